From an optimization exercise on the open Yosys and OpenROAD flow, aimed at small area, a short achievable clock period and few clock cycles; shortcuts taken in it are not production practice.
In this exercise RTL edits were held to simulation tests only and were not proved equivalent to the original.
The runs stand in the order in which they began. Some may have run side by side, so a run need not build on the results above it, and the first need not be the original design.
Some runs may be left out. An edit can pass the tests and still lose a function that they never use.
No activity file was given, so power comes from the tool's default toggle rates.

===== design/flow/design.v =====
package md5_pkg;
  localparam logic [31:0] INIT_A = 32'h67452301;
  localparam logic [31:0] INIT_B = 32'hefcdab89;
  localparam logic [31:0] INIT_C = 32'h98badcfe;
  localparam logic [31:0] INIT_D = 32'h10325476;
  localparam logic [7:0]  PAD_MARK = 8'h80;
  localparam int unsigned BLOCK_BYTES = 64;
  localparam int unsigned BLOCK_WORDS = 16;
  localparam int unsigned LEN_LIMIT = 55;
  localparam logic KIND_DATA = 1'b0;
  localparam logic KIND_FINISH = 1'b1;
  typedef enum logic [1:0] {
    ST_IDLE,
    ST_LOAD,
    ST_ROUND,
    ST_FOLD
  } md5_state_t;
  typedef struct packed {
    logic [6:0] len;
    logic       mark;
    logic       len_words;
  } blk_ctrl_t;
endpackage
import md5_pkg::*;
module md5_blkbuf (
  input  logic               clk,
  input  logic               we,
  input  logic [5:0]         waddr,
  input  logic [7:0]         wdata,
  input  logic [3:0]         raddr,
  input  md5_pkg::blk_ctrl_t ctrl,
  input  logic [63:0]        bit_len,
  output logic [31:0]        word
);
  logic [31:0] mem [BLOCK_WORDS];
  logic [31:0] rdata;
  logic [3:0]  rg;
  logic [6:0]  idx [4];
  logic [31:0] padded;
  always_ff @(posedge clk) begin
    if (we) begin
      mem[waddr[5:2]][8*waddr[1:0] +: 8] <= wdata;
    end
    rdata <= mem[raddr];
    rg <= raddr;
  end
  always_comb begin
    for (int i = 0; i < 4; i++) begin
      idx[i] = {1'b0, rg, 2'(i)};
      if (idx[i] < ctrl.len) begin
        padded[8*i +: 8] = rdata[8*i +: 8];
      end else if (ctrl.mark && idx[i] == ctrl.len) begin
        padded[8*i +: 8] = PAD_MARK;
      end else begin
        padded[8*i +: 8] = 8'h00;
      end
    end
    if (ctrl.len_words && rg == 4'd14) begin
      word = bit_len[31:0];
    end else if (ctrl.len_words && rg == 4'd15) begin
      word = bit_len[63:32];
    end else begin
      word = padded;
    end
  end
endmodule
import md5_pkg::*;
module md5_byte_stream_digest (
  input  logic        clk,
  input  logic        rst,
  input  logic        msg_valid,
  output logic        msg_ready,
  input  logic        msg_kind,
  input  logic [7:0]  msg_data_byte,
  output logic        digest_valid,
  input  logic        digest_ready,
  output logic [31:0] digest_word_a,
  output logic [31:0] digest_word_b,
  output logic [31:0] digest_word_c,
  output logic [31:0] digest_word_d
);
  function automatic logic [3:0] msg_index(input logic [5:0] r);
    logic [3:0] lo;
    lo = r[3:0];
    case (r[5:4])
      2'd0:    msg_index = lo;
      2'd1:    msg_index = lo * 4'd5 + 4'd1;
      2'd2:    msg_index = lo * 4'd3 + 4'd5;
      default: msg_index = lo * 4'd7;
    endcase
  endfunction
  function automatic logic [31:0] round_f(input logic [5:0] r, input logic [31:0] b,
                                          input logic [31:0] c, input logic [31:0] d);
    case (r[5:4])
      2'd0:    round_f = (b & c) | (~b & d);
      2'd1:    round_f = (b & d) | (c & ~d);
      2'd2:    round_f = b ^ c ^ d;
      default: round_f = c ^ (b | ~d);
    endcase
  endfunction
  function automatic logic [31:0] rotl32(input logic [31:0] v, input logic [4:0] n);
    logic [63:0] t;
    t = {v, v} << n;
    rotl32 = t[63:32];
  endfunction
  md5_pkg::md5_state_t state;
  md5_pkg::md5_state_t state_next;
  logic [5:0]  round;
  logic [31:0] chain_a, chain_b, chain_c, chain_d;
  logic [31:0] wa, wb, wc, wd;
  logic [5:0]  off;
  logic [63:0] byte_count;
  md5_pkg::blk_ctrl_t ctrl;
  logic        blk_final, blk_more;
  logic        out_valid;
  logic [31:0] dig_a, dig_b, dig_c, dig_d;
  logic        msg_acc;
  logic [3:0]  raddr;
  logic [31:0] word;
  logic [31:0] sum, new_b;
  logic [31:0] k_const;
  logic [4:0]  rot_n;
  logic [31:0] fa, fb, fc, fd;
  logic        slot_free;
  assign msg_ready = (state == ST_IDLE);
  assign msg_acc = msg_valid && msg_ready;
  assign raddr = (state == ST_ROUND) ? msg_index(round + 6'd1) : msg_index(6'd0);
  md5_blkbuf u_buf (
    .clk     (clk),
    .we      (msg_acc && msg_kind == KIND_DATA),
    .waddr   (off),
    .wdata   (msg_data_byte),
    .raddr   (raddr),
    .ctrl    (ctrl),
    .bit_len ({byte_count[60:0], 3'b000}),
    .word    (word)
  );
  always_comb begin
    case (round)
      6'd0:  k_const = 32'hd76aa478;  6'd1:  k_const = 32'he8c7b756;
      6'd2:  k_const = 32'h242070db;  6'd3:  k_const = 32'hc1bdceee;
      6'd4:  k_const = 32'hf57c0faf;  6'd5:  k_const = 32'h4787c62a;
      6'd6:  k_const = 32'ha8304613;  6'd7:  k_const = 32'hfd469501;
      6'd8:  k_const = 32'h698098d8;  6'd9:  k_const = 32'h8b44f7af;
      6'd10: k_const = 32'hffff5bb1;  6'd11: k_const = 32'h895cd7be;
      6'd12: k_const = 32'h6b901122;  6'd13: k_const = 32'hfd987193;
      6'd14: k_const = 32'ha679438e;  6'd15: k_const = 32'h49b40821;
      6'd16: k_const = 32'hf61e2562;  6'd17: k_const = 32'hc040b340;
      6'd18: k_const = 32'h265e5a51;  6'd19: k_const = 32'he9b6c7aa;
      6'd20: k_const = 32'hd62f105d;  6'd21: k_const = 32'h02441453;
      6'd22: k_const = 32'hd8a1e681;  6'd23: k_const = 32'he7d3fbc8;
      6'd24: k_const = 32'h21e1cde6;  6'd25: k_const = 32'hc33707d6;
      6'd26: k_const = 32'hf4d50d87;  6'd27: k_const = 32'h455a14ed;
      6'd28: k_const = 32'ha9e3e905;  6'd29: k_const = 32'hfcefa3f8;
      6'd30: k_const = 32'h676f02d9;  6'd31: k_const = 32'h8d2a4c8a;
      6'd32: k_const = 32'hfffa3942;  6'd33: k_const = 32'h8771f681;
      6'd34: k_const = 32'h6d9d6122;  6'd35: k_const = 32'hfde5380c;
      6'd36: k_const = 32'ha4beea44;  6'd37: k_const = 32'h4bdecfa9;
      6'd38: k_const = 32'hf6bb4b60;  6'd39: k_const = 32'hbebfbc70;
      6'd40: k_const = 32'h289b7ec6;  6'd41: k_const = 32'heaa127fa;
      6'd42: k_const = 32'hd4ef3085;  6'd43: k_const = 32'h04881d05;
      6'd44: k_const = 32'hd9d4d039;  6'd45: k_const = 32'he6db99e5;
      6'd46: k_const = 32'h1fa27cf8;  6'd47: k_const = 32'hc4ac5665;
      6'd48: k_const = 32'hf4292244;  6'd49: k_const = 32'h432aff97;
      6'd50: k_const = 32'hab9423a7;  6'd51: k_const = 32'hfc93a039;
      6'd52: k_const = 32'h655b59c3;  6'd53: k_const = 32'h8f0ccc92;
      6'd54: k_const = 32'hffeff47d;  6'd55: k_const = 32'h85845dd1;
      6'd56: k_const = 32'h6fa87e4f;  6'd57: k_const = 32'hfe2ce6e0;
      6'd58: k_const = 32'ha3014314;  6'd59: k_const = 32'h4e0811a1;
      6'd60: k_const = 32'hf7537e82;  6'd61: k_const = 32'hbd3af235;
      6'd62: k_const = 32'h2ad7d2bb;  default: k_const = 32'heb86d391;
    endcase
  end
  always_comb begin
    case ({round[5:4], round[1:0]})
      4'd0:    rot_n = 5'd7;
      4'd1:    rot_n = 5'd12;
      4'd2:    rot_n = 5'd17;
      4'd3:    rot_n = 5'd22;
      4'd4:    rot_n = 5'd5;
      4'd5:    rot_n = 5'd9;
      4'd6:    rot_n = 5'd14;
      4'd7:    rot_n = 5'd20;
      4'd8:    rot_n = 5'd4;
      4'd9:    rot_n = 5'd11;
      4'd10:   rot_n = 5'd16;
      4'd11:   rot_n = 5'd23;
      4'd12:   rot_n = 5'd6;
      4'd13:   rot_n = 5'd10;
      4'd14:   rot_n = 5'd15;
      default: rot_n = 5'd21;
    endcase
  end
  assign sum = round_f(round, wb, wc, wd) + wa + k_const + word;
  assign new_b = wb + rotl32(sum, rot_n);
  assign fa = chain_a + wa;
  assign fb = chain_b + wb;
  assign fc = chain_c + wc;
  assign fd = chain_d + wd;
  assign slot_free = !out_valid || digest_ready;
  assign digest_valid = out_valid;
  assign digest_word_a = dig_a;
  assign digest_word_b = dig_b;
  assign digest_word_c = dig_c;
  assign digest_word_d = dig_d;
  always_comb begin
    state_next = state;
    unique case (state)
      ST_IDLE: begin
        if (msg_acc && (msg_kind == KIND_FINISH || off == 6'd63)) begin
          state_next = ST_LOAD;
        end
      end
      ST_LOAD: state_next = ST_ROUND;
      ST_ROUND: begin
        if (round == 6'd63) begin
          state_next = ST_FOLD;
        end
      end
      ST_FOLD: begin
        if (blk_more) begin
          state_next = ST_LOAD;
        end else if (!blk_final || slot_free) begin
          state_next = ST_IDLE;
        end
      end
      default: state_next = ST_IDLE;
    endcase
  end
  always_ff @(posedge clk) begin
    if (rst) begin
      state <= ST_IDLE;
    end else begin
      state <= state_next;
    end
  end
  always_ff @(posedge clk) begin
    if (rst) begin
      round <= 6'd0;
      off <= 6'd0;
      byte_count <= 64'd0;
      chain_a <= INIT_A;
      chain_b <= INIT_B;
      chain_c <= INIT_C;
      chain_d <= INIT_D;
      out_valid <= 1'b0;
    end else begin
      if (out_valid && digest_ready && !(state == ST_FOLD && !blk_more && blk_final)) begin
        out_valid <= 1'b0;
      end
      if (msg_acc && msg_kind == KIND_DATA) begin
        off <= off + 6'd1;
        byte_count <= byte_count + 64'd1;
      end
      if (state == ST_LOAD) begin
        round <= 6'd0;
      end else if (state == ST_ROUND) begin
        round <= round + 6'd1;
      end
      if (state == ST_FOLD) begin
        if (blk_more || !blk_final) begin
          chain_a <= fa;
          chain_b <= fb;
          chain_c <= fc;
          chain_d <= fd;
        end else if (slot_free) begin
          out_valid <= 1'b1;
          chain_a <= INIT_A;
          chain_b <= INIT_B;
          chain_c <= INIT_C;
          chain_d <= INIT_D;
          off <= 6'd0;
          byte_count <= 64'd0;
        end
      end
    end
  end
  always_ff @(posedge clk) begin
    if (msg_acc) begin
      if (msg_kind == KIND_DATA) begin
        ctrl <= {7'(BLOCK_BYTES), 1'b0, 1'b0};   
        blk_final <= 1'b0;
        blk_more <= 1'b0;
      end else begin
        ctrl <= {{1'b0, off}, 1'b1, (off <= 6'(LEN_LIMIT))};   
        blk_final <= (off <= 6'(LEN_LIMIT));
        blk_more <= (off > 6'(LEN_LIMIT));
      end
    end
    if (state == ST_LOAD) begin
      wa <= chain_a;
      wb <= chain_b;
      wc <= chain_c;
      wd <= chain_d;
    end else if (state == ST_ROUND) begin
      wa <= wd;
      wd <= wc;
      wc <= wb;
      wb <= new_b;
    end
    if (state == ST_FOLD && blk_more) begin
      ctrl <= {7'd0, 1'b0, 1'b1};   
      blk_more <= 1'b0;
      blk_final <= 1'b1;
    end
    if (state == ST_FOLD && !blk_more && blk_final && slot_free) begin
      dig_a <= fa;
      dig_b <= fb;
      dig_c <= fc;
      dig_d <= fd;
    end
  end
endmodule

===== design/flow/run.sh =====
#!/bin/bash
# synth_recipe.tcl (not shown) runs the flow's synth.tcl, then flattens the netlist and writes it again
# the make line also repeats each setting of config.mk as NAME=value (left out here)
make -C /OpenROAD-flow-scripts/flow DESIGN_CONFIG=/design/flow/config.mk WORK_HOME=/design/flow/orfs CLKGATE_MAP_FILE= SYNTH_SCRIPT=/design/flow/synth_recipe.tcl finish

===== design/flow/config.mk =====
export PLATFORM = sky130hd
export DESIGN_NAME = md5_byte_stream_digest
export DESIGN_NICKNAME = md5_byte_stream_digest
export VERILOG_FILES = /design/flow/design.v
export SDC_FILE = /design/flow/constraint.sdc
export NUM_CORES = 4
export LEC_CHECK = 0
export CAP_MARGIN = 20
export CORE_MARGIN = 2
export CORE_UTILIZATION = 40
export SLEW_MARGIN = 20

===== design/flow/constraint.sdc =====
create_clock -name core_clock -period 10.0 [get_ports {clk}]
set_input_delay 2.0000 -clock core_clock [delete_from_list [all_inputs] [get_ports {clk}]]
set_output_delay 2.0000 -clock core_clock [all_outputs]
set_load 0.01 [all_outputs]

==> results.sh, run 1 <==
export IMPL_met2_usage_pct=35.8
export IMPL_timing_fmax_mhz=108
export IMPL_synth_avg_cell_area_um2=11.1
export IMPL_slew_violations=0
export IMPL_syn_nets=5597
export IMPL_dieArea_um2=150000
export IMPL_ios=143
export IMPL_cp_endpoint="wb[28]$_DFFE_PP_"
export IMPL_yosysSeqAreaShare_pct=49.1
export IMPL_yosysWarningCount=3
export IMPL_ys_types=91
export IMPL_via_per_inst=5.81
export IMPL_grt_pass1_vias=40600
export IMPL_grt_ovfl_total=0
export IMPL_busiest_layer="met2"
export IMPL_hp_class="flop to flop"
export IMPL_grt_pass1_wl_mm=257
export IMPL_rsz0062_at_grt="false"
export IMPL_insertion_delay_ps=760
export IMPL_min_period_ps=9280
export IMPL_worst_pin_slew_ps=1170
export IMPL_path_class="flop to flop"
export IMPL_cts_root_buffer="clkbuf_16"
export IMPL_grt_max_degree=133
export IMPL_portBuffers=142
export IMPL_status="complete, no violations"
export IMPL_cts_reportedPaths_clkPinSlew_ps=60
export IMPL_rows=140
export IMPL_reg2reg_slack_ps=720
export IMPL_cap_viol_max_count=0
export IMPL_syn2layout_area_growth_pct=11.9
export IMPL_critPathMaxStageDelay_ps=540
export IMPL_dr_pass1_iters=6
export IMPL_r2r_cells=36
export IMPL_dp_hpwl_mm=122
export IMPL_clockBufferDepth=3
export IMPL_cp_max_fo=7
export IMPL_cts_tree="built"
export IMPL_worst_r2r_endpoint="wb[28]$_DFFE_PP_"
export IMPL_synth_area_um2=58700
export IMPL_die_height_um=387
export IMPL_slew_headroom_pct=21.7
export IMPL_grt_antenna_before_repair=3
export IMPL_timing_rr_start="ctrl[4]$_SDFFE_PP0P_"
export IMPL_synthTopCellsByArea="edfxtp_1 (39%), dfxtp_1 (9.8%), mux2i_1 (6.1%), ha_1 (4.8%), mux4_2 (3.2%)"
export IMPL_final_hold_viol_count=0
export IMPL_globalRouteMet1Util_pct=30.9
export IMPL_cts_made_buffers=112
export IMPL_synth_edf_count=768
export IMPL_timing_final_crit_share_pct=92.8
export IMPL_ys_async_sr_fraction_pct=0
export IMPL_finalSetupViolCount=0
export IMPL_drc=0
export IMPL_vias=42600
export IMPL_grt_usage_pct=22.4
export IMPL_crit_path_top_delay_cell="fa_1"
export IMPL_drive_above_1_share_pct=8.83
export IMPL_synth_seq_cells=1055
export IMPL_synth_main_ff_cell="edfxtp_1"
export IMPL_crit_start="ctrl[4]$_SDFFE_PP0P_"
export IMPL_yosysTopAreaCell="edfxtp_1"
export IMPL_synth_top_area_share_pct=39.3
export IMPL_required_ps=10410
export IMPL_placed_cell_area_um2=61900
export IMPL_cp_start_kind="flop"
export IMPL_dr_first_iter_drc_count=3788
export IMPL_core_um2=146000
export IMPL_wl_per_cell_um=23.5
export IMPL_crit_path_end_kind="flop"
export IMPL_die_w_um=387
export IMPL_clock_skew_ps=67.6
export IMPL_syn_inst=5294
export IMPL_path_common_cell="o21ai_0"
export IMPL_clock_sinks=1055
export IMPL_htreeDepth=3
export IMPL_final_core_util_pct=45.1
export IMPL_crit_arrival_ps=9690
export IMPL_drt_total_wl_mm=172
export IMPL_start_util_pct=40.3
export IMPL_timing_setup_tns_ps=0
export IMPL_finalInstanceArea_um2=65600
export IMPL_drtAntennaViolNets=0
export IMPL_fin_nets=5619
export IMPL_use_met3_pct=3.27
export IMPL_gp_congestion=0.936
==> layer usage <==
layer / vias up / routed length [µm] / part of all wire [%]
met5: - / 13 / 0.0075
met4: 2 / 6550 / 3.8
met3: 288 / 10200 / 5.9
met2: 1456 / 78800 / 46
met1: 21000 / 76700 / 45
li1: 19900 / - / -
==> placed cells by master (no fill, tap or decap), types with 59 or more instances in the layout <==
| master | instances |
|---|---|
| fa_1 | 67 |
| clkdlybuf4s50_1 | 141 |
| nand2_1 | 318 |
| a21oi_1 | 324 |
| mux2i_1 | 360 |
| edfxtp_1 | 768 |
| nand3_1 | 125 |
| o21ai_0 | 280 |
| clkbuf_16 | 112 |
| and3_1 | 62 |
| nor3_1 | 165 |
| mux2_2 | 110 |
| nor2_1 | 392 |
| dfxtp_1 | 285 |
| inv_1 | 247 |
| xnor2_1 | 140 |
| xor2_1 | 142 |
| buf_4 | 60 |
| a21o_1 | 88 |
| ha_1 | 221 |
| a221o_1 | 59 |
| mux4_2 | 83 |
==> critical path: cells and delay by family (launching register included) <==
kind / cells / cell delay (ps)
compound gates: 19 / 4400
fa+ha+maj: 7 / 2620
simple gates: 4 / 650
xor+xnor: 2 / 490
flops: 1 / 360
buf+inv: 3 / 280
mux: 1 / 130
==> timing repair <==
| item | 4_1_cts | 5_1_grt |
|---|---|---|
| hold buffers | 0 | 0 |
| resized for setup | 0 | 4 |
| setup buffers | 0 | 2 |
| setup endpoints to repair | 0 | 6 |
==> cell families (layout without fill, tap and decap cells) <==
| kind of cell | Yosys count | count (layout) | synth area share [%] |
|---|---|---|---|
| adders and majority gates | 292 | 292 | 7.08 |
| DFF | 1055 | 1055 | 49.1 |
| xor gates and xnor gates | 284 | 284 | 4.26 |
| AOI/OAI and AO/OA | 1234 | 1234 | 13.8 |
| other | 0 | 3 | 0 |
| and+or+nand+nor | 1323 | 1323 | 10.7 |
| muxes | 554 | 554 | 11.5 |
| buffers and inverters | 552 | 672 | 3.62 |
==> cell usage after synthesis, drive strengths merged (22+ instances only) <==
master  count
nand4      35
o311a      33
clkbuf    233
xnor2     140
inv       250
and3       63
o21a       30
o211ai     40
o31ai      22
nor2      394
mux2      111
a221o      59
buf        65
a31oi      46
nand2     319
or3        35
nor2b      28
nor3      167
mux4       83
ha        223
nor3b      43
o21ai     292
dfxtp     287
a211oi     40
nand2b     28
mux2i     360
a21o       88
fa         67
a22oi      56
xor2      143
and2       25
o22ai      45
a21oi     325
nand3     125
edfxtp    768
==> worst min-delay path by stage <==
stage | from | slack, ps | depth (start not counted) | endpoint
after global routing | ctrl[5]$_SDFFE_PP0P_ | 470 | 2 | ctrl[5]$_SDFFE_PP0P_
after detailed placement | ctrl[6]$_SDFFE_PP0P_ | 450 | 2 | ctrl[6]$_SDFFE_PP0P_
after floorplan | ctrl[5]$_SDFFE_PP0P_ | 430 | 2 | ctrl[5]$_SDFFE_PP0P_
after global placement | ctrl[6]$_SDFFE_PP0P_ | 450 | 2 | ctrl[6]$_SDFFE_PP0P_
after CTS | ctrl[6]$_SDFFE_PP0P_ | 460 | 2 | ctrl[6]$_SDFFE_PP0P_
final | ctrl[5]$_SDFFE_PP0P_ | 450 | 2 | ctrl[5]$_SDFFE_PP0P_
==> per-stage QoR <==
step	setup WS (ps)	std cells	hold slack (ps)
after CTS	593	7328	456
final	725	7334	453
after detailed placement	693	7116	449
after global placement	826	7115	448
after floorplan	614	5294	432
after global routing	18.9	7331	475
==> area by class of cell <==
type                       count  area, µm²
antenna                        3       7.51
clock buffer                 142       2970
clock inverter                70        694
fill                       13400      79900
inverter                     254        953
multi-input combinational   3687      27800
sequential                  1055      28800
tap                         1917       2400
timing repair buffer         206       1970
==> state kept, by name (all words and copies together) (netlist names), 5 cells and up <==
| signal | flops |
|---|---|
| u_buf.mem | 512 |
| byte_count | 61 |
| chain_a | 32 |
| chain_b | 32 |
| chain_c | 32 |
| chain_d | 32 |
| dig_a | 32 |
| dig_b | 32 |
| dig_c | 32 |
| dig_d | 32 |
| k_const | 32 |
| u_buf.rdata | 32 |
| wa | 32 |
| wb | 32 |
| wc | 32 |
| wd | 32 |
| ctrl | 9 |
| off | 6 |
| round | 6 |
| rot_n | 5 |
Testbench counts, summed over its fixed seeds: cycles 55,468.
Power of run 1 is left out: the tool's default activity adds up to more than one toggle a clock period on the data nets, which glitch-free logic cannot reach.
==> run 2: changes to the inputs <==
==> design/flow/design.v (replaced) <==
package md5_pkg;
  localparam logic [31:0] INIT_A = 32'h67452301;
  localparam logic [31:0] INIT_B = 32'hefcdab89;
  localparam logic [31:0] INIT_C = 32'h98badcfe;
  localparam logic [31:0] INIT_D = 32'h10325476;
  localparam logic [7:0]  PAD_MARK = 8'h80;
  localparam logic KIND_DATA = 1'b0;
  localparam logic KIND_FINISH = 1'b1;
  typedef enum logic [1:0] {
    C_IDLE,
    C_LOAD,
    C_RUN,
    C_FOLD
  } cst_t;
endpackage
module md5_blkbuf (
  input  logic        clk,
  input  logic        we,
  input  logic        wbank,
  input  logic [5:0]  waddr,
  input  logic [7:0]  wdata,
  input  logic        rbank,
  input  logic [3:0]  raddr,
  output logic [31:0] rdata
);
  logic [1023:0] mem;
  always_ff @(posedge clk) begin
    for (int i = 0; i < 128; i++) begin
      if (we && {wbank, waddr} == 7'(i)) begin
        mem[8*i +: 8] <= wdata;
      end
    end
  end
  assign rdata = mem[32*{rbank, raddr} +: 32];
endmodule
import md5_pkg::*;
module md5_byte_stream_digest (
  input  logic        clk,
  input  logic        rst,
  input  logic        msg_valid,
  output logic        msg_ready,
  input  logic        msg_kind,
  input  logic [7:0]  msg_data_byte,
  output logic        digest_valid,
  input  logic        digest_ready,
  output logic [31:0] digest_word_a,
  output logic [31:0] digest_word_b,
  output logic [31:0] digest_word_c,
  output logic [31:0] digest_word_d
);
  logic        cur;             
  logic        cont;            
  logic [5:0]  off;             
  logic [1:0]  busy;            
  logic [1:0]  first;           
  logic [1:0]  padb;            
  logic [5:0]  fill [2];        
  logic [54:0] hi [2];          
  logic        acc;
  logic        blk_end;
  assign msg_ready = !busy[cur];
  assign acc = msg_valid && msg_ready;
  assign blk_end = acc && (msg_kind == KIND_FINISH || off == 6'd63);
  always_ff @(posedge clk) begin
    if (rst) begin
      cur <= 1'b0;
      cont <= 1'b0;
      off <= 6'd0;
    end else if (acc) begin
      if (blk_end) begin
        off <= 6'd0;
        cur <= !cur;
        cont <= (msg_kind == KIND_DATA);
      end else begin
        off <= off + 6'd1;
      end
    end
  end
  always_ff @(posedge clk) begin
    for (int i = 0; i < 2; i++) begin
      if (acc && cur == 1'(i)) begin
        if (off == 6'd0) begin
          hi[i] <= cont ? hi[1-i] + 55'd1 : 55'd0;
          first[i] <= !cont;
        end
        fill[i] <= off;
        padb[i] <= (msg_kind == KIND_FINISH);
      end
    end
  end
  md5_pkg::cst_t cst;
  logic        cb;              
  logic        ph2;             
  logic [5:0]  rnd;
  logic        out_valid;
  logic [31:0] wb, wc, wd;      
  logic [31:0] tq;              
  logic [31:0] wq;              
  logic [3:0]  fs;              
  logic [15:0] rs;              
  logic [31:0] s0, s1, s2, s3;  
  logic        c_first, c_spill, c_final;
  logic        nx_bank, nx_ph2, nx_ready;
  logic        go;
  logic        shift;
  logic [31:0] fbase, fo;
  assign c_first = first[cb] && !ph2;
  assign c_spill = padb[cb] && (fill[cb][5:3] == 3'd7) && !ph2;
  assign c_final = padb[cb] && !c_spill;
  assign nx_bank = c_spill ? cb : !cb;
  assign nx_ph2  = c_spill;
  assign nx_ready = c_spill || busy[!cb];
  assign go = busy[cb] && !(first[cb] && !ph2 && out_valid && !digest_ready);
  logic        rd_bank, rd_ph2;
  logic [3:0]  rd_g;
  logic [5:0]  rd_r;
  logic [31:0] raw, wsel;
  logic [63:0] bit_len;
  logic        lenw;
  assign rd_r = rnd + 6'd2;
  always_comb begin
    rd_bank = cb;
    rd_ph2 = ph2;
    rd_g = 4'd0;
    unique case (cst)
      C_IDLE: rd_g = 4'd0;
      C_LOAD: rd_g = 4'd1;
      C_RUN: begin
        case (rd_r[5:4])
          2'd0:    rd_g = rd_r[3:0];
          2'd1:    rd_g = rd_r[3:0] * 4'd5 + 4'd1;
          2'd2:    rd_g = rd_r[3:0] * 4'd3 + 4'd5;
          default: rd_g = rd_r[3:0] * 4'd7;
        endcase
      end
      default: begin
        rd_bank = nx_bank;
        rd_ph2 = nx_ph2;
        rd_g = 4'd0;
      end
    endcase
  end
  md5_blkbuf u_buf (
    .clk   (clk),
    .we    (acc),
    .wbank (cur),
    .waddr (off),
    .wdata (msg_kind == KIND_FINISH ? PAD_MARK : msg_data_byte),
    .rbank (rd_bank),
    .raddr (rd_g),
    .rdata (raw)
  );
  assign bit_len = {hi[rd_bank], fill[rd_bank], 3'b000};
  assign lenw = padb[rd_bank] && (rd_ph2 || fill[rd_bank][5:3] != 3'd7);
  always_comb begin
    for (int i = 0; i < 4; i++) begin
      if (!rd_ph2 && (!padb[rd_bank] || {rd_g, 2'(i)} <= fill[rd_bank])) begin
        wsel[8*i +: 8] = raw[8*i +: 8];
      end else begin
        wsel[8*i +: 8] = 8'h00;
      end
    end
    if (lenw && rd_g == 4'd14) begin
      wsel = bit_len[31:0];
    end else if (lenw && rd_g == 4'd15) begin
      wsel = bit_len[63:32];
    end
  end
  logic [5:0]  nidx;
  logic [31:0] k_const;
  assign nidx = (cst == C_RUN) ? rnd + 6'd1 : 6'd0;
  always_comb begin
    case (nidx)
      6'd0:  k_const = 32'hd76aa478;  6'd1:  k_const = 32'he8c7b756;
      6'd2:  k_const = 32'h242070db;  6'd3:  k_const = 32'hc1bdceee;
      6'd4:  k_const = 32'hf57c0faf;  6'd5:  k_const = 32'h4787c62a;
      6'd6:  k_const = 32'ha8304613;  6'd7:  k_const = 32'hfd469501;
      6'd8:  k_const = 32'h698098d8;  6'd9:  k_const = 32'h8b44f7af;
      6'd10: k_const = 32'hffff5bb1;  6'd11: k_const = 32'h895cd7be;
      6'd12: k_const = 32'h6b901122;  6'd13: k_const = 32'hfd987193;
      6'd14: k_const = 32'ha679438e;  6'd15: k_const = 32'h49b40821;
      6'd16: k_const = 32'hf61e2562;  6'd17: k_const = 32'hc040b340;
      6'd18: k_const = 32'h265e5a51;  6'd19: k_const = 32'he9b6c7aa;
      6'd20: k_const = 32'hd62f105d;  6'd21: k_const = 32'h02441453;
      6'd22: k_const = 32'hd8a1e681;  6'd23: k_const = 32'he7d3fbc8;
      6'd24: k_const = 32'h21e1cde6;  6'd25: k_const = 32'hc33707d6;
      6'd26: k_const = 32'hf4d50d87;  6'd27: k_const = 32'h455a14ed;
      6'd28: k_const = 32'ha9e3e905;  6'd29: k_const = 32'hfcefa3f8;
      6'd30: k_const = 32'h676f02d9;  6'd31: k_const = 32'h8d2a4c8a;
      6'd32: k_const = 32'hfffa3942;  6'd33: k_const = 32'h8771f681;
      6'd34: k_const = 32'h6d9d6122;  6'd35: k_const = 32'hfde5380c;
      6'd36: k_const = 32'ha4beea44;  6'd37: k_const = 32'h4bdecfa9;
      6'd38: k_const = 32'hf6bb4b60;  6'd39: k_const = 32'hbebfbc70;
      6'd40: k_const = 32'h289b7ec6;  6'd41: k_const = 32'heaa127fa;
      6'd42: k_const = 32'hd4ef3085;  6'd43: k_const = 32'h04881d05;
      6'd44: k_const = 32'hd9d4d039;  6'd45: k_const = 32'he6db99e5;
      6'd46: k_const = 32'h1fa27cf8;  6'd47: k_const = 32'hc4ac5665;
      6'd48: k_const = 32'hf4292244;  6'd49: k_const = 32'h432aff97;
      6'd50: k_const = 32'hab9423a7;  6'd51: k_const = 32'hfc93a039;
      6'd52: k_const = 32'h655b59c3;  6'd53: k_const = 32'h8f0ccc92;
      6'd54: k_const = 32'hffeff47d;  6'd55: k_const = 32'h85845dd1;
      6'd56: k_const = 32'h6fa87e4f;  6'd57: k_const = 32'hfe2ce6e0;
      6'd58: k_const = 32'ha3014314;  6'd59: k_const = 32'h4e0811a1;
      6'd60: k_const = 32'hf7537e82;  6'd61: k_const = 32'hbd3af235;
      6'd62: k_const = 32'h2ad7d2bb;  default: k_const = 32'heb86d391;
    endcase
  end
  logic [31:0] f, sum, rot, new_b, xa, xt;
  assign f = ({32{fs[0]}} & ((wb & wc) | (~wb & wd)))
           | ({32{fs[1]}} & ((wb & wd) | (wc & ~wd)))
           | ({32{fs[2]}} & (wb ^ wc ^ wd))
           | ({32{fs[3]}} & (wc ^ (wb | ~wd)));
  assign sum = f + tq;
  always_comb begin
    rot = '0;
    for (int i = 0; i < 16; i++) begin
      if (rs[i]) begin
        case (i)
          0:  rot = rot | {sum[24:0], sum[31:25]};   
          1:  rot = rot | {sum[19:0], sum[31:20]};   
          2:  rot = rot | {sum[14:0], sum[31:15]};   
          3:  rot = rot | {sum[9:0],  sum[31:10]};   
          4:  rot = rot | {sum[26:0], sum[31:27]};   
          5:  rot = rot | {sum[22:0], sum[31:23]};   
          6:  rot = rot | {sum[17:0], sum[31:18]};   
          7:  rot = rot | {sum[11:0], sum[31:12]};   
          8:  rot = rot | {sum[27:0], sum[31:28]};   
          9:  rot = rot | {sum[20:0], sum[31:21]};   
          10: rot = rot | {sum[15:0], sum[31:16]};   
          11: rot = rot | {sum[8:0],  sum[31:9]};    
          12: rot = rot | {sum[25:0], sum[31:26]};   
          13: rot = rot | {sum[21:0], sum[31:22]};   
          14: rot = rot | {sum[16:0], sum[31:17]};   
          default: rot = rot | {sum[10:0], sum[31:11]};   
        endcase
      end
    end
  end
  assign new_b = wb + rot;
  assign xa = c_first ? INIT_A : s3;
  assign xt = (cst == C_RUN) ? wd : xa;
  assign shift = (cst == C_RUN && rnd >= 6'd61) || cst == C_FOLD;
  always_comb begin
    if (!c_first) begin
      fbase = s3;
    end else if (cst == C_FOLD) begin
      fbase = INIT_B;
    end else if (rnd == 6'd61) begin
      fbase = INIT_A;
    end else if (rnd == 6'd62) begin
      fbase = INIT_D;
    end else begin
      fbase = INIT_C;
    end
  end
  assign fo = fbase + wb;
  always_ff @(posedge clk) begin
    if (shift) begin
      s3 <= s2;
      s2 <= s1;
      s1 <= s0;
      s0 <= fo;
    end
  end
  always_ff @(posedge clk) begin
    wq <= wsel;
    tq <= xt + k_const + wq;
    fs <= 4'b0001 << nidx[5:4];
    rs <= 16'd1 << {nidx[5:4], nidx[1:0]};
    if (cst == C_LOAD) begin
      wb <= c_first ? INIT_B : s0;
      wc <= c_first ? INIT_C : s1;
      wd <= c_first ? INIT_D : s2;
    end else begin
      wb <= new_b;
      wc <= wb;
      wd <= wc;
    end
  end
  always_ff @(posedge clk) begin
    if (rst) begin
      cst <= C_IDLE;
      cb <= 1'b0;
      ph2 <= 1'b0;
      rnd <= 6'd0;
      out_valid <= 1'b0;
      busy <= 2'b00;
    end else begin
      if (out_valid && digest_ready) begin
        out_valid <= 1'b0;
      end
      for (int i = 0; i < 2; i++) begin
        if (blk_end && cur == 1'(i)) begin
          busy[i] <= 1'b1;
        end else if (cst == C_FOLD && !c_spill && cb == 1'(i)) begin
          busy[i] <= 1'b0;
        end
      end
      unique case (cst)
        C_IDLE: begin
          if (go) begin
            cst <= C_LOAD;
          end
        end
        C_LOAD: begin
          rnd <= 6'd0;
          cst <= C_RUN;
        end
        C_RUN: begin
          rnd <= rnd + 6'd1;
          if (rnd == 6'd63) begin
            cst <= C_FOLD;
          end
        end
        default: begin
          cb <= nx_bank;
          ph2 <= nx_ph2;
          if (c_final) begin
            out_valid <= 1'b1;
          end
          if (nx_ready && !(c_final && !c_spill)) begin
            cst <= C_LOAD;
          end else begin
            cst <= C_IDLE;
          end
        end
      endcase
    end
  end
  assign digest_valid = out_valid;
  assign digest_word_a = s3;
  assign digest_word_b = s0;
  assign digest_word_c = s1;
  assign digest_word_d = s2;
endmodule
==> results.sh, run 2 <==
export IMPL_synth_most_common_cell="nand2_1"
export IMPL_status="complete, no violations"
export IMPL_slew_violations=0
export IMPL_synth_seq_cells=1479
export IMPL_clockBufferDepth=3
export IMPL_cts_made_buffers=162
export IMPL_portBuffers=142
export IMPL_synth_edf_count=1278
export IMPL_holdCritStartpoint="s2[5]$_DFFE_PP_"
export IMPL_wl_per_cell_um=25.4
export IMPL_grt_pass1_wl_mm=372
export IMPL_placed_cell_area_um2=79600
export IMPL_drc=0
export IMPL_required_ps=10660
export IMPL_hold_end="s3[5]$_DFFE_PP_"
export IMPL_synth_area_um2=76100
export IMPL_yosysTopAreaCell="edfxtp_1"
export IMPL_synth_common_cells="nand2_1 (1484), edfxtp_1 (1278), nor2_1 (513), nand3_1 (512), clkbuf_1 (323)"
export IMPL_multi_input_area_um2=30800
export IMPL_synthTopCellsByArea="edfxtp_1 (50%), nand2_1 (7.3%), dfxtp_1 (5.3%), nand3_1 (3.4%), ha_1 (2.7%)"
export IMPL_synth_main_ff_cell="edfxtp_1"
export IMPL_reg2reg_slack_ps=1220
export IMPL_largest_reg_flops=1024
export IMPL_rows=160
export IMPL_wl_met2_mm=110
export IMPL_grt_usage_pct=25.4
export IMPL_ys_async_sr_fraction_pct=0
export IMPL_timing_final_crit_share_pct=87.8
export IMPL_min_period_ps=8780
export IMPL_die_w_um=440
export IMPL_synth_top_area_share_pct=50.4
export IMPL_leakagePower_nw=29.7
export IMPL_clock_skew_ps=62.4
export IMPL_grt_max_degree=185
export IMPL_start_util_pct=40.1
export IMPL_met3_length_mm=22.5
export IMPL_timing_setup_tns_ps=0
export IMPL_yosysSeqAreaShare_pct=55.7
export IMPL_grt_pass1_vias=55700
export IMPL_post_place_ws_ps=1340
export IMPL_cts_resized=0
export IMPL_finalInstanceArea_um2=85000
export IMPL_top_layer="met5"
export IMPL_cap_viol_max_count=0
export IMPL_final_common_cell="nand2_1"
export IMPL_worst_ir_drop_vdd_uv=321
export IMPL_hold_path_depth=0
export IMPL_cts_reportedPaths_clkPinSlew_ps=60
export IMPL_syn2layout_area_growth_pct=11.7
export IMPL_finalSetupViolCount=0
export IMPL_insertion_delay_ps=850
export IMPL_cp_start_kind="flop"
export IMPL_dp_cells=9598
export IMPL_syn_nets=7558
export IMPL_syn_inst=7345
export IMPL_hold_buffers=0
export IMPL_final_hold_viol_count=0
export IMPL_clock_sinks=1479
export IMPL_worst_r2r_endpoint="wb[28]$_DFF_P_"
export IMPL_crit_arrival_ps=9430
export IMPL_fillers=17500
export IMPL_final_core_util_pct=44.8
export IMPL_finalWorstSetupSlack_ps=1220
export IMPL_rsz0062_at_grt="false"
export IMPL_p_per_area_nw_per_um2=328
export IMPL_dr_pass1_iters=8
export IMPL_drtAntennaViolNets=0
export IMPL_fin_cells=9902
export IMPL_layout_common_cells="nand2_1 (1482), edfxtp_1 (1278), nand3_1 (512)"
export IMPL_path_class="flop to flop"
export IMPL_wl_met1_mm=110
export IMPL_worst_pin_slew_ps=1210
export IMPL_gp_congestion=0.966
export IMPL_htreeDepth=4
export IMPL_grt_antenna_before_repair=8
export IMPL_core_um2=190000
export IMPL_drt_total_wl_mm=252
export IMPL_ios=143
export IMPL_yosysWarningCount=4
export IMPL_ys_types=114
export IMPL_drive_above_1_share_pct=6.56
export IMPL_cts_tree="built"
export IMPL_hp_class="flop to flop"
export IMPL_r2r_cells=28
export IMPL_cts_root_buffer="clkbuf_16"
export IMPL_timing_rr_start="fs[1]$_SDFF_PP0_"
export IMPL_crit_path_top_delay_cell="clkinv_1"
export IMPL_dp_hpwl_mm=167
export IMPL_grt_ovfl_total=0
export IMPL_via_per_inst=6.00
export IMPL_slew_headroom_pct=18.3
export IMPL_critPathMaxStageDelay_ps=750
export IMPL_vias=59400
export IMPL_crit_path_end_kind="flop"
export IMPL_postCtsSetupBuffers=0
export IMPL_die_height_um=440
export IMPL_cp_max_fo=27
export IMPL_dieArea_um2=194000
export IMPL_seq_area_um2=42400
export IMPL_dr_first_iter_drc_count=8038
export IMPL_synth_avg_cell_area_um2=10.4
export IMPL_fin_nets=7468
export IMPL_timing_fmax_mhz=114
-- run 2: cell count changes after synthesis, moves of 64 or more --
cell	delta
nand3_1	+387
edfxtp_1	+510
a311oi_1	+165
buf_2	+90
mux2i_1	-317
nand2_1	+1165
clkbuf_1	+91
nor3_1	-64
a21oi_1	-73
dfxtp_1	-86
and3_1	+134
nor2_1	+119
mux4_2	-65
mux2_2	-106
-- run 2: cells by family (layout without fill, tap and decap cells) --
group           after synthesis  after routing  share of synthesized area [%]
fa+ha+maj                   200            200                           3.64
compound gates             1488           1488                           14.0
mux                          66             66                           1.18
buf+inv                     749            794                           4.15
flops                      1479           1479                           55.7
other cells                   0              1                              0
simple gates               3085           3085                           18.0
xor+xnor                    278            278                           3.32
-- run 2: power breakdown --
group	leakage, nW	switching, mW	total [mW]	internal (mW)
Sequential	12.8	0.573	7.83	7.26
Combinational	14.4	8.89	14.1	5.17
Clock	2.55	2.61	5.98	3.37
-- run 2: how the worst max path moves through the flow --
stage          cells past startpoint              from        endpoint
3_5_place_dp                      28  fs[1]$_SDFF_PP0_  wb[28]$_DFF_P_
5_1_grt                           28  fs[1]$_SDFF_PP0_  wb[28]$_DFF_P_
4_1_cts                           28  fs[1]$_SDFF_PP0_  wb[28]$_DFF_P_
6_report                          28  fs[1]$_SDFF_PP0_  wb[28]$_DFF_P_
2_1_floorplan                     32  fs[3]$_SDFF_PN0_  wb[28]$_DFF_P_
3_3_place_gp                      30  fs[1]$_SDFF_PP0_  wb[28]$_DFF_P_
-- run 2: stage by stage --
step,hold WS [ps],power (mW)
2_1_floorplan,424,17.7
3_3_place_gp,463,21.5
3_5_place_dp,464,21.6
4_1_cts,478,27.6
5_1_grt,484,29.4
6_report,474,27.9
-- run 2: layout make-up --
type / count / area share (%)
well taps: 2511 / 3.70
clock inverters: 81 / 1.08
repair buffers: 276 / 2.97
inverters: 219 / 0.991
flip-flops and latches: 1479 / 49.9
diodes: 1 / 0.00294
multi-input cells: 5117 / 36.2
clock buffers: 218 / 5.15
-- run 2: layer usage --
| layer | track usage (%) | up-vias |
|---|---|---|
| met5 | 0 | - |
| met4 | 9.66 | 4 |
| met3 | 5.04 | 450 |
| met2 | 37.3 | 2721 |
| met1 | 36.9 | 29400 |
| li1 | - | 26800 |
-- run 2: worst max-delay path, delay by kind of cell, from the launching register on --
family | cells | cell delay, ps
DFF | 1 | 440
and+or+nand+nor | 5 | 1130
adders and majority gates | 3 | 1110
AOI/OAI and AO/OA | 17 | 4520
buffers and inverters | 2 | 1210
xor gates and xnor gates | 1 | 170
Testbench counts for the RTL of run 2, summed over its fixed seeds: cycles 31,537.
==> run 3: changes to the inputs <==
--- a/design/flow/config.mk
+++ b/design/flow/config.mk
@@ -8,4 +8,5 @@
 export CAP_MARGIN = 20
 export CORE_MARGIN = 2
 export CORE_UTILIZATION = 40
+export SETUP_SLACK_MARGIN = 5
 export SLEW_MARGIN = 20
==> results.sh, run 3 <==
export IMPL_clockBufferDepth=3
export IMPL_reg2reg_slack_ps=3210
export IMPL_critPathMaxStageDelay_ps=500
export IMPL_die_height_um=440
export IMPL_hold_buffers=0
export IMPL_slew_headroom_pct=24.4
export IMPL_synthTopCellsByArea="edfxtp_1 (50%), nand2_1 (7.3%), dfxtp_1 (5.3%), nand3_1 (3.4%), ha_1 (2.7%)"
export IMPL_timing_rr_start="fs[3]$_SDFF_PN0_"
export IMPL_timing_final_crit_share_pct=67.9
export IMPL_r2r_cells=32
export IMPL_yosysTopAreaCell="edfxtp_1"
export IMPL_timing_fmax_mhz=147
export IMPL_worst_pin_slew_ps=1130
export IMPL_fin_nets=7760
export IMPL_grt_ovfl_total=0
export IMPL_num_antenna_cells=0
export IMPL_finalInstanceArea_um2=90900
export IMPL_largest_reg_flops=1024
export IMPL_dr_pass1_iters=10
export IMPL_final_core_util_pct=48.0
export IMPL_vias=62400
export IMPL_grt_pass1_vias=57600
export IMPL_finalSetupViolCount=0
export IMPL_ys_async_sr_fraction_pct=0
export IMPL_synth_common_cells="nand2_1 (1484), edfxtp_1 (1278), nor2_1 (513), nand3_1 (512), clkbuf_1 (323)"
export IMPL_cp_max_fo=16
export IMPL_grt_pass1_wl_mm=396
export IMPL_grt_max_degree=162
export IMPL_cts_reportedPaths_clkPinSlew_ps=60
export IMPL_core_um2=190000
export IMPL_drtAntennaViolNets=0
export IMPL_rows=160
export IMPL_synth_top_area_share_pct=50.4
export IMPL_grt_usage_pct=27.3
export IMPL_hold_path_depth=0
export IMPL_cap_viol_max_count=0
export IMPL_clock_sinks=1479
export IMPL_timing_setup_tns_ps=0
export IMPL_cts_root_buffer="clkbuf_16"
export IMPL_rsz0062_at_grt="true"
export IMPL_gp_congestion=0.938
export IMPL_final_common_cell="nand2_1"
export IMPL_fin_cells=10200
export IMPL_status="complete, no violations"
export IMPL_drt_total_wl_mm=276
export IMPL_ys_types=114
export IMPL_slew_violations=0
export IMPL_required_ps=10730
export IMPL_synth_main_ff_cell="edfxtp_1"
export IMPL_ios=143
export IMPL_syn_nets=7558
export IMPL_holdCritStartpoint="s1[25]$_DFFE_PP_"
export IMPL_synth_seq_cells=1479
export IMPL_critical_path_top_delay_family="compound AO/OA/AOI/OAI gates"
export IMPL_hp_class="flop to flop"
export IMPL_p_per_area_nw_per_um2=359
export IMPL_via_per_inst=6.12
export IMPL_grt_antenna_before_repair=7
export IMPL_crit_buf_inv=4
export IMPL_leakagePower_nw=32.0
export IMPL_yosysWarningCount=4
export IMPL_insertion_delay_ps=820
export IMPL_layout_common_cells="nand2_1 (1451), edfxtp_1 (1278), nand3_1 (506)"
export IMPL_htreeDepth=4
export IMPL_yosysSeqAreaShare_pct=55.7
export IMPL_cp_start_kind="flop"
export IMPL_cts_tree="built"
export IMPL_crit_arrival_ps=7520
export IMPL_hold_end="s2[25]$_DFFE_PP_"
export IMPL_dp_cells=9593
export IMPL_syn2layout_area_growth_pct=19.5
export IMPL_syn_inst=7345
export IMPL_dieArea_um2=194000
export IMPL_dr_first_iter_drc_count=8153
export IMPL_synth_avg_cell_area_um2=10.4
export IMPL_synth_most_common_cell="nand2_1"
export IMPL_crit_path_end_kind="flop"
export IMPL_min_period_ps=6790
export IMPL_clock_skew_ps=50.4
export IMPL_wl_per_cell_um=27.1
export IMPL_path_class="flop to flop"
export IMPL_drive_above_1_share_pct=15.3
export IMPL_crit_path_top_delay_cell="a221oi_1"
export IMPL_synth_area_um2=76100
export IMPL_portBuffers=142
export IMPL_synth_edf_count=1278
export IMPL_worst_ir_drop_vdd_uv=377
export IMPL_drc=0
export IMPL_worst_r2r_endpoint="wb[31]$_DFF_P_"
export IMPL_placed_cell_area_um2=79700
export IMPL_start_util_pct=40.1
export IMPL_dp_hpwl_mm=172
export IMPL_final_hold_viol_count=0
export IMPL_hold_ws_ps=495
export IMPL_die_w_um=440
export IMPL_cts_made_buffers=161
run 3: per-stage QoR:
step	setup slack (ps)	power (mW)
6_report	3210	32.7
5_1_grt	2990	34.1
4_1_cts	3120	30.3
3_5_place_dp	1730	22.0
3_3_place_gp	1840	22.0
2_1_floorplan	3960	17.9
run 3: power breakdown:
| part | leakage (nW) | switching, mW | internal (mW) |
|---|---|---|---|
| combinational | 16.7 | 11.0 | 7.86 |
| sequential | 12.8 | 0.621 | 7.27 |
| clock | 2.53 | 2.59 | 3.35 |
run 3: how the worst max path moves through the flow:
stage	startpoint	end	slack [ps]	depth (start not counted)
after floorplan	fs[3]$_SDFF_PN0_	wb[31]$_DFF_P_	3960	31
after global placement	fs[1]$_SDFF_PP0_	wb[31]$_DFF_P_	1840	26
after detailed placement	fs[1]$_SDFF_PP0_	wb[31]$_DFF_P_	1730	26
after CTS	fs[3]$_SDFF_PN0_	wb[28]$_DFF_P_	3120	32
after global routing	fs[3]$_SDFF_PN0_	wb[31]$_DFF_P_	2990	32
final	fs[3]$_SDFF_PN0_	wb[31]$_DFF_P_	3210	32
run 3: repair_timing:
action                                  in CTS  in global routing
endpoints found under the hold margin        0                  0
pin swaps                                  127                153
resized for setup                          481                253
cloned                                      21                  7
setup buffers                              173                 99
endpoints found under the setup margin     112                 86
run 3: layout make-up:
cell class,count,area (µm²)
inverter,219,935
fill,17000,98700
clock buffer,211,4340
timing repair inverter,6,51.3
sequential,1479,42500
clock inverter,86,922
multi-input combinational,5124,33500
timing repair buffer,556,5580
tap,2511,3140
run 3: layer usage:
layer	vias up	GRT usage, %	share of wire, %
li1	27400	-	-
met1	31100	39.8	43
met4	6	10.5	4.2
met2	3227	39.6	43
met5	-	0	0.017
met3	620	6.01	10
run 3: logic make-up after synthesis:
family                     count (synthesis)  synth area share [%]
and+or+nand+nor                         3085                  18.0
muxes                                     66                  1.18
xor gates and xnor gates                 278                  3.32
AOI/OAI and AO/OA                       1488                  14.0
adders and majority gates                200                  3.64
DFF                                     1479                  55.7
buffers and inverters                    749                  4.15
==> run 4: changes to the inputs <==
==> design/flow/design.v (replaced) <==
package md5_pkg;
  localparam logic [31:0] INIT_A = 32'h67452301;
  localparam logic [31:0] INIT_B = 32'hefcdab89;
  localparam logic [31:0] INIT_C = 32'h98badcfe;
  localparam logic [31:0] INIT_D = 32'h10325476;
  localparam logic [7:0]  PAD_MARK = 8'h80;
  localparam logic KIND_DATA = 1'b0;
  localparam logic KIND_FINISH = 1'b1;
  typedef enum logic [1:0] {
    C_IDLE,
    C_LOAD,
    C_RUN,
    C_FOLD
  } cst_t;
endpackage
module md5_blkbuf (
  input  logic        clk,
  input  logic        we,
  input  logic [5:0]  waddr,
  input  logic [7:0]  wdata,
  input  logic        copy,
  input  logic [3:0]  raddr,
  output logic [31:0] rdata,
  output logic [31:0] in_word0
);
  logic [511:0] ibank;
  logic [511:0] cbank;
  always_ff @(posedge clk) begin
    for (int i = 0; i < 64; i++) begin
      if (we && waddr == 6'(i)) begin
        ibank[8*i +: 8] <= wdata;
      end
    end
    if (copy) begin
      cbank <= ibank;
    end
  end
  assign rdata = cbank[32*raddr +: 32];
  assign in_word0 = ibank[31:0];
endmodule
module md5_add32 (
  input  logic [31:0] a,
  input  logic [31:0] b,
  output logic [31:0] y
);
  logic [31:0] g [6];
  logic [31:0] p [6];
  always_comb begin
    g[0] = a & b;
    p[0] = a ^ b;
    for (int l = 0; l < 5; l++) begin
      for (int i = 0; i < 32; i++) begin
        if (((i >> l) & 1) == 1) begin
          g[l+1][i] = g[l][i] | (p[l][i] & g[l][((i >> l) << l) - 1]);
          p[l+1][i] = p[l][i] & p[l][((i >> l) << l) - 1];
        end else begin
          g[l+1][i] = g[l][i];
          p[l+1][i] = p[l][i];
        end
      end
    end
    y[0] = p[0][0];
    for (int i = 1; i < 32; i++) begin
      y[i] = p[0][i] ^ g[5][i-1];
    end
  end
endmodule
module md5_round (
  input  logic [31:0] wb,
  input  logic [31:0] wc,
  input  logic [31:0] wd,
  input  logic [31:0] tq,
  input  logic [3:0]  fs,
  input  logic [15:0] rs,
  output logic [31:0] new_b
);
  logic [31:0] f, sum, rot;
  assign f = ({32{fs[0]}} & ((wb & wc) | (~wb & wd)))
           | ({32{fs[1]}} & ((wb & wd) | (wc & ~wd)))
           | ({32{fs[2]}} & (wb ^ wc ^ wd))
           | ({32{fs[3]}} & (wc ^ (wb | ~wd)));
  md5_add32 u_add_sum (.a(f), .b(tq), .y(sum));
  always_comb begin
    rot = '0;
    for (int i = 0; i < 16; i++) begin
      if (rs[i]) begin
        case (i)
          0:  rot = rot | {sum[24:0], sum[31:25]};   
          1:  rot = rot | {sum[19:0], sum[31:20]};   
          2:  rot = rot | {sum[14:0], sum[31:15]};   
          3:  rot = rot | {sum[9:0],  sum[31:10]};   
          4:  rot = rot | {sum[26:0], sum[31:27]};   
          5:  rot = rot | {sum[22:0], sum[31:23]};   
          6:  rot = rot | {sum[17:0], sum[31:18]};   
          7:  rot = rot | {sum[11:0], sum[31:12]};   
          8:  rot = rot | {sum[27:0], sum[31:28]};   
          9:  rot = rot | {sum[20:0], sum[31:21]};   
          10: rot = rot | {sum[15:0], sum[31:16]};   
          11: rot = rot | {sum[8:0],  sum[31:9]};    
          12: rot = rot | {sum[25:0], sum[31:26]};   
          13: rot = rot | {sum[21:0], sum[31:22]};   
          14: rot = rot | {sum[16:0], sum[31:17]};   
          default: rot = rot | {sum[10:0], sum[31:11]};   
        endcase
      end
    end
  end
  md5_add32 u_add_b (.a(wb), .b(rot), .y(new_b));
endmodule
import md5_pkg::*;
module md5_byte_stream_digest (
  input  logic        clk,
  input  logic        rst,
  input  logic        msg_valid,
  output logic        msg_ready,
  input  logic        msg_kind,
  input  logic [7:0]  msg_data_byte,
  output logic        digest_valid,
  input  logic        digest_ready,
  output logic [31:0] digest_word_a,
  output logic [31:0] digest_word_b,
  output logic [31:0] digest_word_c,
  output logic [31:0] digest_word_d
);
  logic        ibusy;           
  logic        cont;            
  logic [5:0]  off;             
  logic        i_first;         
  logic        i_padb;          
  logic [54:0] i_hi;            
  logic        acc;
  logic        blk_end;
  logic        copy;
  assign msg_ready = !ibusy;
  assign acc = msg_valid && !ibusy;
  assign blk_end = acc && (msg_kind == KIND_FINISH || off == 6'd63);
  always_ff @(posedge clk) begin
    if (rst) begin
      ibusy <= 1'b0;
      cont <= 1'b0;
      off <= 6'd0;
    end else if (copy) begin
      ibusy <= 1'b0;
      off <= 6'd0;
    end else if (acc) begin
      if (blk_end) begin
        ibusy <= 1'b1;
        cont <= (msg_kind == KIND_DATA);
      end else begin
        off <= off + 6'd1;
      end
    end
  end
  always_ff @(posedge clk) begin
    if (acc) begin
      if (off == 6'd0) begin
        i_hi <= cont ? i_hi + 55'd1 : 55'd0;
        i_first <= !cont;
      end
      i_padb <= (msg_kind == KIND_FINISH);
    end
  end
  md5_pkg::cst_t cst;
  logic        ph2;             
  logic [5:0]  rnd;
  logic        out_valid;
  logic [31:0] wb, wc, wd;      
  logic [31:0] tq;              
  logic [31:0] wq;              
  logic [3:0]  fs;              
  logic [15:0] rs;              
  logic [31:0] s0, s1, s2, s3;  
  logic        c_first;         
  logic        c_padb;
  logic [5:0]  c_fill;
  logic [54:0] c_hi;
  logic        c_first_blk, c_spill, c_final;
  logic        go;
  logic        shift;
  logic [31:0] fbase, fo;
  assign c_first_blk = c_first && !ph2;
  assign c_spill = c_padb && (c_fill[5:3] == 3'd7) && !ph2;
  assign c_final = c_padb && !c_spill;
  assign go = !(c_first_blk && out_valid && !digest_ready);
  assign copy = ibusy && (cst == C_IDLE || (cst == C_FOLD && !c_spill));
  logic [3:0]  rd_g;
  logic [5:0]  rd_r;
  logic [31:0] raw, wsel, raw0, w0;
  logic [63:0] bit_len;
  logic        lenw;
  assign rd_r = rnd + 6'd2;
  always_comb begin
    if (cst == C_LOAD) begin
      rd_g = go ? 4'd1 : 4'd0;
    end else begin
      case (rd_r[5:4])
        2'd0:    rd_g = rd_r[3:0];
        2'd1:    rd_g = rd_r[3:0] * 4'd5 + 4'd1;
        2'd2:    rd_g = rd_r[3:0] * 4'd3 + 4'd5;
        default: rd_g = rd_r[3:0] * 4'd7;
      endcase
    end
  end
  md5_blkbuf u_buf (
    .clk      (clk),
    .we       (acc),
    .waddr    (off),
    .wdata    (msg_kind == KIND_FINISH ? PAD_MARK : msg_data_byte),
    .copy     (copy),
    .raddr    (rd_g),
    .rdata    (raw),
    .in_word0 (raw0)
  );
  assign bit_len = {c_hi, c_fill, 3'b000};
  assign lenw = c_padb && (ph2 || c_fill[5:3] != 3'd7);
  always_comb begin
    for (int i = 0; i < 4; i++) begin
      if (!ph2 && (!c_padb || {rd_g, 2'(i)} <= c_fill)) begin
        wsel[8*i +: 8] = raw[8*i +: 8];
      end else begin
        wsel[8*i +: 8] = 8'h00;
      end
      if (!i_padb || 6'(i) <= off) begin
        w0[8*i +: 8] = raw0[8*i +: 8];
      end else begin
        w0[8*i +: 8] = 8'h00;
      end
    end
    if (lenw && rd_g == 4'd14) begin
      wsel = bit_len[31:0];
    end else if (lenw && rd_g == 4'd15) begin
      wsel = bit_len[63:32];
    end
  end
  logic [5:0]  nidx;
  logic [31:0] k_const;
  assign nidx = (cst == C_RUN) ? rnd + 6'd1 : 6'd0;
  always_comb begin
    case (nidx)
      6'd0:  k_const = 32'hd76aa478;  6'd1:  k_const = 32'he8c7b756;
      6'd2:  k_const = 32'h242070db;  6'd3:  k_const = 32'hc1bdceee;
      6'd4:  k_const = 32'hf57c0faf;  6'd5:  k_const = 32'h4787c62a;
      6'd6:  k_const = 32'ha8304613;  6'd7:  k_const = 32'hfd469501;
      6'd8:  k_const = 32'h698098d8;  6'd9:  k_const = 32'h8b44f7af;
      6'd10: k_const = 32'hffff5bb1;  6'd11: k_const = 32'h895cd7be;
      6'd12: k_const = 32'h6b901122;  6'd13: k_const = 32'hfd987193;
      6'd14: k_const = 32'ha679438e;  6'd15: k_const = 32'h49b40821;
      6'd16: k_const = 32'hf61e2562;  6'd17: k_const = 32'hc040b340;
      6'd18: k_const = 32'h265e5a51;  6'd19: k_const = 32'he9b6c7aa;
      6'd20: k_const = 32'hd62f105d;  6'd21: k_const = 32'h02441453;
      6'd22: k_const = 32'hd8a1e681;  6'd23: k_const = 32'he7d3fbc8;
      6'd24: k_const = 32'h21e1cde6;  6'd25: k_const = 32'hc33707d6;
      6'd26: k_const = 32'hf4d50d87;  6'd27: k_const = 32'h455a14ed;
      6'd28: k_const = 32'ha9e3e905;  6'd29: k_const = 32'hfcefa3f8;
      6'd30: k_const = 32'h676f02d9;  6'd31: k_const = 32'h8d2a4c8a;
      6'd32: k_const = 32'hfffa3942;  6'd33: k_const = 32'h8771f681;
      6'd34: k_const = 32'h6d9d6122;  6'd35: k_const = 32'hfde5380c;
      6'd36: k_const = 32'ha4beea44;  6'd37: k_const = 32'h4bdecfa9;
      6'd38: k_const = 32'hf6bb4b60;  6'd39: k_const = 32'hbebfbc70;
      6'd40: k_const = 32'h289b7ec6;  6'd41: k_const = 32'heaa127fa;
      6'd42: k_const = 32'hd4ef3085;  6'd43: k_const = 32'h04881d05;
      6'd44: k_const = 32'hd9d4d039;  6'd45: k_const = 32'he6db99e5;
      6'd46: k_const = 32'h1fa27cf8;  6'd47: k_const = 32'hc4ac5665;
      6'd48: k_const = 32'hf4292244;  6'd49: k_const = 32'h432aff97;
      6'd50: k_const = 32'hab9423a7;  6'd51: k_const = 32'hfc93a039;
      6'd52: k_const = 32'h655b59c3;  6'd53: k_const = 32'h8f0ccc92;
      6'd54: k_const = 32'hffeff47d;  6'd55: k_const = 32'h85845dd1;
      6'd56: k_const = 32'h6fa87e4f;  6'd57: k_const = 32'hfe2ce6e0;
      6'd58: k_const = 32'ha3014314;  6'd59: k_const = 32'h4e0811a1;
      6'd60: k_const = 32'hf7537e82;  6'd61: k_const = 32'hbd3af235;
      6'd62: k_const = 32'h2ad7d2bb;  default: k_const = 32'heb86d391;
    endcase
  end
  logic [31:0] new_b, xa, xt;
  md5_round u_round (
    .wb    (wb),
    .wc    (wc),
    .wd    (wd),
    .tq    (tq),
    .fs    (fs),
    .rs    (rs),
    .new_b (new_b)
  );
  assign xa = c_first_blk ? INIT_A : s3;
  assign xt = (cst == C_RUN) ? wd : xa;
  assign shift = (cst == C_RUN && rnd >= 6'd61) || cst == C_FOLD;
  always_comb begin
    if (!c_first_blk) begin
      fbase = s3;
    end else if (cst == C_FOLD) begin
      fbase = INIT_B;
    end else if (rnd == 6'd61) begin
      fbase = INIT_A;
    end else if (rnd == 6'd62) begin
      fbase = INIT_D;
    end else begin
      fbase = INIT_C;
    end
  end
  assign fo = fbase + wb;
  always_ff @(posedge clk) begin
    if (shift) begin
      s3 <= s2;
      s2 <= s1;
      s1 <= s0;
      s0 <= fo;
    end
  end
  always_ff @(posedge clk) begin
    if (cst == C_IDLE) begin
      wq <= w0;
    end else if (cst == C_FOLD) begin
      wq <= c_spill ? 32'd0 : w0;
    end else begin
      wq <= wsel;
    end
    tq <= xt + k_const + wq;
    fs <= 4'b0001 << nidx[5:4];
    rs <= 16'd1 << {nidx[5:4], nidx[1:0]};
    if (cst == C_LOAD) begin
      wb <= c_first_blk ? INIT_B : s0;
      wc <= c_first_blk ? INIT_C : s1;
      wd <= c_first_blk ? INIT_D : s2;
    end else begin
      wb <= new_b;
      wc <= wb;
      wd <= wc;
    end
    if (copy) begin
      c_first <= i_first;
      c_padb <= i_padb;
      c_fill <= off;
      c_hi <= i_hi;
    end
  end
  always_ff @(posedge clk) begin
    if (rst) begin
      cst <= C_IDLE;
      ph2 <= 1'b0;
      rnd <= 6'd0;
      out_valid <= 1'b0;
    end else begin
      if (out_valid && digest_ready) begin
        out_valid <= 1'b0;
      end
      unique case (cst)
        C_IDLE: begin
          if (ibusy) begin
            cst <= C_LOAD;
          end
        end
        C_LOAD: begin
          rnd <= 6'd0;
          if (go) begin
            cst <= C_RUN;
          end
        end
        C_RUN: begin
          rnd <= rnd + 6'd1;
          if (rnd == 6'd63) begin
            cst <= C_FOLD;
          end
        end
        default: begin
          ph2 <= c_spill;
          if (c_final) begin
            out_valid <= 1'b1;
          end
          if (c_spill || ibusy) begin
            cst <= C_LOAD;
          end else begin
            cst <= C_IDLE;
          end
        end
      endcase
    end
  end
  assign digest_valid = out_valid;
  assign digest_word_a = s3;
  assign digest_word_b = s0;
  assign digest_word_c = s1;
  assign digest_word_d = s2;
endmodule
--- a/design/flow/config.mk
+++ b/design/flow/config.mk
@@ -10,3 +10,4 @@
 export CORE_UTILIZATION = 40
 export SETUP_SLACK_MARGIN = 5
 export SLEW_MARGIN = 20
+export SYNTH_HIERARCHICAL = 1
==> results.sh, run 4 <==
export IMPL_worst_pin_slew_ps=1220
export IMPL_synthTopCellsByArea="edfxtp_1 (56%), dfxtp_1 (5.8%), mux4_2 (4.3%), ha_1 (3.0%), nor2_1 (2.7%)"
export IMPL_slew_headroom_pct=18.6
export IMPL_path_class="flop to flop"
export IMPL_grt_pass1_vias=45300
export IMPL_gp_congestion=0.977
export IMPL_synth_simple_area_share_pct=9.06
export IMPL_clockBufferDepth=3
export IMPL_core_um2=169000
export IMPL_finalInstanceArea_um2=81400
export IMPL_fin_nets=5689
export IMPL_ys_types=101
export IMPL_required_ps=10700
export IMPL_synth_common_cells="edfxtp_1 (1272), nor2_1 (484), nand2_1 (316), a21oi_1 (295), inv_1 (199)"
export IMPL_crit_path_end_kind="flop"
export IMPL_clock_skew_ps=63.8
export IMPL_synth_top_area_share_pct=56.1
export IMPL_finalSetupViolCount=0
export IMPL_grt_usage_pct=23.4
export IMPL_vias=46200
export IMPL_drtAntennaViolNets=0
export IMPL_synth_most_common_cell="edfxtp_1"
export IMPL_die_w_um=416
export IMPL_die_height_um=416
export IMPL_synth_avg_cell_area_um2=13.2
export IMPL_yosysWarningCount=12
export IMPL_drive_above_1_share_pct=20.2
export IMPL_yosysSeqAreaShare_pct=62.0
export IMPL_ys_async_sr_fraction_pct=0
export IMPL_timing_final_crit_share_pct=60.6
export IMPL_hp_class="flop to flop"
export IMPL_final_core_util_pct=48.1
export IMPL_synthMuxAreaShare_pct=4.88
export IMPL_crit_arrival_ps=6760
export IMPL_cts_tree="built"
export IMPL_syn_nets=5376
export IMPL_placed_cell_area_um2=71600
export IMPL_cp_start_kind="flop"
export IMPL_htreeDepth=4
export IMPL_grt_ovfl_total=0
export IMPL_synthAdderAreaFrac_pct=4.25
export IMPL_synth_edf_count=1272
export IMPL_finalWorstSetupSlack_ps=3940
export IMPL_dr_pass1_iters=8
export IMPL_cts_reportedPaths_clkPinSlew_ps=60
export IMPL_portBuffers=142
export IMPL_drt_total_wl_mm=208
export IMPL_cp_max_fo=16
export IMPL_clock_sinks=1470
export IMPL_min_period_ps=6060
export IMPL_grt_max_degree=161
export IMPL_synth_seq_cells=1470
export IMPL_rows=151
export IMPL_rsz0062_at_grt="true"
export IMPL_synthXorXnorAreaFrac_pct=2.96
export IMPL_syn2layout_area_growth_pct=19.7
export IMPL_timing_setup_tns_ps=0
export IMPL_grt_pass1_wl_mm=303
export IMPL_yosysTopAreaCell="edfxtp_1"
export IMPL_synth_comb_area_leader="compound AO/OA/AOI/OAI gates"
export IMPL_dr_first_iter_drc_count=5077
export IMPL_via_per_inst=5.91
export IMPL_final_hold_viol_count=0
export IMPL_layout_common_cells="edfxtp_1 (1272), nor2_1 (464), nand2_1 (298)"
export IMPL_timing_fmax_mhz=165
export IMPL_synth_main_ff_cell="edfxtp_1"
export IMPL_synth_area_um2=68000
export IMPL_grt_antenna_before_repair=2
export IMPL_insertion_delay_ps=830
export IMPL_dp_hpwl_mm=128
export IMPL_post_place_ws_ps=2860
export IMPL_dieArea_um2=173000
export IMPL_start_util_pct=40.2
export IMPL_ios=143
export IMPL_cts_root_buffer="clkbuf_16"
export IMPL_wl_per_cell_um=26.6
export IMPL_slew_violations=0
export IMPL_final_common_cell="edfxtp_1"
export IMPL_syn_inst=5158
export IMPL_synth_compound_area_share_pct=12.8
export IMPL_cts_made_buffers=151
export IMPL_status="complete, no violations"
export IMPL_drc=0
export IMPL_cap_viol_max_count=0
-- run 4: worst paths after layout --
kind                              startpoint                    endpoint  slack, ps  cells past startpoint
setup / recovery            fs[3]$_SDFF_PP0_              wb[31]$_DFF_P_       3940                     27
hold / removal    u_buf.ibank[445]$_DFFE_PP_  u_buf.cbank[445]$_DFFE_PP_        380                      0
setup reg to reg            fs[3]$_SDFF_PP0_              wb[31]$_DFF_P_       3940                     27
hold reg to reg   u_buf.ibank[445]$_DFFE_PP_  u_buf.cbank[445]$_DFFE_PP_        380                      0
-- run 4: what timing repair did --
item | CTS | global route
pin swaps | 98 | 92
hold buffers | 0 | 0
gates resized for setup | 355 | 159
gates cloned | 17 | 3
endpoints found under the setup margin | 100 | 75
setup buffers | 183 | 66
-- run 4: area by class of cell --
class                   instances  area (µm²)
fillers                     14600       87800
inverters                     204         857
diodes                          1        2.50
well taps                    2218        2780
clock inverters                73         881
multi-input cells            3125       25400
repair buffers                517        5210
flip-flops and latches       1470       42200
repair inverters                2        16.3
clock buffers                 208        4090
-- run 4: cell families after synthesis --
family,Yosys count
compound gates,1222
xor+xnor,226
fa+ha+maj,205
buf+inv,565
flops,1470
mux,170
simple gates,1300
-- run 4: routing by layer --
layer / wire length (µm) / vias up / global-route usage, %
li1: - / 20300 / -
met1: 81400 / 23000 / 29.5
met2: 98400 / 2243 / 38.7
met3: 16200 / 705 / 4.91
met4: 12200 / 0 / 11.1
met5: 0 / - / 0
-- run 4: per-module statistics from Yosys, one instance, submodules excluded --
module | cell area, µm² | flops+latches | copies in the design | cells
md5_byte_stream_digest | 24000 | 446 | 1 | 2523
md5_blkbuf | 35100 | 1024 | 1 | 1422
md5_add32 | 1550 | 0 | 2 | 202
md5_round | 5910 | 0 | 1 | 809
-- run 4: per-stage QoR --
step,hold slack [ps],instances
floorplan,400,5158
detailed placement,405,7267
global route,382,7817
CTS,377,7748
finish,383,7818
global placement,400,7267
-- run 4: worst max-delay path, cell delays in order, from the launching register on --
cell and delay [ps]:
dfxtp_4 470, buf_6 150, buf_16 130, nand2_2 40, nand3b_1 80, a21oi_1 70, o21ai_1 160, ha_2 190
inv_2 40, fa_2 330, nand2b_4 170, a211oi_4 260, nor3_1 140, a21oi_2 270, xor2_2 950, a22o_1 300
a221oi_2 40, nand4_1 210, ha_4 250, a21o_1 210, a221oi_4 300, buf_6 160, a22oi_4 70, a31o_4 270
a221o_1 340, a211oi_2 150, nor2_1 60, a21oi_1 130
Testbench counts for the RTL of run 4, summed over its fixed seeds: cycles 31,417.
Power of run 4 is not shown: the default activity estimate is doubtful for this run.
==> run 5: changes to the inputs <==
--- a/design/flow/design.v
+++ b/design/flow/design.v
@@ -65,20 +65,27 @@
     end
   end
 endmodule
+module md5_add3 (
+  input  logic [31:0] a,
+  input  logic [31:0] b,
+  input  logic [31:0] c,
+  output logic [31:0] y
+);
+  logic [31:0] s, k;
+  assign s = a ^ b ^ c;
+  assign k = {(a[30:0] & b[30:0]) | (a[30:0] & c[30:0]) | (b[30:0] & c[30:0]), 1'b0};
+  md5_add32 u_add (.a(s), .b(k), .y(y));
+endmodule
 module md5_round (
   input  logic [31:0] wb,
-  input  logic [31:0] wc,
-  input  logic [31:0] wd,
+  input  logic [31:0] fx1,
+  input  logic [31:0] fx0,
   input  logic [31:0] tq,
-  input  logic [3:0]  fs,
   input  logic [15:0] rs,
   output logic [31:0] new_b
 );
   logic [31:0] f, sum, rot;
-  assign f = ({32{fs[0]}} & ((wb & wc) | (~wb & wd)))
-           | ({32{fs[1]}} & ((wb & wd) | (wc & ~wd)))
-           | ({32{fs[2]}} & (wb ^ wc ^ wd))
-           | ({32{fs[3]}} & (wc ^ (wb | ~wd)));
+  assign f = (wb & fx1) | (~wb & fx0);
   md5_add32 u_add_sum (.a(f), .b(tq), .y(sum));
   always_comb begin
     rot = '0;
@@ -154,7 +161,9 @@
   always_ff @(posedge clk) begin
     if (acc) begin
       if (off == 6'd0) begin
-        i_hi <= cont ? i_hi + 55'd1 : 55'd0;
+        if (cont) begin
+          i_hi <= i_first ? 55'd1 : i_hi + 55'd1;
+        end
         i_first <= !cont;
       end
       i_padb <= (msg_kind == KIND_FINISH);
@@ -167,13 +176,12 @@
   logic [31:0] wb, wc, wd;      
   logic [31:0] tq;              
   logic [31:0] wq;              
-  logic [3:0]  fs;              
+  logic [31:0] fx1, fx0;        
   logic [15:0] rs;              
   logic [31:0] s0, s1, s2, s3;  
   logic        c_first;         
   logic        c_padb;
   logic [5:0]  c_fill;
-  logic [54:0] c_hi;
   logic        c_first_blk, c_spill, c_final;
   logic        go;
   logic        shift;
@@ -211,7 +219,7 @@
     .rdata    (raw),
     .in_word0 (raw0)
   );
-  assign bit_len = {c_hi, c_fill, 3'b000};
+  assign bit_len = {c_first ? 55'd0 : i_hi, c_fill, 3'b000};
   assign lenw = c_padb && (ph2 || c_fill[5:3] != 3'd7);
   always_comb begin
     for (int i = 0; i < 4; i++) begin
@@ -232,11 +240,19 @@
       wsel = bit_len[63:32];
     end
   end
-  logic [5:0]  nidx;
-  logic [31:0] k_const;
-  assign nidx = (cst == C_RUN) ? rnd + 6'd1 : 6'd0;
+  logic [5:0]  nidx, nidx_n;
+  logic [31:0] k_const, kq;
   always_comb begin
-    case (nidx)
+    if (cst == C_LOAD && go) begin
+      nidx_n = 6'd1;
+    end else if (cst == C_RUN && rnd != 6'd63) begin
+      nidx_n = rnd + 6'd2;
+    end else begin
+      nidx_n = 6'd0;
+    end
+  end
+  always_comb begin
+    case (nidx_n)
       6'd0:  k_const = 32'hd76aa478;  6'd1:  k_const = 32'he8c7b756;
       6'd2:  k_const = 32'h242070db;  6'd3:  k_const = 32'hc1bdceee;
       6'd4:  k_const = 32'hf57c0faf;  6'd5:  k_const = 32'h4787c62a;
@@ -274,15 +290,39 @@
   logic [31:0] new_b, xa, xt;
   md5_round u_round (
     .wb    (wb),
-    .wc    (wc),
-    .wd    (wd),
+    .fx1   (fx1),
+    .fx0   (fx0),
     .tq    (tq),
-    .fs    (fs),
     .rs    (rs),
     .new_b (new_b)
   );
   assign xa = c_first_blk ? INIT_A : s3;
+  logic [31:0] wc_n, wd_n, fx1_n, fx0_n;
+  assign wc_n = (cst == C_LOAD) ? (c_first_blk ? INIT_C : s1) : wb;
+  assign wd_n = (cst == C_LOAD) ? (c_first_blk ? INIT_D : s2) : wc;
+  always_comb begin
+    case (nidx[5:4])
+      2'd0: begin   
+        fx1_n = wc_n;
+        fx0_n = wd_n;
+      end
+      2'd1: begin   
+        fx1_n = wc_n | wd_n;
+        fx0_n = wc_n & ~wd_n;
+      end
+      2'd2: begin   
+        fx1_n = ~(wc_n ^ wd_n);
+        fx0_n = wc_n ^ wd_n;
+      end
+      default: begin   
+        fx1_n = ~wc_n;
+        fx0_n = ~(wc_n ^ wd_n);
+      end
+    endcase
+  end
   assign xt = (cst == C_RUN) ? wd : xa;
+  logic [31:0] t_n;
+  md5_add3 u_add_t (.a(xt), .b(kq), .c(wq), .y(t_n));
   assign shift = (cst == C_RUN && rnd >= 6'd61) || cst == C_FOLD;
   always_comb begin
     if (!c_first_blk) begin
@@ -314,23 +354,29 @@
     end else begin
       wq <= wsel;
     end
-    tq <= xt + k_const + wq;
-    fs <= 4'b0001 << nidx[5:4];
+    tq <= t_n;
+    kq <= k_const;
     rs <= 16'd1 << {nidx[5:4], nidx[1:0]};
+    fx1 <= fx1_n;
+    fx0 <= fx0_n;
+    wc <= wc_n;
+    wd <= wd_n;
     if (cst == C_LOAD) begin
       wb <= c_first_blk ? INIT_B : s0;
-      wc <= c_first_blk ? INIT_C : s1;
-      wd <= c_first_blk ? INIT_D : s2;
     end else begin
       wb <= new_b;
-      wc <= wb;
-      wd <= wc;
     end
     if (copy) begin
       c_first <= i_first;
       c_padb <= i_padb;
       c_fill <= off;
-      c_hi <= i_hi;
+    end
+  end
+  always_ff @(posedge clk) begin
+    if (rst) begin
+      nidx <= 6'd0;
+    end else begin
+      nidx <= nidx_n;
     end
   end
   always_ff @(posedge clk) begin
==> results.sh, run 5 <==
export IMPL_cts_reportedPaths_clkPinSlew_ps=60
export IMPL_grt_pass1_wl_mm=284
export IMPL_drive_above_1_share_pct=16.0
export IMPL_die_height_um=418
export IMPL_wl_per_cell_um=25.4
export IMPL_ios=143
export IMPL_ys_types=94
export IMPL_final_hold_viol_count=0
export IMPL_timing_setup_tns_ps=0
export IMPL_synthAdderAreaFrac_pct=5.55
export IMPL_drc=0
export IMPL_clock_skew_ps=49.6
export IMPL_clockBufferDepth=3
export IMPL_gp_congestion=0.947
export IMPL_core_um2=170000
export IMPL_synth_edf_count=1217
export IMPL_status="complete, no violations"
export IMPL_dp_cells=7190
export IMPL_layout_common_cells="edfxtp_1 (1217), nor2_1 (370), nand2_1 (351)"
export IMPL_portBuffers=142
export IMPL_cts_root_buffer="clkbuf_16"
export IMPL_dp_hpwl_mm=121
export IMPL_drtAntennaViolNets=0
export IMPL_grt_ovfl_total=0
export IMPL_syn_inst=5103
export IMPL_synth_simple_area_share_pct=7.64
export IMPL_cap_viol_max_count=0
export IMPL_drt_total_wl_mm=192
export IMPL_cts_tree="built"
export IMPL_ys_async_sr_fraction_pct=0
export IMPL_syn2layout_area_growth_pct=14.9
export IMPL_cts_made_buffers=158
export IMPL_synth_area_um2=68400
export IMPL_crit_path_end_kind="flop"
export IMPL_critPathMaxStageDelay_ps=510
export IMPL_synth_comb_area_leader="compound AO/OA/AOI/OAI gates"
export IMPL_timing_fmax_mhz=180
export IMPL_hp_class="flop to flop"
export IMPL_worst_pin_slew_ps=1140
export IMPL_insertion_delay_ps=810
export IMPL_cp_max_fo=6
export IMPL_timing_final_crit_share_pct=55.7
export IMPL_finalSetupViolCount=0
export IMPL_final_common_cell="edfxtp_1"
export IMPL_synth_compound_area_share_pct=12.4
export IMPL_synth_seq_cells=1511
export IMPL_die_w_um=418
export IMPL_required_ps=10630
export IMPL_synth_main_ff_cell="edfxtp_1"
export IMPL_fin_cells=7562
export IMPL_rows=151
export IMPL_syn_nets=5391
export IMPL_synthXorXnorAreaFrac_pct=2.64
export IMPL_clock_sinks=1511
export IMPL_crit_buf_inv=6
export IMPL_cp_start_kind="flop"
export IMPL_synth_most_common_cell="edfxtp_1"
export IMPL_synth_top_area_share_pct=53.4
export IMPL_crit_arrival_ps=6200
export IMPL_grt_max_degree=129
export IMPL_hold_ws_ps=403
export IMPL_path_class="flop to flop"
export IMPL_via_per_inst=5.83
export IMPL_start_util_pct=40.3
export IMPL_grt_antenna_before_repair=1
export IMPL_slew_headroom_pct=24.2
export IMPL_rsz0062_at_grt="true"
export IMPL_min_period_ps=5570
export IMPL_synthTopCellsByArea="edfxtp_1 (53%), dfxtp_1 (8.6%), mux4_2 (4.2%), ha_1 (4.1%), nor2_1 (2.1%)"
export IMPL_synthMuxAreaShare_pct=5.77
export IMPL_critical_path_top_delay_family="compound AO/OA/AOI/OAI gates"
export IMPL_final_core_util_pct=46.4
export IMPL_htreeDepth=4
export IMPL_yosysSeqAreaShare_pct=62.0
export IMPL_synth_common_cells="edfxtp_1 (1217), nor2_1 (387), nand2_1 (355), dfxtp_1 (294), a21oi_1 (259)"
export IMPL_fin_nets=5499
export IMPL_dieArea_um2=174000
export IMPL_slew_violations=0
export IMPL_fillers=14900
export IMPL_dr_pass1_iters=6
export IMPL_grt_usage_pct=21.5
export IMPL_num_antenna_cells=0
export IMPL_crit_path_top_delay_cell="fa_2"
export IMPL_synth_avg_cell_area_um2=13.4
export IMPL_vias=44100
export IMPL_grt_pass1_vias=43100
export IMPL_dr_first_iter_drc_count=4832
export IMPL_yosysTopAreaCell="edfxtp_1"
export IMPL_yosysWarningCount=12
run 5: cell types whose count changed in the layout (fill, tap and decap cells not counted), moves of 53 or more:
cell and delta:
buf_4 -122, nor2_1 -94, dfxtp_1 +85, ha_1 +83, nand3b_1 -68, xnor2_1 -61, o21ai_0 +56, edfxtp_1 -55
nand2_1 +53
run 5: per-module statistics from Yosys, one instance, submodules excluded:
| module | flip-flops and latches | cell area, µm² |
|---|---|---|
| md5_blkbuf | 1024 | 35100 |
| md5_byte_stream_digest | 487 | 24900 |
| md5_round | 0 | 3730 |
| md5_add32 | 0 | 1370 |
| md5_add3 | 0 | 648 |
run 5: cell type report:
cell class	instances	area, µm²	share of cell area, %
Sequential cell	1511	42500	54.1
Multi-Input combinational cell	3040	24500	31.1
Clock buffer	209	4240	5.39
Timing Repair Buffer	328	3030	3.86
Tap cell	2218	2780	3.53
Clock inverter	84	947	1.20
Inverter	172	672	0.854
run 5: cell families after synthesis:
family / count (synthesis)
compound gates: 1214
simple gates: 1120
buf+inv: 554
xor+xnor: 199
fa+ha+maj: 275
mux: 229
other cells: 1
flops: 1511
run 5: worst paths after layout:
path / startpoint / endpoint / slack [ps] / depth (start not counted)
max reg2reg: wb[14]$_DFF_P_ / wb[16]$_DFF_P_ / 4430 / 27
min: u_buf.ibank[111]$_DFFE_PP_ / u_buf.cbank[111]$_DFFE_PP_ / 400 / 0
max: wb[14]$_DFF_P_ / wb[16]$_DFF_P_ / 4430 / 27
min reg2reg: u_buf.ibank[111]$_DFFE_PP_ / u_buf.cbank[111]$_DFFE_PP_ / 400 / 0
run 5: stage by stage:
stage	worst slack, ps	area [µm²]
after detailed placement	3440	71700
after global placement	3430	71600
after floorplan	4900	68500
final	4430	78600
after CTS	4620	77900
after global routing	4340	78600
run 5: metal layers:
layer	global-route usage (%)	vias to the layer above	part of all wire, %
met5	0	-	0
met4	6.87	0	3.4
met3	3.86	452	6.9
met2	35.3	1901	48
met1	28.9	22200	42
li1	-	19600	-
run 5: timing repair:
action	4_1_cts	5_1_grt
cloned	1	2
setup buffers	45	29
gates resized for setup	156	103
hold buffers	0	0
pin swaps	56	53
endpoints found under the setup margin	111	86
Testbench counts for the RTL of run 5, summed over its fixed seeds: cycles 31,417.
Power of run 5 is not shown: the default activity estimate is doubtful for this run.
==> run 6: changes to the inputs <==
--- a/design/flow/config.mk
+++ b/design/flow/config.mk
@@ -7,7 +7,9 @@
 export LEC_CHECK = 0
 export CAP_MARGIN = 20
 export CORE_MARGIN = 2
-export CORE_UTILIZATION = 40
+export CORE_UTILIZATION = 55
+export CTS_BUF_LIST = sky130_fd_sc_hd__clkbuf_8
 export SETUP_SLACK_MARGIN = 5
 export SLEW_MARGIN = 20
 export SYNTH_HIERARCHICAL = 1
+export TNS_END_PERCENT = 5
==> results.sh, run 6 <==
export IMPL_synth_compound_area_share_pct=12.4
export IMPL_drive_above_1_share_pct=15.2
export IMPL_ys_types=94
export IMPL_yosysTopAreaCell="edfxtp_1"
export IMPL_die_height_um=357
export IMPL_min_period_ps=5800
export IMPL_ys_async_sr_fraction_pct=0
export IMPL_die_w_um=357
export IMPL_layout_common_cells="edfxtp_1 (1217), nor2_1 (375), nand2_1 (353)"
export IMPL_synthMuxAreaShare_pct=5.77
export IMPL_final_common_cell="edfxtp_1"
export IMPL_slew_violations=0
export IMPL_drtAntennaViolNets=0
export IMPL_cts_root_buffer="clkbuf_8"
export IMPL_status="complete, no violations"
export IMPL_dr_first_iter_drc_count=4892
export IMPL_synth_common_cells="edfxtp_1 (1217), nor2_1 (387), nand2_1 (355), dfxtp_1 (294), a21oi_1 (259)"
export IMPL_dieArea_um2=127000
export IMPL_path_class="flop to flop"
export IMPL_cp_endpoint="wb[16]$_DFF_P_"
export IMPL_ios=143
export IMPL_synth_area_um2=68400
export IMPL_timing_rr_start="wb[0]$_DFF_P_"
export IMPL_cts_tree="built"
export IMPL_syn_nets=5391
export IMPL_timing_setup_tns_ps=0
export IMPL_syn_inst=5103
export IMPL_critPathMaxStageDelay_ps=520
export IMPL_synth_top_area_share_pct=53.4
export IMPL_cp_depth=28
export IMPL_reg2reg_slack_ps=4200
export IMPL_grt_ovfl_total=0
export IMPL_drc=0
export IMPL_synth_main_ff_cell="edfxtp_1"
export IMPL_synthXorXnorAreaFrac_pct=2.64
export IMPL_timing_fmax_mhz=173
export IMPL_r2r_cells=28
export IMPL_htreeDepth=4
export IMPL_path_common_cell="buf_4"
export IMPL_dr_pass1_iters=6
export IMPL_clockBufferDepth=3
export IMPL_fin_nets=5544
export IMPL_cp_start_kind="flop"
export IMPL_synth_most_common_cell="edfxtp_1"
export IMPL_gp_congestion=0.963
export IMPL_synthTopCellsByArea="edfxtp_1 (53%), dfxtp_1 (8.6%), mux4_2 (4.2%), ha_1 (4.1%), nor2_1 (2.1%)"
export IMPL_yosysSeqAreaShare_pct=62.0
export IMPL_hold_buffers=0
export IMPL_dp_hpwl_mm=119
export IMPL_via_per_inst=6.15
export IMPL_portBuffers=142
export IMPL_wl_per_cell_um=26.3
export IMPL_crit_buf_inv=10
export IMPL_timing_final_crit_share_pct=58.0
export IMPL_crit_arrival_ps=6540
export IMPL_drt_total_wl_mm=186
export IMPL_clock_sinks=1511
export IMPL_rows=129
export IMPL_grt_pass1_vias=42900
export IMPL_yosysWarningCount=12
export IMPL_vias=43600
export IMPL_crit_path_end_kind="flop"
export IMPL_grt_max_degree=162
export IMPL_slew_headroom_pct=26.0
export IMPL_fillers=9638
export IMPL_grt_pass1_wl_mm=277
export IMPL_synth_simple_area_share_pct=7.64
export IMPL_grt_antenna_before_repair=3
export IMPL_synth_edf_count=1217
export IMPL_core_um2=124000
export IMPL_start_util_pct=55.4
export IMPL_cts_made_buffers=235
export IMPL_cts_reportedPaths_clkPinSlew_ps=60
export IMPL_crit_path_top_delay_cell="fa_1"
export IMPL_worst_r2r_endpoint="wb[16]$_DFF_P_"
export IMPL_cap_viol_max_count=0
export IMPL_finalSetupViolCount=0
export IMPL_synth_avg_cell_area_um2=13.4
export IMPL_critical_path_top_delay_family="adder cells"
export IMPL_synth_comb_area_leader="compound AO/OA/AOI/OAI gates"
export IMPL_cp_max_fo=6
export IMPL_synthAdderAreaFrac_pct=5.55
export IMPL_syn2layout_area_growth_pct=11.7
export IMPL_final_hold_viol_count=0
export IMPL_synth_seq_cells=1511
export IMPL_clock_skew_ps=74.3
export IMPL_grt_usage_pct=29.2
export IMPL_crit_start="wb[0]$_DFF_P_"
export IMPL_required_ps=10740
export IMPL_worst_pin_slew_ps=1110
export IMPL_rsz0062_at_grt="true"
export IMPL_hp_class="flop to flop"
export IMPL_insertion_delay_ps=950
-- run 6: kinds of logic (layout without fill, tap and decap cells) --
| logic type | count (synthesis) | count (layout) |
|---|---|---|
| flops | 1511 | 1511 |
| simple gates | 1120 | 1120 |
| buf+inv | 554 | 902 |
| compound gates | 1214 | 1214 |
| fa+ha+maj | 275 | 275 |
| mux | 229 | 229 |
| xor+xnor | 199 | 199 |
| other cells | 1 | 2 |
-- run 6: worst min path at each step --
| stage | from | to | slack (ps) | depth (start not counted) |
|---|---|---|---|---|
| after floorplan | u_buf.ibank[100]$_DFFE_PP_ | u_buf.cbank[100]$_DFFE_PP_ | 400 | 0 |
| after global placement | u_buf.ibank[334]$_DFFE_PP_ | u_buf.cbank[334]$_DFFE_PP_ | 400 | 0 |
| after detailed placement | u_buf.ibank[117]$_DFFE_PP_ | u_buf.cbank[117]$_DFFE_PP_ | 400 | 0 |
| after CTS | u_buf.ibank[487]$_DFFE_PP_ | u_buf.cbank[487]$_DFFE_PP_ | 390 | 0 |
| after global routing | u_buf.ibank[318]$_DFFE_PP_ | u_buf.cbank[318]$_DFFE_PP_ | 400 | 0 |
| final | u_buf.ibank[318]$_DFFE_PP_ | u_buf.cbank[318]$_DFFE_PP_ | 400 | 0 |
-- run 6: cell type report --
cell class | count | area (µm²) | share of cell area [%]
Tap cell | 1637 | 2050 | 2.68
Inverter | 172 | 653 | 0.854
Multi-Input combinational cell | 3038 | 24100 | 31.5
Antenna cell | 1 | 2.50 | 0.00327
Clock buffer | 247 | 3400 | 4.45
Clock inverter | 185 | 1120 | 1.46
Timing Repair Buffer | 298 | 2680 | 3.51
Sequential cell | 1511 | 42500 | 55.6
-- run 6: worst reg2reg max path: cells and delay by family, from the launching register on --
kind	cells	cell delay, ps
AO/OA/AOI/OAI	7	1210
adder cells (fa/ha/maj)	5	1860
buffers and inverters	10	1260
flip-flops	1	350
multiplexers	1	200
AND/OR/NAND/NOR	5	740
-- run 6: metal layers --
layer	vias up	track usage [%]	part of all wire, %
li1	19700	-	-
met1	21600	39.0	41
met2	1927	48.1	48
met3	436	5.34	6.8
met4	0	10.3	3.4
met5	-	0	0
-- run 6: stage by stage --
step                      utilization [%]  worst slack [ps]  hold slack [ps]  std cells  cell area [µm²]
final                                61.9              4200              396       7089            76500
after global routing                 61.9              4110              395       7089            76500
after CTS                            61.5              4330              388       7076            76000
after detailed placement             57.4              3260              405       6608            70900
after global placement               57.4              3300              400       6608            70900
after floorplan                         -              4900              400       5103            68500
-- run 6: repair_timing --
action | 4_1_cts | 5_1_grt
setup buffers | 36 | 11
pin swaps | 33 | 40
resized for setup | 82 | 61
setup endpoints to repair | 82 | 117
-- run 6: modules after synthesis (local to each module, per instance) --
module	cells	cell area (µm²)	flops+latches
md5_blkbuf	1422	35100	1024
md5_byte_stream_digest	2676	24900	487
md5_round	432	3730	0
md5_add32	180	1370	0
md5_add3	33	648	0
Power of run 6 is not shown: the default activity estimate is doubtful for this run.
==> run 7: changes to the inputs <==
--- a/design/flow/design.v
+++ b/design/flow/design.v
@@ -81,34 +81,24 @@
   input  logic [31:0] fx1,
   input  logic [31:0] fx0,
   input  logic [31:0] tq,
-  input  logic [15:0] rs,
+  input  logic [3:0]  ry,
+  input  logic [4:0]  rx,
   output logic [31:0] new_b
 );
-  logic [31:0] f, sum, rot;
+  logic [31:0] f, sum, rot1, rot;
   assign f = (wb & fx1) | (~wb & fx0);
   md5_add32 u_add_sum (.a(f), .b(tq), .y(sum));
   always_comb begin
+    rot1 = '0;
+    for (int i = 0; i < 4; i++) begin
+      if (ry[i]) begin
+        rot1 = rot1 | ((sum << i) | (sum >> (32 - i)));
+      end
+    end
     rot = '0;
-    for (int i = 0; i < 16; i++) begin
-      if (rs[i]) begin
-        case (i)
-          0:  rot = rot | {sum[24:0], sum[31:25]};   
-          1:  rot = rot | {sum[19:0], sum[31:20]};   
-          2:  rot = rot | {sum[14:0], sum[31:15]};   
-          3:  rot = rot | {sum[9:0],  sum[31:10]};   
-          4:  rot = rot | {sum[26:0], sum[31:27]};   
-          5:  rot = rot | {sum[22:0], sum[31:23]};   
-          6:  rot = rot | {sum[17:0], sum[31:18]};   
-          7:  rot = rot | {sum[11:0], sum[31:12]};   
-          8:  rot = rot | {sum[27:0], sum[31:28]};   
-          9:  rot = rot | {sum[20:0], sum[31:21]};   
-          10: rot = rot | {sum[15:0], sum[31:16]};   
-          11: rot = rot | {sum[8:0],  sum[31:9]};    
-          12: rot = rot | {sum[25:0], sum[31:26]};   
-          13: rot = rot | {sum[21:0], sum[31:22]};   
-          14: rot = rot | {sum[16:0], sum[31:17]};   
-          default: rot = rot | {sum[10:0], sum[31:11]};   
-        endcase
+    for (int i = 0; i < 5; i++) begin
+      if (rx[i]) begin
+        rot = rot | ((rot1 << (4 * i + 4)) | (rot1 >> (28 - 4 * i)));
       end
     end
   end
@@ -177,7 +167,8 @@
   logic [31:0] tq;              
   logic [31:0] wq;              
   logic [31:0] fx1, fx0;        
-  logic [15:0] rs;              
+  logic [3:0]  ry;              
+  logic [4:0]  rx;              
   logic [31:0] s0, s1, s2, s3;  
   logic        c_first;         
   logic        c_padb;
@@ -287,13 +278,35 @@
       6'd62: k_const = 32'h2ad7d2bb;  default: k_const = 32'heb86d391;
     endcase
   end
+  logic [4:0] rot_n;
+  always_comb begin
+    case ({nidx[5:4], nidx[1:0]})
+      4'd0:    rot_n = 5'd7;
+      4'd1:    rot_n = 5'd12;
+      4'd2:    rot_n = 5'd17;
+      4'd3:    rot_n = 5'd22;
+      4'd4:    rot_n = 5'd5;
+      4'd5:    rot_n = 5'd9;
+      4'd6:    rot_n = 5'd14;
+      4'd7:    rot_n = 5'd20;
+      4'd8:    rot_n = 5'd4;
+      4'd9:    rot_n = 5'd11;
+      4'd10:   rot_n = 5'd16;
+      4'd11:   rot_n = 5'd23;
+      4'd12:   rot_n = 5'd6;
+      4'd13:   rot_n = 5'd10;
+      4'd14:   rot_n = 5'd15;
+      default: rot_n = 5'd21;
+    endcase
+  end
   logic [31:0] new_b, xa, xt;
   md5_round u_round (
     .wb    (wb),
     .fx1   (fx1),
     .fx0   (fx0),
     .tq    (tq),
-    .rs    (rs),
+    .ry    (ry),
+    .rx    (rx),
     .new_b (new_b)
   );
   assign xa = c_first_blk ? INIT_A : s3;
@@ -356,7 +369,8 @@
     end
     tq <= t_n;
     kq <= k_const;
-    rs <= 16'd1 << {nidx[5:4], nidx[1:0]};
+    ry <= 4'd1 << rot_n[1:0];
+    rx <= 5'd1 << (rot_n[4:2] - 3'd1);
     fx1 <= fx1_n;
     fx0 <= fx0_n;
     wc <= wc_n;
--- a/design/flow/config.mk
+++ b/design/flow/config.mk
@@ -7,9 +7,7 @@
 export LEC_CHECK = 0
 export CAP_MARGIN = 20
 export CORE_MARGIN = 2
-export CORE_UTILIZATION = 55
-export CTS_BUF_LIST = sky130_fd_sc_hd__clkbuf_8
+export CORE_UTILIZATION = 40
 export SETUP_SLACK_MARGIN = 5
 export SLEW_MARGIN = 20
 export SYNTH_HIERARCHICAL = 1
-export TNS_END_PERCENT = 5
==> results.sh, run 7 <==
export IMPL_cp_max_fo=6
export IMPL_grt_antenna_before_repair=3
export IMPL_drtAntennaViolNets=0
export IMPL_worst_pin_slew_ps=1220
export IMPL_cts_reportedPaths_clkPinSlew_ps=60
export IMPL_wl_per_cell_um=24.2
export IMPL_die_w_um=413
export IMPL_ys_types=95
export IMPL_hold_end="u_buf.cbank[158]$_DFFE_PP_"
export IMPL_synth_avg_cell_area_um2=13.3
export IMPL_busiest_layer="met2"
export IMPL_crit_path_end_kind="flop"
export IMPL_grt_usage_pct=21.0
export IMPL_crit_path_top_delay_cell="dfxtp_4"
export IMPL_met2_usage_pct=34.0
export IMPL_crit_arrival_ps=6220
export IMPL_synthTopCellsByArea="edfxtp_1 (55%), dfxtp_1 (8.7%), ha_1 (4.4%), mux4_2 (4.3%), nand2_1 (2.6%)"
export IMPL_clock_sinks=1507
export IMPL_layout_common_cells="edfxtp_1 (1217), nand2_1 (436), nor2_1 (367)"
export IMPL_use_met3_pct=3.31
export IMPL_yosysWarningCount=12
export IMPL_r2r_cells=22
export IMPL_grt_pass1_wl_mm=268
export IMPL_timing_rr_start="wb[19]$_DFF_P_"
export IMPL_clockBufferDepth=3
export IMPL_timing_setup_tns_ps=0
export IMPL_hp_class="flop to flop"
export IMPL_yosysSeqAreaShare_pct=63.2
export IMPL_vias=42400
export IMPL_syn_inst=5030
export IMPL_die_height_um=413
export IMPL_dr_first_iter_drc_count=4892
export IMPL_rows=150
export IMPL_ys_async_sr_fraction_pct=0
export IMPL_yosysTopAreaCell="edfxtp_1"
export IMPL_hold_path_depth=0
export IMPL_cts_root_buffer="clkbuf_16"
export IMPL_grt_pass1_vias=41100
export IMPL_drc=0
export IMPL_synth_main_ff_cell="edfxtp_1"
export IMPL_cts_made_buffers=159
export IMPL_critPathMaxStageDelay_ps=400
export IMPL_rsz0062_at_grt="true"
export IMPL_drt_total_wl_mm=182
export IMPL_reg2reg_slack_ps=4500
export IMPL_grt_max_degree=187
export IMPL_ios=143
export IMPL_core_um2=167000
export IMPL_final_common_cell="edfxtp_1"
export IMPL_crit_buf_inv=1
export IMPL_path_class="flop to flop"
export IMPL_synth_area_um2=67000
export IMPL_cp_cell_sequence="mux2_4 -> ha_4 -> a21o_1 -> a221oi_4 -> a22oi_2 -> a221o_1 -> buf_4 -> a221o_1 -> a211oi_4 -> a22oi_2 -> nand2_2 -> a222oi_1 -> nand2_1 -> ha_4 -> a21o_1 -> a221oi_4 -> a22oi_2 -> a221o_1 -> a221o_1 -> a211oi_2 -> nor2_1 -> a21oi_1"
export IMPL_syn2layout_area_growth_pct=16.1
export IMPL_dieArea_um2=171000
export IMPL_via_per_inst=5.64
export IMPL_grt_ovfl_total=0
export IMPL_insertion_delay_ps=840
export IMPL_synth_common_cells="edfxtp_1 (1217), nand2_1 (456), nor2_1 (373), dfxtp_1 (290), a21oi_1 (269)"
export IMPL_timing_final_crit_share_pct=55.0
export IMPL_htreeDepth=4
export IMPL_worst_r2r_endpoint="wb[31]$_DFF_P_"
export IMPL_final_hold_viol_count=0
export IMPL_synth_most_common_cell="edfxtp_1"
export IMPL_cts_tree="built"
export IMPL_globalRouteMet1Util_pct=28.8
export IMPL_cp_start_kind="flop"
export IMPL_dr_pass1_iters=13
export IMPL_synth_top_area_share_pct=54.5
export IMPL_timing_fmax_mhz=182
export IMPL_slew_violations=0
export IMPL_clock_skew_ps=85.0
export IMPL_drive_above_1_share_pct=14.8
export IMPL_min_period_ps=5500
export IMPL_dp_hpwl_mm=121
export IMPL_portBuffers=142
export IMPL_fillers=14600
export IMPL_synth_seq_cells=1507
export IMPL_status="complete, no violations"
export IMPL_finalSetupViolCount=0
export IMPL_required_ps=10720
export IMPL_synth_edf_count=1217
export IMPL_fin_nets=5472
export IMPL_syn_nets=5327
export IMPL_gp_congestion=0.932
export IMPL_cap_viol_max_count=0
export IMPL_critical_path_top_delay_family="compound AO/OA/AOI/OAI gates"
export IMPL_path_common_cell="a221o_1"
export IMPL_holdCritStartpoint="u_buf.ibank[158]$_DFFE_PP_"
export IMPL_start_util_pct=40.2
export IMPL_slew_headroom_pct=18.9
==> run 7: changes by cell type after synthesis, sizes merged, moves of 47 or more <==
cell	before	now
a22o	132	6
a221oi	140	22
nand2	356	456
buf	209	114
a22oi	87	178
a222oi	0	47
==> run 7: kinds of logic after synthesis <==
logic type,count (synthesis),synth area share [%]
AOI/OAI and AO/OA,1113,11.2
xor gates and xnor gates,176,2.38
adders and majority gates,284,5.84
buffers and inverters,485,3.09
DFF,1507,63.2
muxes,229,5.88
other,1,0.00560
and+or+nand+nor,1235,8.40
==> run 7: final cells by class <==
class / count / area [µm²] / area share [%]
Sequential cell: 1507 / 42400 / 54.6
Multi-Input combinational cell: 3039 / 23900 / 30.7
Clock buffer: 199 / 4180 / 5.37
Tap cell: 2204 / 2760 / 3.55
Timing Repair Buffer: 276 / 2590 / 3.33
Clock inverter: 95 / 1170 / 1.50
Inverter: 192 / 734 / 0.945
Antenna cell: 2 / 5.00 / 0.00644
==> run 7: layer usage <==
layer / vias to the layer above / share of wire [%]
met3: 298 / 5.9
met2: 1452 / 47
met1: 21300 / 44
met4: 2 / 3.2
li1: 19300 / -
met5: - / 0.0039
==> run 7: worst max path at each step <==
stage,from,slack (ps),depth (start not counted),endpoint
floorplan,c_padb$_DFFE_PP_,4870,7,off[0]$_SDFFE_PP0P_
global placement,digest_ready,3470,11,kq[24]$_DFF_P_
detailed placement,digest_ready,3370,11,kq[24]$_DFF_P_
CTS,wb[0]$_DFF_P_,4540,27,wb[16]$_DFF_P_
global route,wb[3]$_DFF_P_,4300,24,wb[30]$_DFF_P_
finish,wb[19]$_DFF_P_,4500,22,wb[31]$_DFF_P_
==> run 7: stage by stage <==
stage	util (%)	instances	area (µm²)	setup slack [ps]	hold WS, ps
after detailed placement	42.4	7154	70800	3370	405
after global placement	42.4	7154	70800	3470	400
after floorplan	-	5030	67300	4870	400
final	46.6	7514	77700	4500	395
after global routing	46.6	7512	77700	4300	396
after CTS	46.3	7491	77200	4540	391
==> run 7: modules after synthesis (local to each module, per instance) <==
module / flip-flops and latches / cells inside / cell area (µm²)
md5_blkbuf: 1024 / 1422 / 35100
md5_add3: 0 / 33 / 648
md5_add32: 0 / 203 / 1500
md5_byte_stream_digest: 483 / 2715 / 25000
md5_round: 0 / 251 / 1780
==> run 7: timing repair <==
item | 4_1_cts | 5_1_grt
gates cloned | 0 | 2
hold buffers | 0 | 0
pin swaps | 59 | 59
resized for setup | 162 | 83
setup buffers | 43 | 19
setup endpoints to repair | 114 | 84
Testbench counts for the RTL of run 7, summed over its fixed seeds: cycles 31,417.
Power of run 7 is not shown: the default activity estimate is doubtful for this run.
==> run 8: changes to the inputs <==
--- a/design/flow/config.mk
+++ b/design/flow/config.mk
@@ -8,6 +8,7 @@
 export CAP_MARGIN = 20
 export CORE_MARGIN = 2
 export CORE_UTILIZATION = 40
+export CTS_BUF_LIST = sky130_fd_sc_hd__clkbuf_8
 export SETUP_SLACK_MARGIN = 5
 export SLEW_MARGIN = 20
 export SYNTH_HIERARCHICAL = 1
==> results.sh, run 8 <==
export IMPL_crit_arrival_ps=6300
export IMPL_timing_rr_start="wb[3]$_DFF_P_"
export IMPL_clock_sinks=1507
export IMPL_ios=143
export IMPL_synth_most_common_cell="edfxtp_1"
export IMPL_start_util_pct=40.2
export IMPL_syn2layout_area_growth_pct=14.9
export IMPL_cts_reportedPaths_clkPinSlew_ps=70
export IMPL_via_per_inst=5.57
export IMPL_drtAntennaViolNets=0
export IMPL_worst_pin_slew_ps=1230
export IMPL_yosysSeqAreaShare_pct=63.2
export IMPL_insertion_delay_ps=1050
export IMPL_syn_nets=5327
export IMPL_ys_types=95
export IMPL_drive_above_1_share_pct=15.5
export IMPL_fillers=14800
export IMPL_synth_avg_cell_area_um2=13.3
export IMPL_core_um2=167000
export IMPL_clock_skew_ps=91.5
export IMPL_critical_path_top_delay_family="compound AO/OA/AOI/OAI gates"
export IMPL_wl_per_cell_um=23.9
export IMPL_grt_max_degree=187
export IMPL_yosysWarningCount=12
export IMPL_synth_seq_cells=1507
export IMPL_reg2reg_slack_ps=4520
export IMPL_hold_end="u_buf.cbank[161]$_DFFE_PP_"
export IMPL_crit_path_top_delay_cell="fa_1"
export IMPL_busiest_layer="met2"
export IMPL_hp_class="flop to flop"
export IMPL_cap_viol_max_count=0
export IMPL_cts_root_buffer="clkbuf_8"
export IMPL_vias=42700
export IMPL_dp_hpwl_mm=121
export IMPL_grt_antenna_before_repair=4
export IMPL_clockBufferDepth=3
export IMPL_globalRouteMet1Util_pct=28.8
export IMPL_holdCritStartpoint="u_buf.ibank[161]$_DFFE_PP_"
export IMPL_finalSetupViolCount=0
export IMPL_timing_fmax_mhz=183
export IMPL_ys_async_sr_fraction_pct=0
export IMPL_grt_usage_pct=21.2
export IMPL_synth_common_cells="edfxtp_1 (1217), nand2_1 (456), nor2_1 (373), dfxtp_1 (290), a21oi_1 (269)"
export IMPL_status="complete, no violations"
export IMPL_drc=0
export IMPL_synth_area_um2=67000
export IMPL_grt_pass1_wl_mm=271
export IMPL_r2r_cells=25
export IMPL_layout_common_cells="edfxtp_1 (1217), nand2_1 (438), nor2_1 (367)"
export IMPL_hold_path_depth=0
export IMPL_fin_nets=5550
export IMPL_dr_first_iter_drc_count=4816
export IMPL_min_period_ps=5480
export IMPL_cts_made_buffers=241
export IMPL_use_met3_pct=3.71
export IMPL_synth_main_ff_cell="edfxtp_1"
export IMPL_rows=150
export IMPL_rsz0062_at_grt="true"
export IMPL_path_class="flop to flop"
export IMPL_drt_total_wl_mm=183
export IMPL_grt_ovfl_total=0
export IMPL_slew_headroom_pct=18.1
export IMPL_dieArea_um2=171000
export IMPL_yosysTopAreaCell="edfxtp_1"
export IMPL_required_ps=10820
export IMPL_gp_congestion=0.932
export IMPL_critPathMaxStageDelay_ps=470
export IMPL_cts_tree="built"
export IMPL_final_common_cell="edfxtp_1"
export IMPL_crit_path_end_kind="flop"
export IMPL_cp_max_fo=5
export IMPL_met2_usage_pct=34.4
export IMPL_syn_inst=5030
export IMPL_portBuffers=142
export IMPL_die_w_um=413
export IMPL_hold_buffers=0
export IMPL_synth_edf_count=1217
export IMPL_timing_setup_tns_ps=0
export IMPL_grt_pass1_vias=41900
export IMPL_slew_violations=0
export IMPL_die_height_um=413
export IMPL_synthTopCellsByArea="edfxtp_1 (55%), dfxtp_1 (8.7%), ha_1 (4.4%), mux4_2 (4.3%), nand2_1 (2.6%)"
export IMPL_cp_start_kind="flop"
export IMPL_worst_r2r_endpoint="wb[16]$_DFF_P_"
export IMPL_timing_final_crit_share_pct=54.8
export IMPL_final_hold_viol_count=0
export IMPL_dr_pass1_iters=10
export IMPL_crit_buf_inv=4
export IMPL_htreeDepth=4
export IMPL_synth_top_area_share_pct=54.5
run 8: kinds of logic after synthesis:
kind of cell | count (synthesis) | share of synthesized area (%)
AND/OR/NAND/NOR | 1235 | 8.40
adder cells (fa/ha/maj) | 284 | 5.84
multiplexers | 229 | 5.88
XOR/XNOR | 176 | 2.38
flip-flops | 1507 | 63.2
buffers and inverters | 485 | 3.09
other | 1 | 0.00560
AO/OA/AOI/OAI | 1113 | 11.2
run 8: worst register-to-register path, stage by stage, from the launching register on:
cell and delay, ps:
dfxtp_4 370, mux2_4 320, ha_4 240, o211ai_1 330, a211oi_4 70, buf_4 150
nor3_1 350, a21oi_1 230, a211o_1 380, o311ai_4 130, a22oi_1 150, nand2_1 230
a22oi_1 130, nand2_1 90, ha_1 150, inv_1 70, fa_2 380, nand2b_4 180
a211oi_4 230, o211ai_1 110, buf_4 190, and2_4 150, fa_1 470, inv_1 40
nor2_1 80, a21oi_1 50
run 8: per-stage QoR:
stage          area, µm²  worst slack, ps  util [%]  instances  hold WS [ps]
2_1_floorplan      67300             4870         -       5030           400
3_3_place_gp       70800             3470      42.4       7154           400
3_5_place_dp       70800             3370      42.4       7154           405
4_1_cts            76700             4590      46.0       7658           359
5_1_grt            77000             4340      46.1       7670           378
6_report           77000             4520      46.1       7672           368
run 8: layer usage:
layer	part of all wire [%]	vias to the layer above
li1	-	19500
met1	44	21400
met2	47	1496
met3	5.8	310
met4	2.9	2
met5	0.0076	-
run 8: repair_timing:
item | CTS | global route
pin swaps | 61 | 28
setup buffers | 49 | 10
gates cloned | 0 | 1
setup endpoints to repair | 110 | 84
resized for setup | 184 | 44
run 8: cell type report:
class                   instances  area, µm²  share of cell area (%)
flip-flops and latches       1507      42400                    55.1
multi-input cells            3038      23800                    30.9
clock buffers                 250       3440                    4.47
well taps                    2204       2760                    3.58
repair buffers                273       2570                    3.34
clock inverters               205       1210                    1.57
inverters                     192        731                   0.949
diodes                          3       7.51                 0.00975
run 8: how the worst max path moves through the flow:
stage | from | end | slack [ps] | cells after the start
after floorplan | c_padb$_DFFE_PP_ | off[0]$_SDFFE_PP0P_ | 4870 | 7
after global placement | digest_ready | kq[24]$_DFF_P_ | 3470 | 11
after detailed placement | digest_ready | kq[24]$_DFF_P_ | 3370 | 11
after CTS | wb[19]$_DFF_P_ | wb[16]$_DFF_P_ | 4590 | 23
after global routing | wb[25]$_DFF_P_ | wb[16]$_DFF_P_ | 4340 | 22
final | wb[3]$_DFF_P_ | wb[16]$_DFF_P_ | 4520 | 25
run 8: modules after synthesis (local to each module, per instance):
module,cells inside,area [µm²],flops+latches
md5_blkbuf,1422,35100,1024
md5_round,251,1780,0
md5_add3,33,648,0
md5_add32,203,1500,0
md5_byte_stream_digest,2715,25000,483
Power of run 8 is not shown: the default activity estimate is doubtful for this run.
==> run 9: changes to the inputs <==
--- a/design/flow/design.v
+++ b/design/flow/design.v
@@ -232,7 +232,7 @@
     end
   end
   logic [5:0]  nidx, nidx_n;
-  logic [31:0] k_const, kq;
+  logic [31:0] k_const;
   always_comb begin
     if (cst == C_LOAD && go) begin
       nidx_n = 6'd1;
@@ -243,7 +243,7 @@
     end
   end
   always_comb begin
-    case (nidx_n)
+    case (nidx)
       6'd0:  k_const = 32'hd76aa478;  6'd1:  k_const = 32'he8c7b756;
       6'd2:  k_const = 32'h242070db;  6'd3:  k_const = 32'hc1bdceee;
       6'd4:  k_const = 32'hf57c0faf;  6'd5:  k_const = 32'h4787c62a;
@@ -335,7 +335,7 @@
   end
   assign xt = (cst == C_RUN) ? wd : xa;
   logic [31:0] t_n;
-  md5_add3 u_add_t (.a(xt), .b(kq), .c(wq), .y(t_n));
+  md5_add3 u_add_t (.a(xt), .b(k_const), .c(wq), .y(t_n));
   assign shift = (cst == C_RUN && rnd >= 6'd61) || cst == C_FOLD;
   always_comb begin
     if (!c_first_blk) begin
@@ -368,7 +368,6 @@
       wq <= wsel;
     end
     tq <= t_n;
-    kq <= k_const;
     ry <= 4'd1 << rot_n[1:0];
     rx <= 5'd1 << (rot_n[4:2] - 3'd1);
     fx1 <= fx1_n;
--- a/design/flow/config.mk
+++ b/design/flow/config.mk
@@ -8,7 +8,6 @@
 export CAP_MARGIN = 20
 export CORE_MARGIN = 2
 export CORE_UTILIZATION = 40
-export CTS_BUF_LIST = sky130_fd_sc_hd__clkbuf_8
 export SETUP_SLACK_MARGIN = 5
 export SLEW_MARGIN = 20
 export SYNTH_HIERARCHICAL = 1
==> results.sh, run 9 <==
export IMPL_clockBufferDepth=3
export IMPL_slew_violations=0
export IMPL_insertion_delay_ps=800
export IMPL_yosysTopAreaCell="edfxtp_1"
export IMPL_die_w_um=410
export IMPL_cts_tree="built"
export IMPL_cap_viol_max_count=0
export IMPL_synth_most_common_cell="edfxtp_1"
export IMPL_synth_top_area_share_pct=55.5
export IMPL_hold_buffers=0
export IMPL_status="complete, no violations"
export IMPL_die_height_um=410
export IMPL_final_common_cell="edfxtp_1"
export IMPL_required_ps=10650
export IMPL_synth_seq_cells=1474
export IMPL_synth_avg_cell_area_um2=13.1
export IMPL_via_per_inst=5.69
export IMPL_ys_types=91
export IMPL_hp_class="flop to flop"
export IMPL_crit_arrival_ps=6180
export IMPL_syn_inst=5019
export IMPL_fin_nets=5472
export IMPL_timing_fmax_mhz=181
export IMPL_crit_path_end_kind="flop"
export IMPL_synth_main_ff_cell="edfxtp_1"
export IMPL_cp_max_fo=5
export IMPL_synth_area_um2=65800
export IMPL_rsz0062_at_grt="true"
export IMPL_min_period_ps=5530
export IMPL_layout_common_cells="edfxtp_1 (1217), nor2_1 (428), nand2_1 (365)"
export IMPL_timing_final_crit_share_pct=55.3
export IMPL_cts_made_buffers=151
export IMPL_drc=0
export IMPL_final_hold_viol_count=0
export IMPL_ys_async_sr_fraction_pct=0
export IMPL_slew_headroom_pct=23.2
export IMPL_finalSetupViolCount=0
export IMPL_cts_reportedPaths_clkPinSlew_ps=60
export IMPL_grt_max_degree=178
export IMPL_htreeDepth=4
export IMPL_yosysWarningCount=12
export IMPL_worst_pin_slew_ps=1150
export IMPL_drt_total_wl_mm=182
export IMPL_vias=42600
export IMPL_dieArea_um2=168000
export IMPL_dr_first_iter_drc_count=4232
export IMPL_rows=148
export IMPL_drtAntennaViolNets=0
export IMPL_path_class="flop to flop"
export IMPL_grt_antenna_before_repair=2
export IMPL_syn2layout_area_growth_pct=16.4
export IMPL_gp_congestion=0.984
export IMPL_start_util_pct=40.4
export IMPL_grt_pass1_wl_mm=269
export IMPL_ios=143
export IMPL_clock_sinks=1474
export IMPL_timing_setup_tns_ps=0
export IMPL_cts_root_buffer="clkbuf_16"
export IMPL_cp_start_kind="flop"
export IMPL_synth_edf_count=1217
export IMPL_syn_nets=5308
export IMPL_core_um2=163000
export IMPL_synthTopCellsByArea="edfxtp_1 (56%), dfxtp_1 (7.8%), mux4_2 (4.4%), ha_1 (4.3%), nor2_1 (2.5%)"
export IMPL_grt_ovfl_total=0
export IMPL_drive_above_1_share_pct=15.4
export IMPL_grt_pass1_vias=41200
export IMPL_dr_pass1_iters=10
export IMPL_clock_skew_ps=40.4
export IMPL_wl_per_cell_um=24.4
export IMPL_num_antenna_cells=0
export IMPL_grt_usage_pct=21.3
export IMPL_dp_hpwl_mm=120
export IMPL_portBuffers=142
export IMPL_yosysSeqAreaShare_pct=63.3
export IMPL_synth_common_cells="edfxtp_1 (1217), nor2_1 (443), nand2_1 (396), a21oi_1 (312), dfxtp_1 (257)"
run 9: timing repair:
| action | in CTS | in global routing |
|---|---|---|
| resized for setup | 198 | 82 |
| pin swaps | 71 | 58 |
| gates cloned | 1 | 0 |
| endpoints found under the setup margin | 99 | 84 |
| setup buffers | 61 | 25 |
run 9: metrics by stage:
stage	area (µm²)	std cells	worst slack (ps)	hold slack [ps]	util, %
after floorplan	66100	5019	4900	400	-
after global placement	69600	7117	3520	400	42.7
after detailed placement	69600	7117	3520	405	42.7
after CTS	76000	7454	4520	395	46.6
after global routing	76600	7480	4270	392	47.0
final	76600	7480	4470	407	47.0
run 9: final cells by class:
class	count	area [µm²]
Clock inverter	92	970
Inverter	205	781
Tap cell	2175	2720
Clock buffer	183	3970
Multi-Input combinational cell	3054	23500
Sequential cell	1474	41800
Timing Repair Buffer	297	2870
Fill cell	14300	86500
run 9: critical path: stages (launching register included):
cell	delay (ps)
dfxtp_2	410
mux2_2	410
ha_4	270
inv_1	100
o21bai_1	120
a221oi_4	310
buf_12	170
a211oi_4	60
buf_4	160
nor3_1	330
a211oi_4	130
a22oi_1	170
nand2_1	190
a222oi_1	450
nand2_1	200
ha_4	220
a21oi_4	160
o21ai_2	110
a221oi_4	310
buf_12	170
buf_4	120
a211oi_4	60
buf_6	140
o21a_1	190
o32a_1	280
nor2_1	80
a21oi_1	50
run 9: per-layer routing:
layer / vias to the layer above / GRT usage [%] / part of all wire [%]
met1: 21300 / 29.1 / 43
met2: 1637 / 34.5 / 47
met4: 0 / 7.66 / 3.9
li1: 19200 / - / -
met5: - / 0 / 0
met3: 369 / 3.22 / 6.3
run 9: cells by family (layout without fill, tap and decap cells):
group | count (synthesis) | count (layout) | synth area share, %
DFF | 1474 | 1474 | 63.3
and+or+nand+nor | 1307 | 1307 | 8.99
AOI/OAI and AO/OA | 1143 | 1143 | 11.5
buffers and inverters | 491 | 777 | 3.15
adders and majority gates | 276 | 276 | 5.80
muxes | 181 | 181 | 5.29
xor gates and xnor gates | 146 | 146 | 1.97
other | 1 | 1 | 0.00570
run 9: final timing paths:
| path | startpoint | to | slack, ps | cells after the start |
|---|---|---|---|---|
| hold reg to reg | u_buf.ibank[51]$_DFFE_PP_ | u_buf.cbank[51]$_DFFE_PP_ | 410 | 0 |
| setup reg to reg | wb[14]$_DFF_P_ | wb[30]$_DFF_P_ | 4470 | 26 |
| hold / removal | u_buf.ibank[51]$_DFFE_PP_ | u_buf.cbank[51]$_DFFE_PP_ | 410 | 0 |
| setup / recovery | wb[14]$_DFF_P_ | wb[30]$_DFF_P_ | 4470 | 26 |
run 9: modules after synthesis (local to each module, per instance):
module,flops+latches,cells,copies in the design,cell area (µm²)
md5_add3,0,33,1,648
md5_add32,0,203,3,1500
md5_blkbuf,1024,1422,1,35100
md5_byte_stream_digest,450,2704,1,23800
md5_round,0,251,1,1780
Testbench counts for the RTL of run 9, summed over its fixed seeds: cycles 31,417.
Power of run 9 is not shown: the default activity estimate is doubtful for this run.
==> run 10: changes to the inputs <==
--- a/design/flow/design.v
+++ b/design/flow/design.v
@@ -38,16 +38,16 @@
   assign rdata = cbank[32*raddr +: 32];
   assign in_word0 = ibank[31:0];
 endmodule
-module md5_add32 (
-  input  logic [31:0] a,
-  input  logic [31:0] b,
+module md5_pfx32 (
+  input  logic [31:0] gi,
+  input  logic [31:0] pi,
   output logic [31:0] y
 );
   logic [31:0] g [6];
   logic [31:0] p [6];
   always_comb begin
-    g[0] = a & b;
-    p[0] = a ^ b;
+    g[0] = gi;
+    p[0] = pi;
     for (int l = 0; l < 5; l++) begin
       for (int i = 0; i < 32; i++) begin
         if (((i >> l) & 1) == 1) begin
@@ -76,18 +76,25 @@
   assign k = {(a[30:0] & b[30:0]) | (a[30:0] & c[30:0]) | (b[30:0] & c[30:0]), 1'b0};
   md5_add32 u_add (.a(s), .b(k), .y(y));
 endmodule
+module md5_add32 (
+  input  logic [31:0] a,
+  input  logic [31:0] b,
+  output logic [31:0] y
+);
+  md5_pfx32 u_pfx (.gi(a & b), .pi(a ^ b), .y(y));
+endmodule
 module md5_round (
   input  logic [31:0] wb,
-  input  logic [31:0] fx1,
-  input  logic [31:0] fx0,
+  input  logic [31:0] px1,
+  input  logic [31:0] px0,
   input  logic [31:0] tq,
   input  logic [3:0]  ry,
   input  logic [4:0]  rx,
   output logic [31:0] new_b
 );
-  logic [31:0] f, sum, rot1, rot;
-  assign f = (wb & fx1) | (~wb & fx0);
-  md5_add32 u_add_sum (.a(f), .b(tq), .y(sum));
+  logic [31:0] ps, sum, rot1, rot;
+  assign ps = (wb & px1) | (~wb & px0);
+  md5_pfx32 u_add_sum (.gi(tq & ~ps), .pi(ps), .y(sum));
   always_comb begin
     rot1 = '0;
     for (int i = 0; i < 4; i++) begin
@@ -166,7 +173,7 @@
   logic [31:0] wb, wc, wd;      
   logic [31:0] tq;              
   logic [31:0] wq;              
-  logic [31:0] fx1, fx0;        
+  logic [31:0] px1, px0;        
   logic [3:0]  ry;              
   logic [4:0]  rx;              
   logic [31:0] s0, s1, s2, s3;  
@@ -302,8 +309,8 @@
   logic [31:0] new_b, xa, xt;
   md5_round u_round (
     .wb    (wb),
-    .fx1   (fx1),
-    .fx0   (fx0),
+    .px1   (px1),
+    .px0   (px0),
     .tq    (tq),
     .ry    (ry),
     .rx    (rx),
@@ -370,8 +377,8 @@
     tq <= t_n;
     ry <= 4'd1 << rot_n[1:0];
     rx <= 5'd1 << (rot_n[4:2] - 3'd1);
-    fx1 <= fx1_n;
-    fx0 <= fx0_n;
+    px1 <= fx1_n ^ t_n;
+    px0 <= fx0_n ^ t_n;
     wc <= wc_n;
     wd <= wd_n;
     if (cst == C_LOAD) begin
--- a/design/flow/config.mk
+++ b/design/flow/config.mk
@@ -8,6 +8,7 @@
 export CAP_MARGIN = 20
 export CORE_MARGIN = 2
 export CORE_UTILIZATION = 40
+export CTS_BUF_LIST = sky130_fd_sc_hd__clkbuf_8
 export SETUP_SLACK_MARGIN = 5
 export SLEW_MARGIN = 20
 export SYNTH_HIERARCHICAL = 1
==> results.sh, run 10 <==
export IMPL_slew_violations=0
export IMPL_grt_usage_pct=21.6
export IMPL_wl_met2_mm=87.9
export IMPL_die_height_um=407
export IMPL_top_layer="met4"
export IMPL_synth_avg_cell_area_um2=13.4
export IMPL_fin_cells=7488
export IMPL_crit_path_end_kind="flop"
export IMPL_hp_class="flop to flop"
export IMPL_seq_area_um2=41700
export IMPL_grt_ovfl_total=0
export IMPL_htreeDepth=4
export IMPL_critPathMaxStageDelay_ps=410
export IMPL_core_um2=162000
export IMPL_cts_made_buffers=230
export IMPL_portBuffers=142
export IMPL_slew_headroom_pct=21.3
export IMPL_cap_viol_max_count=0
export IMPL_fillers=14400
export IMPL_syn_inst=4862
export IMPL_layout_common_cells="edfxtp_1 (1217), nor2_1 (397), nand2_1 (397)"
export IMPL_clockBufferDepth=3
export IMPL_gp_congestion=0.966
export IMPL_syn_nets=5125
export IMPL_placed_cell_area_um2=68700
export IMPL_crit_path_top_delay_cell="a222oi_1"
export IMPL_path_class="flop to flop"
export IMPL_rsz0062_at_grt="true"
export IMPL_grt_max_degree=176
export IMPL_final_core_util_pct=46.5
export IMPL_status="complete, no violations"
export IMPL_timing_setup_tns_ps=0
export IMPL_drc=0
export IMPL_drive_above_1_share_pct=17.1
export IMPL_drt_total_wl_mm=183
export IMPL_start_util_pct=40.1
export IMPL_die_w_um=407
export IMPL_finalInstanceArea_um2=75400
export IMPL_final_hold_viol_count=0
export IMPL_wl_per_cell_um=24.5
export IMPL_finalSetupViolCount=0
export IMPL_insertion_delay_ps=1060
export IMPL_yosysWarningCount=12
export IMPL_required_ps=10860
export IMPL_syn2layout_area_growth_pct=15.9
export IMPL_timing_final_crit_share_pct=56.1
export IMPL_fin_nets=5374
export IMPL_crit_arrival_ps=6460
export IMPL_wl_met1_mm=79.0
export IMPL_multi_input_area_um2=22500
export IMPL_critical_path_top_delay_family="compound AO/OA/AOI/OAI gates"
export IMPL_grt_pass1_vias=40400
export IMPL_timing_fmax_mhz=178
export IMPL_synth_area_um2=65100
export IMPL_worst_pin_slew_ps=1170
export IMPL_dieArea_um2=166000
export IMPL_clock_skew_ps=122
export IMPL_cp_start_kind="flop"
export IMPL_rows=148
export IMPL_ios=143
export IMPL_final_common_cell="edfxtp_1"
export IMPL_dp_hpwl_mm=120
export IMPL_via_per_inst=5.52
export IMPL_crit_buf_inv=3
export IMPL_vias=41300
export IMPL_dp_cells=6987
export IMPL_min_period_ps=5610
export IMPL_grt_antenna_before_repair=3
export IMPL_cts_reportedPaths_clkPinSlew_ps=60
export IMPL_met3_length_mm=10.8
export IMPL_cts_root_buffer="clkbuf_8"
export IMPL_drtAntennaViolNets=0
export IMPL_grt_pass1_wl_mm=268
export IMPL_dr_first_iter_drc_count=4466
export IMPL_cts_tree="built"
export IMPL_cp_max_fo=4
export IMPL_clock_sinks=1473
export IMPL_dr_pass1_iters=9
[run 10: area by class of cell]
type	instances	share of cell area, %
antenna	1	0.00332
clock buffer	258	4.71
clock inverter	175	1.78
inverter	185	1.01
multi-input combinational	2931	29.8
sequential	1473	55.3
tap	2175	3.61
timing repair buffer	289	3.73
timing repair inverter	1	0.0116
[run 10: worst paths after layout]
check                                 start                   endpoint  slack, ps  cells after the start
setup reg to reg              wb[0]$_DFF_P_             wb[31]$_DFF_P_       4390                     29
hold / removal    u_buf.ibank[38]$_DFFE_PP_  u_buf.cbank[38]$_DFFE_PP_        350                      0
setup / recovery              wb[0]$_DFF_P_             wb[31]$_DFF_P_       4390                     29
hold reg to reg   u_buf.ibank[38]$_DFFE_PP_  u_buf.cbank[38]$_DFFE_PP_        350                      0
[run 10: layer usage]
layer / up-vias / GRT usage [%]
li1: 18700 / -
met1: 20800 / 29.6
met2: 1533 / 35.0
met3: 312 / 3.27
met4: 0 / 7.66
met5: - / 0
[run 10: repair_timing]
action	in CTS	in global routing
hold buffers	0	0
endpoints found under the setup margin	151	111
pin swaps	52	60
gates cloned	0	1
setup buffers	31	35
resized for setup	144	142
[run 10: stage by stage]
stage	hold WS (ps)	setup WS [ps]
after floorplan	400	4900
after global placement	400	3650
after detailed placement	405	3610
after CTS	358	4590
after global routing	356	4170
final	352	4390
Testbench counts for the RTL of run 10, summed over its fixed seeds: cycles 31,417.
Power of run 10 is not shown: the default activity estimate is doubtful for this run.
==> run 11: changes to the inputs <==
--- a/design/flow/config.mk
+++ b/design/flow/config.mk
@@ -9,6 +9,7 @@
 export CORE_MARGIN = 2
 export CORE_UTILIZATION = 40
 export CTS_BUF_LIST = sky130_fd_sc_hd__clkbuf_8
+export PLACE_DENSITY = 0.75
 export SETUP_SLACK_MARGIN = 5
 export SLEW_MARGIN = 20
 export SYNTH_HIERARCHICAL = 1
==> results.sh, run 11 <==
export IMPL_status="complete, no violations"
export IMPL_cp_endpoint="wb[27]$_DFF_P_"
export IMPL_cts_made_buffers=220
export IMPL_clockBufferDepth=3
export IMPL_die_height_um=407
export IMPL_final_common_cell="edfxtp_1"
export IMPL_portBuffers=142
export IMPL_rsz0062_at_grt="true"
export IMPL_crit_start="wb[1]$_DFF_P_"
export IMPL_grt_max_degree=195
export IMPL_syn2layout_area_growth_pct=14.7
export IMPL_met3_length_mm=14.1
export IMPL_finalSetupViolCount=0
export IMPL_hp_class="flop to flop"
export IMPL_dr_pass1_iters=8
export IMPL_rows=148
export IMPL_slew_headroom_pct=20.3
export IMPL_dieArea_um2=166000
export IMPL_cp_max_fo=5
export IMPL_grt_usage_pct=20.2
export IMPL_placed_cell_area_um2=68600
export IMPL_critPathMaxStageDelay_ps=390
export IMPL_insertion_delay_ps=1010
export IMPL_yosysWarningCount=12
export IMPL_finalInstanceArea_um2=74700
export IMPL_reg2reg_slack_ps=4420
export IMPL_dr_first_iter_drc_count=4861
export IMPL_syn_nets=5125
export IMPL_cts_root_buffer="clkbuf_8"
export IMPL_drt_total_wl_mm=173
export IMPL_synth_avg_cell_area_um2=13.4
export IMPL_drtAntennaViolNets=0
export IMPL_crit_path_end_kind="flop"
export IMPL_crit_arrival_ps=6410
export IMPL_clock_sinks=1473
export IMPL_clock_skew_ps=106
export IMPL_layout_common_cells="edfxtp_1 (1217), nor2_1 (408), nand2_1 (389)"
export IMPL_r2r_cells=28
export IMPL_timing_fmax_mhz=179
export IMPL_dp_hpwl_mm=114
export IMPL_gp_congestion=0.975
export IMPL_drc=0
export IMPL_die_w_um=407
export IMPL_min_period_ps=5580
export IMPL_grt_pass1_vias=41100
export IMPL_via_per_inst=5.65
export IMPL_hold_path_depth=0
export IMPL_htreeDepth=4
export IMPL_cts_reportedPaths_clkPinSlew_ps=70
export IMPL_top_layer="met4"
export IMPL_grt_pass1_wl_mm=256
export IMPL_wl_per_cell_um=23.3
export IMPL_drive_above_1_share_pct=15.7
export IMPL_worst_pin_slew_ps=1190
export IMPL_ios=143
export IMPL_timing_rr_start="wb[1]$_DFF_P_"
export IMPL_wl_met2_mm=83.1
export IMPL_required_ps=10820
export IMPL_vias=42100
export IMPL_core_um2=162000
export IMPL_start_util_pct=40.1
export IMPL_grt_ovfl_total=0
export IMPL_final_hold_viol_count=0
export IMPL_worst_r2r_endpoint="wb[27]$_DFF_P_"
export IMPL_slew_violations=0
export IMPL_crit_path_top_delay_cell="ha_1"
export IMPL_path_class="flop to flop"
export IMPL_syn_inst=4862
export IMPL_cap_viol_max_count=0
export IMPL_grt_antenna_before_repair=3
export IMPL_fin_nets=5340
export IMPL_synth_area_um2=65100
export IMPL_wl_met1_mm=69.1
export IMPL_timing_setup_tns_ps=0
export IMPL_timing_final_crit_share_pct=55.8
export IMPL_cp_start_kind="flop"
export IMPL_cts_tree="built"
[run 11: cell types whose count changed in the layout (fill, tap and decap cells not counted), moves of 8 or more]
| cell | previous run | this run |
|---|---|---|
| buf_4 | 110 | 86 |
| clkbuf_8 | 258 | 243 |
| inv_1 | 243 | 254 |
| nor2_1 | 397 | 408 |
| nand2_2 | 15 | 25 |
| clkinv_2 | 33 | 24 |
| nor2_2 | 21 | 12 |
| nand2_1 | 397 | 389 |
[run 11: how the worst min path moves through the flow]
| stage | start | to | slack [ps] |
|---|---|---|---|
| after floorplan | u_buf.ibank[100]$_DFFE_PP_ | u_buf.cbank[100]$_DFFE_PP_ | 400 |
| after global placement | u_buf.ibank[121]$_DFFE_PP_ | u_buf.cbank[121]$_DFFE_PP_ | 400 |
| after detailed placement | u_buf.ibank[104]$_DFFE_PP_ | u_buf.cbank[104]$_DFFE_PP_ | 400 |
| after CTS | u_buf.ibank[412]$_DFFE_PP_ | u_buf.cbank[412]$_DFFE_PP_ | 370 |
| after global routing | u_buf.ibank[181]$_DFFE_PP_ | u_buf.cbank[181]$_DFFE_PP_ | 390 |
| final | u_buf.ibank[181]$_DFFE_PP_ | u_buf.cbank[181]$_DFFE_PP_ | 380 |
[run 11: timing repair]
action,CTS,global route
setup buffers,37,25
hold buffers,0,0
pin swaps,51,40
gates cloned,0,3
resized for setup,119,114
setup endpoints to repair,146,114
[run 11: cell type report]
type,instances,area (µm²)
Fill cell,13900,87600
Sequential cell,1473,41700
Multi-Input combinational cell,2931,22300
Clock buffer,242,3330
Tap cell,2175,2720
Timing Repair Buffer,265,2700
Clock inverter,173,1130
Inverter,185,748
Antenna cell,5,12.5
Timing Repair inverter,1,8.76
[run 11: through the flow]
step | hold slack (ps) | utilization (%) | instances | setup WS [ps]
2_1_floorplan | 400 | - | 4862 | 4900
3_3_place_gp | 401 | 42.3 | 6963 | 3830
3_5_place_dp | 405 | 42.3 | 6964 | 3740
4_1_cts | 373 | 45.6 | 7416 | 4450
5_1_grt | 390 | 46.0 | 7447 | 4220
6_report | 377 | 46.0 | 7450 | 4420
[run 11: critical path, delay by kind of cell (launching register included)]
kind / cells / cell delay, ps
AO/OA/AOI/OAI: 14 / 2560
flip-flops: 1 / 350
adder cells (fa/ha/maj): 2 / 560
XOR/XNOR: 2 / 330
multiplexers: 1 / 370
AND/OR/NAND/NOR: 6 / 770
buffers and inverters: 3 / 440
[run 11: metal layers]
| layer | global-route usage, % | vias to the layer above |
|---|---|---|
| met2 | 33.4 | 2108 |
| li1 | - | 18700 |
| met5 | 0 | - |
| met4 | 8.30 | 0 |
| met1 | 26.1 | 20900 |
| met3 | 3.79 | 425 |
Power of run 11 is not shown: the default activity estimate is doubtful for this run.
==> run 12: changes to the inputs <==
--- a/design/flow/design.v
+++ b/design/flow/design.v
@@ -357,7 +357,7 @@
       fbase = INIT_C;
     end
   end
-  assign fo = fbase + wb;
+  md5_add32 u_add_fold (.a(fbase), .b(wb), .y(fo));
   always_ff @(posedge clk) begin
     if (shift) begin
       s3 <= s2;
==> results.sh, run 12 <==
export IMPL_status="complete, no violations"
export IMPL_via_per_inst=5.60
export IMPL_crit_path_end_kind="flop"
export IMPL_cts_made_buffers=214
export IMPL_timing_final_crit_share_pct=55.6
export IMPL_grt_antenna_before_repair=3
export IMPL_grt_pass1_vias=40000
export IMPL_insertion_delay_ps=950
export IMPL_hold_ws_ps=389
export IMPL_cp_max_fo=5
export IMPL_drc=0
export IMPL_power_mw=26.0
export IMPL_syn2layout_area_growth_pct=14.5
export IMPL_vias=41200
export IMPL_fin_nets=5269
export IMPL_power_frac_comb_pct=49.3
export IMPL_final_hold_viol_count=0
export IMPL_htreeDepth=4
export IMPL_portBuffers=142
export IMPL_power_frac_clock_pct=19.1
export IMPL_drt_total_wl_mm=168
export IMPL_rows=147
export IMPL_power_switching_mw=10.2
export IMPL_dr_pass1_iters=12
export IMPL_crit_start="wb[4]$_DFF_P_"
export IMPL_required_ps=10740
export IMPL_slew_violations=0
export IMPL_finalInstanceArea_um2=74300
export IMPL_fillers=13900
export IMPL_cts_reportedPaths_clkPinSlew_ps=60
export IMPL_synth_avg_cell_area_um2=13.5
export IMPL_yosysWarningCount=12
export IMPL_final_core_util_pct=46.2
export IMPL_timing_fmax_mhz=180
export IMPL_dr_first_iter_drc_count=4813
export IMPL_dieArea_um2=165000
export IMPL_grt_usage_pct=19.9
export IMPL_slew_headroom_pct=24.5
export IMPL_drive_above_1_share_pct=16.1
export IMPL_gp_congestion=0.958
export IMPL_hold_buffers=0
export IMPL_placed_cell_area_um2=68400
export IMPL_finalSetupViolCount=0
export IMPL_die_height_um=407
export IMPL_fin_cells=7354
export IMPL_core_um2=161000
export IMPL_rsz0062_at_grt="true"
export IMPL_min_period_ps=5560
export IMPL_clockBufferDepth=3
export IMPL_cp_start_kind="flop"
export IMPL_p_per_area_nw_per_um2=350
export IMPL_holdCritStartpoint="u_buf.ibank[202]$_DFFE_PP_"
export IMPL_final_common_cell="edfxtp_1"
export IMPL_worst_pin_slew_ps=1130
export IMPL_cts_tree="built"
export IMPL_layout_common_cells="edfxtp_1 (1217), nor2_1 (401), nand2_1 (387)"
export IMPL_cap_viol_max_count=0
export IMPL_grt_ovfl_total=0
export IMPL_drtAntennaViolNets=0
export IMPL_post_place_ws_ps=3950
export IMPL_synth_area_um2=64900
export IMPL_clock_skew_ps=67.3
export IMPL_cts_root_buffer="clkbuf_8"
export IMPL_grt_pass1_wl_mm=248
export IMPL_grt_max_degree=198
export IMPL_wl_per_cell_um=22.8
export IMPL_crit_arrival_ps=6300
export IMPL_leakagePower_nw=25.3
export IMPL_ios=143
export IMPL_syn_inst=4803
export IMPL_path_class="flop to flop"
export IMPL_seqPwrFrac_pct=31.7
export IMPL_timing_setup_tns_ps=0
export IMPL_clock_sinks=1473
export IMPL_start_util_pct=40.4
export IMPL_worst_ir_drop_vdd_uv=292
export IMPL_finalWorstSetupSlack_ps=4440
export IMPL_intPower_mw=15.7
export IMPL_syn_nets=5072
export IMPL_dp_hpwl_mm=111
export IMPL_dp_cells=6887
export IMPL_swShare_pct=39.4
export IMPL_timing_rr_start="wb[4]$_DFF_P_"
export IMPL_hp_class="flop to flop"
export IMPL_die_w_um=407
[run 12: cell types whose count changed in the layout (fill, tap and decap cells not counted), moves of 14 or more]
cell / delta
clkbuf_8: -14
o21ai_0: -46
a221o_1: -19
a221oi_1: +27
inv_1: -24
a31oi_1: +26
o21ai_1: -23
nand3_1: -22
[run 12: critical path, stage by stage (launching register included)]
cell and delay, ps:
dfxtp_2 430, mux2_2 430, nor2_1 190, a21oi_1 140, nor2_2 90, buf_4 150, o2111ai_4 140, o211ai_4 160
nand3_2 150, o211ai_2 240, a31oi_2 150, xnor2_2 220, a22oi_2 200, nand2_2 140, a222oi_1 350, nand2_1 180
ha_4 320, o211ai_1 130, buf_4 170, a211oi_4 280, o2111ai_2 170, o211ai_4 180, nand3_2 170, o211ai_2 180
a31oi_1 110, xnor2_1 130, nor2_1 90, a21oi_1 50
[run 12: path summary, 6_finish.rpt]
check                                             endpoint  slack, ps  cells after the start
worst min-delay path            u_buf.cbank[202]$_DFFE_PP_        390                      0
worst max register to register              wb[31]$_DFF_P_       4440                     27
worst max-delay path                        wb[31]$_DFF_P_       4440                     27
worst min register to register  u_buf.cbank[202]$_DFFE_PP_        390                      0
[run 12: cell type report]
type / count / area [µm²] / share of cell area, %
diodes: 3 / 7.51 / 0.0101
multi-input cells: 2877 / 22200 / 29.9
repair buffers: 256 / 2490 / 3.35
clock inverters: 180 / 1370 / 1.84
inverters: 178 / 679 / 0.914
clock buffers: 227 / 3120 / 4.20
flip-flops and latches: 1473 / 41700 / 56.2
well taps: 2160 / 2700 / 3.64
[run 12: routing by layer]
metal  share of wire (%)  track usage [%]  vias up
li1                    -                -    18500
met2                  47             32.3     1970
met4                 3.5             7.23        0
met5                   0                0        -
met1                  40             26.3    20400
met3                 8.9             4.18      359
[run 12: power by group through the flow]
| stage | combinational (mW) | sequential (mW) | clock [mW] |
|---|---|---|---|
| 6_report | 12.8 | 8.22 | 4.95 |
| 3_3_place_gp | 11.2 | 8.28 | 0 |
| 3_5_place_dp | 11.5 | 8.31 | 0 |
| 5_1_grt | 14.0 | 8.27 | 5.33 |
| 2_1_floorplan | 8.89 | 8.07 | 0 |
| 4_1_cts | 12.2 | 8.20 | 5.06 |
[run 12: what timing repair did]
action	4_1_cts	5_1_grt
setup buffers	32	24
endpoints found under the setup margin	129	115
endpoints found under the hold margin	0	0
resized for setup	120	112
pin swaps	65	54
cloned	0	1
Testbench counts for the RTL of run 12, summed over its fixed seeds: cycles 31,417.
==> run 13: changes to the inputs <==
--- a/design/flow/config.mk
+++ b/design/flow/config.mk
@@ -9,7 +9,8 @@
 export CORE_MARGIN = 2
 export CORE_UTILIZATION = 40
 export CTS_BUF_LIST = sky130_fd_sc_hd__clkbuf_8
-export PLACE_DENSITY = 0.75
+export PLACE_DENSITY = 0.85
 export SETUP_SLACK_MARGIN = 5
 export SLEW_MARGIN = 20
 export SYNTH_HIERARCHICAL = 1
+export TNS_END_PERCENT = 20
==> results.sh, run 13 <==
export IMPL_status="complete, no violations"
export IMPL_dp_cells=6889
export IMPL_yosysWarningCount=12
export IMPL_insertion_delay_ps=950
export IMPL_timing_rr_start="wb[4]$_DFF_P_"
export IMPL_multi_input_area_um2=22100
export IMPL_seq_area_um2=41700
export IMPL_drtAntennaViolNets=0
export IMPL_htreeDepth=4
export IMPL_portBuffers=142
export IMPL_syn2layout_area_growth_pct=13.4
export IMPL_cts_reportedPaths_clkPinSlew_ps=70
export IMPL_min_period_ps=5670
export IMPL_drc=0
export IMPL_rsz0062_at_grt="true"
export IMPL_synth_avg_cell_area_um2=13.5
export IMPL_worst_pin_slew_ps=1220
export IMPL_drive_above_1_share_pct=15.2
export IMPL_grt_pass1_vias=41000
export IMPL_die_height_um=407
export IMPL_cp_max_fo=4
export IMPL_grt_ovfl_total=0
export IMPL_r2r_cells=27
export IMPL_via_per_inst=5.83
export IMPL_grt_antenna_before_repair=6
export IMPL_cts_tree="built"
export IMPL_syn_inst=4803
export IMPL_cts_root_buffer="clkbuf_8"
export IMPL_holdCritStartpoint="u_buf.ibank[120]$_DFFE_PP_"
export IMPL_dr_pass1_iters=9
export IMPL_post_place_ws_ps=3710
export IMPL_grt_usage_pct=20.4
export IMPL_final_common_cell="edfxtp_1"
export IMPL_placed_cell_area_um2=68300
export IMPL_crit_arrival_ps=6420
export IMPL_dr_first_iter_drc_count=6337
export IMPL_crit_start="wb[4]$_DFF_P_"
export IMPL_layout_common_cells="edfxtp_1 (1217), nor2_1 (398), nand2_1 (386)"
export IMPL_grt_max_degree=94
export IMPL_clockBufferDepth=3
export IMPL_cp_start_kind="flop"
export IMPL_hp_class="flop to flop"
export IMPL_dp_hpwl_mm=114
export IMPL_required_ps=10750
export IMPL_drt_total_wl_mm=174
export IMPL_vias=42700
export IMPL_cap_viol_max_count=0
export IMPL_final_hold_viol_count=0
export IMPL_clock_skew_ps=84.6
export IMPL_hold_path_depth=0
export IMPL_timing_setup_tns_ps=0
export IMPL_start_util_pct=40.4
export IMPL_fin_nets=5250
export IMPL_fin_cells=7320
export IMPL_timing_fmax_mhz=177
export IMPL_fillers=13400
export IMPL_synth_area_um2=64900
export IMPL_rows=147
export IMPL_finalInstanceArea_um2=73600
export IMPL_path_common_cell="a21oi_1"
export IMPL_timing_final_crit_share_pct=56.7
export IMPL_wl_per_cell_um=23.8
export IMPL_slew_violations=0
export IMPL_path_class="flop to flop"
export IMPL_core_um2=161000
export IMPL_grt_pass1_wl_mm=254
export IMPL_gp_congestion=0.964
export IMPL_cts_made_buffers=206
export IMPL_dieArea_um2=165000
export IMPL_crit_path_top_delay_cell="dfxtp_2"
export IMPL_finalWorstSetupSlack_ps=4330
export IMPL_crit_path_end_kind="flop"
export IMPL_clock_sinks=1473
export IMPL_slew_headroom_pct=18.4
export IMPL_syn_nets=5072
export IMPL_ios=143
export IMPL_finalSetupViolCount=0
export IMPL_die_w_um=407
export IMPL_critPathMaxStageDelay_ps=410
==> run 13: worst paths after layout <==
check,end,slack [ps]
max,wb[29]$_DFF_P_,4330
min,u_buf.cbank[120]$_DFFE_PP_,360
max reg2reg,wb[29]$_DFF_P_,4330
min reg2reg,u_buf.cbank[120]$_DFFE_PP_,360
==> run 13: per-layer routing <==
metal	wire (µm)	vias up	track usage, %
met3	19600	491	5.10
li1	-	18400	-
met5	42	-	0
met4	6540	8	7.76
met1	65700	20900	26.6
met2	82000	2840	32.6
==> run 13: cell type report <==
type	count	area share, %
Sequential cell	1473	56.7
Inverter	178	0.926
Timing Repair Buffer	245	3.18
Multi-Input combinational cell	2877	30.0
Antenna cell	1	0.00340
Clock buffer	223	4.17
Clock inverter	163	1.41
Tap cell	2160	3.67
==> run 13: per-stage QoR <==
step                      util (%)  hold slack, ps
after global placement        42.5             400
after global routing          45.8             357
after detailed placement      42.5             405
after floorplan                  -             400
after CTS                     45.5             354
final                         45.8             360
==> run 13: repair_timing <==
item,4_1_cts,5_1_grt
pin swaps,53,55
resized for setup,124,59
setup buffers,27,16
endpoints found under the setup margin,132,117
hold buffers,0,0
==> run 13: worst max-delay path: cells and delay by family, from the launching register on <==
kind,cells,cell delay (ps)
flops,1,410
buf+inv,2,330
simple gates,9,1520
fa+ha+maj,1,370
compound gates,12,2100
mux,1,410
xor+xnor,2,340
Power of run 13 is not shown: the default activity estimate is doubtful for this run.
==> run 14: changes to the inputs <==
--- a/design/flow/config.mk
+++ b/design/flow/config.mk
@@ -9,7 +9,7 @@
 export CORE_MARGIN = 2
 export CORE_UTILIZATION = 40
 export CTS_BUF_LIST = sky130_fd_sc_hd__clkbuf_8
-export PLACE_DENSITY = 0.85
+export PLACE_DENSITY = 0.75
 export SETUP_SLACK_MARGIN = 5
 export SLEW_MARGIN = 20
 export SYNTH_HIERARCHICAL = 1
==> results.sh, run 14 <==
export IMPL_syn2layout_area_growth_pct=13.8
export IMPL_rows=147
export IMPL_hold_end="u_buf.cbank[218]$_DFFE_PP_"
export IMPL_drc=0
export IMPL_crit_buf_inv=0
export IMPL_start_util_pct=40.4
export IMPL_syn_inst=4803
export IMPL_crit_path_top_delay_cell="dfxtp_2"
export IMPL_r2r_cells=25
export IMPL_hp_class="flop to flop"
export IMPL_cts_reportedPaths_clkPinSlew_ps=70
export IMPL_dp_hpwl_mm=112
export IMPL_via_per_inst=5.65
export IMPL_die_w_um=407
export IMPL_hold_path_depth=0
export IMPL_syn_nets=5072
export IMPL_timing_rr_start="wb[4]$_DFF_P_"
export IMPL_htreeDepth=4
export IMPL_timing_setup_tns_ps=0
export IMPL_drtAntennaViolNets=0
export IMPL_synth_avg_cell_area_um2=13.5
export IMPL_yosysWarningCount=12
export IMPL_drt_total_wl_mm=168
export IMPL_path_class="flop to flop"
export IMPL_clock_sinks=1473
export IMPL_worst_r2r_endpoint="wb[27]$_DFF_P_"
export IMPL_vias=41500
export IMPL_cts_tree="built"
export IMPL_slew_headroom_pct=21.4
export IMPL_cts_root_buffer="clkbuf_8"
export IMPL_worst_pin_slew_ps=1180
export IMPL_final_common_cell="edfxtp_1"
export IMPL_wl_per_cell_um=23.0
export IMPL_rsz0062_at_grt="true"
export IMPL_grt_pass1_wl_mm=248
export IMPL_fin_nets=5259
export IMPL_required_ps=10850
export IMPL_cts_made_buffers=213
export IMPL_grt_ovfl_total=0
export IMPL_dr_first_iter_drc_count=5133
export IMPL_insertion_delay_ps=960
export IMPL_portBuffers=142
export IMPL_grt_usage_pct=19.9
export IMPL_final_hold_viol_count=0
export IMPL_grt_pass1_vias=40200
export IMPL_finalSetupViolCount=0
export IMPL_die_height_um=407
export IMPL_grt_max_degree=170
export IMPL_crit_path_end_kind="flop"
export IMPL_dr_pass1_iters=10
export IMPL_critical_path_top_delay_family="compound AO/OA/AOI/OAI gates"
export IMPL_grt_antenna_before_repair=2
export IMPL_crit_arrival_ps=6380
export IMPL_holdCritStartpoint="u_buf.ibank[218]$_DFFE_PP_"
export IMPL_clock_skew_ps=107
export IMPL_drive_above_1_share_pct=15.4
export IMPL_timing_final_crit_share_pct=55.3
export IMPL_cap_viol_max_count=0
export IMPL_synth_area_um2=64900
export IMPL_critPathMaxStageDelay_ps=430
export IMPL_min_period_ps=5530
export IMPL_dieArea_um2=165000
export IMPL_cp_max_fo=5
export IMPL_clockBufferDepth=3
export IMPL_layout_common_cells="edfxtp_1 (1217), nor2_1 (406), nand2_1 (390)"
export IMPL_status="complete, no violations"
export IMPL_timing_fmax_mhz=181
export IMPL_gp_congestion=0.942
export IMPL_ios=143
export IMPL_cp_start_kind="flop"
export IMPL_reg2reg_slack_ps=4470
export IMPL_fillers=13900
export IMPL_core_um2=161000
export IMPL_slew_violations=0
[run 14: worst max-delay path by stage]
stage | cells past startpoint | end | slack, ps | startpoint
floorplan | 8 | off[0]$_SDFFE_PP0P_ | 4820 | c_padb$_DFFE_PP_
global placement | 12 | wq[8]$_DFF_P_ | 3970 | digest_ready
detailed placement | 12 | wq[23]$_DFF_P_ | 3840 | digest_ready
CTS | 26 | wb[31]$_DFF_P_ | 4570 | wb[0]$_DFF_P_
global route | 25 | wb[30]$_DFF_P_ | 4240 | wb[4]$_DFF_P_
finish | 25 | wb[27]$_DFF_P_ | 4470 | wb[4]$_DFF_P_
[run 14: layout make-up]
cell class | count | area (µm²) | area share (%)
Clock buffer | 235 | 3230 | 4.38
Multi-Input combinational cell | 2877 | 22100 | 29.9
Clock inverter | 165 | 1110 | 1.50
Inverter | 178 | 677 | 0.916
Timing Repair Buffer | 247 | 2340 | 3.17
Antenna cell | 2 | 5.00 | 0.00677
Sequential cell | 1473 | 41700 | 56.5
Tap cell | 2160 | 2700 | 3.66
[run 14: what timing repair did]
item / CTS / global route
pin swaps: 63 / 44
hold buffers: 0 / 0
gates resized for setup: 108 / 69
setup buffers: 43 / 12
endpoints found under the setup margin: 129 / 127
[run 14: routing by layer]
metal  track usage, %  wire length (µm)
met1             26.7             68300
met2             32.1             79200
met3             3.33             14500
met4             8.06              6380
met5                0                 0
[run 14: per-stage QoR]
stage | hold slack [ps] | instance area, µm² | setup WS [ps] | std cells | utilization [%]
after floorplan | 400 | 64900 | 4820 | 4803 | -
after global placement | 400 | 68300 | 3970 | 6880 | 42.5
after detailed placement | 405 | 68300 | 3840 | 6880 | 42.5
after CTS | 372 | 73400 | 4570 | 7323 | 45.7
after global routing | 378 | 73900 | 4240 | 7337 | 46.0
final | 389 | 73900 | 4470 | 7337 | 46.0
Power of run 14 is not shown: the default activity estimate is doubtful for this run.
==> run 15: changes to the inputs <==
--- a/design/flow/config.mk
+++ b/design/flow/config.mk
@@ -9,8 +9,7 @@
 export CORE_MARGIN = 2
 export CORE_UTILIZATION = 40
 export CTS_BUF_LIST = sky130_fd_sc_hd__clkbuf_8
-export PLACE_DENSITY = 0.75
+export PLACE_DENSITY = 0.8
 export SETUP_SLACK_MARGIN = 5
 export SLEW_MARGIN = 20
 export SYNTH_HIERARCHICAL = 1
-export TNS_END_PERCENT = 20
==> results.sh, run 15 <==
export IMPL_seq_area_um2=41700
export IMPL_die_w_um=407
export IMPL_worst_pin_slew_ps=1210
export IMPL_syn_inst=4803
export IMPL_finalSetupViolCount=0
export IMPL_rows=147
export IMPL_syn2layout_area_growth_pct=14.3
export IMPL_cts_root_buffer="clkbuf_8"
export IMPL_status="complete, no violations"
export IMPL_final_common_cell="edfxtp_1"
export IMPL_grt_max_degree=183
export IMPL_rsz0062_at_grt="true"
export IMPL_clock_skew_ps=75.6
export IMPL_cts_made_buffers=205
export IMPL_crit_path_end_kind="flop"
export IMPL_timing_rr_start="wb[5]$_DFF_P_"
export IMPL_final_hold_viol_count=0
export IMPL_timing_fmax_mhz=178
export IMPL_grt_ovfl_total=0
export IMPL_insertion_delay_ps=930
export IMPL_drive_above_1_share_pct=16.8
export IMPL_clockBufferDepth=3
export IMPL_hp_class="flop to flop"
export IMPL_synth_avg_cell_area_um2=13.5
export IMPL_cts_tree="built"
export IMPL_yosysWarningCount=12
export IMPL_clock_sinks=1473
export IMPL_dp_hpwl_mm=112
export IMPL_dr_pass1_iters=10
export IMPL_hold_end="u_buf.cbank[92]$_DFFE_PP_"
export IMPL_grt_usage_pct=20.0
export IMPL_drc=0
export IMPL_gp_congestion=0.929
export IMPL_cp_start_kind="flop"
export IMPL_htreeDepth=4
export IMPL_required_ps=10710
export IMPL_cp_cell_sequence="mux2_2 -> a21oi_1 -> nor2_2 -> o2111ai_4 -> o211ai_4 -> a31oi_4 -> nor2b_2 -> a31o_1 -> xor2_2 -> a22oi_1 -> nand2_2 -> a222oi_1 -> nand2_1 -> ha_4 -> nand3_2 -> o211ai_2 -> a221oi_4 -> o211ai_4 -> nand3_2 -> o211ai_2 -> a31oi_2 -> xnor2_1 -> nor2_1 -> a21oi_1"
export IMPL_grt_pass1_wl_mm=251
export IMPL_min_period_ps=5600
export IMPL_hold_path_depth=0
export IMPL_layout_common_cells="edfxtp_1 (1217), nor2_1 (399), nand2_1 (379)"
export IMPL_drt_total_wl_mm=172
export IMPL_grt_antenna_before_repair=1
export IMPL_drtAntennaViolNets=0
export IMPL_crit_arrival_ps=6310
export IMPL_wl_per_cell_um=23.4
export IMPL_multi_input_area_um2=22500
export IMPL_ios=143
export IMPL_slew_violations=0
export IMPL_timing_setup_tns_ps=0
export IMPL_reg2reg_slack_ps=4400
export IMPL_vias=42200
export IMPL_die_height_um=407
export IMPL_syn_nets=5072
export IMPL_critPathMaxStageDelay_ps=520
export IMPL_cts_reportedPaths_clkPinSlew_ps=70
export IMPL_fin_nets=5275
export IMPL_worst_r2r_endpoint="wb[31]$_DFF_P_"
export IMPL_core_um2=161000
export IMPL_grt_pass1_vias=40400
export IMPL_slew_headroom_pct=19.2
export IMPL_fillers=13600
export IMPL_dr_first_iter_drc_count=6145
export IMPL_dieArea_um2=165000
export IMPL_via_per_inst=5.75
export IMPL_portBuffers=142
export IMPL_path_class="flop to flop"
export IMPL_timing_final_crit_share_pct=56.0
export IMPL_r2r_cells=24
export IMPL_cp_max_fo=5
export IMPL_synth_area_um2=64900
export IMPL_start_util_pct=40.4
export IMPL_crit_path_top_delay_cell="dfxtp_1"
export IMPL_holdCritStartpoint="u_buf.ibank[92]$_DFFE_PP_"
export IMPL_hold_buffers=0
export IMPL_cap_viol_max_count=0
-- run 15: how the worst max path moves through the flow --
stage	start	to	slack, ps	depth (start not counted)
floorplan	c_padb$_DFFE_PP_	off[0]$_SDFFE_PP0P_	4820	8
global placement	digest_ready	wq[17]$_DFF_P_	3770	12
detailed placement	digest_ready	wq[23]$_DFF_P_	3560	12
CTS	wb[1]$_DFF_P_	wb[31]$_DFF_P_	4570	27
global route	wb[5]$_DFF_P_	wb[31]$_DFF_P_	4210	25
finish	wb[5]$_DFF_P_	wb[31]$_DFF_P_	4400	24
-- run 15: final cells by class --
| class | count | area share (%) |
|---|---|---|
| Tap cell | 2160 | 3.64 |
| Inverter | 178 | 0.928 |
| Multi-Input combinational cell | 2877 | 30.3 |
| Timing Repair Buffer | 271 | 3.67 |
| Clock inverter | 166 | 1.33 |
| Antenna cell | 1 | 0.00337 |
| Sequential cell | 1473 | 56.2 |
| Clock buffer | 210 | 3.90 |
-- run 15: metrics by stage --
stage                     cell area [µm²]  cells  hold slack, ps  util [%]  worst slack (ps)
final                               74200   7336             385      46.2              4400
after global routing                74200   7336             390      46.2              4210
after CTS                           73100   7296             376      45.5              4570
after detailed placement            68300   6883             405      42.5              3560
after global placement              68300   6882             400      42.5              3770
after floorplan                     64900   4803             400         -              4820
-- run 15: routing by layer --
metal	part of all wire, %	wire [µm]	global-route usage [%]	vias up
met1	39	67700	26.8	20900
li1	-	-	-	18500
met2	47	81100	32.3	2415
met4	3.7	6430	7.70	0
met3	9.5	16400	3.75	430
met5	0	0	0	-
-- run 15: what timing repair did --
item                                    4_1_cts  5_1_grt
setup buffers                                36       34
pin swaps                                    61       91
endpoints found under the setup margin      131      128
cloned                                        1        5
gates resized for setup                     128      173
-- run 15: critical path, delay by kind of cell (launching register included) --
family / cells / cell delay, ps
flip-flops: 1 / 520
AND/OR/NAND/NOR: 7 / 950
XOR/XNOR: 2 / 340
multiplexers: 1 / 470
adder cells (fa/ha/maj): 1 / 380
AO/OA/AOI/OAI: 13 / 2720
Power of run 15 is not shown: the default activity estimate is doubtful for this run.
==> run 16: changes to the inputs <==
--- a/design/flow/config.mk
+++ b/design/flow/config.mk
@@ -9,7 +9,8 @@
 export CORE_MARGIN = 2
 export CORE_UTILIZATION = 40
 export CTS_BUF_LIST = sky130_fd_sc_hd__clkbuf_8
-export PLACE_DENSITY = 0.8
+export PLACE_DENSITY = 0.75
 export SETUP_SLACK_MARGIN = 5
 export SLEW_MARGIN = 20
 export SYNTH_HIERARCHICAL = 1
+export TNS_END_PERCENT = 10
==> results.sh, run 16 <==
export IMPL_hold_path_depth=0
export IMPL_finalSetupViolCount=0
export IMPL_die_w_um=407
export IMPL_cts_reportedPaths_clkPinSlew_ps=70
export IMPL_worst_pin_slew_ps=1150
export IMPL_cap_viol_max_count=0
export IMPL_multi_input_area_um2=22000
export IMPL_final_hold_viol_count=0
export IMPL_grt_pass1_wl_mm=248
export IMPL_layout_common_cells="edfxtp_1 (1217), nor2_1 (409), nand2_1 (390)"
export IMPL_drt_total_wl_mm=168
export IMPL_final_core_util_pct=45.9
export IMPL_drive_above_1_share_pct=15.2
export IMPL_wl_per_cell_um=23.0
export IMPL_clockBufferDepth=3
export IMPL_worst_r2r_endpoint="wb[27]$_DFF_P_"
export IMPL_portBuffers=142
export IMPL_hp_class="flop to flop"
export IMPL_status="complete, no violations"
export IMPL_start_util_pct=40.4
export IMPL_synth_avg_cell_area_um2=13.5
export IMPL_dr_first_iter_drc_count=4927
export IMPL_syn2layout_area_growth_pct=13.7
export IMPL_fillers=13900
export IMPL_ios=143
export IMPL_grt_usage_pct=19.9
export IMPL_grt_antenna_before_repair=2
export IMPL_timing_fmax_mhz=180
export IMPL_min_period_ps=5550
export IMPL_slew_violations=0
export IMPL_cts_made_buffers=213
export IMPL_slew_headroom_pct=23.5
export IMPL_rows=147
export IMPL_r2r_cells=25
export IMPL_timing_rr_start="wb[4]$_DFF_P_"
export IMPL_grt_ovfl_total=0
export IMPL_via_per_inst=5.65
export IMPL_gp_congestion=0.942
export IMPL_yosysWarningCount=12
export IMPL_die_height_um=407
export IMPL_reg2reg_slack_ps=4450
export IMPL_insertion_delay_ps=980
export IMPL_cts_root_buffer="clkbuf_8"
export IMPL_clock_sinks=1473
export IMPL_cp_start_kind="flop"
export IMPL_fin_nets=5254
export IMPL_dp_cells=6880
export IMPL_dp_hpwl_mm=112
export IMPL_timing_final_crit_share_pct=55.5
export IMPL_path_class="flop to flop"
export IMPL_path_common_cell="nor2_1"
export IMPL_grt_max_degree=170
export IMPL_timing_setup_tns_ps=0
export IMPL_drtAntennaViolNets=0
export IMPL_syn_nets=5072
export IMPL_vias=41400
export IMPL_crit_path_end_kind="flop"
export IMPL_hold_buffers=0
export IMPL_rsz0062_at_grt="true"
export IMPL_crit_path_top_delay_cell="dfxtp_2"
export IMPL_core_um2=161000
export IMPL_crit_arrival_ps=6420
export IMPL_clock_skew_ps=103
export IMPL_dieArea_um2=165000
export IMPL_final_common_cell="edfxtp_1"
export IMPL_syn_inst=4803
export IMPL_required_ps=10870
export IMPL_htreeDepth=4
export IMPL_holdCritStartpoint="u_buf.ibank[387]$_DFFE_PP_"
export IMPL_cp_max_fo=4
export IMPL_fin_cells=7334
export IMPL_grt_pass1_vias=40200
export IMPL_synth_area_um2=64900
export IMPL_seq_area_um2=41700
export IMPL_cts_tree="built"
export IMPL_drc=0
export IMPL_dr_pass1_iters=12
export IMPL_hold_end="u_buf.cbank[387]$_DFFE_PP_"
export IMPL_critPathMaxStageDelay_ps=430
-- run 16: cell types whose count changed in the layout (fill, tap and decap cells not counted), sizes merged --
cell / before / now
buf: 121 / 100
clkbuf: 217 / 235
clkinv: 76 / 61
bufinv: 3 / 10
inv: 259 / 264
diode: 1 / 4
clkinvlp: 6 / 8
bufbuf: 1 / 0
-- run 16: layer usage --
metal,global-route usage [%],up-vias,part of all wire [%]
li1,-,18400,-
met1,26.7,20400,40
met4,8.01,0,3.6
met3,3.32,409,8.8
met2,32.1,2133,47
met5,0,-,0
-- run 16: worst max path at each step --
stage / startpoint / endpoint / slack (ps) / depth (start not counted)
final: wb[4]$_DFF_P_ / wb[27]$_DFF_P_ / 4450 / 25
after global routing: wb[4]$_DFF_P_ / wb[30]$_DFF_P_ / 4240 / 25
after CTS: wb[0]$_DFF_P_ / wb[31]$_DFF_P_ / 4570 / 26
after detailed placement: digest_ready / wq[23]$_DFF_P_ / 3840 / 12
after global placement: digest_ready / wq[8]$_DFF_P_ / 3970 / 12
after floorplan: c_padb$_DFFE_PP_ / off[0]$_SDFFE_PP0P_ / 4820 / 8
-- run 16: timing repair --
action	4_1_cts	5_1_grt
setup buffers	42	8
resized for setup	107	59
endpoints found under the hold margin	0	0
setup endpoints to repair	129	127
pin swaps	63	41
-- run 16: cell type report --
class,count,share of cell area (%)
sequential,1473,56.6
multi-input combinational,2877,29.8
clock buffer,235,4.38
tap,2160,3.66
timing repair buffer,242,3.11
clock inverter,165,1.50
inverter,178,0.918
antenna,4,0.0136
-- run 16: critical path, delay by kind of cell (launching register included) --
family	cells	cell delay (ps)
xor gates and xnor gates	2	350
adders and majority gates	1	330
muxes	1	430
AOI/OAI and AO/OA	12	2290
and+or+nand+nor	9	1580
DFF	1	430
-- run 16: per-stage QoR --
step | hold WS, ps | worst slack, ps | area, µm²
global placement | 400 | 3970 | 68300
CTS | 372 | 4570 | 73400
detailed placement | 405 | 3840 | 68300
finish | 387 | 4450 | 73800
floorplan | 400 | 4820 | 64900
global route | 378 | 4240 | 73800
Power of run 16 is not shown: the default activity estimate is doubtful for this run.
==> run 17: changes to the inputs <==
--- a/design/flow/config.mk
+++ b/design/flow/config.mk
@@ -9,8 +9,8 @@
 export CORE_MARGIN = 2
 export CORE_UTILIZATION = 40
 export CTS_BUF_LIST = sky130_fd_sc_hd__clkbuf_8
-export PLACE_DENSITY = 0.75
+export PLACE_DENSITY = 0.7
 export SETUP_SLACK_MARGIN = 5
 export SLEW_MARGIN = 20
 export SYNTH_HIERARCHICAL = 1
-export TNS_END_PERCENT = 10
+export TNS_END_PERCENT = 20
==> results.sh, run 17 <==
export IMPL_final_common_cell="edfxtp_1"
export IMPL_cp_max_fo=5
export IMPL_ios=143
export IMPL_start_util_pct=40.4
export IMPL_cts_made_buffers=217
export IMPL_required_ps=10780
export IMPL_slew_headroom_pct=18.1
export IMPL_critical_path_top_delay_family="compound AO/OA/AOI/OAI gates"
export IMPL_path_class="flop to flop"
export IMPL_vias=40900
export IMPL_layout_common_cells="edfxtp_1 (1217), nor2_1 (400), nand2_1 (389)"
export IMPL_grt_antenna_before_repair=5
export IMPL_crit_path_top_delay_cell="dfxtp_4"
export IMPL_drt_total_wl_mm=170
export IMPL_reg2reg_slack_ps=4520
export IMPL_die_height_um=407
export IMPL_drive_above_1_share_pct=15.6
export IMPL_htreeDepth=4
export IMPL_insertion_delay_ps=960
export IMPL_yosysWarningCount=12
export IMPL_dp_hpwl_mm=114
export IMPL_crit_buf_inv=2
export IMPL_clock_sinks=1473
export IMPL_hp_class="flop to flop"
export IMPL_critPathMaxStageDelay_ps=370
export IMPL_grt_pass1_wl_mm=252
export IMPL_final_core_util_pct=46.0
export IMPL_cts_reportedPaths_clkPinSlew_ps=70
export IMPL_cp_start_kind="flop"
export IMPL_hold_buffers=0
export IMPL_grt_ovfl_total=0
export IMPL_cap_viol_max_count=0
export IMPL_finalSetupViolCount=0
export IMPL_min_period_ps=5480
export IMPL_cts_root_buffer="clkbuf_8"
export IMPL_wl_per_cell_um=23.2
export IMPL_portBuffers=142
export IMPL_clockBufferDepth=3
export IMPL_slew_violations=0
export IMPL_finalInstanceArea_um2=74000
export IMPL_leakagePower_nw=25.2
export IMPL_timing_final_crit_share_pct=54.8
export IMPL_clock_skew_ps=61.2
export IMPL_dr_pass1_iters=11
export IMPL_drc=0
export IMPL_status="complete, no violations"
export IMPL_timing_setup_tns_ps=0
export IMPL_syn2layout_area_growth_pct=14.0
export IMPL_synth_avg_cell_area_um2=13.5
export IMPL_grt_usage_pct=20.3
export IMPL_dieArea_um2=165000
export IMPL_core_um2=161000
export IMPL_p_per_area_nw_per_um2=351
export IMPL_drtAntennaViolNets=0
export IMPL_die_w_um=407
export IMPL_crit_arrival_ps=6260
export IMPL_worst_ir_drop_vdd_uv=282
export IMPL_dr_first_iter_drc_count=4654
export IMPL_placed_cell_area_um2=68300
export IMPL_timing_fmax_mhz=182
export IMPL_fin_nets=5257
export IMPL_via_per_inst=5.58
export IMPL_gp_congestion=0.946
export IMPL_syn_inst=4803
export IMPL_syn_nets=5072
export IMPL_synth_area_um2=64900
export IMPL_crit_path_end_kind="flop"
export IMPL_final_hold_viol_count=0
export IMPL_grt_max_degree=185
export IMPL_rsz0062_at_grt="true"
export IMPL_grt_pass1_vias=40100
export IMPL_worst_pin_slew_ps=1230
export IMPL_cts_tree="built"
export IMPL_rows=147
[run 17: per-layer routing]
layer | wire, µm | track usage, % | share of wire, % | vias up
met5 | 12 | 0 | 0.0070 | -
met1 | 71100 | 27.2 | 42 | 20400
met2 | 80200 | 32.8 | 47 | 1726
li1 | - | - | - | 18400
met3 | 12600 | 3.77 | 7.4 | 377
met4 | 6580 | 7.81 | 3.9 | 2
[run 17: through the flow]
step                setup slack, ps  total power, mW  cells  hold slack, ps
floorplan                      4820             17.0   4803             400
global placement               3640             19.6   6883             400
detailed placement             3560             19.9   6883             405
CTS                            4550             25.4   7323             387
global route                   4240             27.6   7341             403
finish                         4520             26.0   7341             408
[run 17: worst reg2reg max path, cell delays in order, from the launching register on]
cell       delay [ps]
dfxtp_4           370
mux2_4            320
ha_4              160
o211ai_1          250
a211oi_2          110
buf_4             170
o2111ai_4         200
o211ai_4          170
a31oi_4           240
nor2b_2            70
a31o_1            240
xor2_1            210
a22oi_2           240
nand2_2           140
a222oi_1          320
nand2_1           190
ha_4              300
o211ai_1          110
buf_4             170
a211oi_4          280
o2111ai_2         160
o211ai_4          180
nand3_2           150
o211ai_2          200
a31oi_1           130
xnor2_1           130
nor2_1             80
a21oi_1            50
[run 17: power breakdown]
group / total [mW] / switching, mW / internal (mW)
clock network: 4.95 / 2.37 / 2.58
registers: 8.27 / 0.560 / 7.70
logic: 12.7 / 7.34 / 5.41
total: 26.0 / 10.3 / 15.7
[run 17: path summary, 6_finish.rpt]
kind                         startpoint                    endpoint  depth (start not counted)
min          u_buf.ibank[199]$_DFFE_PP_  u_buf.cbank[199]$_DFFE_PP_                          0
max                       wb[1]$_DFF_P_              wb[31]$_DFF_P_                         27
min reg2reg  u_buf.ibank[199]$_DFFE_PP_  u_buf.cbank[199]$_DFFE_PP_                          0
max reg2reg               wb[1]$_DFF_P_              wb[31]$_DFF_P_                         27
[run 17: area by class of cell]
| type | count | area, µm² |
|---|---|---|
| clock buffer | 248 | 3410 |
| antenna | 2 | 5.00 |
| tap | 2160 | 2700 |
| fill | 14100 | 86800 |
| sequential | 1473 | 41700 |
| inverter | 178 | 688 |
| multi-input combinational | 2877 | 22000 |
| timing repair buffer | 241 | 2280 |
| clock inverter | 162 | 1100 |
[run 17: timing repair]
item / CTS / global route
gates resized for setup: 114 / 57
endpoints found under the setup margin: 138 / 129
endpoints found under the hold margin: 0 / 0
pin swaps: 52 / 52
setup buffers: 30 / 14

afterwards: timing with drivers on the ports:
How much do the figures lean on ideal ports? The routed layouts below were timed once more, with nothing changed but the port constraints.
Step 1 sets driving cells, clkbuf_16 on the clock port and buf_2 on the other inputs (assumed; they add their load-dependent delay and slew).
Step 2 adds t to the input delays and takes it off the output delays; t is the mean of the earliest and latest rising clock arrival at the registers after step 1. Input paths then give back, and output paths get back, about the clock's delay inside the block.
a / b / c = ideal / step 1 / step 2; a / b = the first two.
run | t, ns | setup slack, ns | clock arrival spread, ns
run 1 | 0.809 | 0.725 / 0.725 / 0.725 | 0.069 / 0.069
run 2 | 0.899 | 1.222 / 1.222 / 1.222 | 0.068 / 0.068
run 3 | 0.891 | 3.214 / 3.214 / 3.214 | 0.060 / 0.060
run 4 | 0.873 | 3.943 / 3.943 / 3.943 | 0.066 / 0.065
run 5 | 0.857 | 4.429 / 4.429 / 4.120 | 0.051 / 0.051
run 6 | 0.988 | 4.204 / 4.204 / 3.717 | 0.078 / 0.078
run 7 | 0.879 | 4.500 / 4.500 / 4.229 | 0.087 / 0.087
run 8 | 1.074 | 4.524 / 4.524 / 3.845 | 0.102 / 0.102
run 9 | 0.867 | 4.474 / 4.474 / 4.332 | 0.041 / 0.041
run 10 | 1.069 | 4.393 / 4.393 / 4.097 | 0.126 / 0.126
run 11 | 1.040 | 4.420 / 4.420 / 4.253 | 0.113 / 0.113
run 12 | 0.988 | 4.439 / 4.439 / 4.334 | 0.071 / 0.070
run 13 | 0.979 | 4.335 / 4.335 / 3.890 | 0.094 / 0.094
run 14 | 0.979 | 4.470 / 4.470 / 3.842 | 0.108 / 0.107
run 15 | 0.965 | 4.397 / 4.397 / 4.285 | 0.078 / 0.079
run 16 | 0.996 | 4.446 / 4.446 / 3.814 | 0.104 / 0.104
run 17 | 0.999 | 4.517 / 4.517 / 4.272 | 0.063 / 0.063
After both steps setup and hold are still met in every run listed. The setup slack of run 8, which loses most, moves by 0.000 ns with the drivers and by -0.679 ns with both steps.
